Source: an optimization exercise on an open RTL-to-GDS flow (aim: small area). Production flows keep margins and buffers that such runs may drop.
Where RTL was checked, it was by simulation tests only, not by an equivalence proof against the original.
Order is by start time. A run may have started before the one above it ended, and the first run may already hold edits.
The series may have gaps, and a smaller design here may also do less where the tests do not look.
Function not checked in runs 3 to 5, 14 to 18, 22 and 23: the RTL went through the layout flow alone.

==> design/flow/design.v <==
`timescale 1ns / 1ps
package aufg_pkg;
   localparam int PAYLOAD_LEN_DEFAULT = 15;
   localparam int HDR_LEN             = 42;
   localparam int MSG_LEN             = 15;
   localparam int CSUM_POS            = 24;
   localparam int CSUM_LAT            = 5;
   localparam int PATCH_CELL          = CSUM_POS - CSUM_LAT;
   localparam int CSR_INDEX_W         = 3;
   localparam int CSR_DATA_W          = 48;
   localparam logic [MSG_LEN*8-1:0] MESSAGE = {
      8'h48, 8'h65, 8'h6C, 8'h6C, 8'h6F, 8'h20, 8'h4E, 8'h65,
      8'h74, 8'h77, 8'h6F, 8'h72, 8'h6B, 8'h21, 8'h00
   };
   localparam logic [15:0] ETH_TYPE_ARP  = 16'h0806;
   localparam logic [15:0] ETH_TYPE_IPV4 = 16'h0800;
   localparam logic [7:0]  IP_VER_IHL    = 8'h45;
   localparam logic [7:0]  IP_FLAGS_DF   = 8'h40;
   localparam logic [7:0]  IP_PROTO_UDP  = 8'h11;
   typedef enum logic [CSR_INDEX_W-1:0] {
      CSR_SOURCE_MAC   = 3'd0,
      CSR_SOURCE_IP    = 3'd1,
      CSR_UDP_DEST_MAC = 3'd2,
      CSR_SOURCE_PORT  = 3'd3,
      CSR_DEST_PORT    = 3'd4,
      CSR_IP_IDENT     = 3'd5,
      CSR_TIME_TO_LIVE = 3'd6
   } aufg_csr_type;
   typedef struct packed {
      logic        req_type;
      logic [31:0] target_ip;
   } aufg_req_type;
   typedef struct packed {
      logic [7:0] frame_byte;
      logic       last_byte;
   } aufg_rsp_type;
   typedef struct packed {
      logic [47:0] source_mac;
      logic [31:0] source_ip;
      logic [47:0] udp_dest_mac;
      logic [15:0] source_port;
      logic [15:0] dest_port;
      logic [15:0] ip_ident;
      logic [7:0]  time_to_live;
   } aufg_cfg_type;
   typedef struct packed {
      logic       valid;
      logic       last;
      logic [7:0] data;
   } aufg_cell_type;
   function automatic logic [7:0] payload_byte(input int idx);
      payload_byte = 8'h00;
      if (idx >= 0 && idx < MSG_LEN) begin
         payload_byte = MESSAGE[(MSG_LEN - 1 - idx) * 8 +: 8];
      end
   endfunction
endpackage
`timescale 1ns / 1ps
module aufg_cell (
   input  logic                    clock,
   input  logic                    reset,
   input  logic                    load,
   input  aufg_pkg::aufg_cell_type load_cell,
   input  logic                    patch,
   input  logic [7:0]              patch_data,
   input  aufg_pkg::aufg_cell_type shift_in,
   output aufg_pkg::aufg_cell_type cell_ff
);
   aufg_pkg::aufg_cell_type cell_in;
   always_comb begin
      cell_in = shift_in;
      if (load) begin
         cell_in = load_cell;
      end else if (patch) begin
         cell_in.data = patch_data;
      end
   end
   always_ff @(posedge clock) begin
      if (reset) begin
         cell_ff <= '0;
      end else begin
         cell_ff <= cell_in;
      end
   end
endmodule
`timescale 1ns / 1ps
module aufg_image #(
   parameter int PAYLOAD_LEN = aufg_pkg::PAYLOAD_LEN_DEFAULT
) (
   input  aufg_pkg::aufg_cfg_type  cfg,
   input  aufg_pkg::aufg_req_type  req,
   output logic [(aufg_pkg::HDR_LEN + PAYLOAD_LEN)*10-1:0] image
);
   localparam int FRAME_CELLS = aufg_pkg::HDR_LEN + PAYLOAD_LEN;
   localparam int HDR_BITS    = aufg_pkg::HDR_LEN * 8;
   localparam logic [15:0] UDP_LEN = 16'(8 + PAYLOAD_LEN);
   localparam logic [15:0] IP_LEN  = 16'(28 + PAYLOAD_LEN);
   logic [HDR_BITS-1:0] arp_hdr;
   logic [HDR_BITS-1:0] udp_hdr;
   logic [HDR_BITS-1:0] hdr;
   aufg_pkg::aufg_cell_type img_cell;
   assign arp_hdr = {48'hFFFF_FFFF_FFFF, cfg.source_mac, aufg_pkg::ETH_TYPE_ARP,
                     16'h0001, aufg_pkg::ETH_TYPE_IPV4, 8'd6, 8'd4, 16'h0001,
                     cfg.source_mac, cfg.source_ip, 48'h0, req.target_ip};
   assign udp_hdr = {cfg.udp_dest_mac, cfg.source_mac, aufg_pkg::ETH_TYPE_IPV4,
                     aufg_pkg::IP_VER_IHL, 8'h00, IP_LEN, cfg.ip_ident,
                     aufg_pkg::IP_FLAGS_DF, 8'h00, cfg.time_to_live,
                     aufg_pkg::IP_PROTO_UDP, 16'h0000, cfg.source_ip, req.target_ip,
                     cfg.source_port, cfg.dest_port, UDP_LEN, 16'h0000};
   assign hdr = req.req_type ? udp_hdr : arp_hdr;
   always_comb begin
      for (int i = 0; i < FRAME_CELLS; i++) begin
         if (i < aufg_pkg::HDR_LEN) begin
            img_cell.data  = hdr[(aufg_pkg::HDR_LEN - 1 - i) * 8 +: 8];
            img_cell.valid = 1'b1;
         end else begin
            img_cell.data  = aufg_pkg::payload_byte(i - aufg_pkg::HDR_LEN);
            img_cell.valid = req.req_type;
         end
         img_cell.last = req.req_type ? (i == FRAME_CELLS - 1)
                                  : (i == aufg_pkg::HDR_LEN - 1);
         image[i*10 +: 10] = img_cell;
      end
   end
endmodule
`timescale 1ns / 1ps
module aufg_csum #(
   parameter int PAYLOAD_LEN = aufg_pkg::PAYLOAD_LEN_DEFAULT
) (
   input  logic                   clock,
   input  logic                   reset,
   input  logic                   start,
   input  aufg_pkg::aufg_cfg_type cfg,
   input  logic [31:0]            target_ip,
   output logic                   patch,
   output logic [15:0]            csum_ff
);
   localparam logic [15:0] CSUM_BASE =
      16'({aufg_pkg::IP_VER_IHL, 8'h00} + {aufg_pkg::IP_FLAGS_DF, 8'h00} + 28 + PAYLOAD_LEN);
   logic [aufg_pkg::CSUM_LAT-1:0] v_ff;
   logic [aufg_pkg::CSUM_LAT-1:0] v_in;
   logic [16:0] a0_ff, a1_ff, a2_ff, a3_ff;
   logic [17:0] b0_ff, b1_ff;
   logic [18:0] c_ff;
   logic [16:0] f_ff;
   logic [15:0] fold;
   assign v_in = {v_ff[aufg_pkg::CSUM_LAT-2:0], start};
   assign fold = f_ff[15:0] + {15'h0, f_ff[16]};
   always_ff @(posedge clock) begin
      if (reset) begin
         v_ff <= '0;
      end else begin
         v_ff <= v_in;
      end
   end
   always_ff @(posedge clock) begin
      a0_ff   <= {1'b0, CSUM_BASE} + {1'b0, cfg.ip_ident};
      a1_ff   <= {1'b0, cfg.time_to_live, aufg_pkg::IP_PROTO_UDP} + {1'b0, cfg.source_ip[31:16]};
      a2_ff   <= {1'b0, cfg.source_ip[15:0]} + {1'b0, target_ip[31:16]};
      a3_ff   <= {1'b0, target_ip[15:0]};
      b0_ff   <= {1'b0, a0_ff} + {1'b0, a1_ff};
      b1_ff   <= {1'b0, a2_ff} + {1'b0, a3_ff};
      c_ff    <= {1'b0, b0_ff} + {1'b0, b1_ff};
      f_ff    <= {1'b0, c_ff[15:0]} + {14'h0, c_ff[18:16]};
      csum_ff <= ~fold;
   end
   assign patch = v_ff[aufg_pkg::CSUM_LAT-1];
endmodule
`timescale 1ns / 1ps
module arp_udp_frame_generator #(
   parameter int PAYLOAD_LEN = aufg_pkg::PAYLOAD_LEN_DEFAULT
) (
   input  logic                                clock,
   input  logic                                reset,
   input  logic                                start,
   output logic                                busy,
   input  logic [32:0]                         req_data,    
   output logic                                rsp_strobe,
   output logic [8:0]                          rsp_data,    
   input  logic                                csr_we,
   input  logic [aufg_pkg::CSR_INDEX_W-1:0]    csr_index,
   input  logic [aufg_pkg::CSR_DATA_W-1:0]     csr_wdata
);
   localparam int FRAME_CELLS = aufg_pkg::HDR_LEN + PAYLOAD_LEN;
   aufg_pkg::aufg_cfg_type  cfg_ff;
   aufg_pkg::aufg_cfg_type  cfg_in;
   aufg_pkg::aufg_req_type  req;
   aufg_pkg::aufg_rsp_type  rsp;
   logic [FRAME_CELLS*10-1:0] image;
   logic [FRAME_CELLS*10-1:0] chain;    
   aufg_pkg::aufg_cell_type cell0;
   aufg_pkg::aufg_cell_type cell1;
   logic                    accept;
   logic                    csum_patch;
   logic [15:0]             csum;
   assign req    = req_data;
   assign accept = start && !busy;
   assign cell0  = chain[0 +: 10];
   assign cell1  = chain[10 +: 10];
   assign busy   = cell1.valid;
   always_comb begin
      cfg_in = cfg_ff;
      if (csr_we) begin
         case (csr_index)
            aufg_pkg::CSR_SOURCE_MAC:   cfg_in.source_mac   = csr_wdata;
            aufg_pkg::CSR_SOURCE_IP:    cfg_in.source_ip    = csr_wdata[31:0];
            aufg_pkg::CSR_UDP_DEST_MAC: cfg_in.udp_dest_mac = csr_wdata;
            aufg_pkg::CSR_SOURCE_PORT:  cfg_in.source_port  = csr_wdata[15:0];
            aufg_pkg::CSR_DEST_PORT:    cfg_in.dest_port    = csr_wdata[15:0];
            aufg_pkg::CSR_IP_IDENT:     cfg_in.ip_ident     = csr_wdata[15:0];
            aufg_pkg::CSR_TIME_TO_LIVE: cfg_in.time_to_live = csr_wdata[7:0];
            default: ;
         endcase
      end
   end
   always_ff @(posedge clock) begin
      if (reset) begin
         cfg_ff.source_mac   <= 48'h0;
         cfg_ff.source_ip    <= 32'h7F00_0001;
         cfg_ff.udp_dest_mac <= 48'h0;
         cfg_ff.source_port  <= 16'd43966;
         cfg_ff.dest_port    <= 16'd8080;
         cfg_ff.ip_ident     <= 16'h8397;
         cfg_ff.time_to_live <= 8'h40;
      end else begin
         cfg_ff <= cfg_in;
      end
   end
   aufg_image #(
      .PAYLOAD_LEN(PAYLOAD_LEN)
   ) u_image (
      .cfg   (cfg_ff),
      .req   (req),
      .image (image)
   );
   aufg_csum #(
      .PAYLOAD_LEN(PAYLOAD_LEN)
   ) u_csum (
      .clock     (clock),
      .reset     (reset),
      .start     (accept && req.req_type),
      .cfg       (cfg_ff),
      .target_ip (req.target_ip),
      .patch     (csum_patch),
      .csum_ff   (csum)
   );
   for (genvar i = 0; i < FRAME_CELLS; i++) begin : g_cell
      aufg_pkg::aufg_cell_type shift_in;
      logic                    patch;
      logic [7:0]              patch_data;
      if (i == FRAME_CELLS - 1) begin : g_tail
         assign shift_in = '0;
      end else begin : g_link
         assign shift_in = chain[(i+1)*10 +: 10];
      end
      if (i == aufg_pkg::PATCH_CELL) begin : g_csum_hi
         assign patch      = csum_patch;
         assign patch_data = csum[15:8];
      end else if (i == aufg_pkg::PATCH_CELL + 1) begin : g_csum_lo
         assign patch      = csum_patch;
         assign patch_data = csum[7:0];
      end else begin : g_plain
         assign patch      = 1'b0;
         assign patch_data = 8'h00;
      end
      aufg_cell u_cell (
         .clock      (clock),
         .reset      (reset),
         .load       (accept),
         .load_cell  (image[i*10 +: 10]),
         .patch      (patch),
         .patch_data (patch_data),
         .shift_in   (shift_in),
         .cell_ff    (chain[i*10 +: 10])
      );
   end
   assign rsp_strobe     = cell0.valid;
   assign rsp.frame_byte = cell0.data;
   assign rsp.last_byte  = cell0.last;
   assign rsp_data       = rsp;
endmodule
==> design/flow/run.sh <==
#!/bin/bash
# synth_recipe.tcl (not shown) runs the flow's synth.tcl, then flattens the netlist and writes it again
# the make line also repeats each setting of config.mk as NAME=value (left out here)
make -C /OpenROAD-flow-scripts/flow DESIGN_CONFIG=/design/flow/config.mk WORK_HOME=/design/flow/orfs CLKGATE_MAP_FILE= SYNTH_SCRIPT=/design/flow/synth_recipe.tcl finish
==> design/flow/config.mk <==
export PLATFORM = sky130hd
export DESIGN_NAME = arp_udp_frame_generator
export DESIGN_NICKNAME = arp_udp_frame_generator
export VERILOG_FILES = /design/flow/design.v
export SDC_FILE = /design/flow/constraint.sdc
export NUM_CORES = 4
export LEC_CHECK = 0
export CAP_MARGIN = 20
export CORE_MARGIN = 2
export CORE_UTILIZATION = 40
export SLEW_MARGIN = 20
==> design/flow/constraint.sdc <==
create_clock -name core_clock -period 5.0 [get_ports {clock}]
set_input_delay 1.0000 -clock core_clock [delete_from_list [all_inputs] [get_ports {clock}]]
set_output_delay 1.0000 -clock core_clock [all_outputs]
set_load 0.01 [all_outputs]
==> results of run 1 <==
-- state kept, by name (all words and copies together) (netlist names) --
name                   count
cfg_ff                   184
g_cell.u_cell.cell_ff    511
u_csum.a0_ff              17
u_csum.a1_ff              17
u_csum.a2_ff              17
u_csum.a3_ff              16
u_csum.b0_ff              18
u_csum.b1_ff              18
u_csum.c_ff               19
u_csum.csum_ff            16
u_csum.f_ff               17
u_csum.v_ff                5
-- final cells by class --
class / count / area share (%)
diodes: 1 / 0.007125
repair buffers: 120 / 3.449
inverters: 31 / 0.3313
flip-flops and latches: 855 / 48.74
clock inverters: 29 / 1.154
well taps: 978 / 3.484
clock buffers: 128 / 7.328
multi-input cells: 2098 / 35.51
-- worst register-to-register path, stage by stage, from the launching register on --
cell                      delay [ns]
sky130_fd_sc_hd__dfxtp_1        0.38
sky130_fd_sc_hd__ha_1           0.26
sky130_fd_sc_hd__fa_1           0.41
sky130_fd_sc_hd__a21o_1         0.17
sky130_fd_sc_hd__a21oi_1        0.22
sky130_fd_sc_hd__a21oi_1        0.16
sky130_fd_sc_hd__o41ai_2        0.42
sky130_fd_sc_hd__o21ai_1        0.16
sky130_fd_sc_hd__xor2_1         0.15
-- layout by cell type, fill, tap and decap left out, types with 5 or more instances in the layout --
master                            Yosys  layout
sky130_fd_sc_hd__o21bai_1            10      10
sky130_fd_sc_hd__nand2_1            513     513
sky130_fd_sc_hd__xnor2_1             74      74
sky130_fd_sc_hd__o21ai_1             25      25
sky130_fd_sc_hd__clkbuf_8             0      20
sky130_fd_sc_hd__a21o_1              54      54
sky130_fd_sc_hd__o21a_1              10      10
sky130_fd_sc_hd__nand3_1             32      32
sky130_fd_sc_hd__bufinv_16            0       8
sky130_fd_sc_hd__and3_1              13      13
sky130_fd_sc_hd__and2_1             136     135
sky130_fd_sc_hd__a21oi_1            255     255
sky130_fd_sc_hd__nand2b_1            11      10
sky130_fd_sc_hd__nor3_1              76      74
sky130_fd_sc_hd__buf_12               0       5
sky130_fd_sc_hd__clkbuf_1           155      19
sky130_fd_sc_hd__nor3b_1             55      55
sky130_fd_sc_hd__clkbuf_16            0      89
sky130_fd_sc_hd__ha_1                82      82
sky130_fd_sc_hd__a41oi_1              5       5
sky130_fd_sc_hd__fa_1                 5       5
sky130_fd_sc_hd__nor2_1             316     312
sky130_fd_sc_hd__o21ai_0             17      17
sky130_fd_sc_hd__a22o_1             102     102
sky130_fd_sc_hd__inv_1               30      30
sky130_fd_sc_hd__clkinv_2             0      15
sky130_fd_sc_hd__nor2b_1             22      21
sky130_fd_sc_hd__nand3b_1            36      36
sky130_fd_sc_hd__mux2i_1             75      75
sky130_fd_sc_hd__buf_4                1      18
sky130_fd_sc_hd__nand4_1             11      11
sky130_fd_sc_hd__dfxtp_1            855     855
sky130_fd_sc_hd__o211ai_1             5       5
sky130_fd_sc_hd__a211oi_1            66      66
sky130_fd_sc_hd__xor2_1              31      31
sky130_fd_sc_hd__clkdlybuf4s50_1      0      96
-- synthesized netlist by cell type (all sizes together) (2+ instances only) --
master and count:
dfxtp 855, nand2 513, nor2 316, a21oi 255
clkbuf 155, and2 136, a22o 102, ha 82
nor3 76, mux2i 75, xnor2 74, a211oi 70
nor3b 55, a21o 54, o21ai 43, buf 38
nand3b 36, nand3 32, xor2 31, inv 30
nor2b 22, and3 13, nand2b 11, nand4 11
o21a 11, o21bai 10, o211ai 6, a41oi 5
fa 5, a211o 4, nor4 4, o31ai 4
or2 4, a311oi 3, a31o 3, o2111ai 3
o22ai 3, a221oi 2, a31oi 2, mux2 2
o31a 2, or4 2
-- cells by family after synthesis --
| logic type | count (synthesis) |
|---|---|
| AND/OR/NAND/NOR | 1235 |
| flip-flops | 855 |
| buffers and inverters | 224 |
| adder cells (fa/ha/maj) | 87 |
| AO/OA/AOI/OAI | 594 |
| multiplexers | 77 |
| XOR/XNOR | 105 |
-- metal layers --
layer | up-vias | track usage, % | wire length [µm]
li1 | 10740 | - | -
met1 | 10200 | 26.28 | 35190
met2 | 423 | 30.42 | 34310
met3 | 118 | 3.094 | 3246
met4 | 0 | 7.130 | 2076
met5 | - | 0 | 0
-- path summary, 6_finish.rpt --
| check | start | end | depth (start not counted) |
|---|---|---|---|
| max | req_data[16] | u_csum.a2_ff[12]$_DFF_P_ | 9 |
| min | g_cell[17].u_cell.cell_ff[5]$_SDFF_PP0_ | g_cell[16].u_cell.cell_ff[5]$_SDFF_PP0_ | 1 |
| max reg2reg | cfg_ff[104]$_SDFFE_PP1P_ | u_csum.a2_ff[12]$_DFF_P_ | 8 |
| min reg2reg | g_cell[17].u_cell.cell_ff[5]$_SDFF_PP0_ | g_cell[16].u_cell.cell_ff[5]$_SDFF_PP0_ | 1 |
-- through the flow --
step	std cells	area [µm²]	utilization (%)
6_report	4240	35120	46.47
3_5_place_dp	4082	32140	42.52
4_1_cts	4239	35110	46.47
3_3_place_gp	4082	32140	42.52
5_1_grt	4239	35120	46.47
2_1_floorplan	3177	30410	-
==> qor.txt, run 1 <==
Std-Cell Core Area: 75570 µm²
category of the worst setup path capture point: flip-flop
multi-input combinational cell area: 12470 µm²
total number of nets in the final design: 3368
maximum number of pins on one net before global-route repair: 239
I/O pin count: 99
sequential cell area fraction in the yosys report: 56.29%
CP arrival: 3.42 ns
fraction of final layout cells with drive strength greater than 1: 5.765%
RSZ-0062 raised after global routing: no
dominant cell type by area after synthesis: sky130_fd_sc_hd__dfxtp_1
compound-gate portion of the synthesized area: 12.97%
kind of cell adding the most delay to the critical path: compound AO/OA/AOI/OAI gates
count of unresolved DRC violations after routing: 0
total negative slack: 0 ns
list of cells traversed by the critical path: clkdlybuf4s50_1, ha_1, fa_1, a21o_1, a21oi_1, a21oi_1, o41ai_2, o21ai_1, xor2_1
routed length per placed instance: 17.65 µm
leading register cell type out of synthesis: sky130_fd_sc_hd__dfxtp_1
height of the die: 279.7 µm
htree depth: 3
final-report max-slew violation count: 0
Slowest-stage cell, CP: sky130_fd_sc_hd__clkdlybuf4s50_1
final setup violating endpoints: 0
leading cell types by total area after synthesis: sky130_fd_sc_hd__dfxtp_1, sky130_fd_sc_hd__nand2_1, sky130_fd_sc_hd__a21oi_1, sky130_fd_sc_hd__nor2_1, sky130_fd_sc_hd__ha_1
register-to-register path setup slack: 2.55 ns
number of distinct library cells after synthesis: 71
Placement Rows: 101
count of flip-flops with a built-in enable after synthesis: 0
via density per instance: 5.068
Setup CP Type: in2reg
area share of the largest cell type after synthesis: 56.29%
die area: 78240 µm²
half-perimeter wire length after placement: 48800 µm
ANT nets after route: 0
setup slack after placement: 1.478 ns
CTS Buf Count: 87
number of DRC violations after detailed-routing iteration 0: 1564
worst relative slew slack: 26.53%
hold slack final: 0.4160 ns
outcome: no timing/DRC/antenna violations
sum of routed wire length over all layers: 74820 µm
first-pass GRT wire length: 117800 µm
flip-flop and latch area: 17120 µm²
Seq cells post-synth: 855
initial standard-cell utilization of the core: 40.24%
placer's final routability congestion estimate: 0.8663
async set-or-reset flop fraction in the synthesized netlist: 0%
share of cell area taken by muxes after synthesis: 2.543%
global route overflow: 0
total global routing track utilization: 19.17%
average footprint of a synthesized cell: 9.571 µm²
Gate Count Post-Synth: 3177
via count of the first global-routing pass: 20520
number of port buffers: 98
MaxCap Viol Count: 0
smallest setup slack after layout: 2.089 ns
Worst-Margin Slew: 1.102 ns
combinational family with the most area after synthesis: simple AND/OR/NAND/NOR gates
clock skew after layout: 0.01933 ns
ratio of final minimum period to clock period: 58.22%
area overhead of the layout relative to synthesis: 15.50%
post-synthesis xor/xnor area fraction: 3.024%
CTS hold repair buffers: 0
worst path required time: 5.51 ns
Final Hold Vio Count: 0
number of clock sinks: 855
worst-path fanout max: 4
initial antenna violation count: 1
clock latency reported for the late side of the worst-skew pair: 0.64 ns
maximum number of buffers from clock root to sink: 3
total setup buffers inserted after CTS: 0
Tightest Hold Check Type: reg2reg
Die X: 279.7 µm
synthesis warning total: 4
filler cell count in the final layout: 7180
area share of fa/ha/maj cells after synthesis: 3.703%
minimum clock period: 2.911 ns
buffer type at the clock tree root: sky130_fd_sc_hd__clkbuf_16
CTS tree: done
DR pass1 iterations: 7
Critical Path Most Common Cell: sky130_fd_sc_hd__a21oi_1
Resized cells post-CTS: 0
Buf+Inv Stages, Crit Path: 1
clock input transition at the sequential cells of the worst setup and hold paths: 0.06 ns
overall via count from detail_route: 21490
startpoint type of the worst setup path: input pin
Largest stage delay, worst path: 0.46 ns
Achievable Freq: 0.3435 GHz
share of synthesized cell area in and, or, nand and nor gates: 18.60%
netlist area before placement: 30410 µm²
Power of run 1 is not shown: the default activity estimate is doubtful for this run.
==> inputs of run 2 (changes only) <==
==> design/flow/design.v (replaced) <==
`timescale 1ns / 1ps
module arp_udp_frame_generator (
   input  logic        clock,
   input  logic        reset,
   input  logic        start,
   output logic        busy,
   input  logic [32:0] req_data,    
   output logic        rsp_strobe,
   output logic [8:0]  rsp_data,    
   input  logic        csr_we,
   input  logic [2:0]  csr_index,
   input  logic [47:0] csr_wdata
);
   logic [47:0] c_smac, c_dmac;
   logic [31:0] c_sip;
   logic [15:0] c_sport, c_dport, c_ident;
   logic [7:0]  c_ttl;
   always_ff @(posedge clock) begin
      if (reset) begin
         c_smac  <= 48'h0;
         c_sip   <= 32'h7F00_0001;
         c_dmac  <= 48'h0;
         c_sport <= 16'd43966;
         c_dport <= 16'd8080;
         c_ident <= 16'h8397;
         c_ttl   <= 8'h40;
      end else if (csr_we) begin
         case (csr_index)
            3'd0: c_smac  <= csr_wdata;
            3'd1: c_sip   <= csr_wdata[31:0];
            3'd2: c_dmac  <= csr_wdata;
            3'd3: c_sport <= csr_wdata[15:0];
            3'd4: c_dport <= csr_wdata[15:0];
            3'd5: c_ident <= csr_wdata[15:0];
            3'd6: c_ttl   <= csr_wdata[7:0];
            default: ;
         endcase
      end
   end
   logic       active;
   logic       udp;
   logic [5:0] cnt;
   logic       last;
   assign last       = udp ? (cnt == 6'd56) : (cnt == 6'd41);
   assign busy       = active && !last;
   assign rsp_strobe = active;
   always_ff @(posedge clock) begin
      if (reset) active <= 1'b0;
      else       active <= start || busy;
   end
   always_ff @(posedge clock) begin
      cnt <= busy ? cnt + 6'd1 : 6'd0;
   end
   logic [47:0] s_smac, s_dmac;
   logic [31:0] s_sip, s_tip;
   logic [15:0] s_sport, s_dport, s_ident;
   logic [7:0]  s_ttl;
   always_ff @(posedge clock) begin
      if (!busy) begin
         udp     <= req_data[32];
         s_tip   <= req_data[31:0];
         s_smac  <= c_smac;
         s_dmac  <= c_dmac;
         s_sip   <= c_sip;
         s_sport <= c_sport;
         s_dport <= c_dport;
         s_ident <= c_ident;
         s_ttl   <= c_ttl;
      end
   end
   logic [15:0] acc;
   logic        acc_c;
   logic [7:0]  cs_in;
   logic [8:0]  cs_sum;
   always_comb begin
      case (cnt)
         6'd0:    cs_in = s_ident[15:8];
         6'd1:    cs_in = s_ident[7:0];
         6'd2:    cs_in = s_ttl;
         6'd4:    cs_in = s_sip[31:24];
         6'd5:    cs_in = s_sip[23:16];
         6'd6:    cs_in = s_sip[15:8];
         6'd7:    cs_in = s_sip[7:0];
         6'd8:    cs_in = s_tip[31:24];
         6'd9:    cs_in = s_tip[23:16];
         6'd10:   cs_in = s_tip[15:8];
         6'd11:   cs_in = s_tip[7:0];
         default: cs_in = 8'h00;
      endcase
   end
   assign cs_sum = {1'b0, acc[15:8]} + {1'b0, cs_in} + {8'h00, acc_c};
   always_ff @(posedge clock) begin
      if (!busy) begin
         acc   <= 16'h853C;    
         acc_c <= 1'b0;
      end else begin
         acc   <= {acc[7:0], cs_sum[7:0]};
         acc_c <= cs_sum[8];
      end
   end
   logic [7:0] fb;
   always_comb begin
      fb = 8'h00;
      if (udp) begin
         case (cnt)
            6'd0:  fb = s_dmac[47:40];
            6'd1:  fb = s_dmac[39:32];
            6'd2:  fb = s_dmac[31:24];
            6'd3:  fb = s_dmac[23:16];
            6'd4:  fb = s_dmac[15:8];
            6'd5:  fb = s_dmac[7:0];
            6'd6:  fb = s_smac[47:40];
            6'd7:  fb = s_smac[39:32];
            6'd8:  fb = s_smac[31:24];
            6'd9:  fb = s_smac[23:16];
            6'd10: fb = s_smac[15:8];
            6'd11: fb = s_smac[7:0];
            6'd12: fb = 8'h08;
            6'd13: fb = 8'h00;
            6'd14: fb = 8'h45;
            6'd15: fb = 8'h00;
            6'd16: fb = 8'h00;
            6'd17: fb = 8'h2B;
            6'd18: fb = s_ident[15:8];
            6'd19: fb = s_ident[7:0];
            6'd20: fb = 8'h40;
            6'd21: fb = 8'h00;
            6'd22: fb = s_ttl;
            6'd23: fb = 8'h11;
            6'd24: fb = ~acc[15:8];
            6'd25: fb = ~acc[15:8];
            6'd26: fb = s_sip[31:24];
            6'd27: fb = s_sip[23:16];
            6'd28: fb = s_sip[15:8];
            6'd29: fb = s_sip[7:0];
            6'd30: fb = s_tip[31:24];
            6'd31: fb = s_tip[23:16];
            6'd32: fb = s_tip[15:8];
            6'd33: fb = s_tip[7:0];
            6'd34: fb = s_sport[15:8];
            6'd35: fb = s_sport[7:0];
            6'd36: fb = s_dport[15:8];
            6'd37: fb = s_dport[7:0];
            6'd38: fb = 8'h00;
            6'd39: fb = 8'h17;
            6'd40: fb = 8'h00;
            6'd41: fb = 8'h00;
            6'd42: fb = 8'h48;
            6'd43: fb = 8'h65;
            6'd44: fb = 8'h6C;
            6'd45: fb = 8'h6C;
            6'd46: fb = 8'h6F;
            6'd47: fb = 8'h20;
            6'd48: fb = 8'h4E;
            6'd49: fb = 8'h65;
            6'd50: fb = 8'h74;
            6'd51: fb = 8'h77;
            6'd52: fb = 8'h6F;
            6'd53: fb = 8'h72;
            6'd54: fb = 8'h6B;
            6'd55: fb = 8'h21;
            default: fb = 8'h00;
         endcase
      end else begin
         case (cnt)
            6'd0, 6'd1, 6'd2, 6'd3, 6'd4, 6'd5: fb = 8'hFF;
            6'd6:  fb = s_smac[47:40];
            6'd7:  fb = s_smac[39:32];
            6'd8:  fb = s_smac[31:24];
            6'd9:  fb = s_smac[23:16];
            6'd10: fb = s_smac[15:8];
            6'd11: fb = s_smac[7:0];
            6'd12: fb = 8'h08;
            6'd13: fb = 8'h06;
            6'd14: fb = 8'h00;
            6'd15: fb = 8'h01;
            6'd16: fb = 8'h08;
            6'd17: fb = 8'h00;
            6'd18: fb = 8'h06;
            6'd19: fb = 8'h04;
            6'd20: fb = 8'h00;
            6'd21: fb = 8'h01;
            6'd22: fb = s_smac[47:40];
            6'd23: fb = s_smac[39:32];
            6'd24: fb = s_smac[31:24];
            6'd25: fb = s_smac[23:16];
            6'd26: fb = s_smac[15:8];
            6'd27: fb = s_smac[7:0];
            6'd28: fb = s_sip[31:24];
            6'd29: fb = s_sip[23:16];
            6'd30: fb = s_sip[15:8];
            6'd31: fb = s_sip[7:0];
            6'd38: fb = s_tip[31:24];
            6'd39: fb = s_tip[23:16];
            6'd40: fb = s_tip[15:8];
            6'd41: fb = s_tip[7:0];
            default: fb = 8'h00;
         endcase
      end
   end
   assign rsp_data = {fb, last};
endmodule
==> qor.txt, run 2 <==
Placement Rows: 77
final instance count without filler cells: 2459
total global routing track utilization: 32.53%
count of unresolved DRC violations after routing: 0
most frequent standard cell in the layout excluding fill and tap cells: sky130_fd_sc_hd__nand2_1
startpoint type of the worst setup path: flip-flop
sum of routed wire length over all layers: 75940 µm
initial antenna violation count: 4
Tightest Hold Check Type: reg2reg
r2r endpoint: acc[6]$_SDFF_PN0_
Gate Count Post-Synth: 1709
Setup CP Type: reg2out
total instance count after detailed placement: 2375
category of the worst setup path capture point: primary output
average footprint of a synthesized cell: 10.39 µm²
placer's final routability congestion estimate: 1.009
area share of the largest cell type after synthesis: 36.69%
Std-Cell Core Area: 44030 µm²
async set-or-reset flop fraction in the synthesized netlist: 0%
first-pass GRT wire length: 106500 µm
I/O pin count: 99
CTS hold repair buffers: 0
via count of the first global-routing pass: 14120
worst relative slew slack: 36.39%
share of cell area taken by muxes after synthesis: 0.7186%
Seq cells post-synth: 425
area share of fa/ha/maj cells after synthesis: 1.000%
sequential cell area fraction in the yosys report: 60.13%
dominant cell type by area after synthesis: sky130_fd_sc_hd__edfxtp_1
number of DRC violations after detailed-routing iteration 0: 1781
CTS tree: done
number of port buffers: 98
DR pass1 iterations: 6
clock latency reported for the late side of the worst-skew pair: 0.60 ns
routed length per placed instance: 30.88 µm
MaxCap Viol Count: 0
clock input transition at the sequential cells of the worst setup and hold paths: 0.06 ns
minimum clock period: 4.924 ns
leading cell types by total area after synthesis: sky130_fd_sc_hd__edfxtp_1, sky130_fd_sc_hd__dfxtp_1, sky130_fd_sc_hd__nand2_1, sky130_fd_sc_hd__a21oi_1, sky130_fd_sc_hd__a22oi_1
Worst Hold Launch: acc[0]$_SDFF_PN0_
number of clock sinks: 425
list of cells traversed by the critical path: ha_2, nand3b_1, a211oi_2, nor4_2, buf_4, nand3_1, o41ai_4, buf_4, o2bb2ai_1, clkdlybuf4s50_1
highest-count cells in the layout ignoring fill and taps: sky130_fd_sc_hd__nand2_1, sky130_fd_sc_hd__edfxtp_1, sky130_fd_sc_hd__dfxtp_1, sky130_fd_sc_hd__a21oi_1, sky130_fd_sc_hd__clkdlybuf4s50_1
count of cells along the worst register-to-register path: 14
compound-gate portion of the synthesized area: 15.96%
total negative slack: 0 ns
overall via count from detail_route: 14740
initial standard-cell utilization of the core: 40.34%
outcome: no timing/DRC/antenna violations
number of distinct library cells after synthesis: 84
critical register-to-register path startpoint: cnt[5]$_SDFF_PN0_
global route overflow: 0
half-perimeter wire length after placement: 56060 µm
share of synthesized cell area in and, or, nand and nor gates: 18.52%
die area: 46100 µm²
netlist area before placement: 17760 µm²
worst path required time: 4.00 ns
count of flip-flops with a built-in enable after synthesis: 217
post-synthesis xor/xnor area fraction: 0.1973%
Slowest-stage cell, CP: sky130_fd_sc_hd__clkdlybuf4s50_1
RSZ-0062 raised after global routing: no
Worst-Margin Slew: 0.9541 ns
Hold Path Depth: 1
Critical Path Most Common Cell: sky130_fd_sc_hd__buf_4
CP arrival: 3.92 ns
ratio of final minimum period to clock period: 98.47%
final setup violating endpoints: 0
area overhead of the layout relative to synthesis: 20.48%
Achievable Freq: 0.2031 GHz
total number of nets in the final design: 1932
htree depth: 2
via density per instance: 5.993
Largest stage delay, worst path: 0.60 ns
count leader, synth: sky130_fd_sc_hd__nand2_1
register-to-register path setup slack: 0.76 ns
Final Hold Vio Count: 0
synthesis warning total: 1
ANT nets after route: 0
buffer type at the clock tree root: sky130_fd_sc_hd__clkbuf_16
CTS Buf Count: 44
combinational family with the most area after synthesis: simple AND/OR/NAND/NOR gates
leading register cell type out of synthesis: sky130_fd_sc_hd__edfxtp_1
Die X: 214.7 µm
Synth top cells by count: sky130_fd_sc_hd__nand2_1, sky130_fd_sc_hd__edfxtp_1, sky130_fd_sc_hd__dfxtp_1
final-report max-slew violation count: 0
height of the die: 214.7 µm
clock skew after layout: 0.02233 ns
fraction of final layout cells with drive strength greater than 1: 11.47%
endpoint with the worst hold slack: acc[8]$_SDFF_PN1_
maximum number of buffers from clock root to sink: 3
worst-path fanout max: 14
maximum number of pins on one net before global-route repair: 152
## run 2: changes by cell type in the layout (fill, tap and decap cells not counted), moves of 69 or more
cell and change:
sky130_fd_sc_hd__xnor2_1 -71, sky130_fd_sc_hd__edfxtp_1 +217, sky130_fd_sc_hd__dfxtp_1 -651, sky130_fd_sc_hd__nor2_1 -274
sky130_fd_sc_hd__a21oi_1 -80, sky130_fd_sc_hd__mux2i_1 -69, sky130_fd_sc_hd__buf_4 +77, sky130_fd_sc_hd__ha_1 -75
sky130_fd_sc_hd__and2_1 -120, sky130_fd_sc_hd__nand2_1 -101, sky130_fd_sc_hd__a22o_1 -84
## run 2: through the flow
stage / setup slack [ns] / util [%] / hold slack, ns / cell area [µm²]
floorplan: 0.4585 / - / 0.3925 / 17760
global placement: 0.2879 / 45.06 / 0.3975 / 19840
detailed placement: 0.2758 / 45.06 / 0.4008 / 19840
CTS: 0.005111 / 48.57 / 0.4175 / 21380
global route: 0.01598 / 48.59 / 0.4249 / 21400
finish: 0.07635 / 48.60 / 0.4162 / 21400
## run 2: worst max-delay path, delay by kind of cell, from the launching register on
kind	cells	cell delay, ns
compound gates	3	0.89
buf+inv	3	1.00
flops	1	0.43
simple gates	3	0.46
fa+ha+maj	1	0.53
## run 2: worst max path at each step
stage	end	depth (start not counted)	startpoint	slack, ns
6_report	rsp_data[4]	10	cnt[0]$_SDFF_PN0_	0.08
5_1_grt	rsp_data[4]	10	cnt[0]$_SDFF_PN0_	0.02
4_1_cts	rsp_data[4]	11	cnt[0]$_SDFF_PN0_	0.005
3_5_place_dp	rsp_data[4]	9	cnt[0]$_SDFF_PN0_	0.28
3_3_place_gp	rsp_data[4]	9	cnt[0]$_SDFF_PN0_	0.29
2_1_floorplan	s_dmac[0]$_DFFE_PN_	7	cnt[0]$_SDFF_PN0_	0.46
## run 2: layer usage
layer | global-route usage, % | vias up | wire, µm
met5 | 0 | - | 9
met2 | 49.47 | 732 | 33190
met1 | 45.82 | 7349 | 33070
met4 | 14.24 | 2 | 3621
met3 | 5.407 | 150 | 6052
li1 | - | 6503 | -
## run 2: timing repair
item	in CTS	in global routing
setup buffers	2	0
gates resized for setup	8	5
pin swaps	1	0
setup endpoints to repair	8	8
## run 2: logic make-up after synthesis
logic type	Yosys count
fa+ha+maj	13
compound gates	418
mux	12
flops	425
simple gates	694
xor+xnor	4
buf+inv	143
## run 2: final cells by class
type	count	area, µm²
sequential	425	10690
inverter	18	67.56
clock buffer	62	1250
multi-input combinational	1141	6523
antenna	1	2.502
clock inverter	19	260.3
timing repair buffer	201	1864
tap	592	740.7
fill	4071	22630
Power of run 2 is not shown: the default activity estimate is doubtful for this run.
==> inputs of run 3 (changes only) <==
--- a/design/flow/design.v
+++ b/design/flow/design.v
@@ -15,27 +15,20 @@
    logic [31:0] c_sip;
    logic [15:0] c_sport, c_dport, c_ident;
    logic [7:0]  c_ttl;
+   logic [6:0] c_en;
+   always_comb begin
+      for (int k = 0; k < 7; k++) begin
+         c_en[k] = reset || (csr_we && csr_index == 3'(k));
+      end
+   end
    always_ff @(posedge clock) begin
-      if (reset) begin
-         c_smac  <= 48'h0;
-         c_sip   <= 32'h7F00_0001;
-         c_dmac  <= 48'h0;
-         c_sport <= 16'd43966;
-         c_dport <= 16'd8080;
-         c_ident <= 16'h8397;
-         c_ttl   <= 8'h40;
-      end else if (csr_we) begin
-         case (csr_index)
-            3'd0: c_smac  <= csr_wdata;
-            3'd1: c_sip   <= csr_wdata[31:0];
-            3'd2: c_dmac  <= csr_wdata;
-            3'd3: c_sport <= csr_wdata[15:0];
-            3'd4: c_dport <= csr_wdata[15:0];
-            3'd5: c_ident <= csr_wdata[15:0];
-            3'd6: c_ttl   <= csr_wdata[7:0];
-            default: ;
-         endcase
-      end
+      if (c_en[0]) c_smac  <= reset ? 48'h0          : csr_wdata;
+      if (c_en[1]) c_sip   <= reset ? 32'h7F00_0001  : csr_wdata[31:0];
+      if (c_en[2]) c_dmac  <= reset ? 48'h0          : csr_wdata;
+      if (c_en[3]) c_sport <= reset ? 16'd43966      : csr_wdata[15:0];
+      if (c_en[4]) c_dport <= reset ? 16'd8080       : csr_wdata[15:0];
+      if (c_en[5]) c_ident <= reset ? 16'h8397       : csr_wdata[15:0];
+      if (c_en[6]) c_ttl   <= reset ? 8'h40          : csr_wdata[7:0];
    end
    logic       active;
    logic       udp;
--- a/design/flow/config.mk
+++ b/design/flow/config.mk
@@ -8,4 +8,5 @@
 export CAP_MARGIN = 20
 export CORE_MARGIN = 2
 export CORE_UTILIZATION = 40
+export CTS_BUF_LIST = sky130_fd_sc_hd__clkbuf_4
 export SLEW_MARGIN = 20
==> qor.txt, run 3 <==
area share of the largest cell type after synthesis: 70.10%
highest-count cells in the layout ignoring fill and taps: sky130_fd_sc_hd__edfxtp_1, sky130_fd_sc_hd__clkbuf_4, sky130_fd_sc_hd__a22oi_1, sky130_fd_sc_hd__buf_4, sky130_fd_sc_hd__clkdlybuf4s50_1
Seq cells post-synth: 425
initial standard-cell utilization of the core: 40.77%
list of cells traversed by the critical path: inv_1, ha_2, buf_4, buf_4, a222oi_1, nor2_1, a21oi_2, o2111ai_1, or4_1, o2bb2ai_1, dlygate4sd2_1
worst-path fanout max: 10
minimum clock period: 4.941 ns
final instance count without filler cells: 1990
dominant cell type by area after synthesis: sky130_fd_sc_hd__edfxtp_1
leading cell types by total area after synthesis: sky130_fd_sc_hd__edfxtp_1, sky130_fd_sc_hd__a22oi_1, sky130_fd_sc_hd__nor2b_1, sky130_fd_sc_hd__dfxtp_1, sky130_fd_sc_hd__a221oi_1
Achievable Freq: 0.2024 GHz
Critical Path Most Common Cell: sky130_fd_sc_hd__buf_4
clock skew after layout: 0.06463 ns
initial antenna violation count: 3
buffer type at the clock tree root: sky130_fd_sc_hd__clkbuf_4
clock latency reported for the late side of the worst-skew pair: 0.89 ns
number of clock sinks: 425
total global routing track utilization: 26.91%
number of DRC violations after detailed-routing iteration 0: 1310
category of the worst setup path capture point: primary output
DR pass1 iterations: 6
sum of routed wire length over all layers: 59040 µm
Synth top cells by count: sky130_fd_sc_hd__edfxtp_1, sky130_fd_sc_hd__a22oi_1, sky130_fd_sc_hd__nor2b_1
startpoint type of the worst setup path: flip-flop
setup slack after placement: 0.4211 ns
final setup violating endpoints: 0
Final Hold Vio Count: 0
Setup CP Type: reg2out
final-report max-slew violation count: 0
CP arrival: 3.94 ns
Gate Count Post-Synth: 1150
htree depth: 3
synthesis warning total: 1
sequential cell area fraction in the yosys report: 72.90%
total number of nets in the final design: 1482
height of the die: 211.2 µm
fraction of final layout cells with drive strength greater than 1: 23.01%
via count of the first global-routing pass: 11680
smallest setup slack after layout: 0.05914 ns
Design Area, Final: 20640 µm²
area overhead of the layout relative to synthesis: 20.18%
number of port buffers: 98
Placement Rows: 75
overall via count from detail_route: 11660
placer's final routability congestion estimate: 1.001
leading register cell type out of synthesis: sky130_fd_sc_hd__edfxtp_1
most frequent standard cell in the layout excluding fill and tap cells: sky130_fd_sc_hd__edfxtp_1
count of unresolved DRC violations after routing: 0
worst path required time: 4.00 ns
count leader, synth: sky130_fd_sc_hd__edfxtp_1
Std-Cell Core Area: 42130 µm²
MaxCap Viol Count: 0
clock input transition at the sequential cells of the worst setup and hold paths: 0.07 ns
Die X: 211.2 µm
ratio of final minimum period to clock period: 98.82%
netlist area before placement: 17180 µm²
routed length per placed instance: 29.67 µm
first-pass GRT wire length: 83150 µm
Slowest-stage cell, CP: sky130_fd_sc_hd__a222oi_1
CTS tree: done
ANT nets after route: 0
number of distinct library cells after synthesis: 74
worst relative slew slack: 31.31%
global route overflow: 0
maximum number of buffers from clock root to sink: 3
count of flip-flops with a built-in enable after synthesis: 401
average footprint of a synthesized cell: 14.94 µm²
Largest stage delay, worst path: 0.61 ns
half-perimeter wire length after placement: 42430 µm
via density per instance: 5.858
outcome: no timing/DRC/antenna violations
Worst-Margin Slew: 1.030 ns
die area: 44620 µm²
placed cell area: 19240 µm²
I/O pin count: 99
Tightest Hold Check Type: reg2reg
maximum number of pins on one net before global-route repair: 138
async set-or-reset flop fraction in the synthesized netlist: 0%
fin util: 49.00%
RSZ-0062 raised after global routing: yes
CTS Buf Count: 108
total instance count after detailed placement: 1806
==> run 3: final timing paths <==
check	startpoint	to	slack, ns	cells after the start
max reg2reg	cnt[2]$_SDFF_PN0_	acc[6]$_SDFF_PN0_	0.98	18
min	c_sport[9]$_SDFFCE_PP1P_	s_sport[9]$_DFFE_PN_	0.38	0
max	cnt[1]$_SDFF_PN0_	rsp_data[3]	0.06	11
min reg2reg	c_sport[9]$_SDFFCE_PP1P_	s_sport[9]$_DFFE_PN_	0.38	0
==> run 3: through the flow <==
stage          hold WS [ns]  TNS [ns]
3_3_place_gp         0.3903         0
3_5_place_dp         0.3998         0
5_1_grt              0.3849  -0.03590
2_1_floorplan        0.3863         0
6_report             0.3756         0
4_1_cts              0.3687  -0.01629
==> run 3: per-layer routing <==
layer	wire length, µm	global-route usage [%]	up-vias
met2	27810	42.84	599
li1	-	-	5071
met1	24300	34.98	5843
met5	12	0	-
met4	2807	12.99	2
met3	4101	6.081	143
==> run 3: kinds of logic after synthesis <==
logic type               count (synthesis)  synth area share (%)
XOR/XNOR                                 9                0.4589
adder cells (fa/ha/maj)                 13                 1.034
multiplexers                             4                0.2476
AO/OA/AOI/OAI                          277                 12.21
buffers and inverters                   88                 2.221
flip-flops                             425                 72.90
AND/OR/NAND/NOR                        334                 10.93
==> run 3: critical path, delay by kind of cell (launching register included) <==
kind            cells  cell delay [ns]
compound gates      4             1.14
buf+inv             4             0.77
simple gates        2             0.56
flops               1             0.37
fa+ha+maj           1             0.25
==> run 3: layout make-up <==
type	instances	area, µm²
inverter	13	48.80
multi-input combinational	637	4375
fill	3708	21490
antenna	4	10.01
tap	539	674.4
clock buffer	154	1156
clock inverter	22	102.6
sequential	425	12530
timing repair buffer	196	1749
==> run 3: what timing repair did <==
item / 4_1_cts / 5_1_grt
setup endpoints to repair: 8 / 8
hold buffers: 0 / 0
setup buffers: 1 / 3
cloned: 0 / 0
pin swaps: 2 / 2
gates resized for setup: 17 / 19
Power of run 3 is not shown: the default activity estimate is doubtful for this run.
==> inputs of run 4 (changes only) <==
==> design/flow/design.v (replaced) <==
`timescale 1ns / 1ps
module arp_udp_frame_generator (
   input  logic        clock,
   input  logic        reset,
   input  logic        start,
   output logic        busy,
   input  logic [32:0] req_data,    
   output logic        rsp_strobe,
   output logic [8:0]  rsp_data,    
   input  logic        csr_we,
   input  logic [2:0]  csr_index,
   input  logic [47:0] csr_wdata
);
   logic [47:0] c_smac, c_dmac;
   logic [31:0] c_sip;
   logic [15:0] c_sport, c_dport, c_ident;
   logic [7:0]  c_ttl;
   logic [6:0] c_en;
   always_comb begin
      for (int k = 0; k < 7; k++) begin
         c_en[k] = reset || (csr_we && csr_index == 3'(k));
      end
   end
   always_ff @(posedge clock) begin
      if (c_en[0]) c_smac  <= reset ? 48'h0          : csr_wdata;
      if (c_en[1]) c_sip   <= reset ? 32'h7F00_0001  : csr_wdata[31:0];
      if (c_en[2]) c_dmac  <= reset ? 48'h0          : csr_wdata;
      if (c_en[3]) c_sport <= reset ? 16'd43966      : csr_wdata[15:0];
      if (c_en[4]) c_dport <= reset ? 16'd8080       : csr_wdata[15:0];
      if (c_en[5]) c_ident <= reset ? 16'h8397       : csr_wdata[15:0];
      if (c_en[6]) c_ttl   <= reset ? 8'h40          : csr_wdata[7:0];
   end
   logic       active;
   logic       udp;
   logic [5:0] cnt;
   logic [5:0] cnt_inc;
   logic       last_r;
   logic [7:0] ob;
   assign cnt_inc    = cnt + 6'd1;
   assign busy       = active && !last_r;
   assign rsp_strobe = active;
   assign rsp_data   = {ob, last_r};
   always_ff @(posedge clock) begin
      if (reset) active <= 1'b0;
      else       active <= start || busy;
   end
   always_ff @(posedge clock) begin
      cnt    <= busy ? cnt_inc : 6'd0;
      last_r <= busy && (udp ? (cnt_inc == 6'd56) : (cnt_inc == 6'd41));
   end
   logic [47:0] s_smac;
   logic [39:0] s_dmac;
   logic [31:0] s_sip, s_tip;
   logic [15:0] s_sport, s_dport, s_ident;
   logic [7:0]  s_ttl;
   always_ff @(posedge clock) begin
      if (!busy) begin
         udp     <= req_data[32];
         s_tip   <= req_data[31:0];
         s_smac  <= c_smac;
         s_dmac  <= c_dmac[39:0];
         s_sip   <= c_sip;
         s_sport <= c_sport;
         s_dport <= c_dport;
         s_ident <= c_ident;
         s_ttl   <= c_ttl;
      end
   end
   logic [15:0] acc;
   logic        acc_c;
   logic [7:0]  cs_in;
   logic [8:0]  cs_sum;
   always_comb begin
      case (cnt)
         6'd0:    cs_in = s_ident[15:8];
         6'd1:    cs_in = s_ident[7:0];
         6'd2:    cs_in = s_ttl;
         6'd4:    cs_in = s_sip[31:24];
         6'd5:    cs_in = s_sip[23:16];
         6'd6:    cs_in = s_sip[15:8];
         6'd7:    cs_in = s_sip[7:0];
         6'd8:    cs_in = s_tip[31:24];
         6'd9:    cs_in = s_tip[23:16];
         6'd10:   cs_in = s_tip[15:8];
         6'd11:   cs_in = s_tip[7:0];
         default: cs_in = 8'h00;
      endcase
   end
   assign cs_sum = {1'b0, acc[15:8]} + {1'b0, cs_in} + {8'h00, acc_c};
   always_ff @(posedge clock) begin
      if (!busy) begin
         acc   <= 16'h853C;    
         acc_c <= 1'b0;
      end else begin
         acc   <= {acc[7:0], cs_sum[7:0]};
         acc_c <= cs_sum[8];
      end
   end
   logic [7:0] nb;
   always_comb begin
      nb = 8'h00;
      if (!busy) begin
         nb = req_data[32] ? c_dmac[47:40] : 8'hFF;
      end else if (udp) begin
         case (cnt)
            6'd0: nb = s_dmac[39:32];
            6'd1: nb = s_dmac[31:24];
            6'd2: nb = s_dmac[23:16];
            6'd3: nb = s_dmac[15:8];
            6'd4: nb = s_dmac[7:0];
            6'd5: nb = s_smac[47:40];
            6'd6: nb = s_smac[39:32];
            6'd7: nb = s_smac[31:24];
            6'd8: nb = s_smac[23:16];
            6'd9: nb = s_smac[15:8];
            6'd10: nb = s_smac[7:0];
            6'd11: nb = 8'h08;
            6'd13: nb = 8'h45;
            6'd16: nb = 8'h2B;
            6'd17: nb = s_ident[15:8];
            6'd18: nb = s_ident[7:0];
            6'd19: nb = 8'h40;
            6'd21: nb = s_ttl;
            6'd22: nb = 8'h11;
            6'd23: nb = ~acc[7:0];
            6'd24: nb = ~acc[7:0];
            6'd25: nb = s_sip[31:24];
            6'd26: nb = s_sip[23:16];
            6'd27: nb = s_sip[15:8];
            6'd28: nb = s_sip[7:0];
            6'd29: nb = s_tip[31:24];
            6'd30: nb = s_tip[23:16];
            6'd31: nb = s_tip[15:8];
            6'd32: nb = s_tip[7:0];
            6'd33: nb = s_sport[15:8];
            6'd34: nb = s_sport[7:0];
            6'd35: nb = s_dport[15:8];
            6'd36: nb = s_dport[7:0];
            6'd38: nb = 8'h17;
            6'd41: nb = 8'h48;
            6'd42: nb = 8'h65;
            6'd43: nb = 8'h6C;
            6'd44: nb = 8'h6C;
            6'd45: nb = 8'h6F;
            6'd46: nb = 8'h20;
            6'd47: nb = 8'h4E;
            6'd48: nb = 8'h65;
            6'd49: nb = 8'h74;
            6'd50: nb = 8'h77;
            6'd51: nb = 8'h6F;
            6'd52: nb = 8'h72;
            6'd53: nb = 8'h6B;
            6'd54: nb = 8'h21;
            default: nb = 8'h00;
         endcase
      end else begin
         case (cnt)
            6'd0: nb = 8'hFF;
            6'd1: nb = 8'hFF;
            6'd2: nb = 8'hFF;
            6'd3: nb = 8'hFF;
            6'd4: nb = 8'hFF;
            6'd5: nb = s_smac[47:40];
            6'd6: nb = s_smac[39:32];
            6'd7: nb = s_smac[31:24];
            6'd8: nb = s_smac[23:16];
            6'd9: nb = s_smac[15:8];
            6'd10: nb = s_smac[7:0];
            6'd11: nb = 8'h08;
            6'd12: nb = 8'h06;
            6'd14: nb = 8'h01;
            6'd15: nb = 8'h08;
            6'd17: nb = 8'h06;
            6'd18: nb = 8'h04;
            6'd20: nb = 8'h01;
            6'd21: nb = s_smac[47:40];
            6'd22: nb = s_smac[39:32];
            6'd23: nb = s_smac[31:24];
            6'd24: nb = s_smac[23:16];
            6'd25: nb = s_smac[15:8];
            6'd26: nb = s_smac[7:0];
            6'd27: nb = s_sip[31:24];
            6'd28: nb = s_sip[23:16];
            6'd29: nb = s_sip[15:8];
            6'd30: nb = s_sip[7:0];
            6'd37: nb = s_tip[31:24];
            6'd38: nb = s_tip[23:16];
            6'd39: nb = s_tip[15:8];
            6'd40: nb = s_tip[7:0];
            default: nb = 8'h00;
         endcase
      end
   end
   always_ff @(posedge clock) begin
      ob <= nb;
   end
endmodule
==> design/flow/flow/run.sh (new file) <==
#!/bin/bash
# the standard layout, with plain buf_1 cells as the port buffers
set -euo pipefail
export BUFFER_PORTS_ARGS="-buffer_cell sky130_fd_sc_hd__buf_1"
bash standard.sh finish > standard_flow.log 2>&1
==> design/flow/standard.sh (new file) <==
#!/bin/bash
# synth_recipe.tcl (not shown) runs the flow's synth.tcl, then flattens the netlist and writes it again
# the make line also repeats each setting of config.mk as NAME=value (left out here)
make -C /OpenROAD-flow-scripts/flow DESIGN_CONFIG=/design/flow/config.mk WORK_HOME=/design/flow/orfs CLKGATE_MAP_FILE= SYNTH_SCRIPT=/design/flow/synth_recipe.tcl "${@:-finish}"
--- a/design/flow/config.mk
+++ b/design/flow/config.mk
@@ -8,5 +8,6 @@
 export CAP_MARGIN = 20
 export CORE_MARGIN = 2
 export CORE_UTILIZATION = 40
-export CTS_BUF_LIST = sky130_fd_sc_hd__clkbuf_4
+export CTS_CLUSTER_DIAMETER = 100
+export CTS_CLUSTER_SIZE = 28
 export SLEW_MARGIN = 20
removed: design/flow/run.sh
==> qor.txt, run 4 <==
leading register cell type out of synthesis: sky130_fd_sc_hd__edfxtp_1
number of port buffers: 98
final-report max-slew violation count: 0
maximum number of pins on one net before global-route repair: 76
netlist area before placement: 17150 µm²
met3 routed WL: 3758 µm
count of cells along the worst register-to-register path: 14
Max Used Layer: met4
clock skew after layout: 0.01566 ns
first-pass GRT wire length: 76590 µm
filler cell count in the final layout: 3790
Setup CP Type: reg2reg
routed wire length on met2: 26330 µm
area overhead of the layout relative to synthesis: 9.062%
Std-Cell Core Area: 42130 µm²
count of flip-flops with a built-in enable after synthesis: 393
Tightest Hold Check Type: reg2reg
global route overflow: 0
count leader, synth: sky130_fd_sc_hd__edfxtp_1
worst path required time: 5.41 ns
clock latency reported for the late side of the worst-skew pair: 0.55 ns
worst-path fanout max: 19
sum of routed wire length over all layers: 54670 µm
count of unresolved DRC violations after routing: 0
total global routing track utilization: 24.41%
maximum number of buffers from clock root to sink: 3
timing endpoint of the critical path: acc[6]$_SDFF_PN0_
Worst-Margin Slew: 1.017 ns
CTS tree: done
category of the worst setup path capture point: flip-flop
Resized cells post-CTS: 0
minimum clock period: 4.026 ns
ratio of final minimum period to clock period: 80.52%
Die X: 211.1 µm
number of DRC violations after detailed-routing iteration 0: 1580
critical register-to-register path startpoint: cnt[3]$_SDFF_PN0_
Seq cells post-synth: 426
Achievable Freq: 0.2484 GHz
RSZ-0062 raised after global routing: no
initial antenna violation count: 1
area share of the largest cell type after synthesis: 68.82%
fin util: 44.39%
CTS Buf Count: 19
register-to-register path setup slack: 0.97 ns
highest-count cells in the layout ignoring fill and taps: sky130_fd_sc_hd__edfxtp_1, sky130_fd_sc_hd__buf_1, sky130_fd_sc_hd__nor2b_1, sky130_fd_sc_hd__a22oi_1, sky130_fd_sc_hd__nand2_1
MaxCap Viol Count: 0
Gate Count Post-Synth: 1153
number of distinct library cells after synthesis: 68
r2r endpoint: acc[6]$_SDFF_PN0_
synthesis warning total: 1
via count of the first global-routing pass: 10710
Synth top cells by count: sky130_fd_sc_hd__edfxtp_1, sky130_fd_sc_hd__nor2b_1, sky130_fd_sc_hd__a22oi_1
leading cell types by total area after synthesis: sky130_fd_sc_hd__edfxtp_1, sky130_fd_sc_hd__dfxtp_1, sky130_fd_sc_hd__a22oi_1, sky130_fd_sc_hd__nor2b_1, sky130_fd_sc_hd__a22o_1
buffer type at the clock tree root: sky130_fd_sc_hd__clkbuf_16
I/O pin count: 99
sequential cell area fraction in the yosys report: 72.67%
die area: 44540 µm²
total number of nets in the final design: 1332
total negative slack: 0 ns
initial standard-cell utilization of the core: 40.70%
total setup buffers inserted after CTS: 0
via density per instance: 6.083
overall via count from detail_route: 10850
htree depth: 1
ANT nets after route: 0
CTS hold repair buffers: 0
outcome: no timing/DRC/antenna violations
routed metal-1 wire length: 21450 µm
final setup violating endpoints: 0
Worst Hold Launch: c_dmac[4]$_DFFE_PP_
number of clock sinks: 426
height of the die: 211.1 µm
most frequent standard cell in the layout excluding fill and tap cells: sky130_fd_sc_hd__edfxtp_1
DR pass1 iterations: 8
registers with the highest flip-flop counts: c_dmac x48, c_smac x48, s_smac x48
clock input transition at the sequential cells of the worst setup and hold paths: 0.11 ns
fraction of final layout cells with drive strength greater than 1: 7.958%
CP startpoint: cnt[3]$_SDFF_PN0_
average footprint of a synthesized cell: 14.87 µm²
routed length per placed instance: 30.65 µm
async set-or-reset flop fraction in the synthesized netlist: 0%
CP arrival: 4.43 ns
worst relative slew slack: 32.23%
half-perimeter wire length after placement: 39270 µm
placer's final routability congestion estimate: 1.000
Final Hold Vio Count: 0
Placement Rows: 75
dominant cell type by area after synthesis: sky130_fd_sc_hd__edfxtp_1
startpoint type of the worst setup path: flip-flop
## run 4: worst min-delay path by stage
stage | endpoint | slack (ns) | cells after the start
floorplan | s_dmac[0]$_DFFE_PN_ | 0.40 | 0
global placement | s_dport[4]$_DFFE_PN_ | 0.40 | 0
detailed placement | s_dmac[11]$_DFFE_PN_ | 0.40 | 0
CTS | s_smac[21]$_DFFE_PN_ | 0.41 | 0
global route | s_dmac[4]$_DFFE_PN_ | 0.42 | 0
finish | s_dmac[4]$_DFFE_PN_ | 0.42 | 0
## run 4: logic make-up (layout without fill, tap and decap cells)
kind of cell	count (synthesis)	count (layout)	share of synthesized area, %
xor gates and xnor gates	11	11	0.5618
DFF	426	426	72.67
muxes	2	2	0.1240
and+or+nand+nor	330	330	10.90
AOI/OAI and AO/OA	274	274	12.29
other	0	1	0
adders and majority gates	13	13	1.036
buffers and inverters	97	188	2.415
## run 4: stage by stage
| step | cells | setup slack (ns) | area (µm²) | hold WS (ns) |
|---|---|---|---|---|
| finish | 1784 | 0.9739 | 18700 | 0.4163 |
| global route | 1783 | 0.7928 | 18700 | 0.4238 |
| CTS | 1783 | 1.064 | 18700 | 0.4142 |
| detailed placement | 1749 | 1.091 | 18150 | 0.4045 |
| global placement | 1749 | 1.215 | 18150 | 0.4011 |
| floorplan | 1153 | 1.103 | 17160 | 0.4003 |
## run 4: layer usage
layer | vias up | global-route usage, %
met1 | 5428 | 31.80
met4 | 0 | 11.39
met5 | - | 0
met3 | 141 | 2.825
li1 | 4665 | -
met2 | 618 | 41.02
## run 4: final cells by class
cell class              count  area [µm²]  share of cell area, %
repair buffers            137       664.4                  3.552
clock inverters             3       33.78                 0.1806
flip-flops and latches    426       12460                  66.63
inverters                  17       63.81                 0.3412
multi-input cells         630        4282                  22.89
well taps                 539       674.4                  3.606
clock buffers              31       520.5                  2.783
diodes                      1       2.502                0.01338
## run 4: worst max-delay path, stage by stage (launching register included)
cell and delay [ns]:
sky130_fd_sc_hd__dfxtp_1 0.55, sky130_fd_sc_hd__nor2b_1 0.46, sky130_fd_sc_hd__and3_1 0.81, sky130_fd_sc_hd__a22oi_1 0.20, sky130_fd_sc_hd__nand3_1 0.14, sky130_fd_sc_hd__a211oi_1 0.06
sky130_fd_sc_hd__fa_1 0.44, sky130_fd_sc_hd__fa_1 0.44, sky130_fd_sc_hd__nor2b_1 0.15, sky130_fd_sc_hd__o21ai_0 0.09, sky130_fd_sc_hd__nand2b_1 0.12, sky130_fd_sc_hd__a21o_1 0.12
sky130_fd_sc_hd__a21o_1 0.14, sky130_fd_sc_hd__xnor2_1 0.12, sky130_fd_sc_hd__nor2_1 0.05
Power of run 4 is not shown: the default activity estimate is doubtful for this run.
==> inputs of run 5 (changes only) <==
==> design/flow/run.sh (new file) <==
#!/bin/bash
# synth_recipe.tcl (not shown) runs the flow's synth.tcl, then flattens the netlist and writes it again
# the make line also repeats each setting of config.mk as NAME=value (left out here)
make -C /OpenROAD-flow-scripts/flow DESIGN_CONFIG=/design/flow/config.mk WORK_HOME=/design/flow/orfs CLKGATE_MAP_FILE= SYNTH_SCRIPT=/design/flow/synth_recipe.tcl finish
removed: design/flow/flow/run.sh
removed: design/flow/standard.sh
==> qor.txt, run 5 <==
critical register-to-register path startpoint: cnt[3]$_SDFF_PN0_
Gate Count Post-Synth: 1153
clock skew after layout: 0.02236 ns
Worst Hold Launch: c_dport[13]$_SDFFCE_PP0P_
CP startpoint: cnt[3]$_SDFF_PN0_
count leader, synth: sky130_fd_sc_hd__edfxtp_1
clock latency reported for the late side of the worst-skew pair: 0.55 ns
total instance count after detailed placement: 1747
number of clock sinks: 426
Hold Path Depth: 0
number of port buffers: 98
maximum number of buffers from clock root to sink: 3
synthesis warning total: 1
dominant cell type by area after synthesis: sky130_fd_sc_hd__edfxtp_1
area overhead of the layout relative to synthesis: 12.98%
total global routing track utilization: 24.95%
total number of nets in the final design: 1331
number of antenna cells inserted: 0
CTS Buf Count: 20
Final Hold Vio Count: 0
number of DRC violations after detailed-routing iteration 0: 1696
placer's final routability congestion estimate: 0.9796
die area: 44540 µm²
first-pass GRT wire length: 78030 µm
startpoint type of the worst setup path: flip-flop
clock input transition at the sequential cells of the worst setup and hold paths: 0.10 ns
via density per instance: 5.999
outcome: no timing/DRC/antenna violations
Resized cells post-CTS: 0
Largest stage delay, worst path: 0.81 ns
async set-or-reset flop fraction in the synthesized netlist: 0%
Seq cells post-synth: 426
minimum clock period: 3.970 ns
ANT nets after route: 0
Slowest-stage cell, CP: sky130_fd_sc_hd__and3_1
r2r endpoint: acc[6]$_SDFF_PN0_
netlist area before placement: 17150 µm²
global route overflow: 0
CP arrival: 4.38 ns
Die X: 211.1 µm
list of cells traversed by the critical path: nor2_1, and3_1, a22oi_1, nand3_1, a211oi_1, fa_1, fa_1, nor2b_1, o21ai_0, nand2b_1, a21o_1, a21o_1, xnor2_1, nor2_1
final setup violating endpoints: 0
kind of cell adding the most delay to the critical path: simple AND/OR/NAND/NOR gates
final instance count without filler cells: 1782
area share of the largest cell type after synthesis: 68.82%
total setup buffers inserted after CTS: 0
count of flip-flops with a built-in enable after synthesis: 393
initial standard-cell utilization of the core: 40.70%
leading register cell type out of synthesis: sky130_fd_sc_hd__edfxtp_1
buffer type at the clock tree root: sky130_fd_sc_hd__clkbuf_16
ratio of final minimum period to clock period: 79.40%
sum of routed wire length over all layers: 55310 µm
Placement Rows: 75
registers with the highest flip-flop counts: c_dmac x48, c_smac x48, s_smac x48
maximum number of pins on one net before global-route repair: 73
register-to-register path setup slack: 1.03 ns
initial antenna violation count: 0
MaxCap Viol Count: 0
worst-path fanout max: 16
Buf+Inv Stages, Crit Path: 0
Tightest Hold Check Type: reg2reg
worst path required time: 5.41 ns
Std-Cell Core Area: 42130 µm²
fraction of final layout cells with drive strength greater than 1: 8.045%
final-report max-slew violation count: 0
hold slack final: 0.4219 ns
fin util: 45.98%
htree depth: 1
most frequent standard cell in the layout excluding fill and tap cells: sky130_fd_sc_hd__edfxtp_1
overall via count from detail_route: 10690
count of unresolved DRC violations after routing: 0
category of the worst setup path capture point: flip-flop
I/O pin count: 99
via count of the first global-routing pass: 10600
routed length per placed instance: 31.04 µm
sequential cell area fraction in the yosys report: 72.67%
highest-count cells in the layout ignoring fill and taps: sky130_fd_sc_hd__edfxtp_1, sky130_fd_sc_hd__clkdlybuf4s50_1, sky130_fd_sc_hd__nor2b_1, sky130_fd_sc_hd__a22oi_1, sky130_fd_sc_hd__nand2_1
CTS hold repair buffers: 0
Achievable Freq: 0.2519 GHz
Worst-Margin Slew: 1.015 ns
average footprint of a synthesized cell: 14.87 µm²
number of distinct library cells after synthesis: 68
DR pass1 iterations: 8
half-perimeter wire length after placement: 39950 µm
endpoint with the worst hold slack: s_dport[13]$_DFFE_PN_
filler cell count in the final layout: 3688
Synth top cells by count: sky130_fd_sc_hd__edfxtp_1, sky130_fd_sc_hd__nor2b_1, sky130_fd_sc_hd__a22oi_1
RSZ-0062 raised after global routing: no
height of the die: 211.1 µm
leading cell types by total area after synthesis: sky130_fd_sc_hd__edfxtp_1, sky130_fd_sc_hd__dfxtp_1, sky130_fd_sc_hd__a22oi_1, sky130_fd_sc_hd__nor2b_1, sky130_fd_sc_hd__a22o_1
Setup CP Type: reg2reg
CTS tree: done
total negative slack: 0 ns
worst relative slew slack: 32.36%
count of cells along the worst register-to-register path: 14
==> run 5: cell counts after synthesis <==
Identical to the previous run, type by type.
==> run 5: through the flow <==
step	cell area [µm²]	setup WS [ns]
after CTS	19370	1.128
after detailed placement	18750	1.172
final	19370	1.030
after floorplan	17160	1.103
after global routing	19370	0.8323
after global placement	18750	1.266
==> run 5: logic make-up after synthesis <==
group / count (synthesis) / share of synthesized area (%)
AOI/OAI and AO/OA: 274 / 12.29
xor gates and xnor gates: 11 / 0.5618
DFF: 426 / 72.67
adders and majority gates: 13 / 1.036
buffers and inverters: 97 / 2.415
and+or+nand+nor: 330 / 10.90
muxes: 2 / 0.1240
==> run 5: area by class of cell <==
type | instances | area, µm² | share of cell area [%]
Clock buffer | 30 | 559.3 | 2.887
Clock inverter | 5 | 65.06 | 0.3358
Tap cell | 539 | 674.4 | 3.481
Multi-Input combinational cell | 630 | 4282 | 22.10
Inverter | 17 | 63.81 | 0.3294
Sequential cell | 426 | 12460 | 64.32
Timing Repair Buffer | 135 | 1269 | 6.548
==> run 5: how the worst max path moves through the flow <==
stage          slack [ns]  cells past startpoint           endpoint
2_1_floorplan        1.10                      5     last_r$_DFF_P_
3_3_place_gp         1.27                     14  acc[6]$_SDFF_PN0_
3_5_place_dp         1.17                     14  acc[6]$_SDFF_PN0_
4_1_cts              1.13                     14  acc[6]$_SDFF_PN0_
5_1_grt              0.83                     14   acc_c$_SDFF_PN0_
6_report             1.03                     14  acc[6]$_SDFF_PN0_
==> run 5: layer usage <==
layer  wire length (µm)  part of all wire, %  track usage [%]
met4               2333                  4.2            10.00
met5                  0                    0                0
met2              27310                   49            41.98
met1              22240                   40            33.17
met3               3424                  6.2            2.855
Power of run 5 is not shown: the default activity estimate is doubtful for this run.
==> inputs of run 6 (changes only) <==
--- a/design/flow/design.v
+++ b/design/flow/design.v
@@ -53,6 +53,33 @@
    logic [31:0] s_sip, s_tip;
    logic [15:0] s_sport, s_dport, s_ident;
    logic [7:0]  s_ttl;
+   logic [15:0] acc;
+   logic        acc_c;
+   logic        acc_init;
+   logic        acc_run;
+   logic [7:0]  cs_in;
+   logic [8:0]  cs_sum;
+   assign acc      = s_dmac[15:0];
+   assign acc_c    = s_dmac[16];
+   assign acc_init = (cnt == 6'd4);
+   assign acc_run  = (cnt >= 6'd4);
+   always_comb begin
+      case (cnt)
+         6'd5:    cs_in = s_ident[15:8];
+         6'd6:    cs_in = s_ident[7:0];
+         6'd7:    cs_in = s_ttl;
+         6'd9:    cs_in = s_sip[31:24];
+         6'd10:   cs_in = s_sip[23:16];
+         6'd11:   cs_in = s_sip[15:8];
+         6'd12:   cs_in = s_sip[7:0];
+         6'd13:   cs_in = s_tip[31:24];
+         6'd14:   cs_in = s_tip[23:16];
+         6'd15:   cs_in = s_tip[15:8];
+         6'd16:   cs_in = s_tip[7:0];
+         default: cs_in = 8'h00;
+      endcase
+   end
+   assign cs_sum = {1'b0, acc[15:8]} + {1'b0, cs_in} + {8'h00, acc_c};
    always_ff @(posedge clock) begin
       if (!busy) begin
          udp     <= req_data[32];
@@ -64,36 +91,9 @@
          s_dport <= c_dport;
          s_ident <= c_ident;
          s_ttl   <= c_ttl;
-      end
-   end
-   logic [15:0] acc;
-   logic        acc_c;
-   logic [7:0]  cs_in;
-   logic [8:0]  cs_sum;
-   always_comb begin
-      case (cnt)
-         6'd0:    cs_in = s_ident[15:8];
-         6'd1:    cs_in = s_ident[7:0];
-         6'd2:    cs_in = s_ttl;
-         6'd4:    cs_in = s_sip[31:24];
-         6'd5:    cs_in = s_sip[23:16];
-         6'd6:    cs_in = s_sip[15:8];
-         6'd7:    cs_in = s_sip[7:0];
-         6'd8:    cs_in = s_tip[31:24];
-         6'd9:    cs_in = s_tip[23:16];
-         6'd10:   cs_in = s_tip[15:8];
-         6'd11:   cs_in = s_tip[7:0];
-         default: cs_in = 8'h00;
-      endcase
-   end
-   assign cs_sum = {1'b0, acc[15:8]} + {1'b0, cs_in} + {8'h00, acc_c};
-   always_ff @(posedge clock) begin
-      if (!busy) begin
-         acc   <= 16'h853C;    
-         acc_c <= 1'b0;
-      end else begin
-         acc   <= {acc[7:0], cs_sum[7:0]};
-         acc_c <= cs_sum[8];
+      end else if (acc_run) begin
+         if (acc_init) s_dmac[16:0] <= 17'h0853C;    
+         else          s_dmac[16:0] <= {cs_sum[8], acc[7:0], cs_sum[7:0]};
       end
    end
    logic [7:0] nb;
@@ -122,8 +122,8 @@
             6'd19: nb = 8'h40;
             6'd21: nb = s_ttl;
             6'd22: nb = 8'h11;
-            6'd23: nb = ~acc[7:0];
-            6'd24: nb = ~acc[7:0];
+            6'd23: nb = ~acc[15:8];
+            6'd24: nb = ~acc[15:8];
             6'd25: nb = s_sip[31:24];
             6'd26: nb = s_sip[23:16];
             6'd27: nb = s_sip[15:8];
==> design/flow/flow/run.sh (new file) <==
#!/bin/bash
# the standard layout, with plain buf_1 cells as the port buffers
set -euo pipefail
export BUFFER_PORTS_ARGS="-buffer_cell sky130_fd_sc_hd__buf_1"
bash standard.sh finish > standard_flow.log 2>&1
==> design/flow/standard.sh (new file) <==
#!/bin/bash
# synth_recipe.tcl (not shown) runs the flow's synth.tcl, then flattens the netlist and writes it again
# the make line also repeats each setting of config.mk as NAME=value (left out here)
make -C /OpenROAD-flow-scripts/flow DESIGN_CONFIG=/design/flow/config.mk WORK_HOME=/design/flow/orfs CLKGATE_MAP_FILE= SYNTH_SCRIPT=/design/flow/synth_recipe.tcl "${@:-finish}"
removed: design/flow/run.sh
==> qor.txt, run 6 <==
filler cell count in the final layout: 3794
count leader, synth: sky130_fd_sc_hd__edfxtp_1
synthesis warning total: 1
area share of the largest cell type after synthesis: 70.30%
outcome: no timing/DRC/antenna violations
worst-path fanout max: 18
Synth top cells by count: sky130_fd_sc_hd__edfxtp_1, sky130_fd_sc_hd__a22oi_1, sky130_fd_sc_hd__nor2b_1
Die X: 208.9 µm
RSZ-0062 raised after global routing: no
number of distinct library cells after synthesis: 69
CTS Buf Count: 20
Worst Hold Launch: c_dport[3]$_SDFFCE_PP0P_
total global routing track utilization: 24.91%
Resized cells post-CTS: 0
Final Hold Vio Count: 0
via count of the first global-routing pass: 10710
area share of fa/ha/maj cells after synthesis: 1.058%
buffer type at the clock tree root: sky130_fd_sc_hd__clkbuf_16
Setup CP Type: reg2reg
CTS tree: done
Achievable Freq: 0.2366 GHz
worst relative slew slack: 14.13%
CP arrival: 4.61 ns
routed length per placed instance: 30.20 µm
DR pass1 iterations: 9
clock latency reported for the late side of the worst-skew pair: 0.57 ns
dominant cell type by area after synthesis: sky130_fd_sc_hd__edfxtp_1
combinational family with the most area after synthesis: compound AO/OA/AOI/OAI gates
Seq cells post-synth: 409
initial standard-cell utilization of the core: 40.29%
highest-count cells in the layout ignoring fill and taps: sky130_fd_sc_hd__edfxtp_1, sky130_fd_sc_hd__a22oi_1, sky130_fd_sc_hd__buf_1, sky130_fd_sc_hd__nor2b_1, sky130_fd_sc_hd__nand2_1
count of cells along the worst register-to-register path: 18
leading cell types by total area after synthesis: sky130_fd_sc_hd__edfxtp_1, sky130_fd_sc_hd__a22oi_1, sky130_fd_sc_hd__nor2b_1, sky130_fd_sc_hd__dfxtp_1, sky130_fd_sc_hd__nand2_1
maximum number of buffers from clock root to sink: 3
sequential cell area fraction in the yosys report: 72.21%
final-report max-slew violation count: 0
r2r endpoint: s_dmac[6]$_DFFE_PP_
fin util: 44.81%
total setup buffers inserted after CTS: 0
ratio of final minimum period to clock period: 84.52%
htree depth: 1
Tightest Hold Check Type: reg2reg
total negative slack: 0 ns
area overhead of the layout relative to synthesis: 11.22%
registers with the highest flip-flop counts: c_dmac x48, c_smac x48, s_smac x48
worst path required time: 5.38 ns
Gate Count Post-Synth: 1156
final setup violating endpoints: 0
clock skew after layout: 0.02893 ns
number of DRC violations after detailed-routing iteration 0: 1569
initial antenna violation count: 1
most frequent standard cell in the layout excluding fill and tap cells: sky130_fd_sc_hd__edfxtp_1
register-to-register path setup slack: 0.77 ns
startpoint type of the worst setup path: flip-flop
smallest setup slack after layout: 0.7741 ns
post-synthesis xor/xnor area fraction: 0.4174%
via density per instance: 6.057
netlist area before placement: 16790 µm²
clock input transition at the sequential cells of the worst setup and hold paths: 0.12 ns
async set-or-reset flop fraction in the synthesized netlist: 0%
half-perimeter wire length after placement: 39290 µm
category of the worst setup path capture point: flip-flop
Worst-Margin Slew: 1.283 ns
compound-gate portion of the synthesized area: 12.26%
number of antenna cells inserted: 0
setup slack after placement: 0.7788 ns
placer's final routability congestion estimate: 0.9604
die area: 43620 µm²
CP startpoint: cnt[0]$_SDFF_PN0_
ANT nets after route: 0
timing endpoint of the critical path: s_dmac[6]$_DFFE_PP_
height of the die: 208.9 µm
number of clock sinks: 409
Std-Cell Core Area: 41670 µm²
first-pass GRT wire length: 77510 µm
critical register-to-register path startpoint: cnt[0]$_SDFF_PN0_
average footprint of a synthesized cell: 14.52 µm²
count of flip-flops with a built-in enable after synthesis: 393
leading register cell type out of synthesis: sky130_fd_sc_hd__edfxtp_1
total number of nets in the final design: 1364
minimum clock period: 4.226 ns
maximum number of pins on one net before global-route repair: 80
I/O pin count: 99
count of unresolved DRC violations after routing: 0
global route overflow: 0
CTS hold repair buffers: 0
share of synthesized cell area in and, or, nand and nor gates: 12.04%
number of port buffers: 98
sum of routed wire length over all layers: 54850 µm
overall via count from detail_route: 11000
MaxCap Viol Count: 0
Placement Rows: 75
share of cell area taken by muxes after synthesis: 0.1267%
fraction of final layout cells with drive strength greater than 1: 9.475%
run 6: metal layers:
layer / routed length (µm) / track usage [%] / vias up / part of all wire, %
li1: - / - / 4732 / -
met1: 22580 / 33.90 / 5521 / 41
met2: 25110 / 39.18 / 601 / 46
met3: 4106 / 3.667 / 144 / 7.5
met4: 3034 / 12.64 / 2 / 5.5
met5: 13 / 0 / - / 0.024
run 6: worst min-delay path by stage:
stage	endpoint	cells after the start	slack (ns)
after floorplan	s_dmac[17]$_DFFE_PN_	0	0.40
after global placement	s_ident[6]$_DFFE_PN_	0	0.40
after detailed placement	s_dmac[17]$_DFFE_PN_	0	0.40
after CTS	s_sport[9]$_DFFE_PN_	0	0.42
after global routing	s_sip[26]$_DFFE_PN_	0	0.41
final	s_dport[3]$_DFFE_PN_	0	0.41
run 6: worst max-delay path, stage by stage (launching register included):
cell and delay, ns:
sky130_fd_sc_hd__dfxtp_1 0.40, sky130_fd_sc_hd__inv_1 0.12, sky130_fd_sc_hd__ha_1 0.14, sky130_fd_sc_hd__buf_4 0.22, sky130_fd_sc_hd__or3b_2 0.52, sky130_fd_sc_hd__nor2_1 0.11
sky130_fd_sc_hd__buf_4 0.20, sky130_fd_sc_hd__a22oi_1 0.11, sky130_fd_sc_hd__nand2_1 0.07, sky130_fd_sc_hd__nor2_1 0.04, sky130_fd_sc_hd__and2_1 0.18, sky130_fd_sc_hd__fa_1 0.43
sky130_fd_sc_hd__fa_1 0.46, sky130_fd_sc_hd__nor2b_1 0.12, sky130_fd_sc_hd__o21ai_0 0.09, sky130_fd_sc_hd__a21boi_0 0.23, sky130_fd_sc_hd__o21ai_0 0.13, sky130_fd_sc_hd__and3_1 0.20
sky130_fd_sc_hd__o41ai_1 0.30
run 6: stage by stage:
stage                     cell area [µm²]  hold WS (ns)  std cells
after floorplan                     16790        0.4003       1156
after global placement              17990        0.4001       1780
after detailed placement            17990        0.4045       1780
after CTS                           18660        0.4150       1816
after global routing                18670        0.4101       1816
final                               18670        0.4104       1816
run 6: layout make-up:
class	count	area (µm²)	area share (%)
Tap cell	539	674.4	3.612
Sequential cell	409	12120	64.92
Multi-Input combinational cell	671	4415	23.65
Clock inverter	5	115.1	0.6165
Inverter	17	63.81	0.3418
Timing Repair Buffer	144	716.9	3.840
Clock buffer	31	563.0	3.016
run 6: cells by family after synthesis:
logic type | after synthesis
flops | 409
xor+xnor | 8
compound gates | 279
simple gates | 369
buf+inv | 76
fa+ha+maj | 13
mux | 2
Power of run 6 is not shown: the default activity estimate is doubtful for this run.
==> inputs of run 7 (changes only) <==
--- a/design/flow/config.mk
+++ b/design/flow/config.mk
@@ -10,4 +10,5 @@
 export CORE_UTILIZATION = 40
 export CTS_CLUSTER_DIAMETER = 100
 export CTS_CLUSTER_SIZE = 28
+export GPL_TIMING_DRIVEN = 0
 export SLEW_MARGIN = 20
==> qor.txt, run 7 <==
outcome: no timing/DRC/antenna violations
htree depth: 1
CTS Buf Count: 20
list of cells traversed by the critical path: inv_1, ha_1, clkbuf_1, nand3b_1, nor2_4, a22oi_1, nand2_1, nor2_1, and2_1, fa_1, fa_1, nor2b_1, o21ai_0, a21boi_0, o21ai_0, and3_1, o41ai_1
clock skew after layout: 0.04872 ns
registers with the highest flip-flop counts: c_dmac x48, c_smac x48, s_smac x48
final setup violating endpoints: 0
startpoint type of the worst setup path: flip-flop
routed length per placed instance: 31.16 µm
count of cells along the worst register-to-register path: 17
total global routing track utilization: 26.22%
RSZ-0062 raised after global routing: no
Placement Rows: 75
maximum number of pins on one net before global-route repair: 89
via density per instance: 6.100
initial antenna violation count: 3
post-synthesis xor/xnor area fraction: 0.4174%
sum of routed wire length over all layers: 57270 µm
fraction of final layout cells with drive strength greater than 1: 8.320%
share of synthesized cell area in and, or, nand and nor gates: 12.04%
overall via count from detail_route: 11210
I/O pin count: 99
sequential cell area fraction in the yosys report: 72.21%
worst relative slew slack: 25.10%
r2r endpoint: s_dmac[6]$_DFFE_PP_
leading register cell type out of synthesis: sky130_fd_sc_hd__edfxtp_1
minimum clock period: 4.636 ns
average footprint of a synthesized cell: 14.52 µm²
CTS hold repair buffers: 0
area share of fa/ha/maj cells after synthesis: 1.058%
count of unresolved DRC violations after routing: 0
number of clock sinks: 409
count of flip-flops with a built-in enable after synthesis: 393
met3 routed WL: 4739 µm
endpoint with the worst hold slack: s_sport[12]$_DFFE_PN_
netlist area before placement: 16790 µm²
count leader, synth: sky130_fd_sc_hd__edfxtp_1
area overhead of the layout relative to synthesis: 11.67%
routed metal-1 wire length: 22930 µm
MaxCap Viol Count: 0
Achievable Freq: 0.2157 GHz
highest-count cells in the layout ignoring fill and taps: sky130_fd_sc_hd__edfxtp_1, sky130_fd_sc_hd__a22oi_1, sky130_fd_sc_hd__buf_1, sky130_fd_sc_hd__nor2b_1, sky130_fd_sc_hd__nand2_1
maximum number of buffers from clock root to sink: 3
compound-gate portion of the synthesized area: 12.26%
Final Hold Vio Count: 0
Hold Path Depth: 0
category of the worst setup path capture point: flip-flop
ratio of final minimum period to clock period: 92.73%
number of port buffers: 97
initial standard-cell utilization of the core: 40.29%
DR pass1 iterations: 8
Slowest-stage cell, CP: sky130_fd_sc_hd__fa_1
Seq cells post-synth: 409
synthesis warning total: 1
first-pass GRT wire length: 80470 µm
global route overflow: 0
buffer type at the clock tree root: sky130_fd_sc_hd__clkbuf_16
total number of nets in the final design: 1387
combinational family with the most area after synthesis: compound AO/OA/AOI/OAI gates
Worst Hold Launch: c_sport[12]$_SDFFCE_PP0P_
final-report max-slew violation count: 0
dominant cell type by area after synthesis: sky130_fd_sc_hd__edfxtp_1
die area: 43620 µm²
Std-Cell Core Area: 41670 µm²
share of cell area taken by muxes after synthesis: 0.1267%
number of DRC violations after detailed-routing iteration 0: 1728
most frequent standard cell in the layout excluding fill and tap cells: sky130_fd_sc_hd__edfxtp_1
ANT nets after route: 0
height of the die: 208.9 µm
CTS tree: done
worst path required time: 5.40 ns
via count of the first global-routing pass: 10900
Worst-Margin Slew: 1.119 ns
async set-or-reset flop fraction in the synthesized netlist: 0%
Synth top cells by count: sky130_fd_sc_hd__edfxtp_1, sky130_fd_sc_hd__a22oi_1, sky130_fd_sc_hd__nor2b_1
Die X: 208.9 µm
Tightest Hold Check Type: reg2reg
half-perimeter wire length after placement: 41520 µm
clock latency reported for the late side of the worst-skew pair: 0.59 ns
critical register-to-register path startpoint: cnt[0]$_SDFF_PN0_
Setup CP Type: reg2reg
Gate Count Post-Synth: 1156
total instance count after detailed placement: 1801
number of distinct library cells after synthesis: 69
worst-path fanout max: 10
clock input transition at the sequential cells of the worst setup and hold paths: 0.12 ns
CP arrival: 5.04 ns
Largest stage delay, worst path: 0.46 ns
fin util: 44.99%
final instance count without filler cells: 1838
routed wire length on met2: 26840 µm
leading cell types by total area after synthesis: sky130_fd_sc_hd__edfxtp_1, sky130_fd_sc_hd__a22oi_1, sky130_fd_sc_hd__nor2b_1, sky130_fd_sc_hd__dfxtp_1, sky130_fd_sc_hd__nand2_1
register-to-register path setup slack: 0.36 ns
area share of the largest cell type after synthesis: 70.30%
placer's final routability congestion estimate: 0.9910
Max Used Layer: met4
## run 7: per-layer routing
metal / global-route usage [%] / up-vias
li1: - / 4777
met3: 4.133 / 138
met4: 10.34 / 0
met2: 42.54 / 676
met5: 0 / -
met1: 35.60 / 5621
## run 7: worst max-delay path: cells and delay by family (launching register included)
family	cells	cell delay [ns]
and+or+nand+nor	7	1.36
adders and majority gates	3	1.13
AOI/OAI and AO/OA	5	1.05
DFF	1	0.40
buffers and inverters	2	0.52
## run 7: how the worst max path moves through the flow
| stage | from | endpoint | slack, ns |
|---|---|---|---|
| floorplan | last_r$_DFF_P_ | s_dmac[17]$_DFFE_PN_ | 1.06 |
| global route | cnt[0]$_SDFF_PN0_ | s_dmac[6]$_DFFE_PP_ | 0.04 |
| CTS | cnt[0]$_SDFF_PN0_ | s_dmac[6]$_DFFE_PP_ | 0.06 |
| detailed placement | cnt[0]$_SDFF_PN0_ | s_dmac[6]$_DFFE_PP_ | -0.13 |
| global placement | last_r$_DFF_P_ | s_dmac[6]$_DFFE_PP_ | -0.62 |
| finish | cnt[0]$_SDFF_PN0_ | s_dmac[6]$_DFFE_PP_ | 0.36 |
## run 7: cell type report
cell class                 instances  area [µm²]
fill                            3863       22920
sequential                       409       12120
multi-input combinational        671        4458
tap                              539       674.4
timing repair buffer             109       535.5
clock buffer                      29       534.3
buffer                            58       265.3
clock inverter                     5       91.34
inverter                          17       63.81
antenna                            1       2.502
## run 7: cells by family after synthesis
kind of cell	count (synthesis)
AND/OR/NAND/NOR	369
multiplexers	2
adder cells (fa/ha/maj)	13
buffers and inverters	76
AO/OA/AOI/OAI	279
XOR/XNOR	8
flip-flops	409
## run 7: per-stage QoR
stage / TNS (ns) / hold slack [ns] / instance area (µm²) / setup slack, ns
floorplan: 0 / 0.4003 / 16790 / 1.059
global placement: -83.39 / 0.4003 / 17830 / -0.6193
detailed placement: -0.2500 / 0.4045 / 18040 / -0.1331
CTS: 0 / 0.4193 / 18670 / 0.05503
global route: 0 / 0.4258 / 18740 / 0.04476
finish: 0 / 0.4131 / 18750 / 0.3635
## run 7: what timing repair did
item                       in CTS  in global routing
pin swaps                       0                  1
cloned                          0                  0
setup endpoints to repair       2                  4
setup buffers                   0                  3
resized for setup               4                 17
Power of run 7 is not shown: the default activity estimate is doubtful for this run.
==> inputs of run 8 (changes only) <==
==> design/flow/design.v (replaced) <==
`timescale 1ns / 1ps
module aufg_aoi22x8 (
   input  logic [7:0] a, b,
   input  logic       sa, sb,
   output logic [7:0] y
);
   assign y = ~((a & {8{sa}}) | (b & {8{sb}}));
endmodule
module aufg_nand4x8 (
   input  logic [7:0] a, b, c, d,
   output logic [7:0] y
);
   assign y = ~(a & b & c & d);
endmodule
module aufg_nand2x8 (
   input  logic [7:0] a, b,
   output logic [7:0] y
);
   assign y = ~(a & b);
endmodule
module aufg_or4x8 (
   input  logic [7:0] a, b, c, d,
   output logic [7:0] y
);
   assign y = a | b | c | d;
endmodule
module aufg_split8 (
   input  logic [7:0] a, b,
   input  logic       s,
   output logic [7:0] y0, y1
);
   assign y0 = (a | b) & {8{!s}};
   assign y1 = (a | b) & {8{s}};
endmodule
module aufg_image (
   input  logic        busy,
   input  logic        udp,
   input  logic [5:0]  cnt,
   input  logic        req_udp,
   input  logic [7:0]  dmac0,
   input  logic [39:0] s_dmac,
   input  logic [47:0] s_smac,
   input  logic [31:0] s_sip,
   input  logic [31:0] s_tip,
   input  logic [15:0] s_sport,
   input  logic [15:0] s_dport,
   input  logic [15:0] s_ident,
   input  logic [7:0]  s_ttl,
   input  logic [7:0]  csum_hi_n,
   output logic [7:0]  nb,
   output logic [7:0]  cs_in
);
   logic [63:0] at, u, a, c;
   logic        first_udp;
   logic        csph;
   logic [27:0] sel;
   logic [7:0]  k;
   assign at        = 64'd1 << cnt;
   assign u         = (busy &&  udp) ? at : 64'd0;
   assign a         = (busy && !udp) ? at : 64'd0;
   assign c         = busy ? at : 64'd0;
   assign first_udp = !busy && req_udp;
   assign csph      = busy && cnt >= 6'd5 && cnt <= 6'd16;
   assign sel[0] = first_udp;    
   assign sel[1] = u[0];    
   assign sel[2] = u[1];    
   assign sel[3] = u[2];    
   assign sel[4] = u[3];    
   assign sel[5] = u[4];    
   assign sel[6] = u[5] | a[5] | a[21];    
   assign sel[7] = u[6] | a[6] | a[22];    
   assign sel[8] = u[7] | a[7] | a[23];    
   assign sel[9] = u[8] | a[8] | a[24];    
   assign sel[10] = u[9] | a[9] | a[25];    
   assign sel[11] = u[10] | a[10] | a[26];    
   assign sel[12] = u[33];    
   assign sel[13] = u[34];    
   assign sel[14] = u[35];    
   assign sel[15] = u[36];    
   assign sel[16] = u[17] | c[5];    
   assign sel[17] = u[18] | c[6];    
   assign sel[18] = u[21] | c[7];    
   assign sel[19] = u[23] | u[24];    
   assign sel[20] = u[25] | a[27] | c[9];    
   assign sel[21] = u[26] | a[28] | c[10];    
   assign sel[22] = u[27] | a[29] | c[11];    
   assign sel[23] = u[28] | a[30] | c[12];    
   assign sel[24] = u[29] | a[37] | c[13];    
   assign sel[25] = u[30] | a[38] | c[14];    
   assign sel[26] = u[31] | a[39] | c[15];    
   assign sel[27] = u[32] | a[40] | c[16];    
   assign k[0] = u[13] | u[16] | u[22] | u[38] | u[42] | u[45] | u[48] | u[50] | u[51] | u[53] | u[54] | a[0] | a[1] | a[2] | a[3] | a[4] | a[14] | a[20] | (!busy && !req_udp);
   assign k[1] = u[16] | u[38] | u[45] | u[47] | u[50] | u[51] | u[52] | u[53] | a[0] | a[1] | a[2] | a[3] | a[4] | a[12] | a[17] | (!busy && !req_udp);
   assign k[2] = u[13] | u[38] | u[42] | u[43] | u[44] | u[45] | u[47] | u[48] | u[49] | u[50] | u[51] | a[0] | a[1] | a[2] | a[3] | a[4] | a[12] | a[17] | a[18] | (!busy && !req_udp);
   assign k[3] = u[11] | u[16] | u[41] | u[43] | u[44] | u[45] | u[47] | u[51] | u[53] | a[0] | a[1] | a[2] | a[3] | a[4] | a[11] | a[15] | (!busy && !req_udp);
   assign k[4] = u[22] | u[38] | u[49] | u[50] | u[52] | a[0] | a[1] | a[2] | a[3] | a[4] | (!busy && !req_udp);
   assign k[5] = u[16] | u[42] | u[43] | u[44] | u[45] | u[46] | u[48] | u[49] | u[50] | u[51] | u[52] | u[53] | u[54] | a[0] | a[1] | a[2] | a[3] | a[4] | (!busy && !req_udp);
   assign k[6] = u[13] | u[19] | u[41] | u[42] | u[43] | u[44] | u[45] | u[47] | u[48] | u[49] | u[50] | u[51] | u[52] | u[53] | a[0] | a[1] | a[2] | a[3] | a[4] | (!busy && !req_udp);
   assign k[7] = a[0] | a[1] | a[2] | a[3] | a[4] | (!busy && !req_udp);
   logic [111:0] t;
   aufg_aoi22x8 u_aoi0 (.a(dmac0), .b(s_dmac[39:32]), .sa(sel[0]), .sb(sel[1]), .y(t[0 +: 8]));
   aufg_aoi22x8 u_aoi1 (.a(s_dmac[31:24]), .b(s_dmac[23:16]), .sa(sel[2]), .sb(sel[3]), .y(t[8 +: 8]));
   aufg_aoi22x8 u_aoi2 (.a(s_dmac[15:8]), .b(s_dmac[7:0]), .sa(sel[4]), .sb(sel[5]), .y(t[16 +: 8]));
   aufg_aoi22x8 u_aoi3 (.a(s_smac[47:40]), .b(s_smac[39:32]), .sa(sel[6]), .sb(sel[7]), .y(t[24 +: 8]));
   aufg_aoi22x8 u_aoi4 (.a(s_smac[31:24]), .b(s_smac[23:16]), .sa(sel[8]), .sb(sel[9]), .y(t[32 +: 8]));
   aufg_aoi22x8 u_aoi5 (.a(s_smac[15:8]), .b(s_smac[7:0]), .sa(sel[10]), .sb(sel[11]), .y(t[40 +: 8]));
   aufg_aoi22x8 u_aoi6 (.a(s_sport[15:8]), .b(s_sport[7:0]), .sa(sel[12]), .sb(sel[13]), .y(t[48 +: 8]));
   aufg_aoi22x8 u_aoi7 (.a(s_dport[15:8]), .b(s_dport[7:0]), .sa(sel[14]), .sb(sel[15]), .y(t[56 +: 8]));
   aufg_aoi22x8 u_aoi8 (.a(s_ident[15:8]), .b(s_ident[7:0]), .sa(sel[16]), .sb(sel[17]), .y(t[64 +: 8]));
   aufg_aoi22x8 u_aoi9 (.a(s_ttl), .b(csum_hi_n), .sa(sel[18]), .sb(sel[19]), .y(t[72 +: 8]));
   aufg_aoi22x8 u_aoi10 (.a(s_sip[31:24]), .b(s_sip[23:16]), .sa(sel[20]), .sb(sel[21]), .y(t[80 +: 8]));
   aufg_aoi22x8 u_aoi11 (.a(s_sip[15:8]), .b(s_sip[7:0]), .sa(sel[22]), .sb(sel[23]), .y(t[88 +: 8]));
   aufg_aoi22x8 u_aoi12 (.a(s_tip[31:24]), .b(s_tip[23:16]), .sa(sel[24]), .sb(sel[25]), .y(t[96 +: 8]));
   aufg_aoi22x8 u_aoi13 (.a(s_tip[15:8]), .b(s_tip[7:0]), .sa(sel[26]), .sb(sel[27]), .y(t[104 +: 8]));
   logic [7:0] g0, g1, g2, g3, gm, gc;
   aufg_nand4x8 u_nand0 (.a(t[0 +: 8]), .b(t[8 +: 8]), .c(t[16 +: 8]), .d(t[24 +: 8]), .y(g0));
   aufg_nand4x8 u_nand1 (.a(t[32 +: 8]), .b(t[40 +: 8]), .c(t[48 +: 8]), .d(t[56 +: 8]), .y(g1));
   aufg_nand4x8 u_nand2 (.a(t[64 +: 8]), .b(t[72 +: 8]), .c(t[80 +: 8]), .d(t[88 +: 8]), .y(g2));
   aufg_nand2x8 u_nand3 (.a(t[96 +: 8]), .b(t[104 +: 8]), .y(g3));
   aufg_split8 u_split (.a(g2), .b(g3), .s(csph), .y0(gm), .y1(gc));
   aufg_or4x8 u_or (.a(g0), .b(g1), .c(gm), .d(k), .y(nb));
   assign cs_in = gc;
endmodule
`timescale 1ns / 1ps
module arp_udp_frame_generator (
   input  logic        clock,
   input  logic        reset,
   input  logic        start,
   output logic        busy,
   input  logic [32:0] req_data,    
   output logic        rsp_strobe,
   output logic [8:0]  rsp_data,    
   input  logic        csr_we,
   input  logic [2:0]  csr_index,
   input  logic [47:0] csr_wdata
);
   logic [47:0] c_smac, c_dmac;
   logic [31:0] c_sip;
   logic [15:0] c_sport, c_dport, c_ident;
   logic [7:0]  c_ttl;
   logic [6:0] c_en;
   always_comb begin
      for (int k = 0; k < 7; k++) begin
         c_en[k] = reset || (csr_we && csr_index == 3'(k));
      end
   end
   always_ff @(posedge clock) begin
      if (c_en[0]) c_smac  <= reset ? 48'h0          : csr_wdata;
      if (c_en[1]) c_sip   <= reset ? 32'h7F00_0001  : csr_wdata[31:0];
      if (c_en[2]) c_dmac  <= reset ? 48'h0          : csr_wdata;
      if (c_en[3]) c_sport <= reset ? 16'd43966      : csr_wdata[15:0];
      if (c_en[4]) c_dport <= reset ? 16'd8080       : csr_wdata[15:0];
      if (c_en[5]) c_ident <= reset ? 16'h8397       : csr_wdata[15:0];
      if (c_en[6]) c_ttl   <= reset ? 8'h40          : csr_wdata[7:0];
   end
   logic       active;
   logic       udp;
   logic [5:0] cnt;
   logic [5:0] cnt_inc;
   logic       last_r;
   logic [7:0] ob;
   assign cnt_inc    = cnt + 6'd1;
   assign busy       = active && !last_r;
   assign rsp_strobe = active;
   assign rsp_data   = {ob, last_r};
   always_ff @(posedge clock) begin
      if (reset) active <= 1'b0;
      else       active <= start || busy;
   end
   always_ff @(posedge clock) begin
      cnt    <= busy ? cnt_inc : 6'd0;
      last_r <= busy && (udp ? (cnt_inc == 6'd56) : (cnt_inc == 6'd41));
   end
   logic [47:0] s_smac;
   logic [39:0] s_dmac;
   logic [31:0] s_sip, s_tip;
   logic [15:0] s_sport, s_dport, s_ident;
   logic [7:0]  s_ttl;
   logic [15:0] acc;
   logic        acc_c;
   logic        acc_init;
   logic        acc_run;
   logic [7:0]  cs_in;
   logic [8:0]  cs_sum;
   assign acc      = s_dmac[15:0];
   assign acc_c    = s_dmac[16];
   assign acc_init = (cnt == 6'd4);
   assign acc_run  = (cnt >= 6'd4);
   assign cs_sum = {1'b0, acc[15:8]} + {1'b0, cs_in} + {8'h00, acc_c};
   always_ff @(posedge clock) begin
      if (!busy) begin
         udp     <= req_data[32];
         s_tip   <= req_data[31:0];
         s_smac  <= c_smac;
         s_dmac  <= c_dmac[39:0];
         s_sip   <= c_sip;
         s_sport <= c_sport;
         s_dport <= c_dport;
         s_ident <= c_ident;
         s_ttl   <= c_ttl;
      end else if (acc_run) begin
         if (acc_init) s_dmac[16:0] <= 17'h0853C;    
         else          s_dmac[16:0] <= {cs_sum[8], acc[7:0], cs_sum[7:0]};
      end
   end
   logic [7:0] nb;
   aufg_image u_image (
      .busy    (busy),
      .udp     (udp),
      .cnt     (cnt),
      .req_udp (req_data[32]),
      .dmac0   (c_dmac[47:40]),
      .s_dmac  (s_dmac),
      .s_smac  (s_smac),
      .s_sip   (s_sip),
      .s_tip   (s_tip),
      .s_sport (s_sport),
      .s_dport (s_dport),
      .s_ident (s_ident),
      .s_ttl   (s_ttl),
      .csum_hi_n (~acc[15:8]),
      .cs_in   (cs_in),
      .nb      (nb)
   );
   always_ff @(posedge clock) begin
      ob <= nb;
   end
endmodule
==> design/flow/flow/run.sh (replaced) <==
#!/bin/bash
# the standard layout, with plain buf_1 cells as the port buffers, synthesis
# buffers removed at floorplan, and non-critical cells downsized after global
# routing (sizing not bound to the same cell footprint)
set -euo pipefail
export BUFFER_PORTS_ARGS="-buffer_cell sky130_fd_sc_hd__buf_1"
export REMOVE_ABC_BUFFERS=1
export RECOVER_POWER=100
bash standard.sh MATCH_CELL_FOOTPRINT=0 finish > standard_flow.log 2>&1
--- a/design/flow/config.mk
+++ b/design/flow/config.mk
@@ -10,5 +10,6 @@
 export CORE_UTILIZATION = 40
 export CTS_CLUSTER_DIAMETER = 100
 export CTS_CLUSTER_SIZE = 28
-export GPL_TIMING_DRIVEN = 0
 export SLEW_MARGIN = 20
+export SYNTH_HIERARCHICAL = 1
+export SYNTH_MINIMUM_KEEP_SIZE = 0
==> qor.txt, run 8 <==
outcome: complete, but fails checks
violated checks: capacitance limit, slew limit
critical register-to-register path startpoint: cnt[2]$_SDFF_PN0_
Std-Cell Core Area: 41670 µm²
Die X: 208.9 µm
clock input transition at the sequential cells of the worst setup and hold paths: 0.11 ns
buffer type at the clock tree root: sky130_fd_sc_hd__clkbuf_16
area share of the largest cell type after synthesis: 70.28%
count of unresolved DRC violations after routing: 0
netlist area before placement: 16790 µm²
registers with the highest flip-flop counts: c_dmac x48, c_smac x48, s_smac x48
total instance count after detailed placement: 1628
routed length per placed instance: 23.75 µm
endpoint with the worst hold slack: s_ttl[4]$_DFFE_PN_
RSZ-0062 raised after global routing: no
Worst Hold Launch: c_ttl[4]$_SDFFCE_PP0P_
average footprint of a synthesized cell: 16.40 µm²
CTS hold repair buffers: 0
MaxCap Viol Count: 4
fraction of final layout cells with drive strength greater than 1: 15.78%
global route overflow: 0
smallest setup slack after layout: 0.6322 ns
ratio of final minimum period to clock period: 87.36%
ANT nets after route: 0
via density per instance: 5.423
via count of the first global-routing pass: 8993
final-report max-slew violation count: 166
Gate Count Post-Synth: 1024
fin util: 43.46%
CTS Buf Count: 19
count of flip-flops with a built-in enable after synthesis: 393
Setup CP Type: reg2reg
CP arrival: 4.64 ns
Achievable Freq: 0.2289 GHz
overall via count from detail_route: 9008
startpoint type of the worst setup path: flip-flop
minimum clock period: 4.368 ns
initial standard-cell utilization of the core: 40.30%
Hold Path Depth: 0
setup slack after placement: 0.8921 ns
initial antenna violation count: 0
Tightest Hold Check Type: reg2reg
highest-count cells in the layout ignoring fill and taps: sky130_fd_sc_hd__edfxtp_1, sky130_fd_sc_hd__a22oi_2, sky130_fd_sc_hd__buf_1, sky130_fd_sc_hd__nor2b_1, sky130_fd_sc_hd__nand2_1
CP startpoint: cnt[2]$_SDFF_PN0_
synthesis warning total: 7
maximum number of buffers from clock root to sink: 3
async set-or-reset flop fraction in the synthesized netlist: 0%
clock skew after layout: 0.03970 ns
Seq cells post-synth: 409
dominant cell type by area after synthesis: sky130_fd_sc_hd__edfxtp_1
die area: 43630 µm²
area overhead of the layout relative to synthesis: 7.832%
first-pass GRT wire length: 58080 µm
final instance count without filler cells: 1661
most frequent standard cell in the layout excluding fill and tap cells: sky130_fd_sc_hd__edfxtp_1
clock latency reported for the late side of the worst-skew pair: 0.55 ns
final setup violating endpoints: 0
sum of routed wire length over all layers: 39440 µm
number of DRC violations after detailed-routing iteration 0: 1021
Placement Rows: 75
leading cell types by total area after synthesis: sky130_fd_sc_hd__edfxtp_1, sky130_fd_sc_hd__a22oi_2, sky130_fd_sc_hd__nor2b_1, sky130_fd_sc_hd__buf_6, sky130_fd_sc_hd__dfxtp_1
number of clock sinks: 409
count leader, synth: sky130_fd_sc_hd__edfxtp_1
worst relative slew slack: -20.17%
number of distinct library cells after synthesis: 66
category of the worst setup path capture point: flip-flop
total global routing track utilization: 17.92%
maximum number of pins on one net before global-route repair: 156
sequential cell area fraction in the yosys report: 72.19%
placer's final routability congestion estimate: 0.9067
r2r endpoint: s_dmac[16]$_DFFE_PP_
CTS tree: done
DR pass1 iterations: 5
number of antenna cells inserted: 0
Worst-Margin Slew: 1.802 ns
number of port buffers: 98
htree depth: 1
worst-path fanout max: 17
total number of nets in the final design: 1209
I/O pin count: 99
height of the die: 208.9 µm
leading register cell type out of synthesis: sky130_fd_sc_hd__edfxtp_1
Final Hold Vio Count: 0
worst path required time: 5.28 ns
total setup buffers inserted after CTS: 0
Synth top cells by count: sky130_fd_sc_hd__edfxtp_1, sky130_fd_sc_hd__a22oi_2, sky130_fd_sc_hd__nor2b_1
register-to-register path setup slack: 0.63 ns
Resized cells post-CTS: 0
hold slack final: 0.4201 ns
count of cells along the worst register-to-register path: 17
half-perimeter wire length after placement: 26930 µm
## run 8: per-stage QoR
| step | cell area, µm² | TNS [ns] |
|---|---|---|
| after floorplan | 16280 | -350.40 |
| after global placement | 17600 | 0 |
| after detailed placement | 17600 | 0 |
| after CTS | 18170 | 0 |
| after global routing | 18110 | 0 |
| final | 18110 | 0 |
## run 8: logic make-up after synthesis
family          Yosys count  share of synthesized area [%]
compound gates          205                          12.53
xor+xnor                 11                         0.5738
fa+ha+maj                11                         0.9091
buf+inv                  80                          3.375
flops                   409                          72.19
mux                       3                         0.1788
simple gates            305                          10.25
## run 8: how the worst max path moves through the flow
stage,endpoint,slack [ns],depth (start not counted)
floorplan,s_dmac[16]$_DFFE_PP_,-5.05,16
global placement,s_dmac[6]$_DFFE_PP_,0.98,15
detailed placement,s_dmac[6]$_DFFE_PP_,0.89,15
CTS,s_dmac[6]$_DFFE_PP_,0.92,15
global route,s_dmac[16]$_DFFE_PP_,0.32,17
finish,s_dmac[16]$_DFFE_PP_,0.63,17
## run 8: Yosys stat by module, one instance, submodules excluded, a selection
module,times used,area [µm²],cells
aufg_aoi22x8,14,122.6,10
arp_udp_frame_generator,1,13610,661
aufg_nand2x8,1,30.03,8
aufg_split8,1,163.9,17
aufg_or4x8,1,60.06,8
aufg_nand4x8,3,50.05,8
## run 8: per-layer routing
layer / up-vias / GRT usage (%) / part of all wire (%)
li1: 4100 / - / -
met1: 4618 / 25.17 / 45
met2: 252 / 30.14 / 48
met3: 38 / 2.299 / 5.0
met4: 0 / 3.596 / 2.2
met5: - / 0 / 0
## run 8: cell type report
| class | count | area, µm² |
|---|---|---|
| clock buffer | 30 | 516.7 |
| clock inverter | 3 | 55.05 |
| fill | 3810 | 23560 |
| inverter | 16 | 60.06 |
| multi-input combinational | 535 | 4084 |
| sequential | 409 | 12120 |
| tap | 539 | 674.4 |
| timing repair buffer | 129 | 594.3 |
## run 8: critical path, stage by stage (launching register included)
cell                       delay, ns
sky130_fd_sc_hd__dfxtp_1        0.69
sky130_fd_sc_hd__clkbuf_1       0.62
sky130_fd_sc_hd__nand2b_1       0.25
sky130_fd_sc_hd__mux2i_1        0.13
sky130_fd_sc_hd__nand3_1        0.13
sky130_fd_sc_hd__nor2_1         0.06
sky130_fd_sc_hd__buf_4          0.18
sky130_fd_sc_hd__a22oi_1        0.25
sky130_fd_sc_hd__nand4_1        0.17
sky130_fd_sc_hd__o21a_1         0.19
sky130_fd_sc_hd__inv_1          0.06
sky130_fd_sc_hd__fa_1           0.20
sky130_fd_sc_hd__fa_1           0.21
sky130_fd_sc_hd__nor2b_1        0.06
sky130_fd_sc_hd__o31a_1         0.27
sky130_fd_sc_hd__or3b_1         0.36
sky130_fd_sc_hd__a31oi_1        0.20
sky130_fd_sc_hd__o31ai_1        0.08
Power of run 8 is not shown: the default activity estimate is doubtful for this run.
==> inputs of run 9 (changes only) <==
==> design/flow/flow/run.sh (replaced) <==
#!/bin/bash
# the standard layout, with plain buf_1 cells as the port buffers, synthesis
# buffers removed at floorplan, and abc mapping for light loads (the layout's
# repair steps size the drivers that need it)
set -euo pipefail
export BUFFER_PORTS_ARGS="-buffer_cell sky130_fd_sc_hd__buf_1"
export REMOVE_ABC_BUFFERS=1
bash standard.sh ABC_LOAD_IN_FF=1 ABC_DRIVER_CELL=sky130_fd_sc_hd__buf_8 finish > standard_flow.log 2>&1
==> qor.txt, run 9 <==
outcome: no timing/DRC/antenna violations
number of clock sinks: 409
area share of the largest cell type after synthesis: 74.24%
sum of routed wire length over all layers: 39550 µm
Largest stage delay, worst path: 0.49 ns
flip-flop and latch area: 12120 µm²
placer's final routability congestion estimate: 0.9086
clock latency reported for the late side of the worst-skew pair: 0.55 ns
registers with the highest flip-flop counts: c_dmac x48, c_smac x48, s_smac x48
DR pass1 iterations: 5
synthesis warning total: 7
routed wire length on met2: 18510 µm
Worst-Margin Slew: 1.313 ns
maximum number of buffers from clock root to sink: 3
highest-count cells in the layout ignoring fill and taps: sky130_fd_sc_hd__edfxtp_1, sky130_fd_sc_hd__a22oi_1, sky130_fd_sc_hd__buf_1, sky130_fd_sc_hd__nor2b_1, sky130_fd_sc_hd__nor2_1
Synth top cells by count: sky130_fd_sc_hd__edfxtp_1, sky130_fd_sc_hd__a22oi_1, sky130_fd_sc_hd__nor2b_1
count leader, synth: sky130_fd_sc_hd__edfxtp_1
final setup violating endpoints: 0
smallest setup slack after layout: 0.7567 ns
ANT nets after route: 0
routed metal-1 wire length: 17290 µm
maximum number of pins on one net before global-route repair: 194
CTS tree: done
final instance count without filler cells: 1647
most frequent standard cell in the layout excluding fill and tap cells: sky130_fd_sc_hd__edfxtp_1
count of unresolved DRC violations after routing: 0
total setup buffers inserted after CTS: 0
fraction of final layout cells with drive strength greater than 1: 8.734%
count of flip-flops with a built-in enable after synthesis: 393
leading cell types by total area after synthesis: sky130_fd_sc_hd__edfxtp_1, sky130_fd_sc_hd__a22oi_1, sky130_fd_sc_hd__nor2b_1, sky130_fd_sc_hd__dfxtp_1, sky130_fd_sc_hd__nor2_1
Critical Path Most Common Cell: sky130_fd_sc_hd__fa_1
fin util: 44.59%
worst-path fanout max: 31
Placement Rows: 73
first-pass GRT wire length: 57620 µm
total global routing track utilization: 19.07%
kind of cell adding the most delay to the critical path: simple AND/OR/NAND/NOR gates
number of DRC violations after detailed-routing iteration 0: 806
MaxCap Viol Count: 0
via count of the first global-routing pass: 8995
Hold Path Depth: 0
Final Hold Vio Count: 0
Resized cells post-CTS: 0
number of antenna cells inserted: 0
Die X: 203.4 µm
Setup CP Type: reg2reg
leading register cell type out of synthesis: sky130_fd_sc_hd__edfxtp_1
CTS hold repair buffers: 0
total number of nets in the final design: 1208
half-perimeter wire length after placement: 26950 µm
via density per instance: 5.447
worst path required time: 5.37 ns
buffer type at the clock tree root: sky130_fd_sc_hd__clkbuf_16
setup slack after placement: 0.7993 ns
clock skew after layout: 0.02071 ns
global route overflow: 0
CTS Buf Count: 19
clock input transition at the sequential cells of the worst setup and hold paths: 0.11 ns
Seq cells post-synth: 409
minimum clock period: 4.243 ns
count of cells along the worst register-to-register path: 16
list of cells traversed by the critical path: nand2b_4, inv_2, buf_4, o21ai_0, nor2_1, a22oi_1, nand2_1, o21a_1, inv_1, fa_1, fa_1, nor2b_4, o31a_1, o22ai_1, xor2_1, o31ai_1
startpoint type of the worst setup path: flip-flop
Slowest-stage cell, CP: sky130_fd_sc_hd__nor2_1
cell depth of the worst setup path: 16
dominant cell type by area after synthesis: sky130_fd_sc_hd__edfxtp_1
category of the worst setup path capture point: flip-flop
total instance count after detailed placement: 1612
CP arrival: 4.61 ns
htree depth: 1
average footprint of a synthesized cell: 15.99 µm²
Tightest Hold Check Type: reg2reg
height of the die: 203.4 µm
multi-input combinational cell area: 3560 µm²
hold slack final: 0.4206 ns
initial antenna violation count: 0
RSZ-0062 raised after global routing: no
number of distinct library cells after synthesis: 62
routed length per placed instance: 24.02 µm
worst relative slew slack: 12.49%
netlist area before placement: 15900 µm²
sequential cell area fraction in the yosys report: 76.25%
filler cell count in the final layout: 3556
met3 routed WL: 2190 µm
number of port buffers: 98
overall via count from detail_route: 8972
I/O pin count: 99
Gate Count Post-Synth: 994
Buf+Inv Stages, Crit Path: 3
Max Used Layer: met4
final-report max-slew violation count: 0
async set-or-reset flop fraction in the synthesized netlist: 0%
area overhead of the layout relative to synthesis: 10.69%
ratio of final minimum period to clock period: 84.87%
Achievable Freq: 0.2357 GHz
Std-Cell Core Area: 39460 µm²
die area: 41350 µm²
initial standard-cell utilization of the core: 40.29%
[run 9: changes by cell type after synthesis, moves of 2 or more]
cell / delta
sky130_fd_sc_hd__buf_4: -2
sky130_fd_sc_hd__o21ai_1: -8
sky130_fd_sc_hd__or2_2: +22
sky130_fd_sc_hd__a22oi_1: +112
sky130_fd_sc_hd__o21ba_1: +2
sky130_fd_sc_hd__o21ba_4: -2
sky130_fd_sc_hd__a22oi_2: -112
sky130_fd_sc_hd__a31o_2: +4
sky130_fd_sc_hd__buf_6: -28
sky130_fd_sc_hd__o21ai_0: +8
sky130_fd_sc_hd__a31o_1: -4
sky130_fd_sc_hd__or2_1: -22
[run 9: logic make-up after synthesis]
group / after synthesis / synth area share [%]
compound gates: 205 / 9.673
xor+xnor: 11 / 0.6060
fa+ha+maj: 11 / 0.9603
buf+inv: 50 / 1.543
flops: 409 / 76.25
mux: 3 / 0.1889
simple gates: 305 / 10.78
[run 9: per-stage QoR]
step	TNS, ns	area, µm²
6_report	0	17600
5_1_grt	0	17600
4_1_cts	0	17580
3_5_place_dp	0	17000
3_3_place_gp	0	16990
2_1_floorplan	-349.49	15710
[run 9: cell type report]
type | instances | share of cell area [%]
repair buffers | 128 | 3.534
inverters | 16 | 0.3413
clock buffers | 30 | 2.937
well taps | 525 | 3.733
multi-input cells | 535 | 20.23
clock inverters | 4 | 0.3342
flip-flops and latches | 409 | 68.89
[run 9: per-layer routing]
metal | vias to the layer above | global-route usage (%)
li1 | 4095 | -
met1 | 4521 | 26.22
met5 | - | 0
met4 | 0 | 7.221
met3 | 60 | 2.717
met2 | 296 | 30.94
[run 9: Yosys stat by module (local to each module, per instance)]
module	flops+latches	times used
aufg_split8	0	1
aufg_aoi22x8	0	14
aufg_nand4x8	0	3
aufg_or4x8	0	1
aufg_nand2x8	0	1
arp_udp_frame_generator	409	1
aufg_image	0	1
[run 9: final timing paths]
check	endpoint	startpoint	slack, ns
worst min-delay path	s_dmac[28]$_DFFE_PN_	c_dmac[28]$_DFFE_PP_	0.42
worst min register to register	s_dmac[28]$_DFFE_PN_	c_dmac[28]$_DFFE_PP_	0.42
worst max register to register	s_dmac[6]$_DFFE_PP_	last_r$_DFF_P_	0.76
worst max-delay path	s_dmac[6]$_DFFE_PP_	last_r$_DFF_P_	0.76
Power of run 9 is not shown: the default activity estimate is doubtful for this run.
==> inputs of run 10 (changes only) <==
--- a/design/flow/design.v
+++ b/design/flow/design.v
@@ -1,4 +1,11 @@
 `timescale 1ns / 1ps
+module aufg_aoi222x8 (
+   input  logic [7:0] a, b, c,
+   input  logic       sa, sb, sc,
+   output logic [7:0] y
+);
+   assign y = ~((a & {8{sa}}) | (b & {8{sb}}) | (c & {8{sc}}));
+endmodule
 module aufg_aoi22x8 (
    input  logic [7:0] a, b,
    input  logic       sa, sb,
@@ -23,6 +30,20 @@
    output logic [7:0] y
 );
    assign y = a | b | c | d;
+endmodule
+module aufg_or4g8 (
+   input  logic [7:0] a, b, c, d,
+   input  logic       s,
+   output logic [7:0] y
+);
+   assign y = a | b | d | (c & {8{!s}});
+endmodule
+module aufg_and2x8 (
+   input  logic [7:0] a,
+   input  logic       s,
+   output logic [7:0] y
+);
+   assign y = a & {8{s}};
 endmodule
 module aufg_split8 (
    input  logic [7:0] a, b,
@@ -31,6 +52,13 @@
 );
    assign y0 = (a | b) & {8{!s}};
    assign y1 = (a | b) & {8{s}};
+endmodule
+module aufg_dec3 (
+   input  logic [2:0] x,
+   input  logic       en,
+   output logic [7:0] y
+);
+   assign y = en ? (8'd1 << x) : 8'd0;
 endmodule
 module aufg_image (
    input  logic        busy,
@@ -50,15 +78,21 @@
    output logic [7:0]  nb,
    output logic [7:0]  cs_in
 );
-   logic [63:0] at, u, a, c;
+   logic [63:0] u, a, c;
    logic        first_udp;
    logic        csph;
    logic [27:0] sel;
    logic [7:0]  k;
-   assign at        = 64'd1 << cnt;
-   assign u         = (busy &&  udp) ? at : 64'd0;
-   assign a         = (busy && !udp) ? at : 64'd0;
-   assign c         = busy ? at : 64'd0;
+   logic [7:0] lo, hu, ha, hc;
+   aufg_dec3 u_dec_lo (.x(cnt[2:0]), .en(1'b1), .y(lo));
+   aufg_dec3 u_dec_hu (.x(cnt[5:3]), .en(busy &&  udp), .y(hu));
+   aufg_dec3 u_dec_ha (.x(cnt[5:3]), .en(busy && !udp), .y(ha));
+   aufg_dec3 u_dec_hc (.x(cnt[5:3]), .en(busy), .y(hc));
+   for (genvar i = 0; i < 64; i++) begin : g_at
+      assign u[i] = hu[i/8] & lo[i%8];
+      assign a[i] = ha[i/8] & lo[i%8];
+      assign c[i] = hc[i/8] & lo[i%8];
+   end
    assign first_udp = !busy && req_udp;
    assign csph      = busy && cnt >= 6'd5 && cnt <= 6'd16;
    assign sel[0] = first_udp;    
@@ -97,28 +131,23 @@
    assign k[5] = u[16] | u[42] | u[43] | u[44] | u[45] | u[46] | u[48] | u[49] | u[50] | u[51] | u[52] | u[53] | u[54] | a[0] | a[1] | a[2] | a[3] | a[4] | (!busy && !req_udp);
    assign k[6] = u[13] | u[19] | u[41] | u[42] | u[43] | u[44] | u[45] | u[47] | u[48] | u[49] | u[50] | u[51] | u[52] | u[53] | a[0] | a[1] | a[2] | a[3] | a[4] | (!busy && !req_udp);
    assign k[7] = a[0] | a[1] | a[2] | a[3] | a[4] | (!busy && !req_udp);
-   logic [111:0] t;
-   aufg_aoi22x8 u_aoi0 (.a(dmac0), .b(s_dmac[39:32]), .sa(sel[0]), .sb(sel[1]), .y(t[0 +: 8]));
-   aufg_aoi22x8 u_aoi1 (.a(s_dmac[31:24]), .b(s_dmac[23:16]), .sa(sel[2]), .sb(sel[3]), .y(t[8 +: 8]));
-   aufg_aoi22x8 u_aoi2 (.a(s_dmac[15:8]), .b(s_dmac[7:0]), .sa(sel[4]), .sb(sel[5]), .y(t[16 +: 8]));
-   aufg_aoi22x8 u_aoi3 (.a(s_smac[47:40]), .b(s_smac[39:32]), .sa(sel[6]), .sb(sel[7]), .y(t[24 +: 8]));
-   aufg_aoi22x8 u_aoi4 (.a(s_smac[31:24]), .b(s_smac[23:16]), .sa(sel[8]), .sb(sel[9]), .y(t[32 +: 8]));
-   aufg_aoi22x8 u_aoi5 (.a(s_smac[15:8]), .b(s_smac[7:0]), .sa(sel[10]), .sb(sel[11]), .y(t[40 +: 8]));
-   aufg_aoi22x8 u_aoi6 (.a(s_sport[15:8]), .b(s_sport[7:0]), .sa(sel[12]), .sb(sel[13]), .y(t[48 +: 8]));
-   aufg_aoi22x8 u_aoi7 (.a(s_dport[15:8]), .b(s_dport[7:0]), .sa(sel[14]), .sb(sel[15]), .y(t[56 +: 8]));
-   aufg_aoi22x8 u_aoi8 (.a(s_ident[15:8]), .b(s_ident[7:0]), .sa(sel[16]), .sb(sel[17]), .y(t[64 +: 8]));
-   aufg_aoi22x8 u_aoi9 (.a(s_ttl), .b(csum_hi_n), .sa(sel[18]), .sb(sel[19]), .y(t[72 +: 8]));
-   aufg_aoi22x8 u_aoi10 (.a(s_sip[31:24]), .b(s_sip[23:16]), .sa(sel[20]), .sb(sel[21]), .y(t[80 +: 8]));
-   aufg_aoi22x8 u_aoi11 (.a(s_sip[15:8]), .b(s_sip[7:0]), .sa(sel[22]), .sb(sel[23]), .y(t[88 +: 8]));
-   aufg_aoi22x8 u_aoi12 (.a(s_tip[31:24]), .b(s_tip[23:16]), .sa(sel[24]), .sb(sel[25]), .y(t[96 +: 8]));
-   aufg_aoi22x8 u_aoi13 (.a(s_tip[15:8]), .b(s_tip[7:0]), .sa(sel[26]), .sb(sel[27]), .y(t[104 +: 8]));
-   logic [7:0] g0, g1, g2, g3, gm, gc;
+   logic [79:0] t;
+   aufg_aoi222x8 u_aoi0 (.a(dmac0), .b(s_dmac[39:32]), .c(s_dmac[31:24]), .sa(sel[0]), .sb(sel[1]), .sc(sel[2]), .y(t[0 +: 8]));
+   aufg_aoi222x8 u_aoi1 (.a(s_dmac[23:16]), .b(s_dmac[15:8]), .c(s_dmac[7:0]), .sa(sel[3]), .sb(sel[4]), .sc(sel[5]), .y(t[8 +: 8]));
+   aufg_aoi222x8 u_aoi2 (.a(s_smac[47:40]), .b(s_smac[39:32]), .c(s_smac[31:24]), .sa(sel[6]), .sb(sel[7]), .sc(sel[8]), .y(t[16 +: 8]));
+   aufg_aoi222x8 u_aoi3 (.a(s_smac[23:16]), .b(s_smac[15:8]), .c(s_smac[7:0]), .sa(sel[9]), .sb(sel[10]), .sc(sel[11]), .y(t[24 +: 8]));
+   aufg_aoi222x8 u_aoi4 (.a(s_sport[15:8]), .b(s_sport[7:0]), .c(s_dport[15:8]), .sa(sel[12]), .sb(sel[13]), .sc(sel[14]), .y(t[32 +: 8]));
+   assign t[40 +: 8] = ~(s_dport[7:0] & {8{sel[15]}});
+   aufg_aoi222x8 u_aoi6 (.a(s_ident[15:8]), .b(s_ident[7:0]), .c(s_ttl), .sa(sel[16]), .sb(sel[17]), .sc(sel[18]), .y(t[48 +: 8]));
+   aufg_aoi222x8 u_aoi7 (.a(csum_hi_n), .b(s_sip[31:24]), .c(s_sip[23:16]), .sa(sel[19]), .sb(sel[20]), .sc(sel[21]), .y(t[56 +: 8]));
+   aufg_aoi222x8 u_aoi8 (.a(s_sip[15:8]), .b(s_sip[7:0]), .c(s_tip[31:24]), .sa(sel[22]), .sb(sel[23]), .sc(sel[24]), .y(t[64 +: 8]));
+   aufg_aoi222x8 u_aoi9 (.a(s_tip[23:16]), .b(s_tip[15:8]), .c(s_tip[7:0]), .sa(sel[25]), .sb(sel[26]), .sc(sel[27]), .y(t[72 +: 8]));
+   logic [7:0] g0, g1, g2, gm, gc;
    aufg_nand4x8 u_nand0 (.a(t[0 +: 8]), .b(t[8 +: 8]), .c(t[16 +: 8]), .d(t[24 +: 8]), .y(g0));
-   aufg_nand4x8 u_nand1 (.a(t[32 +: 8]), .b(t[40 +: 8]), .c(t[48 +: 8]), .d(t[56 +: 8]), .y(g1));
-   aufg_nand4x8 u_nand2 (.a(t[64 +: 8]), .b(t[72 +: 8]), .c(t[80 +: 8]), .d(t[88 +: 8]), .y(g2));
-   aufg_nand2x8 u_nand3 (.a(t[96 +: 8]), .b(t[104 +: 8]), .y(g3));
-   aufg_split8 u_split (.a(g2), .b(g3), .s(csph), .y0(gm), .y1(gc));
-   aufg_or4x8 u_or (.a(g0), .b(g1), .c(gm), .d(k), .y(nb));
+   aufg_nand2x8 u_nand1 (.a(t[32 +: 8]), .b(t[40 +: 8]), .y(g1));
+   aufg_nand4x8 u_nand2 (.a(t[48 +: 8]), .b(t[56 +: 8]), .c(t[64 +: 8]), .d(t[72 +: 8]), .y(g2));
+   aufg_or4g8 u_or (.a(g0), .b(g1), .c(g2), .d(k), .s(csph), .y(nb));
+   aufg_and2x8 u_cs (.a(g2), .s(csph), .y(gc));
    assign cs_in = gc;
 endmodule
 `timescale 1ns / 1ps
--- a/design/flow/config.mk
+++ b/design/flow/config.mk
@@ -7,9 +7,11 @@
 export LEC_CHECK = 0
 export CAP_MARGIN = 20
 export CORE_MARGIN = 2
-export CORE_UTILIZATION = 40
-export CTS_CLUSTER_DIAMETER = 100
-export CTS_CLUSTER_SIZE = 28
+export CORE_UTILIZATION = 50
+export CTS_BUF_LIST = sky130_fd_sc_hd__clkbuf_8
+export CTS_CLUSTER_DIAMETER = 80
+export CTS_CLUSTER_SIZE = 16
+export GPL_TIMING_DRIVEN = 0
 export SLEW_MARGIN = 20
 export SYNTH_HIERARCHICAL = 1
 export SYNTH_MINIMUM_KEEP_SIZE = 0
==> qor.txt, run 10 <==
smallest setup slack after layout: 0.1867 ns
worst-path fanout max: 29
hold slack final: 0.4130 ns
overall via count from detail_route: 8574
total number of nets in the final design: 1143
via density per instance: 5.885
average footprint of a synthesized cell: 17.03 µm²
ANT nets after route: 0
total negative slack: 0 ns
Die X: 180.2 µm
global route overflow: 0
htree depth: 1
outcome: no timing/DRC/antenna violations
count of cells along the worst register-to-register path: 17
number of DRC violations after detailed-routing iteration 0: 1009
RSZ-0062 raised after global routing: no
minimum clock period: 4.813 ns
endpoint with the worst hold slack: s_dmac[31]$_DFFE_PN_
initial standard-cell utilization of the core: 50.77%
MaxCap Viol Count: 0
number of clock sinks: 409
Worst Hold Launch: c_dmac[31]$_DFFE_PP_
register-to-register path setup slack: 0.19 ns
final-report max-slew violation count: 0
Hold Path Depth: 0
highest-count cells in the layout ignoring fill and taps: sky130_fd_sc_hd__edfxtp_1, sky130_fd_sc_hd__buf_1, sky130_fd_sc_hd__nor2b_1, sky130_fd_sc_hd__a222oi_1, sky130_fd_sc_hd__nand2_1
Gate Count Post-Synth: 912
via count of the first global-routing pass: 8548
worst path required time: 5.35 ns
number of port buffers: 98
worst relative slew slack: 38.69%
maximum number of buffers from clock root to sink: 3
initial antenna violation count: 0
multi-input combinational cell area: 3377 µm²
half-perimeter wire length after placement: 23430 µm
Worst-Margin Slew: 0.9178 ns
DR pass1 iterations: 6
critical register-to-register path startpoint: last_r$_DFF_P_
placer's final routability congestion estimate: 0.8600
CTS tree: done
Achievable Freq: 0.2078 GHz
sum of routed wire length over all layers: 34270 µm
Final Hold Vio Count: 0
fraction of final layout cells with drive strength greater than 1: 10.56%
Placement Rows: 64
final setup violating endpoints: 0
clock skew after layout: 0.03023 ns
maximum number of pins on one net before global-route repair: 60
filler cell count in the final layout: 2480
I/O pin count: 99
synthesis warning total: 7
CTS hold repair buffers: 0
registers with the highest flip-flop counts: c_dmac x48, c_smac x48, s_smac x48
startpoint type of the worst setup path: flip-flop
first-pass GRT wire length: 50610 µm
setup slack after placement: -0.5384 ns
total instance count after detailed placement: 1405
flip-flop and latch area: 12120 µm²
category of the worst setup path capture point: flip-flop
count of unresolved DRC violations after routing: 0
buffer type at the clock tree root: sky130_fd_sc_hd__clkbuf_8
netlist area before placement: 15530 µm²
clock input transition at the sequential cells of the worst setup and hold paths: 0.10 ns
Std-Cell Core Area: 30590 µm²
Tightest Hold Check Type: reg2reg
total global routing track utilization: 20.71%
CP arrival: 5.16 ns
clock latency reported for the late side of the worst-skew pair: 0.62 ns
height of the die: 180.2 µm
number of antenna cells inserted: 0
routed length per placed instance: 23.52 µm
CTS Buf Count: 30
final instance count without filler cells: 1457
Setup CP Type: reg2reg
die area: 32480 µm²
area overhead of the layout relative to synthesis: 10.95%
r2r endpoint: s_dmac[16]$_DFFE_PP_
ratio of final minimum period to clock period: 96.27%
most frequent standard cell in the layout excluding fill and tap cells: sky130_fd_sc_hd__edfxtp_1
## run 10: worst max path at each step
| stage | startpoint | endpoint | slack (ns) | cells after the start |
|---|---|---|---|---|
| after floorplan | last_r$_DFF_P_ | s_dmac[16]$_DFFE_PP_ | -5.66 | 18 |
| after global placement | last_r$_DFF_P_ | s_dmac[16]$_DFFE_PP_ | -10.34 | 15 |
| after detailed placement | last_r$_DFF_P_ | s_dmac[16]$_DFFE_PP_ | -0.54 | 15 |
| final | last_r$_DFF_P_ | s_dmac[16]$_DFFE_PP_ | 0.19 | 17 |
| after CTS | active$_SDFF_PP0_ | s_dmac[16]$_DFFE_PP_ | 0.04 | 18 |
| after global routing | last_r$_DFF_P_ | s_dmac[16]$_DFFE_PP_ | 0.02 | 16 |
## run 10: worst max-delay path, cell delays in order (launching register included)
cell	delay, ns
sky130_fd_sc_hd__dfxtp_1	0.40
sky130_fd_sc_hd__nand2b_4	0.17
sky130_fd_sc_hd__inv_4	0.12
sky130_fd_sc_hd__and2_1	0.26
sky130_fd_sc_hd__and4b_1	0.21
sky130_fd_sc_hd__or2_2	0.37
sky130_fd_sc_hd__a22o_1	0.34
sky130_fd_sc_hd__a222oi_1	0.58
sky130_fd_sc_hd__nand4_1	0.21
sky130_fd_sc_hd__and2_0	0.26
sky130_fd_sc_hd__inv_1	0.08
sky130_fd_sc_hd__fa_1	0.23
sky130_fd_sc_hd__fa_1	0.28
sky130_fd_sc_hd__nor2b_4	0.06
sky130_fd_sc_hd__o31a_1	0.27
sky130_fd_sc_hd__or3b_1	0.37
sky130_fd_sc_hd__a31oi_2	0.25
sky130_fd_sc_hd__o31ai_1	0.09
## run 10: metrics by stage
step                util [%]  instance area, µm²
finish                 56.33               17230
global route           56.33               17230
CTS                    56.27               17210
detailed placement     54.46               16660
global placement       53.40               16330
floorplan                  -               15470
## run 10: final cells by class
cell class	count	share of cell area (%)
timing repair buffer	113	3.711
clock buffer	30	2.396
tap	396	2.876
multi-input combinational	468	19.60
clock inverter	19	0.5737
sequential	409	70.35
inverter	22	0.4938
## run 10: layer usage
layer	GRT usage [%]	routed length (µm)	vias to the layer above
met5	0	0	-
met4	4.677	787	0
met3	3.011	2270	49
met2	35.08	16850	301
met1	28.69	14350	4307
li1	-	-	3917
## run 10: timing repair
item,in CTS,in global routing
gates resized for setup,3,7
setup endpoints to repair,5,3
setup buffers,2,0
gates cloned,1,0
pin swaps,3,3
Power of run 10 is not shown: the default activity estimate is doubtful for this run.
==> inputs of run 11 (changes only) <==
--- a/design/flow/config.mk
+++ b/design/flow/config.mk
@@ -7,11 +7,10 @@
 export LEC_CHECK = 0
 export CAP_MARGIN = 20
 export CORE_MARGIN = 2
-export CORE_UTILIZATION = 50
+export CORE_UTILIZATION = 40
 export CTS_BUF_LIST = sky130_fd_sc_hd__clkbuf_8
 export CTS_CLUSTER_DIAMETER = 80
 export CTS_CLUSTER_SIZE = 16
-export GPL_TIMING_DRIVEN = 0
 export SLEW_MARGIN = 20
 export SYNTH_HIERARCHICAL = 1
 export SYNTH_MINIMUM_KEEP_SIZE = 0
==> qor.txt, run 11 <==
maximum number of buffers from clock root to sink: 3
filler cell count in the final layout: 3423
placer's final routability congestion estimate: 0.9041
htree depth: 1
netlist area before placement: 15530 µm²
minimum clock period: 4.484 ns
Die X: 201.0 µm
number of clock sinks: 409
clock latency reported for the late side of the worst-skew pair: 0.64 ns
number of antenna cells inserted: 0
Gate Count Post-Synth: 912
number of port buffers: 98
Achievable Freq: 0.2230 GHz
ANT nets after route: 0
die area: 40420 µm²
total number of nets in the final design: 1145
registers with the highest flip-flop counts: c_dmac x48, c_smac x48, s_smac x48
routed length per placed instance: 23.45 µm
Std-Cell Core Area: 38470 µm²
startpoint type of the worst setup path: flip-flop
sum of routed wire length over all layers: 36970 µm
register-to-register path setup slack: 0.52 ns
via count of the first global-routing pass: 8624
Setup CP Type: reg2reg
clock input transition at the sequential cells of the worst setup and hold paths: 0.11 ns
total setup buffers inserted after CTS: 0
I/O pin count: 99
total global routing track utilization: 18.05%
worst-path fanout max: 28
most frequent standard cell in the layout excluding fill and tap cells: sky130_fd_sc_hd__edfxtp_1
worst relative slew slack: 34.02%
final setup violating endpoints: 0
fraction of final layout cells with drive strength greater than 1: 9.632%
maximum number of pins on one net before global-route repair: 161
CTS hold repair buffers: 0
clock skew after layout: 0.03690 ns
category of the worst setup path capture point: flip-flop
average footprint of a synthesized cell: 17.03 µm²
worst path required time: 5.45 ns
CTS Buf Count: 31
Tightest Hold Check Type: reg2reg
ratio of final minimum period to clock period: 89.69%
Placement Rows: 72
hold slack final: 0.4050 ns
MaxCap Viol Count: 0
highest-count cells in the layout ignoring fill and taps: sky130_fd_sc_hd__edfxtp_1, sky130_fd_sc_hd__buf_1, sky130_fd_sc_hd__nor2b_1, sky130_fd_sc_hd__a222oi_1, sky130_fd_sc_hd__nand2_1
via density per instance: 5.496
CTS tree: done
synthesis warning total: 7
initial standard-cell utilization of the core: 40.37%
CP arrival: 4.94 ns
Worst-Margin Slew: 0.9877 ns
final-report max-slew violation count: 0
number of DRC violations after detailed-routing iteration 0: 1063
DR pass1 iterations: 9
buffer type at the clock tree root: sky130_fd_sc_hd__clkbuf_8
height of the die: 201.0 µm
area overhead of the layout relative to synthesis: 10.55%
count of unresolved DRC violations after routing: 0
overall via count from detail_route: 8667
Final Hold Vio Count: 0
outcome: no timing/DRC/antenna violations
initial antenna violation count: 0
global route overflow: 0
fin util: 44.63%
Resized cells post-CTS: 0
first-pass GRT wire length: 53970 µm
half-perimeter wire length after placement: 25450 µm
RSZ-0062 raised after global routing: no
-- run 11: worst paths after layout --
kind                             start                   end  cells after the start
setup / recovery        last_r$_DFF_P_   s_dmac[6]$_DFFE_PP_                     18
hold / removal    c_smac[15]$_DFFE_PP_  s_smac[15]$_DFFE_PN_                      0
hold reg to reg   c_smac[15]$_DFFE_PP_  s_smac[15]$_DFFE_PN_                      0
setup reg to reg        last_r$_DFF_P_   s_dmac[6]$_DFFE_PP_                     18
-- run 11: critical path, stage by stage, from the launching register on --
cell and delay (ns):
sky130_fd_sc_hd__dfxtp_1 0.32, sky130_fd_sc_hd__nand2b_4 0.15, sky130_fd_sc_hd__inv_2 0.06, sky130_fd_sc_hd__buf_4 0.30, sky130_fd_sc_hd__nor2b_1 0.34, sky130_fd_sc_hd__nor4bb_1 0.27
sky130_fd_sc_hd__nor2_1 0.13, sky130_fd_sc_hd__nor2b_1 0.58, sky130_fd_sc_hd__a222oi_1 0.15, sky130_fd_sc_hd__nand4_1 0.15, sky130_fd_sc_hd__and2_0 0.15, sky130_fd_sc_hd__inv_1 0.06
sky130_fd_sc_hd__fa_1 0.40, sky130_fd_sc_hd__fa_1 0.45, sky130_fd_sc_hd__nor2b_4 0.13, sky130_fd_sc_hd__o31a_1 0.18, sky130_fd_sc_hd__o22ai_1 0.11, sky130_fd_sc_hd__xor2_1 0.15
sky130_fd_sc_hd__o31ai_1 0.21
-- run 11: layer usage --
metal  track usage [%]  vias to the layer above  routed length [µm]
met3             3.133                       51                2766
met2             30.60                      385               18230
met5                 0                        -                   0
met1             23.60                     4317               14900
met4             6.058                        0                1083
li1                  -                     3914                   -
-- run 11: area by class of cell --
class	count	area [µm²]	area share, %
well taps	518	648.1	3.775
clock inverters	15	95.09	0.5539
flip-flops and latches	409	12120	70.61
repair buffers	115	511.7	2.981
inverters	22	82.58	0.4810
clock buffers	31	426.7	2.485
multi-input cells	467	3282	19.12
-- run 11: through the flow --
step	area, µm²	setup TNS [ns]	instances	worst slack (ns)
finish	17170	0	1577	0.5156
CTS	17160	0	1577	0.4416
global route	17170	0	1577	0.1946
global placement	16640	0	1531	0.7110
floorplan	15470	-354.93	898	-5.658
detailed placement	16640	0	1531	0.4769
Power of run 11 is not shown: the default activity estimate is doubtful for this run.
==> inputs of run 12 (changes only) <==
--- a/design/flow/config.mk
+++ b/design/flow/config.mk
@@ -8,9 +8,9 @@
 export CAP_MARGIN = 20
 export CORE_MARGIN = 2
 export CORE_UTILIZATION = 40
-export CTS_BUF_LIST = sky130_fd_sc_hd__clkbuf_8
-export CTS_CLUSTER_DIAMETER = 80
-export CTS_CLUSTER_SIZE = 16
+export CTS_BUF_LIST = sky130_fd_sc_hd__clkbuf_4 sky130_fd_sc_hd__clkbuf_8
+export CTS_CLUSTER_DIAMETER = 60
+export CTS_CLUSTER_SIZE = 12
 export SLEW_MARGIN = 20
 export SYNTH_HIERARCHICAL = 1
 export SYNTH_MINIMUM_KEEP_SIZE = 0
==> qor.txt, run 12 <==
Resized cells post-CTS: 0
maximum number of pins on one net before global-route repair: 161
worst relative slew slack: 35.02%
Largest stage delay, worst path: 0.48 ns
category of the worst setup path capture point: flip-flop
Final Hold Vio Count: 0
global route overflow: 0
via count of the first global-routing pass: 8695
RSZ-0062 raised after global routing: no
initial antenna violation count: 0
area overhead of the layout relative to synthesis: 12.00%
initial standard-cell utilization of the core: 40.37%
die area: 40420 µm²
htree depth: 2
CTS Buf Count: 42
number of antenna cells inserted: 0
registers with the highest flip-flop counts: c_dmac x48, c_smac x48, s_smac x48
total setup buffers inserted after CTS: 0
clock latency reported for the late side of the worst-skew pair: 0.58 ns
CTS tree: done
half-perimeter wire length after placement: 25450 µm
total global routing track utilization: 18.20%
average footprint of a synthesized cell: 17.03 µm²
final setup violating endpoints: 0
Worst-Margin Slew: 0.9727 ns
list of cells traversed by the critical path: nand2b_4, inv_2, buf_4, nor2b_1, nor4bb_1, nor2_1, nor2b_1, a222oi_1, nand4_1, and2_0, inv_1, fa_1, fa_1, nor2b_4, o31a_1, o22ai_1, xor2_1, o31ai_1
worst-path fanout max: 28
Achievable Freq: 0.2221 GHz
clock skew after layout: 0.01662 ns
via density per instance: 5.512
MaxCap Viol Count: 0
fraction of final layout cells with drive strength greater than 1: 11.88%
Slowest-stage cell, CP: sky130_fd_sc_hd__nor2b_1
number of port buffers: 98
outcome: no timing/DRC/antenna violations
netlist area before placement: 15530 µm²
first-pass GRT wire length: 54170 µm
number of DRC violations after detailed-routing iteration 0: 1146
worst path required time: 5.40 ns
Setup CP Type: reg2reg
startpoint type of the worst setup path: flip-flop
I/O pin count: 99
ANT nets after route: 0
maximum number of buffers from clock root to sink: 3
highest-count cells in the layout ignoring fill and taps: sky130_fd_sc_hd__edfxtp_1, sky130_fd_sc_hd__buf_1, sky130_fd_sc_hd__nor2b_1, sky130_fd_sc_hd__a222oi_1, sky130_fd_sc_hd__nand2_1
minimum clock period: 4.502 ns
overall via count from detail_route: 8792
setup slack after placement: 0.4769 ns
final-report max-slew violation count: 0
buffer type at the clock tree root: sky130_fd_sc_hd__clkbuf_8
routed length per placed instance: 23.25 µm
most frequent standard cell in the layout excluding fill and tap cells: sky130_fd_sc_hd__edfxtp_1
sum of routed wire length over all layers: 37090 µm
total number of nets in the final design: 1156
clock input transition at the sequential cells of the worst setup and hold paths: 0.08 ns
ratio of final minimum period to clock period: 90.04%
CP arrival: 4.90 ns
CTS hold repair buffers: 0
smallest setup slack after layout: 0.4981 ns
synthesis warning total: 7
Placement Rows: 72
Tightest Hold Check Type: reg2reg
DR pass1 iterations: 8
count of unresolved DRC violations after routing: 0
placer's final routability congestion estimate: 0.9041
height of the die: 201.0 µm
Die X: 201.0 µm
number of clock sinks: 409
Gate Count Post-Synth: 912
Std-Cell Core Area: 38470 µm²
==> run 12: worst paths after layout <==
path                                           start              endpoint  slack [ns]  cells after the start
worst max-delay path                  last_r$_DFF_P_   s_dmac[6]$_DFFE_PP_        0.50                     18
worst min-delay path            c_smac[31]$_DFFE_PP_  s_smac[31]$_DFFE_PN_        0.41                      0
worst max register to register        last_r$_DFF_P_   s_dmac[6]$_DFFE_PP_        0.50                     18
worst min register to register  c_smac[31]$_DFFE_PP_  s_smac[31]$_DFFE_PN_        0.41                      0
==> run 12: cell type report <==
type	instances	area, µm²
inverter	22	82.58
timing repair buffer	115	511.7
multi-input combinational	467	3282
sequential	409	12120
tap	518	648.1
clock inverter	9	71.32
clock buffer	55	675.6
fill	3391	21070
==> run 12: metal layers <==
| metal | GRT usage [%] | up-vias | wire (µm) |
|---|---|---|---|
| li1 | - | 3953 | - |
| met1 | 23.60 | 4428 | 15070 |
| met5 | 0 | - | 0 |
| met2 | 30.77 | 355 | 18300 |
| met3 | 3.864 | 56 | 2657 |
| met4 | 5.608 | 0 | 1059 |
==> run 12: metrics by stage <==
stage	TNS [ns]	std cells	area (µm²)	util [%]	hold slack, ns
detailed placement	0	1531	16640	43.26	0.4045
floorplan	-354.93	898	15470	-	0.4003
global placement	0	1531	16640	43.26	0.4003
CTS	0	1595	17390	45.20	0.4084
finish	0	1595	17390	45.22	0.4140
global route	0	1595	17390	45.22	0.4251
==> run 12: worst max-delay path, delay by kind of cell (launching register included) <==
kind                     cells  cell delay [ns]
AO/OA/AOI/OAI                4             0.76
AND/OR/NAND/NOR              8             1.83
XOR/XNOR                     1             0.15
adder cells (fa/ha/maj)      2             0.85
flip-flops                   1             0.31
buffers and inverters        3             0.43
Power of run 12 is not shown: the default activity estimate is doubtful for this run.
==> inputs of run 13 (changes only) <==
==> design/flow/config.mk (replaced) <==
export PLATFORM = sky130hd
export DESIGN_NAME = arp_udp_frame_generator
export DESIGN_NICKNAME = arp_udp_frame_generator
export VERILOG_FILES = /design/flow/design.v
export SDC_FILE = /design/flow/constraint.sdc
export NUM_CORES = 4
export LEC_CHECK = 0
export CAP_MARGIN = 5
export CORE_MARGIN = 2
export CORE_UTILIZATION = 40
export CTS_BUF_LIST = sky130_fd_sc_hd__clkbuf_8
export CTS_CLUSTER_DIAMETER = 80
export CTS_CLUSTER_SIZE = 16
export SLEW_MARGIN = 5
export SYNTH_HIERARCHICAL = 1
export SYNTH_MINIMUM_KEEP_SIZE = 0
==> qor.txt, run 13 <==
final setup violating endpoints: 0
area overhead of the layout relative to synthesis: 10.51%
Final Hold Vio Count: 0
MaxCap Viol Count: 0
ANT nets after route: 0
met2 track demand over resource in global routing: 30.60%
netlist area before placement: 15530 µm²
highest-count cells in the layout ignoring fill and taps: sky130_fd_sc_hd__edfxtp_1, sky130_fd_sc_hd__buf_1, sky130_fd_sc_hd__nor2b_1, sky130_fd_sc_hd__a222oi_1, sky130_fd_sc_hd__nand2_1
outcome: no timing/DRC/antenna violations
total number of nets in the final design: 1145
minimum clock period: 4.663 ns
placer's final routability congestion estimate: 0.9041
I/O pin count: 99
Resized cells post-CTS: 0
Std-Cell Core Area: 38470 µm²
clock latency reported for the late side of the worst-skew pair: 0.64 ns
buffer type at the clock tree root: sky130_fd_sc_hd__clkbuf_8
total setup buffers inserted after CTS: 0
initial antenna violation count: 0
RSZ-0062 raised after global routing: no
clock skew after layout: 0.03804 ns
CTS Buf Count: 31
worst-path fanout max: 21
number of antenna cells inserted: 0
global route overflow: 0
die area: 40420 µm²
startpoint type of the worst setup path: flip-flop
Die X: 201.0 µm
Tightest Hold Check Type: reg2reg
average footprint of a synthesized cell: 17.03 µm²
final-report max-slew violation count: 0
Worst-Margin Slew: 1.273 ns
first-pass GRT wire length: 53970 µm
Largest stage delay, worst path: 1.14 ns
via density per instance: 5.482
via count of the first global-routing pass: 8624
worst relative slew slack: 13.95%
most frequent standard cell in the layout excluding fill and tap cells: sky130_fd_sc_hd__edfxtp_1
routed length per placed instance: 23.34 µm
number of DRC violations after detailed-routing iteration 0: 1071
Achievable Freq: 0.2144 GHz
CTS tree: done
number of clock sinks: 409
list of cells traversed by the critical path: nor4bb_1, a22o_1, a222oi_1, nand4_1, and2_0, inv_1, fa_1, fa_1, nor2b_4, o31a_1, o22ai_1, xor2_1, o31ai_1
count of unresolved DRC violations after routing: 0
Placement Rows: 72
Critical Path Most Common Cell: sky130_fd_sc_hd__fa_1
total instance count after detailed placement: 1531
number of port buffers: 98
total global routing track utilization: 18.05%
Setup CP Type: reg2reg
CP arrival: 5.12 ns
initial standard-cell utilization of the core: 40.37%
sum of routed wire length over all layers: 36810 µm
worst path required time: 5.45 ns
htree depth: 1
clock input transition at the sequential cells of the worst setup and hold paths: 0.11 ns
CTS hold repair buffers: 0
GRT Max-Usage Layer: met2
Gate Count Post-Synth: 912
half-perimeter wire length after placement: 25450 µm
ratio of final minimum period to clock period: 93.27%
GR met3 Demand/Resource: 3.133%
Slowest-stage cell, CP: sky130_fd_sc_hd__nor4bb_1
overall via count from detail_route: 8645
height of the die: 201.0 µm
category of the worst setup path capture point: flip-flop
register-to-register path setup slack: 0.34 ns
maximum number of buffers from clock root to sink: 3
met1 routing resource usage after global routing: 23.60%
DR pass1 iterations: 9
final instance count without filler cells: 1577
maximum number of pins on one net before global-route repair: 161
fraction of final layout cells with drive strength greater than 1: 9.537%
registers with the highest flip-flop counts: c_dmac x48, c_smac x48, s_smac x48
synthesis warning total: 7
## run 13: routing by layer
metal / wire length [µm] / part of all wire, % / vias to the layer above
met1: 14750 / 40 / 4291
li1: - / - / 3917
met3: 2807 / 7.6 / 58
met5: 0 / 0 / -
met2: 18120 / 49 / 379
met4: 1141 / 3.1 / 0
## run 13: worst paths after layout
kind,from,endpoint,cells after the start
min,c_smac[15]$_DFFE_PP_,s_smac[15]$_DFFE_PN_,0
max,cnt[4]$_SDFF_PN0_,s_dmac[6]$_DFFE_PP_,13
min reg2reg,c_smac[15]$_DFFE_PP_,s_smac[15]$_DFFE_PN_,0
max reg2reg,cnt[4]$_SDFF_PN0_,s_dmac[6]$_DFFE_PP_,13
## run 13: through the flow
stage | setup WS (ns) | utilization, % | setup TNS, ns | area, µm² | hold slack, ns
detailed placement | 0.4769 | 43.26 | 0 | 16640 | 0.4045
finish | 0.3365 | 44.61 | 0 | 17160 | 0.4059
CTS | 0.4416 | 44.61 | 0 | 17160 | 0.4018
global placement | 0.7110 | 43.26 | 0 | 16640 | 0.4003
floorplan | -5.658 | - | -354.93 | 15470 | 0.4003
global route | 0.05450 | 44.61 | 0 | 17160 | 0.3980
## run 13: area by class of cell
cell class	instances	area, µm²
clock buffer	31	426.7
clock inverter	15	95.09
fill	3423	21310
inverter	22	82.58
multi-input combinational	467	3276
sequential	409	12120
tap	518	648.1
timing repair buffer	115	511.7
## run 13: critical path: cells and delay by family (launching register included)
| family | cells | cell delay (ns) |
|---|---|---|
| adders and majority gates | 2 | 0.85 |
| DFF | 1 | 0.72 |
| xor gates and xnor gates | 1 | 0.15 |
| AOI/OAI and AO/OA | 5 | 1.18 |
| buffers and inverters | 1 | 0.05 |
| and+or+nand+nor | 4 | 1.53 |
Power of run 13 is not shown: the default activity estimate is doubtful for this run.
==> inputs of run 14 (changes only) <==
--- a/design/flow/design.v
+++ b/design/flow/design.v
@@ -85,16 +85,16 @@
    logic [7:0]  k;
    logic [7:0] lo, hu, ha, hc;
    aufg_dec3 u_dec_lo (.x(cnt[2:0]), .en(1'b1), .y(lo));
-   aufg_dec3 u_dec_hu (.x(cnt[5:3]), .en(busy &&  udp), .y(hu));
-   aufg_dec3 u_dec_ha (.x(cnt[5:3]), .en(busy && !udp), .y(ha));
-   aufg_dec3 u_dec_hc (.x(cnt[5:3]), .en(busy), .y(hc));
+   aufg_dec3 u_dec_hu (.x(cnt[5:3]), .en(udp), .y(hu));
+   aufg_dec3 u_dec_ha (.x(cnt[5:3]), .en(!udp), .y(ha));
+   aufg_dec3 u_dec_hc (.x(cnt[5:3]), .en(1'b1), .y(hc));
    for (genvar i = 0; i < 64; i++) begin : g_at
       assign u[i] = hu[i/8] & lo[i%8];
       assign a[i] = ha[i/8] & lo[i%8];
       assign c[i] = hc[i/8] & lo[i%8];
    end
    assign first_udp = !busy && req_udp;
-   assign csph      = busy && cnt >= 6'd5 && cnt <= 6'd16;
+   assign csph      = cnt >= 6'd5 && cnt <= 6'd16;
    assign sel[0] = first_udp;    
    assign sel[1] = u[0];    
    assign sel[2] = u[1];    
@@ -197,7 +197,8 @@
       else       active <= start || busy;
    end
    always_ff @(posedge clock) begin
-      cnt    <= busy ? cnt_inc : 6'd0;
+      if (reset || (!busy && !start)) cnt <= 6'd63;
+      else                            cnt <= busy ? cnt_inc : 6'd0;
       last_r <= busy && (udp ? (cnt_inc == 6'd56) : (cnt_inc == 6'd41));
    end
    logic [47:0] s_smac;
--- a/design/flow/config.mk
+++ b/design/flow/config.mk
@@ -5,12 +5,12 @@
 export SDC_FILE = /design/flow/constraint.sdc
 export NUM_CORES = 4
 export LEC_CHECK = 0
-export CAP_MARGIN = 5
+export CAP_MARGIN = 20
 export CORE_MARGIN = 2
 export CORE_UTILIZATION = 40
 export CTS_BUF_LIST = sky130_fd_sc_hd__clkbuf_8
 export CTS_CLUSTER_DIAMETER = 80
 export CTS_CLUSTER_SIZE = 16
-export SLEW_MARGIN = 5
+export SLEW_MARGIN = 20
 export SYNTH_HIERARCHICAL = 1
 export SYNTH_MINIMUM_KEEP_SIZE = 0
==> qor.txt, run 14 <==
Die X: 201.0 µm
half-perimeter wire length after placement: 25050 µm
Std-Cell Core Area: 38470 µm²
htree depth: 1
Achievable Freq: 0.2311 GHz
routed length per placed instance: 23.03 µm
critical register-to-register path startpoint: cnt[3]$_SDFF_PP1_
fraction of final layout cells with drive strength greater than 1: 9.100%
number of antenna cells inserted: 0
minimum clock period: 4.326 ns
via count of the first global-routing pass: 8334
most frequent standard cell in the layout excluding fill and tap cells: sky130_fd_sc_hd__edfxtp_1
initial standard-cell utilization of the core: 40.36%
CTS tree: done
Slowest-stage cell, CP: sky130_fd_sc_hd__dfxtp_1
number of clock sinks: 409
list of cells traversed by the critical path: nor4bb_1, or2_2, nor2_1, nor2b_1, a222oi_1, nand4_1, and2_0, inv_1, fa_1, fa_1, nor2b_4, o31a_1, o22ai_1, xor2_1, o31ai_1
Gate Count Post-Synth: 911
ANT nets after route: 0
initial antenna violation count: 0
count of cells along the worst register-to-register path: 15
first-pass GRT wire length: 52890 µm
buffer type at the clock tree root: sky130_fd_sc_hd__clkbuf_8
Setup CP Type: reg2reg
CP startpoint: cnt[3]$_SDFF_PP1_
total global routing track utilization: 17.54%
outcome: no timing/DRC/antenna violations
category of the worst setup path capture point: flip-flop
average footprint of a synthesized cell: 17.04 µm²
startpoint type of the worst setup path: flip-flop
Placement Rows: 72
Worst Hold Launch: c_smac[2]$_DFFE_PP_
maximum number of pins on one net before global-route repair: 86
RSZ-0062 raised after global routing: no
number of DRC violations after detailed-routing iteration 0: 1169
total number of nets in the final design: 1140
Worst-Margin Slew: 0.9937 ns
CP arrival: 4.66 ns
clock skew after layout: 0.02307 ns
number of port buffers: 98
Final Hold Vio Count: 0
DR pass1 iterations: 7
final-report max-slew violation count: 0
I/O pin count: 99
Tightest Hold Check Type: reg2reg
worst relative slew slack: 33.62%
synthesis warning total: 7
maximum number of buffers from clock root to sink: 3
CTS Buf Count: 30
overall via count from detail_route: 8512
area overhead of the layout relative to synthesis: 10.39%
total negative slack: 0 ns
final instance count without filler cells: 1573
MaxCap Viol Count: 0
register-to-register path setup slack: 0.67 ns
timing endpoint of the critical path: s_dmac[6]$_DFFE_PP_
Critical Path Most Common Cell: sky130_fd_sc_hd__fa_1
worst path required time: 5.34 ns
highest-count cells in the layout ignoring fill and taps: sky130_fd_sc_hd__edfxtp_1, sky130_fd_sc_hd__buf_1, sky130_fd_sc_hd__nor2b_1, sky130_fd_sc_hd__a222oi_1, sky130_fd_sc_hd__nand2_1
ratio of final minimum period to clock period: 86.53%
worst-path fanout max: 24
CTS hold repair buffers: 0
filler cell count in the final layout: 3423
height of the die: 201.0 µm
total instance count after detailed placement: 1527
Resized cells post-CTS: 0
total setup buffers inserted after CTS: 0
via density per instance: 5.411
registers with the highest flip-flop counts: c_dmac x48, c_smac x48, s_smac x48
r2r endpoint: s_dmac[6]$_DFFE_PP_
Largest stage delay, worst path: 0.80 ns
clock input transition at the sequential cells of the worst setup and hold paths: 0.11 ns
count of unresolved DRC violations after routing: 0
final setup violating endpoints: 0
global route overflow: 0
placer's final routability congestion estimate: 0.8882
clock latency reported for the late side of the worst-skew pair: 0.61 ns
die area: 40410 µm²
netlist area before placement: 15530 µm²
sum of routed wire length over all layers: 36230 µm
run 14: worst max-delay path: cells and delay by family (launching register included):
family | cells | cell delay [ns]
compound gates | 4 | 0.53
xor+xnor | 1 | 0.17
fa+ha+maj | 2 | 0.84
buf+inv | 1 | 0.05
flops | 1 | 0.80
simple gates | 7 | 1.67
run 14: metrics by stage:
step	worst slack, ns	hold slack, ns	instance area (µm²)	util (%)
after floorplan	-4.403	0.4003	15450	-
after global placement	0.9671	0.4010	16590	43.13
after detailed placement	0.7743	0.4045	16590	43.13
after CTS	0.7672	0.4186	17140	44.56
after global routing	0.3593	0.4247	17140	44.56
final	0.6737	0.4148	17140	44.56
run 14: layout make-up:
type / instances / area, µm² / share of cell area, %
timing repair buffer: 112 / 476.7 / 2.781
clock buffer: 31 / 426.7 / 2.489
sequential: 409 / 12120 / 70.73
inverter: 24 / 90.09 / 0.5256
tap: 518 / 648.1 / 3.782
multi-input combinational: 464 / 3256 / 19.00
clock inverter: 15 / 120.1 / 0.7008
run 14: layer usage:
| metal | wire (µm) | share of wire (%) | track usage, % | up-vias |
|---|---|---|---|---|
| met5 | 0 | 0 | 0 | - |
| met4 | 1046 | 2.9 | 5.450 | 0 |
| met3 | 2024 | 5.6 | 2.094 | 50 |
| met2 | 18000 | 50 | 30.07 | 294 |
| met1 | 15150 | 42 | 23.47 | 4261 |
| li1 | - | - | - | 3907 |
run 14: worst min-delay path by stage:
stage                       endpoint  slack (ns)  depth (start not counted)
2_1_floorplan   s_dmac[17]$_DFFE_PN_        0.40                          0
3_3_place_gp    s_smac[13]$_DFFE_PN_        0.40                          0
3_5_place_dp   s_dport[14]$_DFFE_PN_        0.40                          0
4_1_cts         s_dport[8]$_DFFE_PN_        0.42                          0
5_1_grt         s_ident[1]$_DFFE_PN_        0.42                          0
6_report         s_smac[2]$_DFFE_PN_        0.41                          0
Power of run 14 is not shown: the default activity estimate is doubtful for this run.
==> inputs of run 15 (changes only) <==
--- a/design/flow/config.mk
+++ b/design/flow/config.mk
@@ -9,8 +9,8 @@
 export CORE_MARGIN = 2
 export CORE_UTILIZATION = 40
 export CTS_BUF_LIST = sky130_fd_sc_hd__clkbuf_8
-export CTS_CLUSTER_DIAMETER = 80
-export CTS_CLUSTER_SIZE = 16
+export CTS_CLUSTER_DIAMETER = 60
+export CTS_CLUSTER_SIZE = 18
 export SLEW_MARGIN = 20
 export SYNTH_HIERARCHICAL = 1
 export SYNTH_MINIMUM_KEEP_SIZE = 0
==> qor.txt, run 15 <==
Worst-Margin Slew: 1.018 ns
worst path required time: 5.38 ns
outcome: no timing/DRC/antenna violations
Gate Count Post-Synth: 911
Achievable Freq: 0.2297 GHz
number of DRC violations after detailed-routing iteration 0: 1175
global route overflow: 0
height of the die: 201.0 µm
Die X: 201.0 µm
CTS hold repair buffers: 0
netlist area before placement: 15530 µm²
MaxCap Viol Count: 0
final-report max-slew violation count: 0
minimum clock period: 4.354 ns
category of the worst setup path capture point: flip-flop
Setup CP Type: reg2reg
Resized cells post-CTS: 0
CTS tree: done
Std-Cell Core Area: 38470 µm²
ANT nets after route: 0
placer's final routability congestion estimate: 0.8882
CTS Buf Count: 30
total setup buffers inserted after CTS: 0
register-to-register path setup slack: 0.65 ns
ratio of final minimum period to clock period: 87.09%
filler cell count in the final layout: 3417
met3 routed WL: 1916 µm
maximum number of buffers from clock root to sink: 3
average footprint of a synthesized cell: 17.04 µm²
CP arrival: 4.73 ns
Placement Rows: 72
via count of the first global-routing pass: 8345
fin util: 44.59%
startpoint type of the worst setup path: flip-flop
maximum number of pins on one net before global-route repair: 86
die area: 40410 µm²
first-pass GRT wire length: 53040 µm
synthesis warning total: 7
number of clock sinks: 409
Max Used Layer: met4
sum of routed wire length over all layers: 36320 µm
highest-count cells in the layout ignoring fill and taps: sky130_fd_sc_hd__edfxtp_1, sky130_fd_sc_hd__buf_1, sky130_fd_sc_hd__nor2b_1, sky130_fd_sc_hd__a222oi_1, sky130_fd_sc_hd__nand2_1
via density per instance: 5.378
total number of nets in the final design: 1140
DR pass1 iterations: 6
RSZ-0062 raised after global routing: no
initial antenna violation count: 0
number of antenna cells inserted: 0
final setup violating endpoints: 0
total global routing track utilization: 17.69%
htree depth: 1
Final Hold Vio Count: 0
Tightest Hold Check Type: reg2reg
routed wire length on met2: 18070 µm
overall via count from detail_route: 8475
clock skew after layout: 0.05087 ns
most frequent standard cell in the layout excluding fill and tap cells: sky130_fd_sc_hd__edfxtp_1
routed metal-1 wire length: 15150 µm
fraction of final layout cells with drive strength greater than 1: 9.546%
initial standard-cell utilization of the core: 40.36%
area overhead of the layout relative to synthesis: 10.47%
worst relative slew slack: 32.01%
clock latency reported for the late side of the worst-skew pair: 0.65 ns
I/O pin count: 99
worst-path fanout max: 24
routed length per placed instance: 23.05 µm
registers with the highest flip-flop counts: c_dmac x48, c_smac x48, s_smac x48
clock input transition at the sequential cells of the worst setup and hold paths: 0.11 ns
buffer type at the clock tree root: sky130_fd_sc_hd__clkbuf_8
number of port buffers: 98
half-perimeter wire length after placement: 25050 µm
count of unresolved DRC violations after routing: 0
==> run 15: changes by cell type in the layout (fill, tap and decap cells not counted), sizes merged <==
| cell | previous run | this run |
|---|---|---|
| bufinv | 2 | 0 |
| clkinv | 1 | 4 |
| inv | 35 | 37 |
==> run 15: path summary, 6_finish.rpt <==
check | start | to | depth (start not counted)
max | cnt[3]$_SDFF_PP1_ | s_dmac[6]$_DFFE_PP_ | 15
min | c_ident[7]$_SDFFCE_PP1P_ | s_ident[7]$_DFFE_PN_ | 0
max reg2reg | cnt[3]$_SDFF_PP1_ | s_dmac[6]$_DFFE_PP_ | 15
min reg2reg | c_ident[7]$_SDFFCE_PP1P_ | s_ident[7]$_DFFE_PN_ | 0
==> run 15: stage by stage <==
step / cells / cell area [µm²] / setup slack [ns] / hold WS, ns / TNS, ns
floorplan: 897 / 15450 / -4.403 / 0.4003 / -356.12
global placement: 1527 / 16590 / 0.9671 / 0.4010 / 0
detailed placement: 1527 / 16590 / 0.7743 / 0.4045 / 0
CTS: 1576 / 17150 / 0.7606 / 0.3967 / 0
global route: 1576 / 17150 / 0.3375 / 0.4230 / 0
finish: 1576 / 17150 / 0.6457 / 0.4073 / 0
==> run 15: area by class of cell <==
| type | count | area, µm² | share of cell area (%) |
|---|---|---|---|
| inverter | 24 | 90.09 | 0.5252 |
| clock buffer | 31 | 426.7 | 2.488 |
| sequential | 409 | 12120 | 70.67 |
| multi-input combinational | 464 | 3256 | 18.98 |
| clock inverter | 18 | 132.6 | 0.7733 |
| timing repair buffer | 112 | 476.7 | 2.779 |
| tap | 518 | 648.1 | 3.779 |
==> run 15: per-layer routing <==
layer,vias to the layer above,track usage [%]
met5,-,0
met3,53,2.110
met1,4214,23.39
met2,294,30.29
li1,3914,-
met4,0,6.217
==> run 15: critical path, cell delays in order (launching register included) <==
cell                       delay [ns]
sky130_fd_sc_hd__dfxtp_1         0.80
sky130_fd_sc_hd__nor4bb_1        0.36
sky130_fd_sc_hd__or2_2           0.21
sky130_fd_sc_hd__nor2_1          0.08
sky130_fd_sc_hd__nor2b_1         0.58
sky130_fd_sc_hd__a222oi_1        0.17
sky130_fd_sc_hd__nand4_1         0.18
sky130_fd_sc_hd__and2_0          0.14
sky130_fd_sc_hd__inv_1           0.05
sky130_fd_sc_hd__fa_1            0.39
sky130_fd_sc_hd__fa_1            0.45
sky130_fd_sc_hd__nor2b_4         0.14
sky130_fd_sc_hd__o31a_1          0.18
sky130_fd_sc_hd__o22ai_1         0.12
sky130_fd_sc_hd__xor2_1          0.17
sky130_fd_sc_hd__o31ai_1         0.08
Power of run 15 is not shown: the default activity estimate is doubtful for this run.
==> inputs of run 16 (changes only) <==
--- a/design/flow/config.mk
+++ b/design/flow/config.mk
@@ -7,10 +7,10 @@
 export LEC_CHECK = 0
 export CAP_MARGIN = 20
 export CORE_MARGIN = 2
-export CORE_UTILIZATION = 40
+export CORE_UTILIZATION = 45
 export CTS_BUF_LIST = sky130_fd_sc_hd__clkbuf_8
-export CTS_CLUSTER_DIAMETER = 60
-export CTS_CLUSTER_SIZE = 18
+export CTS_CLUSTER_DIAMETER = 80
+export CTS_CLUSTER_SIZE = 16
 export SLEW_MARGIN = 20
 export SYNTH_HIERARCHICAL = 1
 export SYNTH_MINIMUM_KEEP_SIZE = 0
==> qor.txt, run 16 <==
Gate Count Post-Synth: 911
RSZ-0062 raised after global routing: no
minimum clock period: 4.335 ns
half-perimeter wire length after placement: 24330 µm
hold slack final: 0.4190 ns
Largest stage delay, worst path: 0.80 ns
category of the worst setup path capture point: flip-flop
total global routing track utilization: 19.69%
total number of nets in the final design: 1139
placed cell area: 16510 µm²
I/O pin count: 99
CP arrival: 4.66 ns
count of unresolved DRC violations after routing: 0
netlist area before placement: 15530 µm²
placer's final routability congestion estimate: 0.9030
final setup violating endpoints: 0
Final Hold Vio Count: 0
MaxCap Viol Count: 0
via density per instance: 5.668
height of the die: 189.8 µm
maximum number of buffers from clock root to sink: 3
highest-count cells in the layout ignoring fill and taps: sky130_fd_sc_hd__edfxtp_1, sky130_fd_sc_hd__buf_1, sky130_fd_sc_hd__nor2b_1, sky130_fd_sc_hd__a222oi_1, sky130_fd_sc_hd__nand2_1
Tightest Hold Check Type: reg2reg
synthesis warning total: 7
overall via count from detail_route: 8599
htree depth: 1
worst relative slew slack: 32.02%
CTS hold repair buffers: 0
initial antenna violation count: 0
Max Used Layer: met4
CTS tree: done
number of port buffers: 98
most frequent standard cell in the layout excluding fill and tap cells: sky130_fd_sc_hd__edfxtp_1
Setup CP Type: reg2reg
ratio of final minimum period to clock period: 86.69%
clock latency reported for the late side of the worst-skew pair: 0.60 ns
number of DRC violations after detailed-routing iteration 0: 1148
registers with the highest flip-flop counts: c_dmac x48, c_smac x48, s_smac x48
number of clock sinks: 409
Achievable Freq: 0.2307 GHz
maximum number of pins on one net before global-route repair: 82
outcome: no timing/DRC/antenna violations
DR pass1 iterations: 8
worst path required time: 5.33 ns
Die X: 189.8 µm
ANT nets after route: 0
clock input transition at the sequential cells of the worst setup and hold paths: 0.10 ns
final-report max-slew violation count: 0
worst-path fanout max: 24
Placement Rows: 68
clock skew after layout: 0.03149 ns
buffer type at the clock tree root: sky130_fd_sc_hd__clkbuf_8
startpoint type of the worst setup path: flip-flop
Buf+Inv Stages, Crit Path: 1
global route overflow: 0
CTS Buf Count: 29
initial standard-cell utilization of the core: 45.28%
Worst-Margin Slew: 1.020 ns
total setup buffers inserted after CTS: 0
area overhead of the layout relative to synthesis: 9.542%
kind of cell adding the most delay to the critical path: simple AND/OR/NAND/NOR gates
routed metal-1 wire length: 14730 µm
Std-Cell Core Area: 34290 µm²
average footprint of a synthesized cell: 17.04 µm²
routed wire length on met2: 17670 µm
die area: 36010 µm²
first-pass GRT wire length: 52280 µm
Design Area, Final: 17010 µm²
number of antenna cells inserted: 0
fraction of final layout cells with drive strength greater than 1: 8.569%
via count of the first global-routing pass: 8363
Slowest-stage cell, CP: sky130_fd_sc_hd__dfxtp_1
routed length per placed instance: 23.32 µm
sum of routed wire length over all layers: 35380 µm
Critical Path Most Common Cell: sky130_fd_sc_hd__fa_1
list of cells traversed by the critical path: nor4bb_1, or2_2, nor2_1, nor2b_1, a222oi_1, nand4_1, and2_0, inv_1, fa_1, fa_1, nor2b_4, o31a_1, o22ai_1, xor2_1, o31ai_1
Resized cells post-CTS: 0
met3 routed WL: 2115 µm
## run 16: final timing paths
check                           slack [ns]            startpoint  cells after the start                   end
worst max-delay path                  0.67     cnt[3]$_SDFF_PP1_                     15   s_dmac[6]$_DFFE_PP_
worst max register to register        0.67     cnt[3]$_SDFF_PP1_                     15   s_dmac[6]$_DFFE_PP_
worst min register to register        0.42  c_dmac[39]$_DFFE_PP_                      0  s_dmac[39]$_DFFE_PN_
worst min-delay path                  0.42  c_dmac[39]$_DFFE_PP_                      0  s_dmac[39]$_DFFE_PN_
## run 16: layer usage
metal / global-route usage, % / vias up
met5: 0 / -
met4: 5.307 / 0
met3: 2.140 / 51
met2: 33.66 / 323
met1: 27.09 / 4312
li1: - / 3913
## run 16: per-stage QoR
| step | setup WS [ns] | util (%) | TNS (ns) | std cells |
|---|---|---|---|---|
| 6_report | 0.6654 | 49.60 | 0 | 1517 |
| 5_1_grt | 0.3389 | 49.60 | 0 | 1517 |
| 4_1_cts | 0.7308 | 49.60 | 0 | 1517 |
| 3_5_place_dp | 0.7800 | 48.16 | 0 | 1464 |
| 3_3_place_gp | 0.9068 | 48.16 | 0 | 1464 |
| 2_1_floorplan | -4.403 | - | -356.12 | 897 |
## run 16: worst reg2reg max path: cells and delay by family (launching register included)
| kind | cells | cell delay, ns |
|---|---|---|
| simple gates | 7 | 1.71 |
| fa+ha+maj | 2 | 0.84 |
| flops | 1 | 0.80 |
| compound gates | 4 | 0.51 |
| xor+xnor | 1 | 0.16 |
| buf+inv | 1 | 0.05 |
## run 16: area by class of cell
| type | instances | area, µm² |
|---|---|---|
| timing repair buffer | 112 | 476.7 |
| sequential | 409 | 12120 |
| tap | 455 | 569.3 |
| inverter | 24 | 90.09 |
| clock buffer | 29 | 399.1 |
| fill | 2851 | 17280 |
| clock inverter | 24 | 95.09 |
| multi-input combinational | 464 | 3256 |
Power of run 16 is not shown: the default activity estimate is doubtful for this run.
==> inputs of run 17 (changes only) <==
--- a/design/flow/design.v
+++ b/design/flow/design.v
@@ -6,13 +6,6 @@
 );
    assign y = ~((a & {8{sa}}) | (b & {8{sb}}) | (c & {8{sc}}));
 endmodule
-module aufg_aoi22x8 (
-   input  logic [7:0] a, b,
-   input  logic       sa, sb,
-   output logic [7:0] y
-);
-   assign y = ~((a & {8{sa}}) | (b & {8{sb}}));
-endmodule
 module aufg_nand4x8 (
    input  logic [7:0] a, b, c, d,
    output logic [7:0] y
@@ -45,20 +38,18 @@
 );
    assign y = a & {8{s}};
 endmodule
-module aufg_split8 (
-   input  logic [7:0] a, b,
-   input  logic       s,
-   output logic [7:0] y0, y1
-);
-   assign y0 = (a | b) & {8{!s}};
-   assign y1 = (a | b) & {8{s}};
-endmodule
 module aufg_dec3 (
    input  logic [2:0] x,
    input  logic       en,
    output logic [7:0] y
 );
    assign y = en ? (8'd1 << x) : 8'd0;
+endmodule
+module aufg_dec3n (
+   input  logic [2:0] x,
+   output logic [7:0] y
+);
+   assign y = 8'd1 << x;
 endmodule
 module aufg_image (
    input  logic        busy,
@@ -84,10 +75,10 @@
    logic [27:0] sel;
    logic [7:0]  k;
    logic [7:0] lo, hu, ha, hc;
-   aufg_dec3 u_dec_lo (.x(cnt[2:0]), .en(1'b1), .y(lo));
+   aufg_dec3n u_dec_lo (.x(cnt[2:0]), .y(lo));
    aufg_dec3 u_dec_hu (.x(cnt[5:3]), .en(udp), .y(hu));
    aufg_dec3 u_dec_ha (.x(cnt[5:3]), .en(!udp), .y(ha));
-   aufg_dec3 u_dec_hc (.x(cnt[5:3]), .en(1'b1), .y(hc));
+   aufg_dec3n u_dec_hc (.x(cnt[5:3]), .y(hc));
    for (genvar i = 0; i < 64; i++) begin : g_at
       assign u[i] = hu[i/8] & lo[i%8];
       assign a[i] = ha[i/8] & lo[i%8];
==> qor.txt, run 17 <==
first-pass GRT wire length: 52010 µm
clock skew after layout: 0.02937 ns
hold slack final: 0.4153 ns
fraction of final layout cells with drive strength greater than 1: 8.286%
highest-count cells in the layout ignoring fill and taps: sky130_fd_sc_hd__edfxtp_1, sky130_fd_sc_hd__buf_1, sky130_fd_sc_hd__nor2b_1, sky130_fd_sc_hd__a222oi_1, sky130_fd_sc_hd__nand2_1
Tightest Hold Check Type: reg2reg
Buf+Inv Stages, Crit Path: 1
worst path required time: 5.45 ns
flip-flop and latch area: 12120 µm²
initial antenna violation count: 1
maximum number of buffers from clock root to sink: 3
number of clock sinks: 409
placed cell area: 16430 µm²
I/O pin count: 99
total global routing track utilization: 19.61%
half-perimeter wire length after placement: 23940 µm
synthesis warning total: 7
sum of routed wire length over all layers: 34990 µm
die area: 35900 µm²
DR pass1 iterations: 7
htree depth: 1
Std-Cell Core Area: 33700 µm²
CTS tree: done
height of the die: 189.5 µm
via count of the first global-routing pass: 8402
total setup buffers inserted after CTS: 0
outcome: no timing/DRC/antenna violations
MaxCap Viol Count: 0
CTS hold repair buffers: 0
number of DRC violations after detailed-routing iteration 0: 1034
minimum clock period: 4.299 ns
Die X: 189.5 µm
overall via count from detail_route: 8562
CTS Buf Count: 29
via density per instance: 5.716
netlist area before placement: 15480 µm²
Setup CP Type: reg2reg
Resized cells post-CTS: 0
multi-input combinational cell area: 3177 µm²
final-report max-slew violation count: 0
kind of cell adding the most delay to the critical path: simple AND/OR/NAND/NOR gates
most frequent standard cell in the layout excluding fill and tap cells: sky130_fd_sc_hd__edfxtp_1
routed length per placed instance: 23.36 µm
final setup violating endpoints: 0
worst-path fanout max: 24
count of unresolved DRC violations after routing: 0
Worst-Margin Slew: 1.046 ns
number of port buffers: 98
clock input transition at the sequential cells of the worst setup and hold paths: 0.11 ns
average footprint of a synthesized cell: 17.05 µm²
Placement Rows: 67
area overhead of the layout relative to synthesis: 9.610%
category of the worst setup path capture point: flip-flop
initial standard-cell utilization of the core: 45.93%
Largest stage delay, worst path: 0.78 ns
total number of nets in the final design: 1126
CP arrival: 4.75 ns
Slowest-stage cell, CP: sky130_fd_sc_hd__dfxtp_1
filler cell count in the final layout: 2883
maximum number of pins on one net before global-route repair: 170
worst relative slew slack: 30.30%
Design Area, Final: 16970 µm²
Critical Path Most Common Cell: sky130_fd_sc_hd__fa_1
RSZ-0062 raised after global routing: no
number of antenna cells inserted: 0
Achievable Freq: 0.2326 GHz
ratio of final minimum period to clock period: 85.99%
Gate Count Post-Synth: 908
clock latency reported for the late side of the worst-skew pair: 0.63 ns
Final Hold Vio Count: 0
placer's final routability congestion estimate: 0.9158
startpoint type of the worst setup path: flip-flop
global route overflow: 0
registers with the highest flip-flop counts: c_dmac x48, c_smac x48, s_smac x48
list of cells traversed by the critical path: and4b_1, or2_1, nor2_1, nor2b_1, a222oi_1, nand4_1, and2_0, inv_1, fa_1, fa_1, nor2b_4, o31a_1, o22ai_1, xor2_1, o31ai_1
ANT nets after route: 0
buffer type at the clock tree root: sky130_fd_sc_hd__clkbuf_8
run 17: worst paths after layout:
path	endpoint	depth (start not counted)	start	slack [ns]
hold reg to reg	s_smac[2]$_DFFE_PN_	0	c_smac[2]$_DFFE_PP_	0.42
hold / removal	s_smac[2]$_DFFE_PN_	0	c_smac[2]$_DFFE_PP_	0.42
setup reg to reg	s_dmac[6]$_DFFE_PP_	15	cnt[3]$_SDFF_PP1_	0.70
setup / recovery	s_dmac[6]$_DFFE_PP_	15	cnt[3]$_SDFF_PP1_	0.70
run 17: layout make-up:
class | count | area share, %
Sequential cell | 409 | 71.44
Multi-Input combinational cell | 452 | 18.72
Tap cell | 448 | 3.304
Timing Repair Buffer | 111 | 2.839
Clock buffer | 30 | 2.433
Clock inverter | 24 | 0.7300
Inverter | 24 | 0.5309
run 17: through the flow:
step / TNS (ns) / worst slack, ns / std cells / utilization (%)
6_report: 0 / 0.7007 / 1498 / 50.35
3_5_place_dp: 0 / 0.7734 / 1444 / 48.76
5_1_grt: 0 / 0.2738 / 1498 / 50.35
3_3_place_gp: 0 / 0.9608 / 1444 / 48.76
2_1_floorplan: -358.03 / -4.475 / 885 / -
4_1_cts: 0 / 0.7543 / 1498 / 50.35
run 17: per-layer routing:
layer	global-route usage (%)	wire length [µm]	share of wire, %	vias to the layer above
met5	0	0	0	-
met1	26.47	14220	41	4249
met3	3.355	2587	7.4	68
li1	-	-	-	3895
met2	31.76	16670	48	350
met4	8.110	1511	4.3	0
Power of run 17 is not shown: the default activity estimate is doubtful for this run.
==> inputs of run 18 (changes only) <==
--- a/design/flow/config.mk
+++ b/design/flow/config.mk
@@ -7,7 +7,7 @@
 export LEC_CHECK = 0
 export CAP_MARGIN = 20
 export CORE_MARGIN = 2
-export CORE_UTILIZATION = 45
+export CORE_UTILIZATION = 50
 export CTS_BUF_LIST = sky130_fd_sc_hd__clkbuf_8
 export CTS_CLUSTER_DIAMETER = 80
 export CTS_CLUSTER_SIZE = 16
==> qor.txt, run 18 <==
count of unresolved DRC violations after routing: 0
CP arrival: 4.54 ns
most frequent standard cell in the layout excluding fill and tap cells: sky130_fd_sc_hd__edfxtp_1
synthesis warning total: 7
final setup violating endpoints: 0
startpoint type of the worst setup path: flip-flop
number of clock sinks: 409
filler cell count in the final layout: 2474
initial standard-cell utilization of the core: 50.74%
final-report max-slew violation count: 0
number of DRC violations after detailed-routing iteration 0: 1120
area overhead of the layout relative to synthesis: 9.134%
overall via count from detail_route: 8642
number of port buffers: 98
hold slack final: 0.3992 ns
Setup CP Type: reg2reg
total setup buffers inserted after CTS: 0
GR met3 Demand/Resource: 2.553%
GRT Max-Usage Layer: met2
worst relative slew slack: 30.64%
maximum number of pins on one net before global-route repair: 153
I/O pin count: 99
flip-flop and latch area: 12120 µm²
total negative slack: 0 ns
Tightest Hold Check Type: reg2reg
category of the worst setup path capture point: flip-flop
via count of the first global-routing pass: 8448
Achievable Freq: 0.2390 GHz
ratio of final minimum period to clock period: 83.67%
CTS Buf Count: 30
outcome: no timing/DRC/antenna violations
smallest setup slack after layout: 0.8165 ns
RSZ-0062 raised after global routing: no
met1 routing resource usage after global routing: 32.20%
sum of routed wire length over all layers: 35970 µm
Slowest-stage cell, CP: sky130_fd_sc_hd__dfxtp_1
ANT nets after route: 0
number of antenna cells inserted: 0
htree depth: 1
highest-count cells in the layout ignoring fill and taps: sky130_fd_sc_hd__edfxtp_1, sky130_fd_sc_hd__buf_1, sky130_fd_sc_hd__nor2b_1, sky130_fd_sc_hd__a222oi_1, sky130_fd_sc_hd__nand2_1
netlist area before placement: 15480 µm²
initial antenna violation count: 0
via density per instance: 6.001
met2 track demand over resource in global routing: 35.28%
clock input transition at the sequential cells of the worst setup and hold paths: 0.11 ns
registers with the highest flip-flop counts: c_dmac x48, c_smac x48, s_smac x48
CTS hold repair buffers: 0
Placement Rows: 64
worst path required time: 5.36 ns
fraction of final layout cells with drive strength greater than 1: 8.812%
minimum clock period: 4.183 ns
clock skew after layout: 0.03008 ns
Resized cells post-CTS: 0
maximum number of buffers from clock root to sink: 3
first-pass GRT wire length: 53030 µm
CTS tree: done
Largest stage delay, worst path: 0.68 ns
fin util: 55.37%
Final Hold Vio Count: 0
routed length per placed instance: 24.98 µm
Die X: 180.0 µm
worst-path fanout max: 19
DR pass1 iterations: 7
half-perimeter wire length after placement: 24340 µm
height of the die: 180.0 µm
Gate Count Post-Synth: 908
list of cells traversed by the critical path: and4b_1, or2_1, nor2_1, nor2b_1, a222oi_1, nand4_1, and2_0, inv_1, fa_1, nor2b_4, o31a_1, or3b_1, a31oi_1, o31ai_1
Std-Cell Core Area: 30510 µm²
buffer type at the clock tree root: sky130_fd_sc_hd__clkbuf_8
placer's final routability congestion estimate: 0.9006
setup slack after placement: 0.8607 ns
die area: 32380 µm²
average footprint of a synthesized cell: 17.05 µm²
clock latency reported for the late side of the worst-skew pair: 0.62 ns
total global routing track utilization: 21.96%
global route overflow: 0
MaxCap Viol Count: 0
Worst-Margin Slew: 1.038 ns
multi-input combinational cell area: 3179 µm²
total number of nets in the final design: 1129
==> run 18: per-stage QoR <==
step,cell area [µm²],cells
after floorplan,15380,885
after global placement,16380,1394
after detailed placement,16380,1394
after CTS,16890,1440
after global routing,16890,1440
final,16890,1440
==> run 18: area by class of cell <==
cell class              instances  area share (%)
flip-flops and latches        409           71.75
multi-input cells             452           18.82
repair buffers                113           2.940
well taps                     396           2.933
clock buffers                  32           2.607
inverters                      24          0.5333
clock inverters                14          0.4148
==> run 18: final timing paths <==
path | start | endpoint | slack [ns] | depth (start not counted)
hold reg to reg | c_sip[20]$_SDFFCE_PP0P_ | s_sip[20]$_DFFE_PN_ | 0.40 | 0
setup / recovery | cnt[5]$_SDFF_PP1_ | s_dmac[16]$_DFFE_PP_ | 0.82 | 14
hold / removal | c_sip[20]$_SDFFCE_PP0P_ | s_sip[20]$_DFFE_PN_ | 0.40 | 0
setup reg to reg | cnt[5]$_SDFF_PP1_ | s_dmac[16]$_DFFE_PP_ | 0.82 | 14
==> run 18: worst max-delay path: cells and delay by family (launching register included) <==
kind | cells | cell delay [ns]
simple gates | 8 | 1.78
compound gates | 4 | 1.15
flops | 1 | 0.68
fa+ha+maj | 1 | 0.26
buf+inv | 1 | 0.08
==> run 18: metal layers <==
layer / vias up / wire length [µm]
met4: 0 / 919
met5: - / 0
li1: 3894 / -
met3: 52 / 2577
met2: 367 / 17120
met1: 4329 / 15350
Power of run 18 is not shown: the default activity estimate is doubtful for this run.
==> inputs of run 19 (changes only) <==
--- a/design/flow/design.v
+++ b/design/flow/design.v
@@ -26,10 +26,10 @@
 endmodule
 module aufg_or4g8 (
    input  logic [7:0] a, b, c, d,
-   input  logic       s,
-   output logic [7:0] y
-);
-   assign y = a | b | d | (c & {8{!s}});
+   input  logic       sn,
+   output logic [7:0] y
+);
+   assign y = a | b | d | (c & {8{sn}});
 endmodule
 module aufg_and2x8 (
    input  logic [7:0] a,
@@ -137,7 +137,7 @@
    aufg_nand4x8 u_nand0 (.a(t[0 +: 8]), .b(t[8 +: 8]), .c(t[16 +: 8]), .d(t[24 +: 8]), .y(g0));
    aufg_nand2x8 u_nand1 (.a(t[32 +: 8]), .b(t[40 +: 8]), .y(g1));
    aufg_nand4x8 u_nand2 (.a(t[48 +: 8]), .b(t[56 +: 8]), .c(t[64 +: 8]), .d(t[72 +: 8]), .y(g2));
-   aufg_or4g8 u_or (.a(g0), .b(g1), .c(g2), .d(k), .s(csph), .y(nb));
+   aufg_or4g8 u_or (.a(g0), .b(g1), .c(g2), .d(k), .sn(!csph), .y(nb));
    aufg_and2x8 u_cs (.a(g2), .s(csph), .y(gc));
    assign cs_in = gc;
 endmodule
==> qor.txt, run 19 <==
average footprint of a synthesized cell: 17.18 µm²
RSZ-0062 raised after global routing: no
CP startpoint: cnt[5]$_SDFF_PP1_
total negative slack: 0 ns
count of cells along the worst register-to-register path: 12
Setup CP Type: reg2reg
I/O pin count: 99
synthesis warning total: 7
maximum number of buffers from clock root to sink: 3
registers with the highest flip-flop counts: c_dmac x48, c_smac x48, s_smac x48
minimum clock period: 4.286 ns
flip-flop and latch area: 12120 µm²
CTS tree: done
first-pass GRT wire length: 54250 µm
CTS hold repair buffers: 0
Worst-Margin Slew: 1.070 ns
met3 routed WL: 3063 µm
timing endpoint of the critical path: s_dmac[16]$_DFFE_PP_
clock latency reported for the late side of the worst-skew pair: 0.60 ns
worst-path fanout max: 20
maximum number of pins on one net before global-route repair: 163
hold slack final: 0.4168 ns
Tightest Hold Check Type: reg2reg
placer's final routability congestion estimate: 0.8823
Worst Hold Launch: c_dmac[24]$_DFFE_PP_
startpoint type of the worst setup path: flip-flop
multi-input combinational cell area: 3154 µm²
die area: 32270 µm²
clock input transition at the sequential cells of the worst setup and hold paths: 0.10 ns
via count of the first global-routing pass: 8613
routed wire length on met2: 16570 µm
sum of routed wire length over all layers: 36520 µm
number of port buffers: 98
worst relative slew slack: 28.55%
Gate Count Post-Synth: 898
area overhead of the layout relative to synthesis: 9.070%
total instance count after detailed placement: 1383
routed metal-1 wire length: 15580 µm
overall via count from detail_route: 8645
Resized cells post-CTS: 0
routed length per placed instance: 25.43 µm
Final Hold Vio Count: 0
Slowest-stage cell, CP: sky130_fd_sc_hd__dfxtp_1
MaxCap Viol Count: 0
initial standard-cell utilization of the core: 50.55%
list of cells traversed by the critical path: and4b_1, or2_2, nor2_1, nor2b_1, a222oi_1, nand4_1, and2_0, ha_1, a21oi_1, or3b_1, a31oi_1, o31ai_1
category of the worst setup path capture point: flip-flop
half-perimeter wire length after placement: 24750 µm
outcome: no timing/DRC/antenna violations
Achievable Freq: 0.2333 GHz
Largest stage delay, worst path: 0.70 ns
buffer type at the clock tree root: sky130_fd_sc_hd__clkbuf_8
highest-count cells in the layout ignoring fill and taps: sky130_fd_sc_hd__edfxtp_1, sky130_fd_sc_hd__buf_1, sky130_fd_sc_hd__nor2b_1, sky130_fd_sc_hd__a222oi_1, sky130_fd_sc_hd__nand2_1
initial antenna violation count: 0
count of unresolved DRC violations after routing: 0
netlist area before placement: 15420 µm²
critical register-to-register path startpoint: cnt[5]$_SDFF_PP1_
global route overflow: 0
Max Used Layer: met4
DR pass1 iterations: 8
final setup violating endpoints: 0
Die X: 179.6 µm
height of the die: 179.6 µm
final instance count without filler cells: 1436
clock skew after layout: 0.01727 ns
ANT nets after route: 0
register-to-register path setup slack: 0.71 ns
number of antenna cells inserted: 0
final-report max-slew violation count: 0
total number of nets in the final design: 1117
fraction of final layout cells with drive strength greater than 1: 7.500%
via density per instance: 6.020
total setup buffers inserted after CTS: 0
worst path required time: 5.32 ns
number of DRC violations after detailed-routing iteration 0: 1229
CTS Buf Count: 29
total global routing track utilization: 22.52%
number of clock sinks: 409
CP arrival: 4.61 ns
most frequent standard cell in the layout excluding fill and tap cells: sky130_fd_sc_hd__edfxtp_1
filler cell count in the final layout: 2455
r2r endpoint: s_dmac[16]$_DFFE_PP_
Std-Cell Core Area: 30510 µm²
htree depth: 1
ratio of final minimum period to clock period: 85.72%
Placement Rows: 64
==> run 19: cell count changes in the layout (fill, tap and decap cells not counted), sizes merged, moves of 4 or more <==
cell,delta
and3,-4
nor3,-7
nand4,-4
a2111o,+8
inv,+5
nand3,+5
==> run 19: area by class of cell <==
class | instances | area share [%]
inverters | 16 | 0.3570
repair buffers | 113 | 2.953
well taps | 396 | 2.945
flip-flops and latches | 409 | 72.06
clock buffers | 29 | 2.373
clock inverters | 24 | 0.5653
multi-input cells | 449 | 18.75
==> run 19: how the worst min path moves through the flow <==
stage	to	slack, ns	cells past startpoint
floorplan	s_dmac[17]$_DFFE_PN_	0.40	0
global placement	s_ttl[5]$_DFFE_PN_	0.40	0
detailed placement	s_dmac[38]$_DFFE_PN_	0.40	0
CTS	s_dmac[24]$_DFFE_PN_	0.42	0
global route	s_sip[27]$_DFFE_PN_	0.43	0
finish	s_dmac[24]$_DFFE_PN_	0.42	0
==> run 19: critical path: cells and delay by family (launching register included) <==
| kind | cells | cell delay [ns] |
|---|---|---|
| adder cells (fa/ha/maj) | 1 | 0.31 |
| flip-flops | 1 | 0.70 |
| AO/OA/AOI/OAI | 4 | 1.16 |
| AND/OR/NAND/NOR | 7 | 1.85 |
==> run 19: through the flow <==
stage               setup WS (ns)  util [%]  instance area [µm²]
floorplan                  -4.411         -                15330
global placement           0.9499     53.52                16330
detailed placement         0.8107     53.52                16330
CTS                        0.7813     55.14                16820
global route               0.4358     55.14                16820
finish                     0.7140     55.14                16820
==> run 19: metal layers <==
metal / GRT usage [%] / vias to the layer above
li1: - / 3873
met1: 32.70 / 4306
met2: 34.70 / 405
met3: 4.254 / 61
met4: 7.512 / 0
met5: 0 / -
Power of run 19 is not shown: the default activity estimate is doubtful for this run.
==> inputs of run 20 (changes only) <==
--- a/design/flow/design.v
+++ b/design/flow/design.v
@@ -85,43 +85,43 @@
       assign c[i] = hc[i/8] & lo[i%8];
    end
    assign first_udp = !busy && req_udp;
-   assign csph      = cnt >= 6'd5 && cnt <= 6'd16;
+   assign csph      = cnt >= 6'd8 && cnt <= 6'd19;
    assign sel[0] = first_udp;    
-   assign sel[1] = u[0];    
-   assign sel[2] = u[1];    
-   assign sel[3] = u[2];    
-   assign sel[4] = u[3];    
-   assign sel[5] = u[4];    
-   assign sel[6] = u[5] | a[5] | a[21];    
-   assign sel[7] = u[6] | a[6] | a[22];    
-   assign sel[8] = u[7] | a[7] | a[23];    
-   assign sel[9] = u[8] | a[8] | a[24];    
-   assign sel[10] = u[9] | a[9] | a[25];    
-   assign sel[11] = u[10] | a[10] | a[26];    
-   assign sel[12] = u[33];    
-   assign sel[13] = u[34];    
-   assign sel[14] = u[35];    
-   assign sel[15] = u[36];    
-   assign sel[16] = u[17] | c[5];    
-   assign sel[17] = u[18] | c[6];    
-   assign sel[18] = u[21] | c[7];    
-   assign sel[19] = u[23] | u[24];    
-   assign sel[20] = u[25] | a[27] | c[9];    
-   assign sel[21] = u[26] | a[28] | c[10];    
-   assign sel[22] = u[27] | a[29] | c[11];    
-   assign sel[23] = u[28] | a[30] | c[12];    
-   assign sel[24] = u[29] | a[37] | c[13];    
-   assign sel[25] = u[30] | a[38] | c[14];    
-   assign sel[26] = u[31] | a[39] | c[15];    
-   assign sel[27] = u[32] | a[40] | c[16];    
-   assign k[0] = u[13] | u[16] | u[22] | u[38] | u[42] | u[45] | u[48] | u[50] | u[51] | u[53] | u[54] | a[0] | a[1] | a[2] | a[3] | a[4] | a[14] | a[20] | (!busy && !req_udp);
-   assign k[1] = u[16] | u[38] | u[45] | u[47] | u[50] | u[51] | u[52] | u[53] | a[0] | a[1] | a[2] | a[3] | a[4] | a[12] | a[17] | (!busy && !req_udp);
-   assign k[2] = u[13] | u[38] | u[42] | u[43] | u[44] | u[45] | u[47] | u[48] | u[49] | u[50] | u[51] | a[0] | a[1] | a[2] | a[3] | a[4] | a[12] | a[17] | a[18] | (!busy && !req_udp);
-   assign k[3] = u[11] | u[16] | u[41] | u[43] | u[44] | u[45] | u[47] | u[51] | u[53] | a[0] | a[1] | a[2] | a[3] | a[4] | a[11] | a[15] | (!busy && !req_udp);
-   assign k[4] = u[22] | u[38] | u[49] | u[50] | u[52] | a[0] | a[1] | a[2] | a[3] | a[4] | (!busy && !req_udp);
-   assign k[5] = u[16] | u[42] | u[43] | u[44] | u[45] | u[46] | u[48] | u[49] | u[50] | u[51] | u[52] | u[53] | u[54] | a[0] | a[1] | a[2] | a[3] | a[4] | (!busy && !req_udp);
-   assign k[6] = u[13] | u[19] | u[41] | u[42] | u[43] | u[44] | u[45] | u[47] | u[48] | u[49] | u[50] | u[51] | u[52] | u[53] | a[0] | a[1] | a[2] | a[3] | a[4] | (!busy && !req_udp);
-   assign k[7] = a[0] | a[1] | a[2] | a[3] | a[4] | (!busy && !req_udp);
+   assign sel[1] = u[3];    
+   assign sel[2] = u[4];    
+   assign sel[3] = u[5];    
+   assign sel[4] = u[6];    
+   assign sel[5] = u[7];    
+   assign sel[6] = u[8] | a[8] | a[24];    
+   assign sel[7] = u[9] | a[9] | a[25];    
+   assign sel[8] = u[10] | a[10] | a[26];    
+   assign sel[9] = u[11] | a[11] | a[27];    
+   assign sel[10] = u[12] | a[12] | a[28];    
+   assign sel[11] = u[13] | a[13] | a[29];    
+   assign sel[12] = u[36];    
+   assign sel[13] = u[37];    
+   assign sel[14] = u[38];    
+   assign sel[15] = u[39];    
+   assign sel[16] = u[20] | c[8];    
+   assign sel[17] = u[21] | c[9];    
+   assign sel[18] = u[24] | c[10];    
+   assign sel[19] = u[26] | u[27];    
+   assign sel[20] = u[28] | a[30] | c[12];    
+   assign sel[21] = u[29] | a[31] | c[13];    
+   assign sel[22] = u[30] | a[32] | c[14];    
+   assign sel[23] = u[31] | a[33] | c[15];    
+   assign sel[24] = u[32] | a[40] | c[16];    
+   assign sel[25] = u[33] | a[41] | c[17];    
+   assign sel[26] = u[34] | a[42] | c[18];    
+   assign sel[27] = u[35] | a[43] | c[19];    
+   assign k[0] = u[16] | u[19] | u[25] | u[41] | u[45] | u[48] | u[51] | u[53] | u[54] | u[56] | u[57] | a[3] | a[4] | a[5] | a[6] | a[7] | a[17] | a[23] | (!busy && !req_udp);
+   assign k[1] = u[19] | u[41] | u[48] | u[50] | u[53] | u[54] | u[55] | u[56] | a[3] | a[4] | a[5] | a[6] | a[7] | a[15] | a[20] | (!busy && !req_udp);
+   assign k[2] = u[16] | u[41] | u[45] | u[46] | u[47] | u[48] | u[50] | u[51] | u[52] | u[53] | u[54] | a[3] | a[4] | a[5] | a[6] | a[7] | a[15] | a[20] | a[21] | (!busy && !req_udp);
+   assign k[3] = u[14] | u[19] | u[44] | u[46] | u[47] | u[48] | u[50] | u[54] | u[56] | a[3] | a[4] | a[5] | a[6] | a[7] | a[14] | a[18] | (!busy && !req_udp);
+   assign k[4] = u[25] | u[41] | u[52] | u[53] | u[55] | a[3] | a[4] | a[5] | a[6] | a[7] | (!busy && !req_udp);
+   assign k[5] = u[19] | u[45] | u[46] | u[47] | u[48] | u[49] | u[51] | u[52] | u[53] | u[54] | u[55] | u[56] | u[57] | a[3] | a[4] | a[5] | a[6] | a[7] | (!busy && !req_udp);
+   assign k[6] = u[16] | u[22] | u[44] | u[45] | u[46] | u[47] | u[48] | u[50] | u[51] | u[52] | u[53] | u[54] | u[55] | u[56] | a[3] | a[4] | a[5] | a[6] | a[7] | (!busy && !req_udp);
+   assign k[7] = a[3] | a[4] | a[5] | a[6] | a[7] | (!busy && !req_udp);
    logic [79:0] t;
    aufg_aoi222x8 u_aoi0 (.a(dmac0), .b(s_dmac[39:32]), .c(s_dmac[31:24]), .sa(sel[0]), .sb(sel[1]), .sc(sel[2]), .y(t[0 +: 8]));
    aufg_aoi222x8 u_aoi1 (.a(s_dmac[23:16]), .b(s_dmac[15:8]), .c(s_dmac[7:0]), .sa(sel[3]), .sb(sel[4]), .sc(sel[5]), .y(t[8 +: 8]));
@@ -189,8 +189,8 @@
    end
    always_ff @(posedge clock) begin
       if (reset || (!busy && !start)) cnt <= 6'd63;
-      else                            cnt <= busy ? cnt_inc : 6'd0;
-      last_r <= busy && (udp ? (cnt_inc == 6'd56) : (cnt_inc == 6'd41));
+      else                            cnt <= busy ? cnt_inc : 6'd3;
+      last_r <= busy && (udp ? (cnt_inc == 6'd59) : (cnt_inc == 6'd44));
    end
    logic [47:0] s_smac;
    logic [39:0] s_dmac;
@@ -205,8 +205,8 @@
    logic [8:0]  cs_sum;
    assign acc      = s_dmac[15:0];
    assign acc_c    = s_dmac[16];
-   assign acc_init = (cnt == 6'd4);
-   assign acc_run  = (cnt >= 6'd4);
+   assign acc_init = (cnt == 6'd7);
+   assign acc_run  = (cnt >= 6'd7);
    assign cs_sum = {1'b0, acc[15:8]} + {1'b0, cs_in} + {8'h00, acc_c};
    always_ff @(posedge clock) begin
       if (!busy) begin
--- a/design/flow/config.mk
+++ b/design/flow/config.mk
@@ -7,7 +7,7 @@
 export LEC_CHECK = 0
 export CAP_MARGIN = 20
 export CORE_MARGIN = 2
-export CORE_UTILIZATION = 50
+export CORE_UTILIZATION = 55
 export CTS_BUF_LIST = sky130_fd_sc_hd__clkbuf_8
 export CTS_CLUSTER_DIAMETER = 80
 export CTS_CLUSTER_SIZE = 16
==> qor.txt, run 20 <==
outcome: no timing/DRC/antenna violations
maximum number of pins on one net before global-route repair: 92
half-perimeter wire length after placement: 24580 µm
number of antenna cells inserted: 0
height of the die: 171.0 µm
flip-flop and latch area: 12120 µm²
sum of routed wire length over all layers: 35920 µm
ANT nets after route: 0
CTS tree: done
Placement Rows: 61
CP startpoint: cnt[5]$_SDFF_PP1_
clock input transition at the sequential cells of the worst setup and hold paths: 0.10 ns
first-pass GRT wire length: 52060 µm
Worst Hold Launch: c_sport[2]$_SDFFCE_PP1P_
final instance count without filler cells: 1398
number of port buffers: 98
worst path required time: 5.45 ns
CTS Buf Count: 29
Final Hold Vio Count: 0
global route overflow: 0
total number of nets in the final design: 1095
total global routing track utilization: 24.50%
Tightest Hold Check Type: reg2reg
startpoint type of the worst setup path: flip-flop
Resized cells post-CTS: 0
total negative slack: 0 ns
filler cell count in the final layout: 2141
list of cells traversed by the critical path: nor4bb_1, nor3_1, nor2b_1, a222oi_1, nand4_1, and2_0, inv_1, fa_1, fa_1, nor2b_4, o31a_1, o22ai_1, xor2_1, o31ai_1
I/O pin count: 99
clock skew after layout: 0.02567 ns
die area: 29240 µm²
average footprint of a synthesized cell: 17.47 µm²
critical register-to-register path startpoint: cnt[5]$_SDFF_PP1_
total instance count after detailed placement: 1344
area overhead of the layout relative to synthesis: 9.048%
netlist area before placement: 15340 µm²
number of clock sinks: 409
highest-count cells in the layout ignoring fill and taps: sky130_fd_sc_hd__edfxtp_1, sky130_fd_sc_hd__buf_1, sky130_fd_sc_hd__nor2b_1, sky130_fd_sc_hd__a222oi_1, sky130_fd_sc_hd__nand2_1
Hold Path Depth: 0
initial antenna violation count: 0
category of the worst setup path capture point: flip-flop
multi-input combinational cell area: 3079 µm²
count of unresolved DRC violations after routing: 0
MaxCap Viol Count: 0
Gate Count Post-Synth: 878
placer's final routability congestion estimate: 0.9432
registers with the highest flip-flop counts: c_dmac x48, c_smac x48, s_smac x48
maximum number of buffers from clock root to sink: 3
buffer type at the clock tree root: sky130_fd_sc_hd__clkbuf_8
DR pass1 iterations: 7
fin util: 60.53%
fraction of final layout cells with drive strength greater than 1: 7.941%
worst-path fanout max: 20
number of DRC violations after detailed-routing iteration 0: 981
via density per instance: 6.094
Die X: 171.0 µm
count of cells along the worst register-to-register path: 14
Critical Path Most Common Cell: sky130_fd_sc_hd__fa_1
overall via count from detail_route: 8520
Achievable Freq: 0.2239 GHz
CP arrival: 4.92 ns
CTS hold repair buffers: 0
minimum clock period: 4.466 ns
ratio of final minimum period to clock period: 89.33%
synthesis warning total: 7
Buf+Inv Stages, Crit Path: 1
kind of cell adding the most delay to the critical path: simple AND/OR/NAND/NOR gates
final-report max-slew violation count: 0
cell depth of the worst setup path: 14
most frequent standard cell in the layout excluding fill and tap cells: sky130_fd_sc_hd__edfxtp_1
total setup buffers inserted after CTS: 0
Largest stage delay, worst path: 0.73 ns
initial standard-cell utilization of the core: 55.51%
Slowest-stage cell, CP: sky130_fd_sc_hd__dfxtp_1
Setup CP Type: reg2reg
RSZ-0062 raised after global routing: no
clock latency reported for the late side of the worst-skew pair: 0.63 ns
routed length per placed instance: 25.69 µm
htree depth: 1
Worst-Margin Slew: 1.176 ns
worst relative slew slack: 21.46%
final setup violating endpoints: 0
via count of the first global-routing pass: 8308
Std-Cell Core Area: 27630 µm²
-- run 20: worst register-to-register path: stages (launching register included) --
cell	delay (ns)
sky130_fd_sc_hd__dfxtp_1	0.73
sky130_fd_sc_hd__nor4bb_1	0.62
sky130_fd_sc_hd__nor3_1	0.22
sky130_fd_sc_hd__nor2b_1	0.61
sky130_fd_sc_hd__a222oi_1	0.14
sky130_fd_sc_hd__nand4_1	0.18
sky130_fd_sc_hd__and2_0	0.14
sky130_fd_sc_hd__inv_1	0.05
sky130_fd_sc_hd__fa_1	0.40
sky130_fd_sc_hd__fa_1	0.45
sky130_fd_sc_hd__nor2b_4	0.14
sky130_fd_sc_hd__o31a_1	0.17
sky130_fd_sc_hd__o22ai_1	0.11
sky130_fd_sc_hd__xor2_1	0.15
sky130_fd_sc_hd__o31ai_1	0.19
-- run 20: through the flow --
stage                     hold WS (ns)  instance area, µm²  setup WS, ns
after floorplan                 0.4003               15250        -2.917
after global placement          0.4006               16190        0.8168
after detailed placement        0.4045               16190        0.6252
after CTS                       0.4126               16720        0.5848
after global routing            0.4287               16720        0.1898
final                           0.4248               16720        0.5337
-- run 20: routing by layer --
layer	part of all wire [%]	vias up	track usage [%]
met5	0	-	0
met4	2.3	0	5.785
met3	8.3	55	5.158
met2	49	373	40.74
met1	41	4293	33.53
li1	-	3799	-
-- run 20: final timing paths --
path                                              to  slack, ns
worst max-delay path             s_dmac[6]$_DFFE_PP_       0.53
worst min-delay path            s_sport[2]$_DFFE_PN_       0.42
worst max register to register   s_dmac[6]$_DFFE_PP_       0.53
worst min register to register  s_sport[2]$_DFFE_PN_       0.42
-- run 20: layout make-up --
cell class                 count  share of cell area [%]
clock buffer                  29                   2.387
multi-input combinational    432                   18.41
inverter                      15                  0.3367
timing repair buffer         110                   2.783
clock inverter                25                  0.7706
sequential                   409                   72.48
tap                          378                   2.828
Power of run 20 is not shown: the default activity estimate is doubtful for this run.
==> inputs of run 21 (changes only) <==
--- a/design/flow/config.mk
+++ b/design/flow/config.mk
@@ -7,7 +7,7 @@
 export LEC_CHECK = 0
 export CAP_MARGIN = 20
 export CORE_MARGIN = 2
-export CORE_UTILIZATION = 55
+export CORE_UTILIZATION = 50
 export CTS_BUF_LIST = sky130_fd_sc_hd__clkbuf_8
 export CTS_CLUSTER_DIAMETER = 80
 export CTS_CLUSTER_SIZE = 16
==> qor.txt, run 21 <==
final-report max-slew violation count: 0
count of unresolved DRC violations after routing: 0
netlist area before placement: 15340 µm²
hold slack final: 0.4155 ns
area overhead of the layout relative to synthesis: 9.179%
CTS hold repair buffers: 0
most frequent standard cell in the layout excluding fill and tap cells: sky130_fd_sc_hd__edfxtp_1
final setup violating endpoints: 0
half-perimeter wire length after placement: 23120 µm
critical register-to-register path startpoint: cnt[5]$_SDFF_PP1_
Final Hold Vio Count: 0
number of antenna cells inserted: 0
ratio of final minimum period to clock period: 91.17%
synthesis warning total: 7
height of the die: 179.1 µm
maximum number of pins on one net before global-route repair: 92
initial standard-cell utilization of the core: 50.40%
I/O pin count: 99
number of clock sinks: 409
CTS Buf Count: 30
Gate Count Post-Synth: 878
CP startpoint: cnt[5]$_SDFF_PP1_
clock latency reported for the late side of the worst-skew pair: 0.61 ns
overall via count from detail_route: 8403
clock skew after layout: 0.02847 ns
worst path required time: 5.43 ns
Achievable Freq: 0.2194 GHz
die area: 32090 µm²
Die X: 179.1 µm
Setup CP Type: reg2reg
Placement Rows: 64
outcome: no timing/DRC/antenna violations
highest-count cells in the layout ignoring fill and taps: sky130_fd_sc_hd__edfxtp_1, sky130_fd_sc_hd__buf_1, sky130_fd_sc_hd__nor2b_1, sky130_fd_sc_hd__a222oi_1, sky130_fd_sc_hd__nand2_1
Worst Hold Launch: c_sport[2]$_SDFFCE_PP1P_
maximum number of buffers from clock root to sink: 3
global route overflow: 0
minimum clock period: 4.558 ns
ANT nets after route: 0
number of port buffers: 98
Resized cells post-CTS: 0
RSZ-0062 raised after global routing: no
total number of nets in the final design: 1095
placer's final routability congestion estimate: 0.9137
MaxCap Viol Count: 0
clock input transition at the sequential cells of the worst setup and hold paths: 0.10 ns
CTS tree: done
fraction of final layout cells with drive strength greater than 1: 8.031%
number of DRC violations after detailed-routing iteration 0: 1072
category of the worst setup path capture point: flip-flop
filler cell count in the final layout: 2474
total setup buffers inserted after CTS: 0
startpoint type of the worst setup path: flip-flop
CP arrival: 4.99 ns
htree depth: 1
sum of routed wire length over all layers: 34050 µm
first-pass GRT wire length: 49620 µm
via density per instance: 5.930
initial antenna violation count: 0
average footprint of a synthesized cell: 17.47 µm²
Std-Cell Core Area: 30430 µm²
worst-path fanout max: 20
Tightest Hold Check Type: reg2reg
DR pass1 iterations: 8
buffer type at the clock tree root: sky130_fd_sc_hd__clkbuf_8
via count of the first global-routing pass: 8182
total global routing track utilization: 21.24%
worst relative slew slack: 33.09%
registers with the highest flip-flop counts: c_dmac x48, c_smac x48, s_smac x48
routed length per placed instance: 24.03 µm
Worst-Margin Slew: 1.004 ns
run 21: changes by cell type in the layout (fill, tap and decap cells not counted):
cell,delta
sky130_fd_sc_hd__clkinv_4,+1
sky130_fd_sc_hd__inv_6,+2
sky130_fd_sc_hd__clkinv_2,-1
sky130_fd_sc_hd__bufinv_16,-1
sky130_fd_sc_hd__clkbuf_8,+1
sky130_fd_sc_hd__buf_4,-1
run 21: final timing paths:
| check | end | slack, ns | cells past startpoint |
|---|---|---|---|
| setup / recovery | s_dmac[6]$_DFFE_PP_ | 0.44 | 14 |
| hold / removal | s_sport[2]$_DFFE_PN_ | 0.42 | 0 |
| setup reg to reg | s_dmac[6]$_DFFE_PP_ | 0.44 | 14 |
| hold reg to reg | s_sport[2]$_DFFE_PN_ | 0.42 | 0 |
run 21: routing by layer:
| metal | vias to the layer above | track usage, % | wire length (µm) |
|---|---|---|---|
| li1 | 3803 | - | - |
| met1 | 4186 | 30.52 | 14720 |
| met2 | 361 | 33.97 | 15890 |
| met3 | 53 | 2.820 | 2454 |
| met4 | 0 | 6.788 | 980 |
| met5 | - | 0 | 0 |
run 21: metrics by stage:
stage / TNS, ns / std cells / utilization (%) / worst slack, ns / instance area, µm²
2_1_floorplan: -334.68 / 856 / - / -2.917 / 15250
3_3_place_gp: 0 / 1361 / 53.26 / 0.8077 / 16210
3_5_place_dp: 0 / 1361 / 53.26 / 0.5823 / 16210
4_1_cts: 0 / 1417 / 55.01 / 0.5173 / 16740
5_1_grt: 0 / 1417 / 55.02 / 0.1632 / 16740
6_report: 0 / 1417 / 55.02 / 0.4416 / 16740
run 21: area by class of cell:
| cell class | instances | area [µm²] | area share, % |
|---|---|---|---|
| Clock buffer | 30 | 412.9 | 2.466 |
| Clock inverter | 26 | 120.1 | 0.7174 |
| Tap cell | 396 | 495.5 | 2.959 |
| Sequential cell | 409 | 12120 | 72.40 |
| Timing Repair Buffer | 109 | 457.9 | 2.735 |
| Inverter | 15 | 56.30 | 0.3363 |
| Multi-Input combinational cell | 432 | 3079 | 18.39 |
run 21: worst max-delay path, cell delays in order, from the launching register on:
cell and delay (ns):
sky130_fd_sc_hd__dfxtp_1 0.71, sky130_fd_sc_hd__nor4bb_1 0.65, sky130_fd_sc_hd__nor3_1 0.22, sky130_fd_sc_hd__nor2b_1 0.60
sky130_fd_sc_hd__a222oi_1 0.16, sky130_fd_sc_hd__nand4_1 0.20, sky130_fd_sc_hd__and2_0 0.15, sky130_fd_sc_hd__inv_1 0.05
sky130_fd_sc_hd__fa_1 0.41, sky130_fd_sc_hd__fa_1 0.45, sky130_fd_sc_hd__nor2b_4 0.13, sky130_fd_sc_hd__o31a_1 0.18
sky130_fd_sc_hd__o22ai_1 0.11, sky130_fd_sc_hd__xor2_1 0.15, sky130_fd_sc_hd__o31ai_1 0.20
Power of run 21 is not shown: the default activity estimate is doubtful for this run.
==> inputs of run 22 (changes only) <==
--- a/design/flow/design.v
+++ b/design/flow/design.v
@@ -76,9 +76,9 @@
    logic [7:0]  k;
    logic [7:0] lo, hu, ha, hc;
    aufg_dec3n u_dec_lo (.x(cnt[2:0]), .y(lo));
-   aufg_dec3 u_dec_hu (.x(cnt[5:3]), .en(udp), .y(hu));
-   aufg_dec3 u_dec_ha (.x(cnt[5:3]), .en(!udp), .y(ha));
    aufg_dec3n u_dec_hc (.x(cnt[5:3]), .y(hc));
+   assign hu = udp ? hc : 8'd0;
+   assign ha = udp ? 8'd0 : hc;
    for (genvar i = 0; i < 64; i++) begin : g_at
       assign u[i] = hu[i/8] & lo[i%8];
       assign a[i] = ha[i/8] & lo[i%8];
==> qor.txt, run 22 <==
outcome: no timing/DRC/antenna violations
RSZ-0062 raised after global routing: no
Worst Hold Launch: c_smac[20]$_DFFE_PP_
final-report max-slew violation count: 0
half-perimeter wire length after placement: 23320 µm
initial standard-cell utilization of the core: 50.58%
highest-count cells in the layout ignoring fill and taps: sky130_fd_sc_hd__edfxtp_1, sky130_fd_sc_hd__buf_1, sky130_fd_sc_hd__nor2b_1, sky130_fd_sc_hd__a222oi_1, sky130_fd_sc_hd__nand2_1
count leader, synth: sky130_fd_sc_hd__edfxtp_1
smallest setup slack after layout: 0.4948 ns
Achievable Freq: 0.2220 GHz
Worst-Margin Slew: 1.067 ns
CP arrival: 4.84 ns
leading register cell type out of synthesis: sky130_fd_sc_hd__edfxtp_1
clock skew after layout: 0.01421 ns
count of cells along the worst register-to-register path: 15
CP startpoint: cnt[3]$_SDFF_PP1_
clock latency reported for the late side of the worst-skew pair: 0.61 ns
I/O pin count: 99
via density per instance: 5.912
htree depth: 1
Setup CP Type: reg2reg
leading cell types by total area after synthesis: sky130_fd_sc_hd__edfxtp_1, sky130_fd_sc_hd__a222oi_1, sky130_fd_sc_hd__nor2b_1, sky130_fd_sc_hd__dfxtp_1, sky130_fd_sc_hd__nand2_1
number of distinct library cells after synthesis: 59
Placement Rows: 64
total setup buffers inserted after CTS: 0
number of port buffers: 98
Hold Path Depth: 0
DR pass1 iterations: 8
clock input transition at the sequential cells of the worst setup and hold paths: 0.11 ns
Seq cells post-synth: 409
number of DRC violations after detailed-routing iteration 0: 1139
minimum clock period: 4.505 ns
CTS hold repair buffers: 0
total global routing track utilization: 20.88%
final setup violating endpoints: 0
critical register-to-register path startpoint: cnt[3]$_SDFF_PP1_
most frequent standard cell in the layout excluding fill and tap cells: sky130_fd_sc_hd__edfxtp_1
synthesis warning total: 7
Gate Count Post-Synth: 886
routed length per placed instance: 24.08 µm
sum of routed wire length over all layers: 34360 µm
async set-or-reset flop fraction in the synthesized netlist: 0%
initial antenna violation count: 0
Resized cells post-CTS: 0
fraction of final layout cells with drive strength greater than 1: 8.632%
setup slack after placement: 0.5209 ns
via count of the first global-routing pass: 8198
startpoint type of the worst setup path: flip-flop
area overhead of the layout relative to synthesis: 9.277%
Std-Cell Core Area: 30430 µm²
Die X: 179.4 µm
count of flip-flops with a built-in enable after synthesis: 393
number of antenna cells inserted: 0
registers with the highest flip-flop counts: c_dmac x48, c_smac x48, s_smac x48
count of unresolved DRC violations after routing: 0
ANT nets after route: 0
Final Hold Vio Count: 0
CTS Buf Count: 29
height of the die: 179.4 µm
endpoint with the worst hold slack: s_smac[20]$_DFFE_PN_
ratio of final minimum period to clock period: 90.10%
worst-path fanout max: 14
register-to-register path setup slack: 0.49 ns
sequential cell area fraction in the yosys report: 78.76%
category of the worst setup path capture point: flip-flop
die area: 32200 µm²
placer's final routability congestion estimate: 0.9102
number of clock sinks: 409
buffer type at the clock tree root: sky130_fd_sc_hd__clkbuf_8
Tightest Hold Check Type: reg2reg
Synth top cells by count: sky130_fd_sc_hd__edfxtp_1, sky130_fd_sc_hd__nor2b_1, sky130_fd_sc_hd__a222oi_1
maximum number of buffers from clock root to sink: 3
netlist area before placement: 15390 µm²
worst relative slew slack: 28.74%
overall via count from detail_route: 8437
dominant cell type by area after synthesis: sky130_fd_sc_hd__edfxtp_1
r2r endpoint: s_dmac[16]$_DFFE_PP_
area share of the largest cell type after synthesis: 76.68%
MaxCap Viol Count: 0
CTS tree: done
maximum number of pins on one net before global-route repair: 94
filler cell count in the final layout: 2499
total number of nets in the final design: 1106
global route overflow: 0
worst path required time: 5.33 ns
first-pass GRT wire length: 50680 µm
average footprint of a synthesized cell: 17.37 µm²
==> run 22: cell families (layout without fill, tap and decap cells) <==
group | count (synthesis) | count (layout) | synth area share [%]
xor+xnor | 9 | 9 | 0.5122
fa+ha+maj | 10 | 10 | 0.9106
buf+inv | 42 | 187 | 1.081
compound gates | 158 | 158 | 8.959
flops | 409 | 409 | 78.76
simple gates | 258 | 258 | 9.772
==> run 22: layer usage <==
layer  track usage [%]  part of all wire, %  vias up
met3             3.019                  8.8       56
met1             30.19                   42     4138
met5                 0                    0        -
met4             5.659                  2.7        0
met2             33.61                   46      416
li1                  -                    -     3827
==> run 22: cell type report <==
| cell class | instances | area, µm² | share of cell area (%) |
|---|---|---|---|
| sequential | 409 | 12120 | 72.08 |
| tap | 396 | 495.5 | 2.946 |
| timing repair buffer | 118 | 525.5 | 3.125 |
| clock inverter | 25 | 106.4 | 0.6324 |
| multi-input combinational | 435 | 3113 | 18.51 |
| inverter | 15 | 56.30 | 0.3348 |
| clock buffer | 29 | 399.1 | 2.373 |
==> run 22: worst max-delay path by stage <==
stage	end	slack [ns]	depth (start not counted)
2_1_floorplan	s_dmac[0]$_DFFE_PP_	-2.91	3
3_3_place_gp	s_dmac[16]$_DFFE_PP_	0.76	15
3_5_place_dp	s_dmac[16]$_DFFE_PP_	0.52	15
4_1_cts	s_dmac[16]$_DFFE_PP_	0.50	15
5_1_grt	s_dmac[16]$_DFFE_PP_	0.11	15
6_report	s_dmac[16]$_DFFE_PP_	0.49	15
==> run 22: critical path, cell delays in order (launching register included) <==
cell,delay [ns]
sky130_fd_sc_hd__dfxtp_1,0.58
sky130_fd_sc_hd__nor3b_1,0.19
sky130_fd_sc_hd__and2_1,0.19
sky130_fd_sc_hd__a211oi_1,0.50
sky130_fd_sc_hd__nor2b_1,0.26
sky130_fd_sc_hd__a222oi_1,0.64
sky130_fd_sc_hd__nand4_1,0.19
sky130_fd_sc_hd__and2_0,0.19
sky130_fd_sc_hd__inv_1,0.06
sky130_fd_sc_hd__fa_1,0.21
sky130_fd_sc_hd__fa_1,0.27
sky130_fd_sc_hd__nor2b_4,0.05
sky130_fd_sc_hd__o31a_1,0.26
sky130_fd_sc_hd__or3b_1,0.36
sky130_fd_sc_hd__a31oi_1,0.18
sky130_fd_sc_hd__o31ai_1,0.08
==> run 22: metrics by stage <==
| step | area (µm²) | hold slack, ns | std cells | utilization (%) | setup TNS [ns] |
|---|---|---|---|---|---|
| global route | 16820 | 0.4259 | 1427 | 55.27 | 0 |
| finish | 16820 | 0.4182 | 1427 | 55.27 | 0 |
| detailed placement | 16310 | 0.4045 | 1373 | 53.59 | 0 |
| global placement | 16310 | 0.4003 | 1373 | 53.59 | 0 |
| floorplan | 15280 | 0.4003 | 859 | - | -334.27 |
| CTS | 16810 | 0.4230 | 1427 | 55.25 | 0 |
==> run 22: modules after synthesis, one instance, submodules excluded <==
| module | area, µm² | times used | cells | flip-flops and latches |
|---|---|---|---|---|
| arp_udp_frame_generator | 13580 | 1 | 653 | 409 |
| aufg_image | 694.4 | 1 | 105 | 0 |
| aufg_or4g8 | 90.09 | 1 | 8 | 0 |
| aufg_aoi222x8 | 80.08 | 9 | 8 | 0 |
| aufg_dec3n | 60.06 | 2 | 8 | 0 |
| aufg_and2x8 | 50.05 | 1 | 8 | 0 |
| aufg_nand4x8 | 50.05 | 2 | 8 | 0 |
| aufg_nand2x8 | 30.03 | 1 | 8 | 0 |
Power of run 22 is not shown: the default activity estimate is doubtful for this run.
==> inputs of run 23 (changes only) <==
--- a/design/flow/design.v
+++ b/design/flow/design.v
@@ -180,13 +180,10 @@
    logic       last_r;
    logic [7:0] ob;
    assign cnt_inc    = cnt + 6'd1;
+   assign active     = (cnt != 6'd63);    
    assign busy       = active && !last_r;
    assign rsp_strobe = active;
    assign rsp_data   = {ob, last_r};
-   always_ff @(posedge clock) begin
-      if (reset) active <= 1'b0;
-      else       active <= start || busy;
-   end
    always_ff @(posedge clock) begin
       if (reset || (!busy && !start)) cnt <= 6'd63;
       else                            cnt <= busy ? cnt_inc : 6'd3;
==> qor.txt, run 23 <==
buffer type at the clock tree root: sky130_fd_sc_hd__clkbuf_8
number of distinct library cells after synthesis: 62
Achievable Freq: 0.2248 GHz
Tightest Hold Check Type: reg2reg
I/O pin count: 99
initial standard-cell utilization of the core: 50.59%
worst path required time: 5.36 ns
final setup violating endpoints: 0
r2r endpoint: s_dmac[6]$_DFFE_PP_
placer's final routability congestion estimate: 0.8903
RSZ-0062 raised after global routing: no
count of cells along the worst register-to-register path: 13
sequential cell area fraction in the yosys report: 78.41%
routed length per placed instance: 24.71 µm
maximum number of pins on one net before global-route repair: 130
synthesis warning total: 7
ANT nets after route: 0
count of unresolved DRC violations after routing: 0
number of antenna cells inserted: 0
highest-count cells in the layout ignoring fill and taps: sky130_fd_sc_hd__edfxtp_1, sky130_fd_sc_hd__buf_1, sky130_fd_sc_hd__nor2b_1, sky130_fd_sc_hd__a222oi_1, sky130_fd_sc_hd__nand2_1
total setup buffers inserted after CTS: 0
CTS Buf Count: 29
Setup CP Type: reg2reg
total number of nets in the final design: 1094
registers with the highest flip-flop counts: c_dmac x48, c_smac x48, s_smac x48
overall via count from detail_route: 8420
CTS tree: done
number of DRC violations after detailed-routing iteration 0: 1153
critical register-to-register path startpoint: cnt[4]$_SDFF_PP1_
Seq cells post-synth: 408
leading cell types by total area after synthesis: sky130_fd_sc_hd__edfxtp_1, sky130_fd_sc_hd__a222oi_1, sky130_fd_sc_hd__nor2b_1, sky130_fd_sc_hd__dfxtp_1, sky130_fd_sc_hd__or2_2
netlist area before placement: 15430 µm²
total global routing track utilization: 21.29%
CP arrival: 4.81 ns
DR pass1 iterations: 6
worst relative slew slack: 30.60%
initial antenna violation count: 0
worst-path fanout max: 15
average footprint of a synthesized cell: 17.56 µm²
final-report max-slew violation count: 0
maximum number of buffers from clock root to sink: 3
Resized cells post-CTS: 0
endpoint with the worst hold slack: s_smac[14]$_DFFE_PP_
dominant cell type by area after synthesis: sky130_fd_sc_hd__edfxtp_1
fraction of final layout cells with drive strength greater than 1: 8.532%
count of flip-flops with a built-in enable after synthesis: 393
Synth top cells by count: sky130_fd_sc_hd__edfxtp_1, sky130_fd_sc_hd__nor2b_1, sky130_fd_sc_hd__a222oi_1
Gate Count Post-Synth: 879
via density per instance: 5.997
clock skew after layout: 0.02244 ns
first-pass GRT wire length: 51750 µm
htree depth: 1
Final Hold Vio Count: 0
number of clock sinks: 408
number of port buffers: 98
most frequent standard cell in the layout excluding fill and tap cells: sky130_fd_sc_hd__edfxtp_1
CTS hold repair buffers: 0
category of the worst setup path capture point: flip-flop
area overhead of the layout relative to synthesis: 8.602%
count leader, synth: sky130_fd_sc_hd__edfxtp_1
MaxCap Viol Count: 0
clock latency reported for the late side of the worst-skew pair: 0.62 ns
async set-or-reset flop fraction in the synthesized netlist: 0%
area share of the largest cell type after synthesis: 76.47%
outcome: no timing/DRC/antenna violations
ratio of final minimum period to clock period: 88.98%
Worst Hold Launch: c_smac[14]$_DFFE_PP_
register-to-register path setup slack: 0.55 ns
die area: 32290 µm²
startpoint type of the worst setup path: flip-flop
minimum clock period: 4.449 ns
Worst-Margin Slew: 1.037 ns
Std-Cell Core Area: 30510 µm²
Placement Rows: 64
total negative slack: 0 ns
clock input transition at the sequential cells of the worst setup and hold paths: 0.11 ns
via count of the first global-routing pass: 8279
half-perimeter wire length after placement: 23340 µm
Hold Path Depth: 0
leading register cell type out of synthesis: sky130_fd_sc_hd__edfxtp_1
Die X: 179.7 µm
global route overflow: 0
sum of routed wire length over all layers: 34700 µm
height of the die: 179.7 µm
==> run 23: cell types whose count changed in the layout (fill, tap and decap cells not counted), moves of 2 or more <==
cell,delta
sky130_fd_sc_hd__a31oi_1,-4
sky130_fd_sc_hd__nor2_1,+7
sky130_fd_sc_hd__a21o_1,+2
sky130_fd_sc_hd__a22o_1,+5
sky130_fd_sc_hd__buf_4,-6
sky130_fd_sc_hd__or3_1,+3
sky130_fd_sc_hd__inv_1,-12
sky130_fd_sc_hd__xor2_1,-4
sky130_fd_sc_hd__o31ai_1,-3
sky130_fd_sc_hd__a21oi_1,+2
sky130_fd_sc_hd__nand2_1,-16
sky130_fd_sc_hd__o21a_1,+2
sky130_fd_sc_hd__o21ai_0,-8
sky130_fd_sc_hd__o22a_1,+3
==> run 23: cells by family (layout without fill, tap and decap cells) <==
group	Yosys count	after routing	synth area share (%)
buf+inv	41	170	1.184
flops	408	408	78.41
fa+ha+maj	10	10	0.9080
simple gates	253	253	9.737
xor+xnor	6	6	0.3405
compound gates	161	161	9.420
==> run 23: worst max-delay path, stage by stage (launching register included) <==
cell and delay [ns]:
sky130_fd_sc_hd__dfxtp_1 0.57, sky130_fd_sc_hd__nor3b_1 0.88, sky130_fd_sc_hd__a211oi_1 0.22, sky130_fd_sc_hd__nor2b_1 0.48
sky130_fd_sc_hd__a222oi_1 0.25, sky130_fd_sc_hd__nand4_1 0.17, sky130_fd_sc_hd__and2_0 0.13, sky130_fd_sc_hd__inv_1 0.05
sky130_fd_sc_hd__fa_1 0.44, sky130_fd_sc_hd__fa_1 0.44, sky130_fd_sc_hd__nor2b_1 0.15, sky130_fd_sc_hd__o31ai_1 0.12
sky130_fd_sc_hd__a21oi_1 0.21, sky130_fd_sc_hd__o31ai_1 0.10
==> run 23: worst max path at each step <==
stage / startpoint / endpoint / cells past startpoint
after detailed placement: cnt[4]$_SDFF_PP1_ / s_dmac[6]$_DFFE_PP_ / 13
after CTS: cnt[4]$_SDFF_PP1_ / s_dmac[6]$_DFFE_PP_ / 13
after floorplan: cnt[0]$_SDFF_PP1_ / cnt[1]$_SDFF_PP1_ / 6
after global routing: cnt[4]$_SDFF_PP1_ / s_dmac[16]$_DFFE_PP_ / 14
after global placement: cnt[4]$_SDFF_PP1_ / s_dmac[6]$_DFFE_PP_ / 13
final: cnt[4]$_SDFF_PP1_ / s_dmac[6]$_DFFE_PP_ / 13
==> run 23: cell type report <==
class | count | area, µm²
Fill cell | 2451 | 13750
Sequential cell | 408 | 12100
Multi-Input combinational cell | 430 | 3151
Tap cell | 396 | 495.5
Timing Repair Buffer | 112 | 489.2
Clock buffer | 29 | 399.1
Inverter | 15 | 63.81
Clock inverter | 14 | 61.31
==> run 23: metal layers <==
metal | vias up | track usage (%) | wire length, µm
li1 | 3807 | - | -
met1 | 4192 | 30.63 | 14950
met2 | 357 | 34.50 | 16210
met3 | 64 | 2.654 | 2515
met4 | 0 | 6.276 | 1017
met5 | - | 0 | 0
==> run 23: Yosys stat by module (local to each module, per instance) <==
module / copies in the design / cell area (µm²)
arp_udp_frame_generator: 1 / 13630
aufg_image: 1 / 694.4
aufg_or4g8: 1 / 90.09
aufg_aoi222x8: 9 / 80.08
aufg_dec3n: 2 / 60.06
aufg_and2x8: 1 / 50.05
aufg_nand4x8: 2 / 50.05
aufg_nand2x8: 1 / 30.03
==> run 23: per-stage QoR <==
stage	setup WS [ns]	area (µm²)	hold slack [ns]	instances	util (%)
2_1_floorplan	0.7255	15310	0.4003	853	-
3_3_place_gp	0.7533	16300	0.4005	1361	53.43
3_5_place_dp	0.6476	16300	0.4045	1361	53.43
4_1_cts	0.6368	16760	0.4196	1404	54.94
5_1_grt	0.1239	16760	0.4315	1404	54.94
6_report	0.5511	16760	0.4163	1404	54.94
Power of run 23 is not shown: the default activity estimate is doubtful for this run.

re-timing with driven ports:
The results above use ideal ports. As a check the final layouts listed here were re-extracted and re-timed, cells and wires unchanged. Step 1 assumes that a clkbuf_16 drives the clock port and a buf_2 every other input. Step 2 times the ports against the registers' clock, not the clock port: input delays grow and output delays shrink by t, the midpoint of the rising clock arrivals with the driver on. Slacks: no drivers / after step 1 / after step 2; pairs: no drivers / after step 1.
| run | t, ns | setup slack, ns | worst register clock-pin slew, ns |
|---|---|---|---|
| run 1 | 0.703 | 2.089 / 2.134 / 1.431 | 0.06 / 0.06 |
| run 2 | 0.647 | 0.076 / 0.017 / 0.665 | 0.07 / 0.07 |
| run 3 | 0.908 | 0.059 / 0.010 / 0.918 | 0.07 / 0.07 |
| run 4 | 0.590 | 0.974 / 0.974 / 0.974 | 0.11 / 0.11 |
| run 5 | 0.596 | 1.030 / 1.030 / 1.030 | 0.11 / 0.11 |
| run 6 | 0.609 | 0.774 / 0.774 / 0.774 | 0.12 / 0.12 |
| run 7 | 0.623 | 0.364 / 0.364 / 0.364 | 0.12 / 0.12 |
| run 8 | 0.585 | 0.632 / 0.632 / 0.227 | 0.11 / 0.11 |
| run 9 | 0.593 | 0.757 / 0.757 / 0.757 | 0.11 / 0.11 |
| run 10 | 0.649 | 0.187 / 0.187 / 0.187 | 0.10 / 0.10 |
| run 11 | 0.665 | 0.516 / 0.516 / 0.516 | 0.11 / 0.11 |
| run 12 | 0.619 | 0.498 / 0.498 / 0.498 | 0.08 / 0.08 |
| run 13 | 0.663 | 0.337 / 0.337 / 0.337 | 0.11 / 0.11 |
| run 14 | 0.639 | 0.674 / 0.674 / 0.674 | 0.11 / 0.11 |
| run 15 | 0.667 | 0.646 / 0.646 / 0.646 | 0.11 / 0.11 |
| run 16 | 0.629 | 0.665 / 0.665 / 0.665 | 0.11 / 0.11 |
| run 17 | 0.659 | 0.701 / 0.701 / 0.701 | 0.11 / 0.11 |
| run 18 | 0.649 | 0.817 / 0.817 / 0.817 | 0.11 / 0.11 |
| run 19 | 0.641 | 0.714 / 0.714 / 0.714 | 0.11 / 0.11 |
| run 20 | 0.666 | 0.534 / 0.534 / 0.534 | 0.11 / 0.11 |
| run 21 | 0.639 | 0.442 / 0.442 / 0.442 | 0.10 / 0.10 |
| run 22 | 0.650 | 0.495 / 0.495 / 0.495 | 0.11 / 0.11 |
| run 23 | 0.661 | 0.551 / 0.551 / 0.551 | 0.11 / 0.11 |
The setup slack of run 1, which loses most, moves by +0.045 ns with the drivers and by -0.658 ns with both steps.
